This design comes from an exercise in tuning for a short achievable clock period and few clock cycles per item on the open sky130 flow, not from production work.
Where RTL was checked, it was by simulation tests only, not by an equivalence proof against the original.
Runs are listed by start time; runs that overlapped did not see each other's results, and the first one shown may already differ from the original design.
The series may have gaps, and a smaller design here may also do less where the tests do not look.
The RTL of runs 2, 3, 6 and 7 was laid out without a check of its function.
The clock cells of runs 8 to 10 and 12 to 15 come from the design's own scripts or RTL, not from TritonCTS.
The flow treats the clock pin as an ideal source. Dropping or thinning the clock tree relies on that and would not hold on a real chip.
No activity file was given, so power comes from the tool's default toggle rates.

### constraint.sdc
create_clock -name core_clock -period 8.0 [get_ports {clk}]
set_input_delay 1.6000 -clock core_clock [delete_from_list [all_inputs] [get_ports {clk}]]
set_output_delay 1.6000 -clock core_clock [all_outputs]
set_load 0.01 [all_outputs]
### design.v
package core_pkg;
    localparam int XLEN          = 32;
    localparam int NUM_REGS      = 32;
    localparam int MAX_IN_FLIGHT = 2;      
    typedef logic [XLEN-1:0] word_t;
    typedef logic [31:0]     instr_t;
    typedef logic [4:0]      reg_addr_t;
    localparam logic [6:0] OPCODE_OP     = 7'b0110011;
    localparam logic [6:0] OPCODE_OP_IMM = 7'b0010011;
    localparam logic [6:0] FUNCT7_BASE   = 7'b0000000;
    localparam logic [6:0] FUNCT7_ALT    = 7'b0100000;   
    typedef enum logic [3:0] {
        ALU_ADD = 4'd0,
        ALU_SUB = 4'd1,
        ALU_AND = 4'd2,
        ALU_OR  = 4'd3,
        ALU_XOR = 4'd4,
        ALU_SLL = 4'd5,
        ALU_SRL = 4'd6,
        ALU_SRA = 4'd7
    } alu_op_e;
    typedef struct packed {
        alu_op_e   alu_op;
        reg_addr_t rs1;
        reg_addr_t rs2;
        reg_addr_t rd;
        logic      use_imm;      
        word_t     imm;
        logic      reg_write;
        logic      illegal;
    } decoded_t;
    typedef struct packed {
        alu_op_e   alu_op;
        word_t     op_a;
        word_t     op_b;
        reg_addr_t rd;
        logic      reg_write;
        logic      illegal;
    } ex_payload_t;
    typedef struct packed {
        reg_addr_t rd;
        word_t     value;
        logic      reg_write;
        logic      illegal;
    } retire_t;
    localparam int EX_PAYLOAD_W = 4 + 2 * XLEN + 5 + 2;
    localparam int RETIRE_W     = 5 + XLEN + 2;
endpackage
`timescale 1ns/1ps
import core_pkg::*;
module instr_decoder (
    input  core_pkg::instr_t   instr,
    output core_pkg::decoded_t decoded
);
    logic [6:0] opcode;
    logic [2:0] funct3;
    logic [6:0] funct7;
    core_pkg::alu_op_e    op;
    logic       bad;
    assign opcode = instr[6:0];
    assign funct3 = instr[14:12];
    assign funct7 = instr[31:25];
    always_comb begin
        op  = ALU_ADD;
        bad = 1'b0;
        if (opcode == OPCODE_OP) begin
            case ({funct7, funct3})
                {FUNCT7_BASE, 3'b000}: op = ALU_ADD;
                {FUNCT7_ALT,  3'b000}: op = ALU_SUB;
                {FUNCT7_BASE, 3'b111}: op = ALU_AND;
                {FUNCT7_BASE, 3'b110}: op = ALU_OR;
                {FUNCT7_BASE, 3'b100}: op = ALU_XOR;
                {FUNCT7_BASE, 3'b001}: op = ALU_SLL;
                {FUNCT7_BASE, 3'b101}: op = ALU_SRL;
                {FUNCT7_ALT,  3'b101}: op = ALU_SRA;
                default:               bad = 1'b1;   
            endcase
        end else if (opcode == OPCODE_OP_IMM) begin
            case (funct3)
                3'b000: op = ALU_ADD;
                3'b111: op = ALU_AND;
                3'b110: op = ALU_OR;
                3'b100: op = ALU_XOR;
                3'b001: begin
                    op  = ALU_SLL;
                    bad = (funct7 != FUNCT7_BASE);   
                end
                3'b101: begin
                    if (funct7 == FUNCT7_BASE) begin
                        op = ALU_SRL;
                    end else if (funct7 == FUNCT7_ALT) begin
                        op = ALU_SRA;
                    end else begin
                        bad = 1'b1;
                    end
                end
                default: bad = 1'b1;
            endcase
        end else begin
            bad = 1'b1;
        end
    end
    assign decoded.alu_op    = op;
    assign decoded.rs1       = instr[19:15];
    assign decoded.rs2       = instr[24:20];
    assign decoded.rd        = instr[11:7];
    assign decoded.use_imm   = (opcode == OPCODE_OP_IMM);
    assign decoded.imm       = {{(XLEN-12){instr[31]}}, instr[31:20]};   
    assign decoded.reg_write = !bad;
    assign decoded.illegal   = bad;
endmodule
`timescale 1ns/1ps
import core_pkg::*;
module reg_file (
    input  logic                clk,
    input  logic                reset_n,
    input  core_pkg::reg_addr_t read_addr_1,
    input  core_pkg::reg_addr_t read_addr_2,
    output core_pkg::word_t     read_data_1,
    output core_pkg::word_t     read_data_2,
    input  logic                write_enable,
    input  core_pkg::reg_addr_t write_addr,
    input  core_pkg::word_t     write_data
);
    core_pkg::word_t regs [NUM_REGS];
    always_ff @(posedge clk or negedge reset_n) begin
        if (!reset_n) begin
            for (int i = 0; i < NUM_REGS; i++) begin
                regs[i] <= '0;
            end
        end else if (write_enable && (write_addr != '0)) begin   
            regs[write_addr] <= write_data;
        end
    end
    assign read_data_1 = (read_addr_1 == '0) ? '0 : regs[read_addr_1];
    assign read_data_2 = (read_addr_2 == '0) ? '0 : regs[read_addr_2];
endmodule
`timescale 1ns/1ps
import core_pkg::*;
module alu (
    input  core_pkg::alu_op_e op,
    input  core_pkg::word_t   a,
    input  core_pkg::word_t   b,
    output core_pkg::word_t   result
);
    logic [4:0] shamt;
    assign shamt = b[4:0];   
    always_comb begin
        case (op)
            ALU_ADD: result = a + b;
            ALU_SUB: result = a - b;
            ALU_AND: result = a & b;
            ALU_OR:  result = a | b;
            ALU_XOR: result = a ^ b;
            ALU_SLL: result = a << shamt;
            ALU_SRL: result = a >> shamt;
            ALU_SRA: result = $signed(a) >>> shamt;        
            default: result = '0;
        endcase
    end
endmodule
`timescale 1ns/1ps
module pipe_stage #(
    parameter int WIDTH = 1
) (
    input  logic             clk,
    input  logic             reset_n,
    input  logic             in_valid,
    output logic             in_ready,
    input  logic [WIDTH-1:0] in_data,
    output logic             out_valid,
    input  logic             out_ready,
    output logic [WIDTH-1:0] out_data
);
    assign in_ready = !out_valid || out_ready;
    always_ff @(posedge clk or negedge reset_n) begin
        if (!reset_n) begin
            out_valid <= 1'b0;
        end else if (in_ready) begin
            out_valid <= in_valid;
        end
    end
    always_ff @(posedge clk) begin
        if (in_valid && in_ready) begin
            out_data <= in_data;
        end
    end
endmodule
`timescale 1ns/1ps
import core_pkg::*;
module hazard_control (
    input  logic                clk,
    input  logic                reset_n,
    input  logic                in_valid,
    input  core_pkg::reg_addr_t rs1,
    input  core_pkg::reg_addr_t rs2,
    input  logic                uses_rs2,
    input  logic                ex_pending,
    input  logic                wb_pending,
    input  core_pkg::reg_addr_t ex_rd,
    input  core_pkg::reg_addr_t wb_rd,
    input  logic                stage_ready,
    input  logic                retire,
    output logic                in_ready,
    output logic                issue,
    output logic                idle
);
    localparam int CNT_W = $clog2(MAX_IN_FLIGHT + 1);
    logic             armed;         
    logic [CNT_W-1:0] in_flight;
    logic             rs1_hit;
    logic             rs2_hit;
    assign rs1_hit = (rs1 != '0) &&
                     ((ex_pending && (ex_rd == rs1)) || (wb_pending && (wb_rd == rs1)));
    assign rs2_hit = uses_rs2 && (rs2 != '0) &&
                     ((ex_pending && (ex_rd == rs2)) || (wb_pending && (wb_rd == rs2)));
    assign in_ready = armed && stage_ready && !rs1_hit && !rs2_hit;
    assign issue    = in_valid && in_ready;
    assign idle     = (in_flight == '0);
    always_ff @(posedge clk or negedge reset_n) begin
        if (!reset_n) begin
            armed     <= 1'b0;
            in_flight <= '0;
        end else begin
            armed <= 1'b1;
            case ({issue, retire})
                2'b10:   in_flight <= in_flight + 1'b1;
                2'b01:   in_flight <= in_flight - 1'b1;
                default: in_flight <= in_flight;   
            endcase
        end
    end
endmodule
`timescale 1ns/1ps
import core_pkg::*;
module alu_core_top (
    input  logic              clk,
    input  logic              reset_n,
    input  logic              in_valid,
    output logic              in_ready,
    input  core_pkg::instr_t  in_instr,
    output logic              out_valid,
    input  logic              out_ready,
    output core_pkg::retire_t out_retire,
    output logic              idle
);
    core_pkg::decoded_t    dec;
    core_pkg::word_t       rd_data_1;
    core_pkg::word_t       rd_data_2;
    core_pkg::ex_payload_t ex_in;
    core_pkg::ex_payload_t ex_out;
    logic        ex_valid;
    logic        ex_ready;
    logic        issue;
    core_pkg::word_t       alu_result;
    core_pkg::retire_t     wb_in;
    logic        wb_ready;
    logic        retire_fire;
    instr_decoder u_decoder (
        .instr   (in_instr),
        .decoded (dec)
    );
    assign retire_fire = out_valid && out_ready;
    reg_file u_reg_file (
        .clk          (clk),
        .reset_n      (reset_n),
        .read_addr_1  (dec.rs1),
        .read_addr_2  (dec.rs2),
        .read_data_1  (rd_data_1),
        .read_data_2  (rd_data_2),
        .write_enable (retire_fire && out_retire.reg_write),   
        .write_addr   (out_retire.rd),
        .write_data   (out_retire.value)
    );
    hazard_control u_hazard (
        .clk         (clk),
        .reset_n     (reset_n),
        .in_valid    (in_valid),
        .rs1         (dec.rs1),
        .rs2         (dec.rs2),
        .uses_rs2    (!dec.use_imm),
        .ex_pending  (ex_valid && ex_out.reg_write),
        .wb_pending  (out_valid && out_retire.reg_write),
        .ex_rd       (ex_out.rd),
        .wb_rd       (out_retire.rd),
        .stage_ready (ex_ready),
        .retire      (retire_fire),
        .in_ready    (in_ready),
        .issue       (issue),
        .idle        (idle)
    );
    assign ex_in.alu_op    = dec.alu_op;
    assign ex_in.op_a      = rd_data_1;
    assign ex_in.op_b      = dec.use_imm ? dec.imm : rd_data_2;
    assign ex_in.rd        = dec.rd;
    assign ex_in.reg_write = dec.reg_write;
    assign ex_in.illegal   = dec.illegal;
    pipe_stage #(.WIDTH(core_pkg::EX_PAYLOAD_W)) u_ex_stage (
        .clk       (clk),
        .reset_n   (reset_n),
        .in_valid  (issue),
        .in_ready  (ex_ready),
        .in_data   (ex_in),
        .out_valid (ex_valid),
        .out_ready (wb_ready),
        .out_data  (ex_out)
    );
    alu u_alu (
        .op     (ex_out.alu_op),
        .a      (ex_out.op_a),
        .b      (ex_out.op_b),
        .result (alu_result)
    );
    assign wb_in.rd        = ex_out.rd;
    assign wb_in.value     = alu_result;
    assign wb_in.reg_write = ex_out.reg_write;
    assign wb_in.illegal   = ex_out.illegal;
    pipe_stage #(.WIDTH(core_pkg::RETIRE_W)) u_wb_stage (
        .clk       (clk),
        .reset_n   (reset_n),
        .in_valid  (ex_valid),
        .in_ready  (wb_ready),
        .in_data   (wb_in),
        .out_valid (out_valid),
        .out_ready (out_ready),
        .out_data  (out_retire)
    );
endmodule
`timescale 1ns/1ps
module alu_core (
    input  logic        clk,
    input  logic        reset_n,
    input  logic        in_valid,
    output logic        in_ready,
    input  logic [31:0] in_instr,
    output logic        out_valid,
    input  logic        out_ready,
    output logic [4:0]  out_rd,
    output logic [31:0] out_value,
    output logic        out_reg_write,
    output logic        out_illegal,
    output logic        idle
);
    core_pkg::retire_t retire;
    alu_core_top u_core (
        .clk        (clk),
        .reset_n    (reset_n),
        .in_valid   (in_valid),
        .in_ready   (in_ready),
        .in_instr   (in_instr),
        .out_valid  (out_valid),
        .out_ready  (out_ready),
        .out_retire (retire),
        .idle       (idle)
    );
    assign out_rd        = retire.rd;
    assign out_value     = retire.value;
    assign out_reg_write = retire.reg_write;
    assign out_illegal   = retire.illegal;
endmodule
### config.mk
export PLATFORM = sky130hd
export DESIGN_NAME = alu_core
export DESIGN_NICKNAME = alu_core
export VERILOG_FILES = /design/flow/design.v
export SDC_FILE = /design/flow/constraint.sdc
export NUM_CORES = 8
export LEC_CHECK = 0
export CAP_MARGIN = 20
export CORE_MARGIN = 2
export CORE_UTILIZATION = 30
export SLEW_MARGIN = 20
### run.sh
#!/bin/bash
# synth_recipe.tcl (not shown) runs the flow's synth.tcl, then flattens the netlist and writes it again
# the make line also repeats each setting of config.mk as NAME=value (left out here)
make -C /OpenROAD-flow-scripts/flow DESIGN_CONFIG=/design/flow/config.mk WORK_HOME=/design/flow/orfs CLKGATE_MAP_FILE= SYNTH_SCRIPT=/design/flow/synth_recipe.tcl finish
==> impl_results.md, run 1 <==
- Inserted Clock Buffers: 116
- Most used flip-flop cell after synthesis: dfrtp_1
- Crit path depth: 7
- DRT iter0 DRCs: 12,700
- Tcrit/Tclk final: a little over four fifths
- Max_slew headroom: 11.6%
- Crit-path slowest cell: clkdlybuf4s50_1
- Finish-stage setup viols: 0
- Reg2reg start: u_core.u_ex_stage.out_data[8]
- Site row count: 165
- Post-CTS Setup Repair Bufs: 0
- Pin count of the biggest net entering global routing: 188
- CP Cell Sequence: clkdlybuf4s50_1, or2_2, nor2_1, a21oi_1, a211oi_1, buf_4, clkdlybuf4s50_1
- Layout cell share with drive strength beyond 1: 29.2%
- Setup Skew: 84.3 ps
- P_leak: 0.0300 uW
- Worst Hold Class: reg2reg
- Die height: 455 um
- Crit path max-delay family: buffers and inverters
- Maxcap violations: 0
- Synth cell types: between 90 and 100
- Worst-path clk slew: roughly 60 ps
- CP most frequent cell: clkdlybuf4s50_1
- Die area: 207,000 um2
- CP Launch Point: in_instr[16]
- Die width: 455 um
- GP Congestion: 1.00
- Simple-Gate Fraction of Synth Area: 7.53%
- CP max FO: 17
- WP buf/inv: 3
- Worst-skew pair later-pin latency: 820 ps
- Total core area: 202,000 um2
- Post-synth EDFFs: 113
- Ys async rst share: between 80% and 90%
- XOR/XNOR Fraction of Synth Area: 1.06%
- Number of detailed-route iterations in the first pass: 16
- Worst reg-to-reg path cell count: 16
- Hold buffers post-CTS: 0
- Pre-CTS setup slack: 1320 ps
- Min Tclk post-route: roughly 6800 ps
- Crit path required time: 6400 ps
- Final Net Count: 5,443
- WP data arrival: 5150 ps
- Initial core utilization: 30.2%
- Post-synthesis mux area share: between 20% and 30%
- Fin Hold WS: 433 ps
- Compound-Gate Fraction of Synth Area: between 15 and 20%
- Syn_area_per_cell: 11.3 um2
- Setup crit start kind: primary input
- Adder-cell share of the synthesized area: between 2 and 2.5%
- Status: no timing/DRC/antenna violations
- CTS root buffer: clkbuf_16
- Power per Cell Area: 207 nW/um2
- Unrepaired setup endpoints after global routing: false
- Port Buffers: 77
- Syn Inst Count: between 5,000 and 6,000
- WL final: 308 mm
- DRC Markers: 0
- Final Hold Fails: 0
- Total of cells resized after clock tree synthesis: 0
- Maximum VDD drop: 194 uV
- IO Count: 78
- Remaining Overflow, GRT: 0
- Routed length per placed instance: 38.0 um
- FF-to-FF End: u_core.u_wb_stage.out_data[30]
- Area delta synth->final: 13.8%
- Post-synthesis register bit count: 1,110
- Clock tree sinks: 1,110
- Synth Warn #: 7
- Commonest non-fill, non-tap cell in the layout: mux2_2
- Post-detail-place hpwl: about 190 mm
- Syn Nets: approximately 5,600
- Worst Path Class, Setup: in2out
- Number of global-route vias before repair: 52,700
- ANT nets after route: 0
- R2R Setup Slk: 2510 ps
- Setup TNS: 0 ps
- Via/cell ratio: 6.84
- Tightest Pin Transition: between 1000 and 1500 ps
- H-tree depth: 3
- CTS tree: done
- First-pass GRT wire length: 423 mm
- Sequential fraction of the synthesis area: a little under half
- Max Freq: 148 MHz
- Vias: 55,400
- Crit path largest cell delay: 1020 ps
- Clock Tree Buf Depth: 3
- Mapped Area: 61,100 um2
- Crit path capture: in_ready
- Final-report max-slew violation count: 0
- Commonest non-fill, non-tap cells in the layout: mux2_2 (1,002), dfrtp_1 (997), a22oi_1 (613)
- Crit end category: output pin
- Main combinational cell family by area after synthesis: multiplexers
- Final worst slack: 1250 ps
- GRT Overall Usage: between 20 and 30%
- Initial antenna violation count: 24
[synth_stat cells (16+ instances only)]
master	number	area, um2
nor3_1	74	370
clkbuf_1	242	908
a221oi_1	140	1230
xor2_1	20	175
o21ai_0	114	571
edfxtp_1	113	3390
mux2i_1	76	761
mux2_2	1002	11300
a21oi_1	211	1060
buf_2	200	1000
inv_1	78	293
a22o_1	120	1050
o221ai_1	20	175
buf_1	44	165
nand2b_1	24	150
nor4_1	24	150
o21ai_1	27	135
nand3_1	76	380
nor2_1	268	1010
a211oi_1	25	188
a22oi_1	613	4600
xnor2_1	54	473
a222oi_1	53	531
o22ai_1	23	144
o211ai_1	16	120
mux4_2	27	608
ha_1	98	1230
a31oi_1	26	163
nand4_1	140	876
nand2_1	231	867
dfrtp_1	997	24900
[worst reg2reg max path: stages, from the launching register on]
cell	delay [ps]
edfxtp_1	610
buf_4	420
nor2_2	400
nand2_1	340
nor3_1	380
nand2_1	80
o21ai_0	320
xnor2_1	120
ha_1	410
a21o_1	200
a31oi_1	280
o22ai_1	170
a311oi_2	620
o31ai_1	190
a41oi_1	270
xor2_1	190
o21ai_1	130
[layer usage]
layer  global-route usage (%)  vias to the layer above  share of wire [%]
li1                         -                    20600                  -
met4                     17.3                       20                8.3
met1                     35.5                    27400                 36
met3                     13.8                     1852                 16
met2                     39.4                     5430                 39
met5                    0.896                        -              0.066
[how the worst min path moves through the flow]
stage | from | endpoint | slack, ps | cells past startpoint
after CTS | u_core.u_ex_stage.out_data[0] | u_core.u_wb_stage.out_data[0] | 420 | 0
after global routing | u_core.u_ex_stage.out_data[0] | u_core.u_wb_stage.out_data[0] | 430 | 0
after floorplan | u_core.u_ex_stage.out_data[0] | u_core.u_wb_stage.out_data[0] | 400 | 0
after detailed placement | u_core.u_ex_stage.out_data[0] | u_core.u_wb_stage.out_data[0] | 410 | 0
final | u_core.u_ex_stage.out_data[0] | u_core.u_wb_stage.out_data[0] | 430 | 0
after global placement | u_core.u_ex_stage.out_data[0] | u_core.u_wb_stage.out_data[0] | 400 | 0
[area by class of cell]
class / count / area [um2]
Fill cell: 20000 / 133000
Multi-Input combinational cell: 3709 / 30800
Sequential cell: 1110 / 28300
Clock buffer: 163 / 3380
Tap cell: 2672 / 3340
Timing Repair Buffer: 289 / 2690
Clock inverter: 55 / 627
Inverter: 82 / 309
Antenna cell: 21 / 52.6
[sequential cells by signal, summed over array words and instances, names as in the netlist]
register and cells:
u_core.u_reg_file.regs 992, u_core.u_ex_stage.out_data 74, u_core.u_wb_stage.out_data 39, u_core.u_hazard.in_flight 2
u_core.u_ex_stage.out_valid 1, u_core.u_hazard.armed 1, u_core.u_wb_stage.out_valid 1
[through the flow]
stage	std cells	power [uW]	area (um2)	utilization, %
5_1_grt	8085	14800	69500	34.4
3_5_place_dp	7846	8600	65200	32.2
2_1_floorplan	5415	7680	61100	-
3_3_place_gp	7842	8560	65100	32.2
6_report	8101	14400	69600	34.4
4_1_cts	8064	14300	69200	34.2
[power by group]
part	total (uW)	switching [uW]	internal [uW]
clock	5770	2520	3250
combinational	1850	1130	723
sequential	6800	602	6190
total	14400	4250	10200
[cells by family after synthesis]
kind of cell,Yosys count
AND/OR/NAND/NOR,943
XOR/XNOR,74
multiplexers,1111
AO/OA/AOI/OAI,1481
adder cells (fa/ha/maj),99
other,1
flip-flops,1110
buffers and inverters,596
Testbench counts, summed over its fixed seeds: cycles 23,987, items 12,000.
==> run 2: changes to the inputs <==
==> design.v (replaced) <==
package core_pkg;
    localparam int XLEN     = 32;
    localparam int NUM_REGS = 32;
    localparam int CAPACITY = 5;
    localparam int QDEPTH   = 4;     
    typedef logic [XLEN-1:0] word_t;
    typedef logic [31:0]     instr_t;
    typedef logic [4:0]      reg_addr_t;
    localparam logic [6:0] OPCODE_OP     = 7'b0110011;
    localparam logic [6:0] OPCODE_OP_IMM = 7'b0010011;
    localparam logic [6:0] FUNCT7_BASE   = 7'b0000000;
    localparam logic [6:0] FUNCT7_ALT    = 7'b0100000;   
    localparam int OP_ADD = 0;
    localparam int OP_SUB = 1;
    localparam int OP_AND = 2;
    localparam int OP_OR  = 3;
    localparam int OP_XOR = 4;
    localparam int OP_SLL = 5;
    localparam int OP_SRL = 6;    
    localparam int NUM_OPS = 7;
endpackage
`timescale 1ns/1ps
import core_pkg::*;
module instr_decoder (
    input  core_pkg::instr_t     instr,
    output logic [NUM_OPS-1:0]   op_sel,
    output logic                 sra,        
    output logic                 use_imm,
    output core_pkg::word_t      imm,
    output logic                 legal
);
    logic [6:0] opcode;
    logic [2:0] funct3;
    logic [6:0] funct7;
    logic       is_op;
    logic       is_imm;
    logic       f7_base;
    logic       f7_alt;
    assign opcode  = instr[6:0];
    assign funct3  = instr[14:12];
    assign funct7  = instr[31:25];
    assign is_op   = (opcode == OPCODE_OP);
    assign is_imm  = (opcode == OPCODE_OP_IMM);
    assign f7_base = (funct7 == FUNCT7_BASE);
    assign f7_alt  = (funct7 == FUNCT7_ALT);
    always_comb begin
        op_sel = '0;
        sra    = 1'b0;
        legal  = 1'b0;
        case (funct3)
            3'b000: begin
                op_sel[OP_ADD] = !(is_op && f7_alt);
                op_sel[OP_SUB] = is_op && f7_alt;
                legal = is_imm || (is_op && (f7_base || f7_alt));
            end
            3'b111: begin
                op_sel[OP_AND] = 1'b1;
                legal = is_imm || (is_op && f7_base);
            end
            3'b110: begin
                op_sel[OP_OR] = 1'b1;
                legal = is_imm || (is_op && f7_base);
            end
            3'b100: begin
                op_sel[OP_XOR] = 1'b1;
                legal = is_imm || (is_op && f7_base);
            end
            3'b001: begin
                op_sel[OP_SLL] = 1'b1;
                legal = (is_imm || is_op) && f7_base;
            end
            3'b101: begin
                op_sel[OP_SRL] = 1'b1;
                sra   = f7_alt;
                legal = (is_imm || is_op) && (f7_base || f7_alt);
            end
            default: ;   
        endcase
    end
    assign use_imm = is_imm;
    assign imm     = {{(XLEN-12){instr[31]}}, instr[31:20]};   
endmodule
`timescale 1ns/1ps
import core_pkg::*;
module reg_file (
    input  logic                  clk,
    input  logic                  reset_n,
    input  logic [NUM_REGS-1:0]   read_sel_1,
    input  logic [NUM_REGS-1:0]   read_sel_2,
    output core_pkg::word_t       read_data_1,
    output core_pkg::word_t       read_data_2,
    input  logic [NUM_REGS-1:0]   write_sel,
    input  core_pkg::word_t       write_data
);
    core_pkg::word_t regs [1:NUM_REGS-1];
    always_ff @(posedge clk or negedge reset_n) begin
        if (!reset_n) begin
            for (int i = 1; i < NUM_REGS; i++) begin
                regs[i] <= '0;
            end
        end else begin
            for (int i = 1; i < NUM_REGS; i++) begin
                if (write_sel[i]) begin
                    regs[i] <= write_data;
                end
            end
        end
    end
    always_comb begin
        read_data_1 = '0;
        read_data_2 = '0;
        for (int i = 1; i < NUM_REGS; i++) begin
            read_data_1 = read_data_1 | ({XLEN{read_sel_1[i]}} & regs[i]);
            read_data_2 = read_data_2 | ({XLEN{read_sel_2[i]}} & regs[i]);
        end
    end
endmodule
`timescale 1ns/1ps
import core_pkg::*;
module alu (
    input  logic [NUM_OPS-1:0] op_sel,
    input  logic               sra,
    input  core_pkg::word_t    a,
    input  core_pkg::word_t    b,
    output core_pkg::word_t    result
);
    core_pkg::word_t sum;
    core_pkg::word_t diff;
    core_pkg::word_t sll;
    core_pkg::word_t srl;
    core_pkg::word_t sra_r;
    logic [4:0]      shamt;
    assign shamt = b[4:0];   
    assign sum   = a + b;
    assign diff  = a - b;
    assign sll   = a << shamt;
    assign srl   = a >> shamt;
    assign sra_r = $signed(a) >>> shamt;   
    assign result = ({XLEN{op_sel[OP_ADD]}} & sum)
                  | ({XLEN{op_sel[OP_SUB]}} & diff)
                  | ({XLEN{op_sel[OP_AND]}} & (a & b))
                  | ({XLEN{op_sel[OP_OR]}}  & (a | b))
                  | ({XLEN{op_sel[OP_XOR]}} & (a ^ b))
                  | ({XLEN{op_sel[OP_SLL]}} & sll)
                  | ({XLEN{op_sel[OP_SRL] && !sra}} & srl)
                  | ({XLEN{op_sel[OP_SRL] && sra}}  & sra_r);
endmodule
`timescale 1ns/1ps
import core_pkg::*;
module pipe_stage #(
    parameter int WIDTH = 1
) (
    input  logic             clk,
    input  logic             reset_n,
    input  logic             in_valid,
    input  logic [WIDTH-1:0] in_data,
    output logic             out_valid,
    input  logic             out_ready,
    output logic [WIDTH-1:0] out_data
);
    localparam int PTR_W = $clog2(QDEPTH);
    logic [WIDTH-1:0] q [QDEPTH];
    logic [PTR_W-1:0] rptr;
    logic [PTR_W-1:0] wptr;
    logic [PTR_W:0]   qcnt;
    logic             o_free;
    logic             q_empty;
    logic             take_q;
    logic             direct;
    logic             push_q;
    assign o_free  = !out_valid || out_ready;
    assign q_empty = (qcnt == '0);
    assign take_q  = o_free && !q_empty;
    assign direct  = o_free && q_empty && in_valid;
    assign push_q  = in_valid && !direct;
    always_ff @(posedge clk or negedge reset_n) begin
        if (!reset_n) begin
            out_valid <= 1'b0;
            rptr      <= '0;
            wptr      <= '0;
            qcnt      <= '0;
        end else begin
            if (o_free) begin
                out_valid <= !q_empty || in_valid;
            end
            if (take_q) begin
                rptr <= rptr + 1'b1;
            end
            if (push_q) begin
                wptr <= wptr + 1'b1;
            end
            case ({push_q, take_q})
                2'b10:   qcnt <= qcnt + 1'b1;
                2'b01:   qcnt <= qcnt - 1'b1;
                default: qcnt <= qcnt;
            endcase
        end
    end
    always_ff @(posedge clk) begin
        if (take_q) begin
            out_data <= q[rptr];
        end else if (direct) begin
            out_data <= in_data;
        end
        if (push_q) begin
            q[wptr] <= in_data;
        end
    end
endmodule
`timescale 1ns/1ps
import core_pkg::*;
module hazard_control (
    input  logic clk,
    input  logic reset_n,
    input  logic in_valid,
    input  logic retire,
    output logic in_ready,
    output logic accept,
    output logic idle
);
    localparam int CNT_W = $clog2(CAPACITY + 1);
    logic [CNT_W-1:0] in_flight;
    logic [CNT_W-1:0] in_flight_next;
    assign accept = in_valid && in_ready;
    always_comb begin
        case ({accept, retire})
            2'b10:   in_flight_next = in_flight + 1'b1;
            2'b01:   in_flight_next = in_flight - 1'b1;
            default: in_flight_next = in_flight;   
        endcase
    end
    always_ff @(posedge clk or negedge reset_n) begin
        if (!reset_n) begin
            in_flight <= '0;
            in_ready  <= 1'b0;
            idle      <= 1'b1;
        end else begin
            in_flight <= in_flight_next;
            in_ready  <= (in_flight_next < CNT_W'(CAPACITY));
            idle      <= (in_flight_next == '0);
        end
    end
endmodule
`timescale 1ns/1ps
import core_pkg::*;
module alu_core_top (
    input  logic        clk,
    input  logic        reset_n,
    input  logic        in_valid,
    output logic        in_ready,
    input  logic [31:0] in_instr,
    output logic        out_valid,
    input  logic        out_ready,
    output logic [4:0]  out_rd,
    output logic [31:0] out_value,
    output logic        out_reg_write,
    output logic        out_illegal,
    output logic        idle
);
    logic accept;
    logic retire;
    assign retire = out_valid && out_ready;
    hazard_control u_hazard (
        .clk      (clk),
        .reset_n  (reset_n),
        .in_valid (in_valid),
        .retire   (retire),
        .in_ready (in_ready),
        .accept   (accept),
        .idle     (idle)
    );
    core_pkg::instr_t      s0_instr;
    logic                  s0_valid;
    logic [NUM_REGS-1:0]   s0_rs1_sel;
    logic [NUM_REGS-1:0]   s0_rs2_sel;
    always_ff @(posedge clk or negedge reset_n) begin
        if (!reset_n) begin
            s0_valid <= 1'b0;
        end else begin
            s0_valid <= accept;
        end
    end
    always_ff @(posedge clk) begin
        s0_instr   <= in_instr;
        s0_rs1_sel <= NUM_REGS'(1) << in_instr[19:15];
        s0_rs2_sel <= NUM_REGS'(1) << in_instr[24:20];
    end
    logic [NUM_OPS-1:0] dec_op_sel;
    logic               dec_sra;
    logic               dec_use_imm;
    core_pkg::word_t    dec_imm;
    logic               dec_legal;
    instr_decoder u_decoder (
        .instr   (s0_instr),
        .op_sel  (dec_op_sel),
        .sra     (dec_sra),
        .use_imm (dec_use_imm),
        .imm     (dec_imm),
        .legal   (dec_legal)
    );
    core_pkg::word_t     rf_data_1;
    core_pkg::word_t     rf_data_2;
    logic [NUM_REGS-1:0] s2_write_sel;
    core_pkg::word_t     s2_value;
    reg_file u_reg_file (
        .clk         (clk),
        .reset_n     (reset_n),
        .read_sel_1  (s0_rs1_sel),
        .read_sel_2  (s0_rs2_sel),
        .read_data_1 (rf_data_1),
        .read_data_2 (rf_data_2),
        .write_sel   (s2_write_sel),
        .write_data  (s2_value)
    );
    logic               s1_valid;
    logic               s1_write;      
    core_pkg::reg_addr_t s1_rd;
    logic               s1_legal;
    logic [NUM_OPS-1:0] s1_op_sel;
    logic               s1_sra;
    core_pkg::word_t    s1_a;
    core_pkg::word_t    s1_b;
    core_pkg::word_t    alu_result;
    logic               s2_valid;
    logic               s2_write;
    core_pkg::reg_addr_t s2_rd;
    logic               s2_legal;
    logic fwd_a1, fwd_a2, fwd_b1, fwd_b2;
    core_pkg::word_t a_older;
    core_pkg::word_t b_older;
    core_pkg::word_t a_next;
    core_pkg::word_t b_next;
    assign fwd_a1 = s1_write && (s1_rd == s0_instr[19:15]);
    assign fwd_a2 = s2_write && (s2_rd == s0_instr[19:15]);
    assign fwd_b1 = s1_write && (s1_rd == s0_instr[24:20]);
    assign fwd_b2 = s2_write && (s2_rd == s0_instr[24:20]);
    assign a_older = fwd_a2 ? s2_value : rf_data_1;
    assign b_older = dec_use_imm ? dec_imm : (fwd_b2 ? s2_value : rf_data_2);
    assign a_next  = fwd_a1 ? alu_result : a_older;
    assign b_next  = (fwd_b1 && !dec_use_imm) ? alu_result : b_older;
    always_ff @(posedge clk or negedge reset_n) begin
        if (!reset_n) begin
            s1_valid <= 1'b0;
            s1_write <= 1'b0;
        end else begin
            s1_valid <= s0_valid;
            s1_write <= s0_valid && dec_legal && (s0_instr[11:7] != '0);
        end
    end
    always_ff @(posedge clk) begin
        s1_rd     <= s0_instr[11:7];
        s1_legal  <= dec_legal;
        s1_op_sel <= dec_op_sel;
        s1_sra    <= dec_sra;
        s1_a      <= a_next;
        s1_b      <= b_next;
    end
    alu u_alu (
        .op_sel (s1_op_sel),
        .sra    (s1_sra),
        .a      (s1_a),
        .b      (s1_b),
        .result (alu_result)
    );
    always_ff @(posedge clk or negedge reset_n) begin
        if (!reset_n) begin
            s2_valid     <= 1'b0;
            s2_write     <= 1'b0;
            s2_write_sel <= '0;
        end else begin
            s2_valid     <= s1_valid;
            s2_write     <= s1_write;
            s2_write_sel <= s1_write ? (NUM_REGS'(1) << s1_rd) : '0;
        end
    end
    always_ff @(posedge clk) begin
        s2_rd    <= s1_rd;
        s2_legal <= s1_legal;
        s2_value <= alu_result;
    end
    localparam int RETIRE_W = 5 + XLEN + 2;
    logic [RETIRE_W-1:0] out_rec;
    pipe_stage #(.WIDTH(RETIRE_W)) u_out_queue (
        .clk       (clk),
        .reset_n   (reset_n),
        .in_valid  (s2_valid),
        .in_data   ({s2_rd, s2_value, s2_legal, !s2_legal}),
        .out_valid (out_valid),
        .out_ready (out_ready),
        .out_data  (out_rec)
    );
    assign {out_rd, out_value, out_reg_write, out_illegal} = out_rec;
endmodule
`timescale 1ns/1ps
module alu_core (
    input  logic        clk,
    input  logic        reset_n,
    input  logic        in_valid,
    output logic        in_ready,
    input  logic [31:0] in_instr,
    output logic        out_valid,
    input  logic        out_ready,
    output logic [4:0]  out_rd,
    output logic [31:0] out_value,
    output logic        out_reg_write,
    output logic        out_illegal,
    output logic        idle
);
    alu_core_top u_core (
        .clk           (clk),
        .reset_n       (reset_n),
        .in_valid      (in_valid),
        .in_ready      (in_ready),
        .in_instr      (in_instr),
        .out_valid     (out_valid),
        .out_ready     (out_ready),
        .out_rd        (out_rd),
        .out_value     (out_value),
        .out_reg_write (out_reg_write),
        .out_illegal   (out_illegal),
        .idle          (idle)
    );
endmodule
--- a/config.mk
+++ b/config.mk
@@ -7,2 +7,3 @@
 export LEC_CHECK = 0
+export ABC_CLOCK_PERIOD_IN_PS = 2000
 export CAP_MARGIN = 20
@@ -10,2 +11,3 @@
 export CORE_UTILIZATION = 30
+export SETUP_SLACK_MARGIN = 5
 export SLEW_MARGIN = 20
==> run 2 against run 1 <==
Against the previous run:
- still clean
- final area up 21%
- register-to-register slack improved by 2000 ps
- worst setup slack improved by 3300 ps
- largest cell class is now registers
- largest power group unchanged
==> impl_results.md, run 2 <==
- Status: no timing/DRC/antenna violations
- Die area: between 200,000 and 250,000 um2
- Commonest non-fill, non-tap cell in the layout: mux2_2
- Crit-path slowest cell: a2111oi_1
- Setup TNS: 0 ps
- H-tree depth: 4
- Max reg flops: 992
- Total core area: 236,000 um2
- Post-synthesis register bit count: 1,446
- DRC Markers: 0
- Vias: 61,000
- GP Congestion: 0.982
- Number of global-route vias before repair: just under 60,000
- CP Cell Sequence: buf_4, buf_4, buf_12, buf_12, buf_16, buf_12, mux2i_4, mux2_2, a2111oi_1, nor4_1, a21oi_1, a211o_1, a311oi_2, buf_4, o21ai_1
- Syn Inst Count: slightly below 6,000
- Worst reg-to-reg path cell count: 15
- Most used flip-flop cell after synthesis: dfrtp_1
- Footprint of the multi-input gates: between 30,000 and 40,000 um2
- FF+latch area: 36,300 um2
- Synth Warn #: 6
- Crit end category: flop
- Commonest non-fill, non-tap cells in the layout: mux2_2 (1,049), dfrtp_1 (1,007), a221oi_1 (306)
- Pre-CTS setup slack: 3600 ps
- CTS root buffer: clkbuf_16
- Hold Startpoint: u_core.s1_legal
- Clock tree sinks: 1,446
- DRT iter0 DRCs: 12,000
- IO Count: 78
- GRT Overall Usage: 26.7%
- Sw frac: 24.9%
- Tcrit/Tclk final: between 40% and 50%
- Initial core utilization: between 30% and 40%
- # fillers: 23,000
- CTS tree: done
- Die height: 491 um
- P_sw: between 4000 and 5000 uW
- Worst Hold End: u_core.s2_legal
- Met2 WL: 134 mm
- Hold Path Cell Cnt: 0
- Syn Nets: 6,090
- Synth top cells by count: mux2_2 (1,059), dfrtp_1 (1,040), clkbuf_1 (377)
- WL final: 337 mm
- ANT nets after route: 0
- Worst-path clk slew: 70 ps
- Min Tclk post-route: 3460 ps
- Combinational power share: 7.7%
- Top cells by area, synth: dfrtp_1 (37%), mux2_2 (17%), edfxtp_1 (8.2%)
- Ys async rst share: 72.0%
- Unrepaired setup endpoints after global routing: true
- Clock Tree Buf Depth: 3
- Initial antenna violation count: 20
- Setup Skew: 79.6 ps
- Syn_area_per_cell: 12.0 um2
- Site row count: about 180
- Crit path required time: 8760 ps
- Most flop-heavy register: u_core.u_reg_file.regs
- Inserted Clock Buffers: 158
- Met1 WL: 126 mm
- WP data arrival: 4210 ps
- First-pass GRT wire length: 463 mm
- Worst Path Class, Setup: reg2reg
- Synth cell types: 86
- Count leader, synth: mux2_2
- Max Freq: 289 MHz
- Yosys top cell area share: a little over a third
- CP max FO: 8
- Max_slew headroom: 13.1%
- Maxcap violations: 0
- Reg2reg start: u_core.s1_b[1]
- Number of detailed-route iterations in the first pass: 12
- Setup crit start kind: flop
- Final worst slack: about 4500 ps
- Crit path largest cell delay: around 600 ps
- Via/cell ratio: 6.63
- FF-to-FF End: u_core.s1_a[29]
- Clock Power Share: roughly 45%
- Layout cell share with drive strength beyond 1: 35.7%
- Final Net Count: between 6,000 and 7,000
- Hold buffers post-CTS: 0
- Post-detail-place hpwl: 185 mm
- Mapped Area: 71,200 um2
- P_leak: 0.0353 uW
- Sequential fraction of the synthesis area: 50.7%
- Fin Hold WS: 319 ps
- Power Internal: ~13,000 uW
- Remaining Overflow, GRT: 0
- Top Metal Used: met5
- Routed length per placed instance: 36.6 um
- Pin count of the biggest net entering global routing: ~200
- Port Buffers: 77
- Top Registers: u_core.u_reg_file.regs x992, u_core.u_out_queue.q x156, u_core.u_out_queue.out_data x39
- Power per Cell Area: 202 nW/um2
- Sequential power share: 47.1%
- Worst Hold Class: reg2reg
- Cell taking the most area after synthesis: dfrtp_1
- Final-report max-slew violation count: 0
- Maximum VDD drop: between 200 and 250 uV
- R2R Setup Slk: 4540 ps
- Final Hold Fails: 0
- Die width: 491 um
- Finish-stage setup viols: 0
- Met3 WL: 52.5 mm
- Worst-skew pair later-pin latency: about 850 ps
- Area delta synth->final: 18.3%
- Tightest Pin Transition: 1300 ps
- Post-synth EDFFs: 195
## run 2: cell types whose count changed in the layout (fill, tap and decap cells not counted), sizes merged, moves of 40 or more
| cell | delta |
|---|---|
| dfxtp | +210 |
| mux2 | +58 |
| inv | +60 |
| a22oi | -316 |
| dfrtp | +43 |
| edfxtp | +82 |
| a22o | +183 |
| buf | +113 |
| a221oi | +181 |
| a21oi | -69 |
| clkdlybuf4s50 | -40 |
| clkbuf | +69 |
## run 2: per-layer routing
layer | GRT usage, % | vias to the layer above
li1 | - | 22900
met4 | 15.2 | 14
met3 | 12.0 | 1596
met2 | 36.8 | 5477
met1 | 34.3 | 30900
met5 | 0.159 | -
## run 2: timing repair
action	4_1_cts	5_1_grt
endpoints found under the setup margin	140	113
setup buffers	56	46
pin swaps	59	74
gates cloned	11	2
resized for setup	485	211
## run 2: worst max-delay path by stage
stage                         startpoint  cells past startpoint              end
after floorplan           u_core.s1_b[1]                     14  u_core.s1_b[31]
after global placement    u_core.s1_b[2]                     13  u_core.s1_b[31]
after detailed placement  u_core.s1_b[2]                     13  u_core.s1_b[31]
after CTS                 u_core.s1_b[1]                     12  u_core.s1_b[31]
after global routing      u_core.s1_b[1]                     13  u_core.s1_b[23]
final                     u_core.s1_b[1]                     15  u_core.s1_a[29]
## run 2: kinds of logic (layout without fill, tap and decap cells)
kind of cell	count (synthesis)	in the layout	synth area share (%)
xor+xnor	54	54	0.665
buf+inv	711	802	3.81
other cells	0	11	0
flops	1446	1446	50.7
compound gates	1579	1579	17.1
fa+ha+maj	106	106	1.91
simple gates	858	858	5.86
mux	1194	1194	19.9
## run 2: worst max-delay path: cells and delay by family, from the launching register on
| kind | cells | cell delay (ps) |
|---|---|---|
| DFF | 1 | 360 |
| and+or+nand+nor | 1 | 120 |
| muxes | 2 | 490 |
| AOI/OAI and AO/OA | 5 | 1370 |
| buffers and inverters | 7 | 1020 |
## run 2: through the flow
| stage | cells | total power [uW] | area (um2) | utilization [%] |
|---|---|---|---|---|
| 6_report | 9200 | 17000 | 84200 | 35.7 |
| 5_1_grt | 9190 | 17400 | 84200 | 35.7 |
| 4_1_cts | 9140 | 17000 | 82800 | 35.2 |
| 3_5_place_dp | 8783 | 9460 | 75500 | 32.0 |
| 3_3_place_gp | 8783 | 9440 | 75500 | 32.0 |
| 2_1_floorplan | 5948 | 8740 | 71500 | - |
## run 2: power by group through the flow
stage / clock network [uW] / registers (uW) / logic [uW]
6_report: 7680 / 7990 / 1300
2_1_floorplan: 0 / 8010 / 730
4_1_cts: 7720 / 7990 / 1290
5_1_grt: 8030 / 8010 / 1400
3_5_place_dp: 0 / 8130 / 1330
3_3_place_gp: 0 / 8120 / 1320
## run 2: final cells by class
type,count,share of cell area [%]
tap,3150,4.68
clock buffer,230,5.53
inverter,141,0.652
clock inverter,60,0.931
multi-input combinational,3791,40.9
sequential,1446,43.1
antenna,11,0.0327
timing repair buffer,371,4.16
==> run 3: changes to the inputs <==
--- a/design.v
+++ b/design.v
@@ -18,3 +18,3 @@
     localparam int OP_SLL = 5;
-    localparam int OP_SRL = 6;    
+    localparam int OP_SR  = 6;    
     localparam int NUM_OPS = 7;
@@ -72,3 +72,3 @@
             3'b101: begin
-                op_sel[OP_SRL] = 1'b1;
+                op_sel[OP_SR] = 1'b1;
                 sra   = f7_alt;
@@ -120,28 +120,52 @@
 module alu (
-    input  logic [NUM_OPS-1:0] op_sel,
-    input  logic               sra,
-    input  core_pkg::word_t    a,
-    input  core_pkg::word_t    b,
-    output core_pkg::word_t    result
+    input  core_pkg::word_t  a,
+    input  core_pkg::word_t  b,
+    input  logic [3:0]       sh_lo,
+    input  logic [7:0]       sh_hi,
+    input  logic             sra,        
+    output core_pkg::word_t  sum,
+    output core_pkg::word_t  diff,
+    output core_pkg::word_t  and_r,
+    output core_pkg::word_t  or_r,
+    output core_pkg::word_t  xor_r,
+    output core_pkg::word_t  sll,
+    output core_pkg::word_t  sr
 );
-    core_pkg::word_t sum;
-    core_pkg::word_t diff;
-    core_pkg::word_t sll;
-    core_pkg::word_t srl;
-    core_pkg::word_t sra_r;
-    logic [4:0]      shamt;
-    assign shamt = b[4:0];   
     assign sum   = a + b;
     assign diff  = a - b;
-    assign sll   = a << shamt;
-    assign srl   = a >> shamt;
-    assign sra_r = $signed(a) >>> shamt;   
-    assign result = ({XLEN{op_sel[OP_ADD]}} & sum)
-                  | ({XLEN{op_sel[OP_SUB]}} & diff)
-                  | ({XLEN{op_sel[OP_AND]}} & (a & b))
-                  | ({XLEN{op_sel[OP_OR]}}  & (a | b))
-                  | ({XLEN{op_sel[OP_XOR]}} & (a ^ b))
-                  | ({XLEN{op_sel[OP_SLL]}} & sll)
-                  | ({XLEN{op_sel[OP_SRL] && !sra}} & srl)
-                  | ({XLEN{op_sel[OP_SRL] && sra}}  & sra_r);
+    assign and_r = a & b;
+    assign or_r  = a | b;
+    assign xor_r = a ^ b;
+    core_pkg::word_t sll_1;
+    always_comb begin
+        for (int i = 0; i < XLEN; i++) begin
+            sll_1[i] = 1'b0;
+            for (int k = 0; k < 4; k++) begin
+                if (i - k >= 0) sll_1[i] = sll_1[i] | (sh_lo[k] & a[i-k]);
+            end
+        end
+        for (int i = 0; i < XLEN; i++) begin
+            sll[i] = 1'b0;
+            for (int j = 0; j < 8; j++) begin
+                if (i - 4 * j >= 0) sll[i] = sll[i] | (sh_hi[j] & sll_1[i-4*j]);
+            end
+        end
+    end
+    core_pkg::word_t sr_1;
+    logic            fill;
+    assign fill = sra & a[XLEN-1];
+    always_comb begin
+        for (int i = 0; i < XLEN; i++) begin
+            sr_1[i] = 1'b0;
+            for (int k = 0; k < 4; k++) begin
+                sr_1[i] = sr_1[i] | (sh_lo[k] & ((i + k < XLEN) ? a[i+k] : fill));
+            end
+        end
+        for (int i = 0; i < XLEN; i++) begin
+            sr[i] = 1'b0;
+            for (int j = 0; j < 8; j++) begin
+                sr[i] = sr[i] | (sh_hi[j] & ((i + 4 * j < XLEN) ? sr_1[i+4*j] : fill));
+            end
+        end
+    end
 endmodule
@@ -314,16 +338,35 @@
     );
-    logic               s1_valid;
-    logic               s1_write;      
+    logic                s1_valid;
+    logic                s1_write;      
     core_pkg::reg_addr_t s1_rd;
-    logic               s1_legal;
-    logic [NUM_OPS-1:0] s1_op_sel;
-    logic               s1_sra;
-    core_pkg::word_t    s1_a;
-    core_pkg::word_t    s1_b;
-    core_pkg::word_t    alu_result;
-    logic               s2_valid;
-    logic               s2_write;
+    logic                s1_legal;
+    logic [NUM_OPS-1:0]  s1_op_sel;
+    logic                s1_sra;
+    core_pkg::word_t     s1_a;
+    core_pkg::word_t     s1_b;
+    logic [3:0]          s1_sh_lo;      
+    logic [7:0]          s1_sh_hi;      
+    core_pkg::word_t     unit [NUM_OPS];
+    core_pkg::word_t     alu_result;
+    alu u_alu (
+        .a     (s1_a),
+        .b     (s1_b),
+        .sh_lo (s1_sh_lo),
+        .sh_hi (s1_sh_hi),
+        .sra   (s1_sra),
+        .sum   (unit[OP_ADD]),
+        .diff  (unit[OP_SUB]),
+        .and_r (unit[OP_AND]),
+        .or_r  (unit[OP_OR]),
+        .xor_r (unit[OP_XOR]),
+        .sll   (unit[OP_SLL]),
+        .sr    (unit[OP_SR])
+    );
+    logic                s2_valid;
+    logic                s2_write;
     core_pkg::reg_addr_t s2_rd;
-    logic               s2_legal;
+    logic                s2_legal;
     logic fwd_a1, fwd_a2, fwd_b1, fwd_b2;
+    logic [NUM_OPS-1:0] sel_a;          
+    logic [NUM_OPS-1:0] sel_b;
     core_pkg::word_t a_older;
@@ -334,8 +377,18 @@
     assign fwd_a2 = s2_write && (s2_rd == s0_instr[19:15]);
-    assign fwd_b1 = s1_write && (s1_rd == s0_instr[24:20]);
+    assign fwd_b1 = s1_write && (s1_rd == s0_instr[24:20]) && !dec_use_imm;
     assign fwd_b2 = s2_write && (s2_rd == s0_instr[24:20]);
+    assign sel_a = fwd_a1 ? s1_op_sel : '0;
+    assign sel_b = fwd_b1 ? s1_op_sel : '0;
     assign a_older = fwd_a2 ? s2_value : rf_data_1;
     assign b_older = dec_use_imm ? dec_imm : (fwd_b2 ? s2_value : rf_data_2);
-    assign a_next  = fwd_a1 ? alu_result : a_older;
-    assign b_next  = (fwd_b1 && !dec_use_imm) ? alu_result : b_older;
+    always_comb begin
+        alu_result = '0;
+        a_next     = fwd_a1 ? '0 : a_older;
+        b_next     = fwd_b1 ? '0 : b_older;
+        for (int k = 0; k < NUM_OPS; k++) begin
+            alu_result = alu_result | ({XLEN{s1_op_sel[k]}} & unit[k]);
+            a_next     = a_next     | ({XLEN{sel_a[k]}} & unit[k]);
+            b_next     = b_next     | ({XLEN{sel_b[k]}} & unit[k]);
+        end
+    end
     always_ff @(posedge clk or negedge reset_n) begin
@@ -356,10 +409,5 @@
         s1_b      <= b_next;
+        s1_sh_lo  <= 4'(1) << b_next[1:0];
+        s1_sh_hi  <= 8'(1) << b_next[4:2];
     end
-    alu u_alu (
-        .op_sel (s1_op_sel),
-        .sra    (s1_sra),
-        .a      (s1_a),
-        .b      (s1_b),
-        .result (alu_result)
-    );
     always_ff @(posedge clk or negedge reset_n) begin
--- a/config.mk
+++ b/config.mk
@@ -10,3 +10,3 @@
 export CORE_MARGIN = 2
-export CORE_UTILIZATION = 30
+export CORE_UTILIZATION = 60
 export SETUP_SLACK_MARGIN = 5
==> run 3 against run 2 <==
Against the previous run:
- non-clock buffer count fell by 51
- cell count fell by 19%
- maximum frequency rose by 4.1%
- critical path depth did not move
- sequential power rose by 0.5%
- via count fell by 1.0%
- combinational power barely moved
- routed wire length fell by 8.7%
- critical endpoint is now u_core.s1_a[30]
- largest power group unchanged
==> impl_results.md, run 3 <==
- Commonest non-fill, non-tap cells in the layout: mux2_2 (1,030), dfrtp_1 (1,007), a221oi_1 (343)
- Crit path required time: 8700 ps
- Synth Warn #: 8
- Sequential fraction of the synthesis area: 51.5%
- Count leader, synth: dfrtp_1
- Worst-path clk slew: 60 ps
- Routed length per placed instance: 41.1 um
- Maximum VDD drop: 273 uV
- Number of detailed-route iterations in the first pass: 13
- Max Freq: 301 MHz
- Layout Cells excl Fill: 7,467
- Inserted Clock Buffers: 151
- Crit end category: flop
- Power per Cell Area: approximately 210 nW/um2
- Initial core utilization: 60.6%
- Mapped Area: 70,500 um2
- Cell Area, Placed: a little over 70,000 um2
- DRC Markers: 0
- Final Net Count: 5,950
- Number of global-route vias before repair: roughly 57,000
- Worst-skew pair later-pin latency: 800 ps
- Die width: 347 um
- CTS root buffer: clkbuf_16
- Pin count of the biggest net entering global routing: 167
- Most flop-heavy register: u_core.u_reg_file.regs
- WL final: between 300 and 400 mm
- Fin Hold WS: approximately 360 ps
- Initial antenna violation count: 15
- Port Buffers: 77
- Layout cell share with drive strength beyond 1: 32.3%
- Post-synthesis register bit count: 1,458
- Commonest non-fill, non-tap cell in the layout: mux2_2
- DRT iter0 DRCs: 12,800
- Setup Skew: 34.3 ps
- First-pass GRT wire length: 428 mm
- Yosys top cell area share: 36.9%
- Final-report max-slew violation count: 0
- GP Congestion: ~1.0
- Unrepaired setup endpoints after global routing: true
- Setup crit start kind: flop
- CP max FO: 3
- # fillers: 8,639
- CTS tree: done
- Finish-stage setup viols: 0
- Placed Cells: around 7,100
- Ys async rst share: 71.4%
- Status: no timing/DRC/antenna violations
- Synth cell types: 90
- IO Count: 78
- Die height: between 300 and 400 um
- Top Registers: u_core.u_reg_file.regs x992, u_core.u_out_queue.q x156, u_core.u_out_queue.out_data x39
- Design area: 79,500 um2
- Post-detail-place hpwl: 170 mm
- H-tree depth: 4
- P_leak: 0.0344 uW
- Tcrit/Tclk final: 41.5%
- Vias: around 60,000
- Synth top cells by count: dfrtp_1 (1,040), mux2_2 (1,031), clkbuf_1 (359)
- R2R Setup Slk: 4680 ps
- Remaining Overflow, GRT: 0
- Clock Tree Buf Depth: 3
- Footprint of the multi-input gates: approximately 33,000 um2
- Total core area: 116,000 um2
- Area delta synth->final: 12.7%
- ANT nets after route: 0
- FF+latch area: 36,600 um2
- Maxcap violations: 0
- Via/cell ratio: 8.08
- Final Hold Fails: 0
- GRT Overall Usage: approximately half
- Worst Hold Class: reg2reg
- Syn Inst Count: roughly 5,900
- Syn Nets: 6,037
- Max reg flops: 992
- Cell taking the most area after synthesis: dfrtp_1
- Setup TNS: 0 ps
- Worst Path Class, Setup: reg2reg
- Syn_area_per_cell: 12.0 um2
- Site row count: roughly 130
- Clock tree sinks: 1,458
- Post-synth EDFFs: 195
- Top cells by area, synth: dfrtp_1 (37%), mux2_2 (16%), edfxtp_1 (8.3%)
- Max_slew headroom: 18.5%
- Min Tclk post-route: ~3300 ps
- Tightest Pin Transition: 1220 ps
- Most used flip-flop cell after synthesis: dfrtp_1
- WP data arrival: 4020 ps
- Die area: 120,000 um2
## run 3: cell count changes after synthesis, sizes merged, moves of 31 or more
cell and delta:
a222oi +40, nand2 +67, o21ai -49, mux4 -31, nor2 -64, mux2i -61
nand4 +49
## run 3: layout make-up
| type | instances | area share, % |
|---|---|---|
| Tap cell | 1524 | 2.40 |
| Antenna cell | 8 | 0.0252 |
| Timing Repair Buffer | 320 | 3.29 |
| Clock inverter | 58 | 0.956 |
| Sequential cell | 1458 | 46.0 |
| Multi-Input combinational cell | 3732 | 41.1 |
| Inverter | 146 | 0.708 |
| Clock buffer | 221 | 5.54 |
## run 3: worst paths after layout
| path | start | to | cells past startpoint |
|---|---|---|---|
| min in group asynchronous | reset_n | u_core.u_reg_file.regs[17][3] | 1 |
| worst max-delay path | u_core.s1_a[0] | u_core.s1_a[30] | 15 |
| worst min-delay path | u_core.s1_legal | u_core.s2_legal | 0 |
| worst max register to register | u_core.s1_a[0] | u_core.s1_a[30] | 15 |
| worst min register to register | u_core.s1_legal | u_core.s2_legal | 0 |
| max in group asynchronous | reset_n | u_core.u_reg_file.regs[15][8] | 3 |
## run 3: stage by stage
step	util, %	worst slack, ps	total power, uW
floorplan	-	4930	8800
global placement	62.5	3970	9460
finish	68.3	4680	16700
global route	68.3	4580	17100
CTS	67.6	4670	16700
detailed placement	62.5	3870	9490
## run 3: logic make-up after synthesis
group / count (synthesis) / share of synthesized area (%)
AO/OA/AOI/OAI: 1575 / 17.8
flip-flops: 1458 / 51.5
multiplexers: 1073 / 17.8
AND/OR/NAND/NOR: 918 / 6.43
buffers and inverters: 707 / 3.81
adder cells (fa/ha/maj): 105 / 1.91
XOR/XNOR: 60 / 0.745
## run 3: power by group
part	internal, uW	switching [uW]
clock network	4250	3110
registers	7820	212
logic	522	757
total	12600	4080
## run 3: layer usage
layer / part of all wire [%] / global-route usage [%] / wire, um / up-vias
met2: 40 / 68.6 / 122000 / 5770
li1: - / - / - / 22800
met4: 9.2 / 33.7 / 28300 / 31
met3: 16 / 23.5 / 49800 / 1899
met1: 35 / 62.6 / 107000 / 29900
met5: 0.15 / 2.04 / 460 / -
## run 3: critical path, cell delays in order, from the launching register on
cell,delay (ps)
dfxtp_4,360
buf_4,140
ha_4,160
fa_2,380
a211oi_4,250
o21ai_2,90
o211ai_1,260
o41ai_4,90
buf_4,170
a21bo_4,230
buf_6,120
a2111oi_4,450
nand4_1,140
nand3_1,160
a31oi_4,60
o21ai_1,190
## run 3: timing repair
| item | 4_1_cts | 5_1_grt |
|---|---|---|
| gates resized for setup | 345 | 131 |
| hold buffers | 0 | 0 |
| pin swaps | 61 | 72 |
| setup buffers | 34 | 32 |
| cloned | 1 | 0 |
| endpoints found under the setup margin | 133 | 119 |
==> run 4: changes to the inputs <==
--- a/design.v
+++ b/design.v
@@ -4,3 +4,3 @@
     localparam int CAPACITY = 5;
-    localparam int QDEPTH   = 4;     
+    localparam int QDEPTH   = 5;     
     typedef logic [XLEN-1:0] word_t;
@@ -12,10 +12,11 @@
     localparam logic [6:0] FUNCT7_ALT    = 7'b0100000;   
-    localparam int OP_ADD = 0;
-    localparam int OP_SUB = 1;
-    localparam int OP_AND = 2;
-    localparam int OP_OR  = 3;
-    localparam int OP_XOR = 4;
-    localparam int OP_SLL = 5;
-    localparam int OP_SR  = 6;    
-    localparam int NUM_OPS = 7;
+    localparam int U_ALU = 0;     
+    localparam int U_SLL = 1;
+    localparam int U_SR  = 2;     
+    localparam int NUM_UNITS = 3;
+    localparam logic [3:0] LUT_ADD = 4'b0110;   
+    localparam logic [3:0] LUT_SUB = 4'b0110;   
+    localparam logic [3:0] LUT_AND = 4'b1000;
+    localparam logic [3:0] LUT_OR  = 4'b1110;
+    localparam logic [3:0] LUT_XOR = 4'b0110;
 endpackage
@@ -24,8 +25,11 @@
 module instr_decoder (
-    input  core_pkg::instr_t     instr,
-    output logic [NUM_OPS-1:0]   op_sel,
-    output logic                 sra,        
-    output logic                 use_imm,
-    output core_pkg::word_t      imm,
-    output logic                 legal
+    input  core_pkg::instr_t      instr,
+    output logic [NUM_UNITS-1:0]  unit_sel,
+    output logic [3:0]            lut,
+    output logic                  arith,      
+    output logic                  sub,
+    output logic                  sra,        
+    output logic                  use_imm,
+    output core_pkg::word_t       imm,
+    output logic                  legal
 );
@@ -46,9 +50,14 @@
     always_comb begin
-        op_sel = '0;
-        sra    = 1'b0;
-        legal  = 1'b0;
+        unit_sel = '0;
+        lut      = LUT_ADD;
+        arith    = 1'b0;
+        sub      = 1'b0;
+        sra      = 1'b0;
+        legal    = 1'b0;
         case (funct3)
             3'b000: begin
-                op_sel[OP_ADD] = !(is_op && f7_alt);
-                op_sel[OP_SUB] = is_op && f7_alt;
+                unit_sel[U_ALU] = 1'b1;
+                arith = 1'b1;
+                sub   = is_op && f7_alt;
+                lut   = (is_op && f7_alt) ? LUT_SUB : LUT_ADD;
                 legal = is_imm || (is_op && (f7_base || f7_alt));
@@ -56,3 +65,4 @@
             3'b111: begin
-                op_sel[OP_AND] = 1'b1;
+                unit_sel[U_ALU] = 1'b1;
+                lut   = LUT_AND;
                 legal = is_imm || (is_op && f7_base);
@@ -60,3 +70,4 @@
             3'b110: begin
-                op_sel[OP_OR] = 1'b1;
+                unit_sel[U_ALU] = 1'b1;
+                lut   = LUT_OR;
                 legal = is_imm || (is_op && f7_base);
@@ -64,3 +75,4 @@
             3'b100: begin
-                op_sel[OP_XOR] = 1'b1;
+                unit_sel[U_ALU] = 1'b1;
+                lut   = LUT_XOR;
                 legal = is_imm || (is_op && f7_base);
@@ -68,3 +80,3 @@
             3'b001: begin
-                op_sel[OP_SLL] = 1'b1;
+                unit_sel[U_SLL] = 1'b1;
                 legal = (is_imm || is_op) && f7_base;
@@ -72,3 +84,3 @@
             3'b101: begin
-                op_sel[OP_SR] = 1'b1;
+                unit_sel[U_SR] = 1'b1;
                 sra   = f7_alt;
@@ -122,2 +134,4 @@
     input  core_pkg::word_t  b,
+    input  logic [3:0]       lut,        
+    input  logic             sub,        
     input  logic [3:0]       sh_lo,
@@ -125,7 +139,4 @@
     input  logic             sra,        
-    output core_pkg::word_t  sum,
-    output core_pkg::word_t  diff,
-    output core_pkg::word_t  and_r,
-    output core_pkg::word_t  or_r,
-    output core_pkg::word_t  xor_r,
+    output core_pkg::word_t  base,
+    output core_pkg::word_t  carry,
     output core_pkg::word_t  sll,
@@ -133,7 +144,34 @@
 );
-    assign sum   = a + b;
-    assign diff  = a - b;
-    assign and_r = a & b;
-    assign or_r  = a | b;
-    assign xor_r = a ^ b;
+    core_pkg::word_t gen;
+    core_pkg::word_t prop;
+    assign gen  = a & b;
+    assign prop = a | b;
+    logic [XLEN-1:0] pg_g [6];
+    logic [XLEN-1:0] pg_p [6];
+    always_comb begin
+        pg_g[0][0] = sub;
+        pg_p[0][0] = 1'b0;
+        for (int j = 1; j < XLEN; j++) begin
+            pg_g[0][j] = gen[j-1];
+            pg_p[0][j] = prop[j-1];
+        end
+        for (int l = 0; l < 5; l++) begin
+            for (int j = 0; j < XLEN; j++) begin
+                if (j >= (1 << l)) begin
+                    pg_g[l+1][j] = pg_g[l][j] | (pg_p[l][j] & pg_g[l][j-(1<<l)]);
+                    pg_p[l+1][j] = pg_p[l][j] & pg_p[l][j-(1<<l)];
+                end else begin
+                    pg_g[l+1][j] = pg_g[l][j];
+                    pg_p[l+1][j] = pg_p[l][j];
+                end
+            end
+        end
+    end
+    assign carry = pg_g[5];
+    always_comb begin
+        for (int i = 0; i < XLEN; i++) begin
+            base[i] = (lut[3] & a[i] & b[i]) | (lut[2] & a[i] & !b[i])
+                    | (lut[1] & !a[i] & b[i]) | (lut[0] & !a[i] & !b[i]);
+        end
+    end
     core_pkg::word_t sll_1;
@@ -184,17 +222,31 @@
 );
-    localparam int PTR_W = $clog2(QDEPTH);
-    logic [WIDTH-1:0] q [QDEPTH];
-    logic [PTR_W-1:0] rptr;
-    logic [PTR_W-1:0] wptr;
-    logic [PTR_W:0]   qcnt;
-    logic             o_free;
-    logic             q_empty;
-    logic             take_q;
-    logic             direct;
-    logic             push_q;
-    assign o_free  = !out_valid || out_ready;
-    assign q_empty = (qcnt == '0);
-    assign take_q  = o_free && !q_empty;
-    assign direct  = o_free && q_empty && in_valid;
-    assign push_q  = in_valid && !direct;
+    localparam int CNT_W = $clog2(QDEPTH + 1);
+    logic [WIDTH-1:0]  q [QDEPTH];
+    logic [QDEPTH-1:0] rptr;         
+    logic [QDEPTH-1:0] wptr;         
+    logic [QDEPTH-1:0] rptr_inc;
+    logic [CNT_W-1:0]  count;
+    logic [CNT_W-1:0]  count_next;
+    logic              pop;
+    logic              bypass;
+    logic [WIDTH-1:0]  head;
+    logic [WIDTH-1:0]  head_inc;
+    assign pop      = out_valid && out_ready;
+    assign rptr_inc = {rptr[QDEPTH-2:0], rptr[QDEPTH-1]};
+    always_comb begin
+        case ({in_valid, pop})
+            2'b10:   count_next = count + 1'b1;
+            2'b01:   count_next = count - 1'b1;
+            default: count_next = count;
+        endcase
+    end
+    assign bypass = in_valid && (count == CNT_W'(pop));
+    always_comb begin
+        head     = '0;
+        head_inc = '0;
+        for (int i = 0; i < QDEPTH; i++) begin
+            head     = head     | ({WIDTH{rptr[i]}}     & q[i]);
+            head_inc = head_inc | ({WIDTH{rptr_inc[i]}} & q[i]);
+        end
+    end
     always_ff @(posedge clk or negedge reset_n) begin
@@ -202,20 +254,14 @@
             out_valid <= 1'b0;
-            rptr      <= '0;
-            wptr      <= '0;
-            qcnt      <= '0;
+            rptr      <= QDEPTH'(1);
+            wptr      <= QDEPTH'(1);
+            count     <= '0;
         end else begin
-            if (o_free) begin
-                out_valid <= !q_empty || in_valid;
-            end
-            if (take_q) begin
-                rptr <= rptr + 1'b1;
+            out_valid <= (count_next != '0);
+            count     <= count_next;
+            if (pop) begin
+                rptr <= rptr_inc;
             end
-            if (push_q) begin
-                wptr <= wptr + 1'b1;
+            if (in_valid) begin
+                wptr <= {wptr[QDEPTH-2:0], wptr[QDEPTH-1]};
             end
-            case ({push_q, take_q})
-                2'b10:   qcnt <= qcnt + 1'b1;
-                2'b01:   qcnt <= qcnt - 1'b1;
-                default: qcnt <= qcnt;
-            endcase
         end
@@ -223,9 +269,7 @@
     always_ff @(posedge clk) begin
-        if (take_q) begin
-            out_data <= q[rptr];
-        end else if (direct) begin
-            out_data <= in_data;
-        end
-        if (push_q) begin
-            q[wptr] <= in_data;
+        out_data <= bypass ? in_data : (pop ? head_inc : head);
+        for (int i = 0; i < QDEPTH; i++) begin
+            if (in_valid && wptr[i]) begin
+                q[i] <= in_data;
+            end
         end
@@ -246,2 +290,3 @@
     logic [CNT_W-1:0] in_flight;
+    logic             busy;          
     logic [CNT_W-1:0] in_flight_next;
@@ -255,2 +300,3 @@
     end
+    assign idle = !busy;
     always_ff @(posedge clk or negedge reset_n) begin
@@ -259,3 +305,3 @@
             in_ready  <= 1'b0;
-            idle      <= 1'b1;
+            busy      <= 1'b0;
         end else begin
@@ -263,3 +309,3 @@
             in_ready  <= (in_flight_next < CNT_W'(CAPACITY));
-            idle      <= (in_flight_next == '0);
+            busy      <= (in_flight_next != '0);
         end
@@ -311,3 +357,6 @@
     end
-    logic [NUM_OPS-1:0] dec_op_sel;
+    logic [NUM_UNITS-1:0] dec_unit_sel;
+    logic [3:0]         dec_lut;
+    logic               dec_arith;
+    logic               dec_sub;
     logic               dec_sra;
@@ -318,3 +367,6 @@
         .instr   (s0_instr),
-        .op_sel  (dec_op_sel),
+        .unit_sel(dec_unit_sel),
+        .lut     (dec_lut),
+        .arith   (dec_arith),
+        .sub     (dec_sub),
         .sra     (dec_sra),
@@ -342,9 +394,15 @@
     logic                s1_legal;
-    logic [NUM_OPS-1:0]  s1_op_sel;
+    logic [NUM_UNITS-1:0] s1_unit_sel;
+    logic [3:0]          s1_lut;
+    logic                s1_arith;
+    logic                s1_sub;
     logic                s1_sra;
     core_pkg::word_t     s1_a;
-    core_pkg::word_t     s1_b;
+    core_pkg::word_t     s1_b;          
     logic [3:0]          s1_sh_lo;      
     logic [7:0]          s1_sh_hi;      
-    core_pkg::word_t     unit [NUM_OPS];
+    core_pkg::word_t     alu_base;
+    core_pkg::word_t     alu_carry;
+    core_pkg::word_t     alu_sll;
+    core_pkg::word_t     alu_sr;
     core_pkg::word_t     alu_result;
@@ -353,2 +411,4 @@
         .b     (s1_b),
+        .lut   (s1_lut),
+        .sub   (s1_sub),
         .sh_lo (s1_sh_lo),
@@ -356,9 +416,6 @@
         .sra   (s1_sra),
-        .sum   (unit[OP_ADD]),
-        .diff  (unit[OP_SUB]),
-        .and_r (unit[OP_AND]),
-        .or_r  (unit[OP_OR]),
-        .xor_r (unit[OP_XOR]),
-        .sll   (unit[OP_SLL]),
-        .sr    (unit[OP_SR])
+        .base  (alu_base),
+        .carry (alu_carry),
+        .sll   (alu_sll),
+        .sr    (alu_sr)
     );
@@ -369,4 +426,4 @@
     logic fwd_a1, fwd_a2, fwd_b1, fwd_b2;
-    logic [NUM_OPS-1:0] sel_a;          
-    logic [NUM_OPS-1:0] sel_b;
+    logic [NUM_UNITS-1:0] sel_a;        
+    logic [NUM_UNITS-1:0] sel_b;
     core_pkg::word_t a_older;
@@ -379,16 +436,32 @@
     assign fwd_b2 = s2_write && (s2_rd == s0_instr[24:20]);
-    assign sel_a = fwd_a1 ? s1_op_sel : '0;
-    assign sel_b = fwd_b1 ? s1_op_sel : '0;
+    assign sel_a = fwd_a1 ? s1_unit_sel : '0;
+    assign sel_b = fwd_b1 ? s1_unit_sel : '0;
     assign a_older = fwd_a2 ? s2_value : rf_data_1;
     assign b_older = dec_use_imm ? dec_imm : (fwd_b2 ? s2_value : rf_data_2);
-    always_comb begin
-        alu_result = '0;
-        a_next     = fwd_a1 ? '0 : a_older;
-        b_next     = fwd_b1 ? '0 : b_older;
-        for (int k = 0; k < NUM_OPS; k++) begin
-            alu_result = alu_result | ({XLEN{s1_op_sel[k]}} & unit[k]);
-            a_next     = a_next     | ({XLEN{sel_a[k]}} & unit[k]);
-            b_next     = b_next     | ({XLEN{sel_b[k]}} & unit[k]);
-        end
-    end
+    function automatic core_pkg::word_t pick(
+        input logic [NUM_UNITS-1:0] sel,
+        input logic                 arith,
+        input logic                 keep,
+        input core_pkg::word_t      older,
+        input logic                 inv,
+        input core_pkg::word_t      base,
+        input core_pkg::word_t      carry,
+        input core_pkg::word_t      sll,
+        input core_pkg::word_t      sr
+    );
+        core_pkg::word_t rest;
+        core_pkg::word_t c0;
+        core_pkg::word_t c1;
+        rest = ({XLEN{sel[U_SLL]}} & sll) | ({XLEN{sel[U_SR]}} & sr)
+             | ({XLEN{keep}} & older);
+        c0   = (rest | ({XLEN{sel[U_ALU]}} & base)) ^ {XLEN{inv}};
+        c1   = (rest | ({XLEN{sel[U_ALU]}} & (base ^ {XLEN{arith}}))) ^ {XLEN{inv}};
+        pick = (carry & c1) | (~carry & c0);
+    endfunction
+    assign alu_result = pick(s1_unit_sel, s1_arith, 1'b0, '0, 1'b0,
+                             alu_base, alu_carry, alu_sll, alu_sr);
+    assign a_next     = pick(sel_a, s1_arith, !fwd_a1, a_older, 1'b0,
+                             alu_base, alu_carry, alu_sll, alu_sr);
+    assign b_next     = pick(sel_b, s1_arith, !fwd_b1, b_older, dec_sub,
+                             alu_base, alu_carry, alu_sll, alu_sr);
     always_ff @(posedge clk or negedge reset_n) begin
@@ -403,10 +476,13 @@
     always_ff @(posedge clk) begin
-        s1_rd     <= s0_instr[11:7];
-        s1_legal  <= dec_legal;
-        s1_op_sel <= dec_op_sel;
-        s1_sra    <= dec_sra;
-        s1_a      <= a_next;
-        s1_b      <= b_next;
-        s1_sh_lo  <= 4'(1) << b_next[1:0];
-        s1_sh_hi  <= 8'(1) << b_next[4:2];
+        s1_rd       <= s0_instr[11:7];
+        s1_legal    <= dec_legal;
+        s1_unit_sel <= dec_unit_sel;
+        s1_lut      <= dec_lut;
+        s1_arith    <= dec_arith;
+        s1_sub      <= dec_sub;
+        s1_sra      <= dec_sra;
+        s1_a        <= a_next;
+        s1_b        <= b_next;
+        s1_sh_lo    <= 4'(1) << b_next[1:0];
+        s1_sh_hi    <= 8'(1) << b_next[4:2];
     end
--- a/config.mk
+++ b/config.mk
@@ -7,6 +7,5 @@
 export LEC_CHECK = 0
-export ABC_CLOCK_PERIOD_IN_PS = 2000
 export CAP_MARGIN = 20
 export CORE_MARGIN = 2
-export CORE_UTILIZATION = 60
+export CORE_UTILIZATION = 50
 export SETUP_SLACK_MARGIN = 5
==> run 4 against run 3 <==
Against the previous run:
- via count is 1.4% higher
- combinational power shrank about 40%
- sequential share of layout area increased by 0.70 points
- cell count up 6.2%
- critical path depth is 3 lower
- clock skew grew 24 ps
- flip-flop and latch count rose by 45
- synthesized area hardly changed
- sequential power is 2% lower
- final area increased by 1.2%
- non-clock buffer count up 46
==> impl_results.md, run 4 <==
- Final-report max-slew violation count: 0
- Power Internal: 12,500 uW
- First-pass GRT wire length: 451 mm
- Cell taking the most area after synthesis: dfrtp_1
- Port Buffers: 77
- GRT Overall Usage: 43.9%
- Unrepaired setup endpoints after global routing: true
- DRT iter0 DRCs: 12,100
- Syn_area_per_cell: 11.8 um2
- Tcrit/Tclk final: 41.0%
- Inserted Clock Buffers: 159
- Total core area: 140,000 um2
- CTS root buffer: clkbuf_16
- FF+latch area: 37,600 um2
- Worst-skew pair later-pin latency: between 800 and 900 ps
- Ys async rst share: a little over two thirds
- Setup TNS: 0 ps
- Clock tree sinks: around 1,500
- Commonest non-fill, non-tap cells in the layout: mux2_2 (1,020), dfrtp_1 (1,009), a22oi_1 (494)
- Initial core utilization: approximately half
- CTS tree: done
- ANT nets after route: 0
- Number of global-route vias before repair: 57,200
- Remaining Overflow, GRT: 0
- Power per Cell Area: 205 nW/um2
- Most flop-heavy register: u_core.u_reg_file.regs
- CP Launch Point: u_core.s1_a[7]
- P_sw: 3960 uW
- Worst Path Class, Setup: reg2reg
- Area delta synth->final: 14.0%
- Hold Startpoint: u_core.s1_legal
- Finish-stage setup viols: 0
- Site row count: about 140
- Post-synthesis register bit count: 1,503
- Sw frac: around a quarter
- Fin Hold WS: between 300 and 400 ps
- Placed Cells: between 7,000 and 8,000
- Worst Hold Class: reg2reg
- Synth cell types: 82
- Clock Power Share: 47.4%
- Min Tclk post-route: between 3000 and 4000 ps
- Synth Warn #: 10
- Pin count of the biggest net entering global routing: 156
- GP Congestion: 0.968
- Worst reg-to-reg path cell count: 12
- Tightest Pin Transition: 1240 ps
- Setup crit start kind: flop
- R2R Setup Slk: 4720 ps
- Routed length per placed instance: 41.1 um
- Max_slew headroom: 17.1%
- Initial antenna violation count: 10
- Footprint of the multi-input gates: between 30,000 and 40,000 um2
- Status: no timing/DRC/antenna violations
- Most used flip-flop cell after synthesis: dfrtp_1
- Setup Skew: 58.7 ps
- Layout Cells excl Fill: ~7,900
- Combinational power share: roughly 4.7%
- Syn Inst Count: roughly 6,000
- Clock Tree Buf Depth: 3
- Maximum VDD drop: between 200 and 250 uV
- Yosys top cell area share: 37.1%
- Mapped Area: approximately 71,000 um2
- P_leak: 0.0347 uW
- Via/cell ratio: 7.71
- Number of detailed-route iterations in the first pass: 14
- Vias: 61,200
- Worst-path clk slew: ~60 ps
- DRC Markers: 0
- Final Hold Fails: 0
- Top cells by area, synth: dfrtp_1 (37%), mux2_2 (16%), edfxtp_1 (8.3%)
- Die area: between 100,000 and 150,000 um2
- Reg2reg start: u_core.s1_a[7]
- Synth top cells by count: dfrtp_1 (1,045), mux2_2 (1,020), a22oi_1 (495)
- Maxcap violations: 0
- Count leader, synth: dfrtp_1
- Sequential fraction of the synthesis area: 52.8%
- Sequential power share: 47.9%
- H-tree depth: 4
- Die height: approximately 380 um
- Die width: 380 um
- Crit end category: flop
- Max Freq: 305 MHz
- Top Registers: u_core.u_reg_file.regs x992, u_core.u_out_queue.q x195, u_core.u_out_queue.out_data x39
- Layout cell share with drive strength beyond 1: around 32%
- WP data arrival: 3950 ps
- CP max FO: 6
- Crit path required time: 8670 ps
- Post-synth EDFFs: 195
- Crit path capture: u_core.s1_b[31]
- FF-to-FF End: u_core.s1_b[31]
- Commonest non-fill, non-tap cell in the layout: mux2_2
- WL final: 326 mm
- # fillers: 11,800
- Post-detail-place hpwl: 177 mm
- Syn Nets: roughly 6,000
- Final Net Count: 5,953
- Max reg flops: 992
- IO Count: 78
==> run 4: cell count changes in the layout (fill, tap and decap cells not counted), moves of 19 or more <==
| cell | change |
|---|---|
| a21oi_1 | +36 |
| ha_1 | -69 |
| a22o_1 | +30 |
| ha_4 | -19 |
| inv_1 | -91 |
| nand2_1 | +33 |
| a22oi_1 | +180 |
| nand3_1 | +39 |
| buf_4 | +31 |
| a221oi_1 | -20 |
| a31oi_1 | +36 |
| mux4_2 | -39 |
==> run 4: logic make-up after synthesis <==
logic type / Yosys count / share of synthesized area, %
compound gates: 1757 / 19.4
fa+ha+maj: 17 / 0.278
buf+inv: 656 / 3.52
flops: 1503 / 52.8
mux: 1030 / 16.4
xor+xnor: 84 / 1.04
simple gates: 946 / 6.48
==> run 4: per-stage QoR <==
| step | power, uW | area (um2) | setup WS (ps) | util [%] |
|---|---|---|---|---|
| floorplan | 8340 | 70600 | 4840 | - |
| global placement | 8800 | 73300 | 3630 | 52.4 |
| detailed placement | 8800 | 73300 | 3620 | 52.4 |
| CTS | 16500 | 79500 | 4750 | 56.9 |
| global route | 16900 | 80400 | 4620 | 57.5 |
| finish | 16500 | 80400 | 4720 | 57.5 |
==> run 4: metal layers <==
layer | track usage [%] | vias up | wire length, um
li1 | - | 23300 | -
met1 | 55.7 | 30800 | 117000
met2 | 61.8 | 5478 | 132000
met3 | 18.2 | 1656 | 49300
met4 | 27.6 | 18 | 27000
met5 | 0.827 | - | 508
==> run 4: how the worst min path moves through the flow <==
stage | cells past startpoint | end | slack, ps
finish | 0 | u_core.s2_legal | 330
global route | 0 | u_core.s2_legal | 340
CTS | 0 | u_core.s2_legal | 330
detailed placement | 0 | u_core.s2_legal | 320
global placement | 0 | u_core.s2_legal | 310
floorplan | 0 | u_core.s2_legal | 310
==> run 4: power by group through the flow <==
stage          logic (uW)  registers, uW  clock network [uW]
6_report              767           7900                7820
5_1_grt               823           7900                8140
4_1_cts               748           7900                7820
3_5_place_dp          757           8050                   0
3_3_place_gp          755           8050                   0
2_1_floorplan         324           8010                   0
==> run 4: area by class of cell <==
type | count | area share, %
Antenna cell | 12 | 0.0373
Clock buffer | 220 | 5.61
Clock inverter | 72 | 1.20
Inverter | 45 | 0.236
Multi-Input combinational cell | 3837 | 39.4
Sequential cell | 1503 | 46.7
Tap cell | 1876 | 2.92
Timing Repair Buffer | 366 | 3.87
Timing Repair inverter | 1 | 0.0109
==> run 4: worst max-delay path, stage by stage (launching register included) <==
cell,delay [ps]
dfxtp_4,400
nor2_1,80
or4_4,560
o221ai_4,250
o2111a_2,330
o311ai_4,140
a41oi_4,420
buf_4,200
a31oi_1,100
nand3b_1,180
a31o_2,280
o22ai_2,150
xnor2_1,80
==> run 4: what timing repair did <==
action | CTS | global route
hold buffers | 0 | 0
endpoints found under the setup margin | 174 | 81
resized for setup | 334 | 145
pin swaps | 29 | 64
cloned | 4 | 0
setup buffers | 29 | 51
Testbench counts for the RTL of run 4, summed over its fixed seeds: cycles 12,032, items 12,000.
==> run 5: changes to the inputs <==
==> flow/run.sh (new file) <==
#!/bin/bash
# Own layout flow: the standard layout (standard.sh), with synthesis run
# by flow/synth.tcl, which is the standard flow's synthesis script with a delay-oriented
# ABC script (flow/abc.script). Make's output goes to flow_make.log; each ORFS
# step writes its full log under orfs/logs/.
set -euo pipefail
work=$(pwd)
bash standard.sh SYNTH_SCRIPT="$work/flow/synth.tcl" finish > "$work/flow_make.log" 2>&1
==> flow/abc.script (new file) <==
&get -n
&st
&dch
&nf
&st
&sopb
&dsdb
&nf
&st
&sopb
&dsdb
&nf
&st
&sopb
&dsdb
&nf
&put
buffer -c
topo
stime -c
upsize -c
dnsize -c
==> flow/synth.tcl (new file) <==
# The standard synthesis script (synth_recipe.tcl), with one change: Yosys's
# abc call maps with the ABC script beside this file (abc.script), which
# balances the logic for delay (&sopb, &dsdb) before each mapping
proc synth {args} { yosys synth -nofsm -noshare {*}$args }
set ::own_abc_script [file join [file dirname [file normalize [info script]]] abc.script]
proc abc {args} {
  set i [lsearch -exact $args -script]
  if { $i >= 0 } {
    lset args [expr { $i + 1 }] $::own_abc_script
  }
  yosys abc {*}$args
}
source $::env(SCRIPTS_DIR)/synth.tcl
# left out here: clear keep_hierarchy, flatten, clean up, hide names made inside functions, write 1_2_yosys.v
==> standard.sh (new file) <==
#!/bin/bash
# synth_recipe.tcl (not shown) runs the flow's synth.tcl, then flattens the netlist and writes it again
# the make line also repeats each setting of config.mk as NAME=value (left out here)
make -C /OpenROAD-flow-scripts/flow DESIGN_CONFIG=/design/flow/config.mk WORK_HOME=/design/flow/orfs CLKGATE_MAP_FILE= SYNTH_SCRIPT=/design/flow/synth_recipe.tcl "${@:-finish}"
removed: run.sh
==> run 5 against run 4 <==
Against the previous run:
- power fell by 2.1%
- still clean on timing, DRC and antenna
- sequential share of layout area down 0.098 points
- core utilization decreased by 1.3 points
- largest cell class unchanged
==> impl_results.md, run 5 <==
- Status: no timing/DRC/antenna violations
- DRT iter0 DRCs: 11,700
- Inserted Clock Buffers: 161
- GRT Overall Usage: approximately 43%
- Pin count of the biggest net entering global routing: 171
- Maximum VDD drop: 182 uV
- Number of global-route vias before repair: just under 60,000
- P_leak: 0.0345 uW
- Setup crit start kind: flop
- Crit path required time: 8640 ps
- Finish-stage setup viols: 0
- GP Congestion: 0.978
- Total core area: between 100,000 and 150,000 um2
- Worst Hold Class: reg2reg
- Clock Tree Buf Depth: 3
- Most used flip-flop cell after synthesis: dfrtp_1
- Remaining Overflow, GRT: 0
- Commonest non-fill, non-tap cells in the layout: dfrtp_1 (1,009), mux2_2 (997), a22oi_1 (419)
- Die area: 147,000 um2
- Sequential fraction of the synthesis area: between 50 and 60%
- CTS root buffer: clkbuf_16
- Sequential power share: about 49%
- Max reg flops: 992
- Tcrit/Tclk final: about two fifths
- Power Internal: 12,300 uW
- Commonest non-fill, non-tap cell in the layout: dfrtp_1
- Clock Power Share: 46.9%
- Setup Skew: 28.1 ps
- CP max FO: 26
- Syn_area_per_cell: approximately 11 um2
- Cell taking the most area after synthesis: dfrtp_1
- H-tree depth: 4
- Final Hold Fails: 0
- Met1 Use GR: 54.3%
- Top cells by area, synth: dfrtp_1 (36%), mux2_2 (16%), edfxtp_1 (8.1%)
- DRC Markers: 0
- Die width: 383 um
- Yosys top cell area share: 36.4%
- Finished Core Util: between 50% and 60%
- CTS tree: done
- Post-detail-place hpwl: 177 mm
- Min Tclk post-route: 3140 ps
- Syn Inst Count: 6,256
- First-pass GRT wire length: 451 mm
- Post-synth EDFFs: approximately 200
- Setup TNS: 0 ps
- Power per Cell Area: 200 nW/um2
- Worst-skew pair later-pin latency: 830 ps
- Post-synthesis register bit count: ~1,500
- Initial antenna violation count: 20
- Port Buffers: 77
- Synth Warn #: 10
- P_sw: between 3000 and 4000 uW
- Tightest Pin Transition: around 1200 ps
- Met2 usage: 61.1%
- Crit end category: flop
- Initial core utilization: 50.2%
- Max Freq: 319 MHz
- # fillers: around 12,000
- Ys async rst share: 69.7%
- Final Net Count: 6,126
- Final-report max-slew violation count: 0
- Layout cell share with drive strength beyond 1: ~28%
- IO Count: 78
- Routed length per placed instance: 40.0 um
- Number of detailed-route iterations in the first pass: 11
- Sw frac: about a quarter
- Worst Path Class, Setup: reg2reg
- Met3 global-route usage: 17.7%
- Synth cell types: 95
- Site row count: approximately 140
- Vias: 62,400
- ANT nets after route: 0
- WP data arrival: 3770 ps
- Maxcap violations: 0
- Die height: approximately 380 um
- Mapped Area: 71,900 um2
- Synth top cells by count: dfrtp_1 (1,045), mux2_2 (997), clkbuf_1 (438)
- Via/cell ratio: a little under 8
- Most flop-heavy register: u_core.u_reg_file.regs
- Combinational power share: under 10%
- Top Registers: u_core.u_reg_file.regs x992, u_core.u_out_queue.q x195, u_core.u_out_queue.out_data x39
- Max_slew headroom: 17.8%
- WL final: 325 mm
- Clock tree sinks: 1,503
- Worst-path clk slew: 70 ps
- Top Usage Layer GRT: met2
- Count leader, synth: dfrtp_1
- Unrepaired setup endpoints after global routing: true
- Area delta synth->final: 12.0%
- Syn Nets: 6,296
## run 5: worst max-delay path, stage by stage, from the launching register on
cell and delay [ps]:
dfxtp_2 670, buf_4 770, a22o_1 260, a221oi_1 50
nand3_1 170, nor3_2 100, nand2_1 80, o21ai_0 220
o21ai_1 600
## run 5: cell type report
| type | count | area, um2 | area share [%] |
|---|---|---|---|
| Sequential cell | 1503 | 37500 | 46.6 |
| Multi-Input combinational cell | 4088 | 32500 | 40.4 |
| Clock buffer | 245 | 4700 | 5.84 |
| Timing Repair Buffer | 288 | 2570 | 3.20 |
| Tap cell | 1903 | 2380 | 2.96 |
| Clock inverter | 51 | 576 | 0.715 |
| Inverter | 43 | 193 | 0.239 |
| Timing Repair inverter | 1 | 16.3 | 0.0202 |
| Antenna cell | 4 | 10.0 | 0.0124 |
## run 5: logic make-up (layout without fill, tap and decap cells)
kind of cell | count (synthesis) | count (layout) | share of synthesized area [%]
adders and majority gates | 5 | 5 | 0.106
buffers and inverters | 666 | 628 | 3.54
AOI/OAI and AO/OA | 1766 | 1766 | 19.4
xor gates and xnor gates | 77 | 77 | 0.939
other | 0 | 4 | 0
muxes | 1008 | 1008 | 15.8
and+or+nand+nor | 1231 | 1232 | 8.36
DFF | 1503 | 1503 | 51.9
## run 5: worst paths after layout
check | start | to | slack, ps | depth (start not counted)
setup / recovery | u_core.s0_rs1_sel[5] | u_core.s1_a[0] | 4860 | 8
hold / removal | u_core.s1_legal | u_core.s2_legal | 330 | 0
setup reg to reg | u_core.s0_rs1_sel[5] | u_core.s1_a[0] | 4860 | 8
min in group asynchronous | reset_n | u_core.s2_write_sel[20] | 800 | 1
max in group asynchronous | reset_n | u_core.u_reg_file.regs[25][28] | 5330 | 3
hold reg to reg | u_core.s1_legal | u_core.s2_legal | 330 | 0
## run 5: what timing repair did
action | CTS | global route
pin swaps | 2 | 11
hold endpoints to repair | 0 | 0
setup endpoints to repair | 119 | 63
gates cloned | 1 | 3
hold buffers | 0 | 0
setup buffers | 6 | 13
gates resized for setup | 251 | 98
## run 5: routing by layer
layer / routed length, um / vias to the layer above
li1: - / 24100
met1: 117000 / 31100
met2: 132000 / 5511
met3: 48800 / 1639
met4: 26300 / 26
met5: 587 / -
## run 5: stage by stage
stage	hold WS (ps)	power, uW	cells	cell area [um2]	setup WS [ps]
after global routing	341	16500	8124	80500	4840
after global placement	312	8700	7802	74300	3840
after CTS	327	16100	8105	79900	4950
after floorplan	310	8270	6256	71900	4640
after detailed placement	314	8710	7802	74400	3710
final	326	16100	8126	80500	4860
## run 5: power by group through the flow
stage	Sequential, uW	Clock [uW]	Combinational [uW]
global route	7890	7890	727
global placement	8040	0	668
floorplan	8010	0	260
finish	7890	7560	679
CTS	7890	7590	665
detailed placement	8030	0	677
==> run 6: changes to the inputs <==
--- a/design.v
+++ b/design.v
@@ -3,4 +3,4 @@
     localparam int NUM_REGS = 32;
-    localparam int CAPACITY = 5;
-    localparam int QDEPTH   = 5;     
+    localparam int CAPACITY = 6;
+    localparam int QDEPTH   = 6;     
     typedef logic [XLEN-1:0] word_t;
@@ -228,3 +228,2 @@
     logic [CNT_W-1:0]  count;
-    logic [CNT_W-1:0]  count_next;
     logic              pop;
@@ -235,10 +234,3 @@
     assign rptr_inc = {rptr[QDEPTH-2:0], rptr[QDEPTH-1]};
-    always_comb begin
-        case ({in_valid, pop})
-            2'b10:   count_next = count + 1'b1;
-            2'b01:   count_next = count - 1'b1;
-            default: count_next = count;
-        endcase
-    end
-    assign bypass = in_valid && (count == CNT_W'(pop));
+    assign bypass = in_valid && (pop ? (count == CNT_W'(1)) : (count == '0));
     always_comb begin
@@ -258,4 +250,13 @@
         end else begin
-            out_valid <= (count_next != '0);
-            count     <= count_next;
+            case ({in_valid, pop})
+                2'b10: begin
+                    count     <= count + 1'b1;
+                    out_valid <= 1'b1;
+                end
+                2'b01: begin
+                    count     <= count - 1'b1;
+                    out_valid <= (count != CNT_W'(1));
+                end
+                default: ;   
+            endcase
             if (pop) begin
@@ -291,11 +292,13 @@
     logic             busy;          
-    logic [CNT_W-1:0] in_flight_next;
     assign accept = in_valid && in_ready;
-    always_comb begin
-        case ({accept, retire})
-            2'b10:   in_flight_next = in_flight + 1'b1;
-            2'b01:   in_flight_next = in_flight - 1'b1;
-            default: in_flight_next = in_flight;   
-        endcase
-    end
+    logic [CNT_W-1:0] inc;
+    logic [CNT_W-1:0] dec;
+    logic             ready_inc;
+    logic             ready_same;
+    logic             busy_dec;
+    assign inc        = in_flight + 1'b1;
+    assign dec        = in_flight - 1'b1;
+    assign ready_inc  = (in_flight < CNT_W'(CAPACITY - 1));
+    assign ready_same = (in_flight < CNT_W'(CAPACITY));
+    assign busy_dec   = (in_flight != CNT_W'(1));
     assign idle = !busy;
@@ -307,5 +310,17 @@
         end else begin
-            in_flight <= in_flight_next;
-            in_ready  <= (in_flight_next < CNT_W'(CAPACITY));
-            busy      <= (in_flight_next != '0);
+            case ({accept, retire})
+                2'b10: begin
+                    in_flight <= inc;
+                    in_ready  <= ready_inc;
+                    busy      <= 1'b1;
+                end
+                2'b01: begin
+                    in_flight <= dec;
+                    in_ready  <= 1'b1;
+                    busy      <= busy_dec;
+                end
+                default: begin   
+                    in_ready  <= ready_same;
+                end
+            endcase
         end
@@ -358,19 +373,19 @@
     logic [NUM_UNITS-1:0] dec_unit_sel;
-    logic [3:0]         dec_lut;
-    logic               dec_arith;
-    logic               dec_sub;
-    logic               dec_sra;
-    logic               dec_use_imm;
-    core_pkg::word_t    dec_imm;
-    logic               dec_legal;
+    logic [3:0]           dec_lut;
+    logic                 dec_arith;
+    logic                 dec_sub;
+    logic                 dec_sra;
+    logic                 dec_use_imm;
+    core_pkg::word_t      dec_imm;
+    logic                 dec_legal;
     instr_decoder u_decoder (
-        .instr   (s0_instr),
-        .unit_sel(dec_unit_sel),
-        .lut     (dec_lut),
-        .arith   (dec_arith),
-        .sub     (dec_sub),
-        .sra     (dec_sra),
-        .use_imm (dec_use_imm),
-        .imm     (dec_imm),
-        .legal   (dec_legal)
+        .instr    (s0_instr),
+        .unit_sel (dec_unit_sel),
+        .lut      (dec_lut),
+        .arith    (dec_arith),
+        .sub      (dec_sub),
+        .sra      (dec_sra),
+        .use_imm  (dec_use_imm),
+        .imm      (dec_imm),
+        .legal    (dec_legal)
     );
@@ -378,4 +393,4 @@
     core_pkg::word_t     rf_data_2;
-    logic [NUM_REGS-1:0] s2_write_sel;
-    core_pkg::word_t     s2_value;
+    logic [NUM_REGS-1:0] s3_write_sel;
+    core_pkg::word_t     s3_value;
     reg_file u_reg_file (
@@ -387,4 +402,4 @@
         .read_data_2 (rf_data_2),
-        .write_sel   (s2_write_sel),
-        .write_data  (s2_value)
+        .write_sel   (s3_write_sel),
+        .write_data  (s3_value)
     );
@@ -393,25 +408,81 @@
     core_pkg::reg_addr_t s1_rd;
-    logic                s1_legal;
+    logic                s2_write;
+    core_pkg::reg_addr_t s2_rd;
+    logic                s3_write;
+    core_pkg::reg_addr_t s3_rd;
+    logic hit_a1, hit_a2, hit_a3, hit_b1, hit_b2, hit_b3;
+    assign hit_a1 = s1_write && (s1_rd == s0_instr[19:15]);
+    assign hit_a2 = s2_write && (s2_rd == s0_instr[19:15]);
+    assign hit_a3 = s3_write && (s3_rd == s0_instr[19:15]);
+    assign hit_b1 = s1_write && (s1_rd == s0_instr[24:20]) && !dec_use_imm;
+    assign hit_b2 = s2_write && (s2_rd == s0_instr[24:20]);
+    assign hit_b3 = s3_write && (s3_rd == s0_instr[24:20]);
+    core_pkg::word_t      s1_rf_a;
+    core_pkg::word_t      s1_rf_b;
+    logic                 s1_fwd_a2;     
+    logic                 s1_fwd_a3;     
+    logic                 s1_fwd_a4;     
+    logic                 s1_fwd_b2;
+    logic                 s1_fwd_b3;
+    logic                 s1_fwd_b4;
+    logic                 s1_legal;
     logic [NUM_UNITS-1:0] s1_unit_sel;
-    logic [3:0]          s1_lut;
-    logic                s1_arith;
-    logic                s1_sub;
-    logic                s1_sra;
-    core_pkg::word_t     s1_a;
-    core_pkg::word_t     s1_b;          
-    logic [3:0]          s1_sh_lo;      
-    logic [7:0]          s1_sh_hi;      
-    core_pkg::word_t     alu_base;
-    core_pkg::word_t     alu_carry;
-    core_pkg::word_t     alu_sll;
-    core_pkg::word_t     alu_sr;
-    core_pkg::word_t     alu_result;
+    logic [3:0]           s1_lut;
+    logic                 s1_arith;
+    logic                 s1_sub;
+    logic                 s1_sra;
+    logic                 s1_use_imm;
+    core_pkg::word_t      s1_imm;
+    always_ff @(posedge clk or negedge reset_n) begin
+        if (!reset_n) begin
+            s1_valid <= 1'b0;
+            s1_write <= 1'b0;
+        end else begin
+            s1_valid <= s0_valid;
+            s1_write <= s0_valid && dec_legal && (s0_instr[11:7] != '0);
+        end
+    end
+    always_ff @(posedge clk) begin
+        s1_rd       <= s0_instr[11:7];
+        s1_legal    <= dec_legal;
+        s1_unit_sel <= dec_unit_sel;
+        s1_lut      <= dec_lut;
+        s1_arith    <= dec_arith;
+        s1_sub      <= dec_sub;
+        s1_sra      <= dec_sra;
+        s1_use_imm  <= dec_use_imm;
+        s1_imm      <= dec_imm;
+        s1_rf_a     <= rf_data_1;
+        s1_rf_b     <= rf_data_2;
+        s1_fwd_a2   <= hit_a1;
+        s1_fwd_a3   <= !hit_a1 && hit_a2;
+        s1_fwd_a4   <= !hit_a1 && !hit_a2 && hit_a3;
+        s1_fwd_b2   <= hit_b1;
+        s1_fwd_b3   <= !hit_b1 && hit_b2;
+        s1_fwd_b4   <= !hit_b1 && !hit_b2 && hit_b3;
+    end
+    logic                 s2_valid;
+    logic                 s2_legal;
+    logic [NUM_UNITS-1:0] s2_unit_sel;
+    logic [3:0]           s2_lut;
+    logic                 s2_arith;
+    logic                 s2_sub;
+    logic                 s2_sra;
+    core_pkg::word_t      s2_a;
+    core_pkg::word_t      s2_b;          
+    logic [3:0]           s2_sh_lo;      
+    logic [7:0]           s2_sh_hi;      
+    core_pkg::word_t      alu_base;
+    core_pkg::word_t      alu_carry;
+    core_pkg::word_t      alu_sll;
+    core_pkg::word_t      alu_sr;
+    core_pkg::word_t      alu_result;
     alu u_alu (
-        .a     (s1_a),
-        .b     (s1_b),
-        .lut   (s1_lut),
-        .sub   (s1_sub),
-        .sh_lo (s1_sh_lo),
-        .sh_hi (s1_sh_hi),
-        .sra   (s1_sra),
+        .a     (s2_a),
+        .b     (s2_b),
+        .lut   (s2_lut),
+        .sub   (s2_sub),
+        .sh_lo (s2_sh_lo),
+        .sh_hi (s2_sh_hi),
+        .sra   (s2_sra),
         .base  (alu_base),
@@ -421,21 +492,14 @@
     );
-    logic                s2_valid;
-    logic                s2_write;
-    core_pkg::reg_addr_t s2_rd;
-    logic                s2_legal;
-    logic fwd_a1, fwd_a2, fwd_b1, fwd_b2;
-    logic [NUM_UNITS-1:0] sel_a;        
+    core_pkg::word_t      s4_value;
+    core_pkg::word_t      a_older;
+    core_pkg::word_t      b_older;
+    core_pkg::word_t      a_next;
+    core_pkg::word_t      b_next;
+    logic [NUM_UNITS-1:0] sel_a;         
     logic [NUM_UNITS-1:0] sel_b;
-    core_pkg::word_t a_older;
-    core_pkg::word_t b_older;
-    core_pkg::word_t a_next;
-    core_pkg::word_t b_next;
-    assign fwd_a1 = s1_write && (s1_rd == s0_instr[19:15]);
-    assign fwd_a2 = s2_write && (s2_rd == s0_instr[19:15]);
-    assign fwd_b1 = s1_write && (s1_rd == s0_instr[24:20]) && !dec_use_imm;
-    assign fwd_b2 = s2_write && (s2_rd == s0_instr[24:20]);
-    assign sel_a = fwd_a1 ? s1_unit_sel : '0;
-    assign sel_b = fwd_b1 ? s1_unit_sel : '0;
-    assign a_older = fwd_a2 ? s2_value : rf_data_1;
-    assign b_older = dec_use_imm ? dec_imm : (fwd_b2 ? s2_value : rf_data_2);
+    assign a_older = s1_fwd_a3 ? s3_value : (s1_fwd_a4 ? s4_value : s1_rf_a);
+    assign b_older = s1_use_imm ? s1_imm
+                   : (s1_fwd_b3 ? s3_value : (s1_fwd_b4 ? s4_value : s1_rf_b));
+    assign sel_a = s1_fwd_a2 ? s2_unit_sel : '0;
+    assign sel_b = s1_fwd_b2 ? s2_unit_sel : '0;
     function automatic core_pkg::word_t pick(
@@ -460,7 +524,7 @@
     endfunction
-    assign alu_result = pick(s1_unit_sel, s1_arith, 1'b0, '0, 1'b0,
+    assign alu_result = pick(s2_unit_sel, s2_arith, 1'b0, '0, 1'b0,
                              alu_base, alu_carry, alu_sll, alu_sr);
-    assign a_next     = pick(sel_a, s1_arith, !fwd_a1, a_older, 1'b0,
+    assign a_next     = pick(sel_a, s2_arith, !s1_fwd_a2, a_older, 1'b0,
                              alu_base, alu_carry, alu_sll, alu_sr);
-    assign b_next     = pick(sel_b, s1_arith, !fwd_b1, b_older, dec_sub,
+    assign b_next     = pick(sel_b, s2_arith, !s1_fwd_b2, b_older, s1_sub,
                              alu_base, alu_carry, alu_sll, alu_sr);
@@ -468,7 +532,7 @@
         if (!reset_n) begin
-            s1_valid <= 1'b0;
-            s1_write <= 1'b0;
+            s2_valid <= 1'b0;
+            s2_write <= 1'b0;
         end else begin
-            s1_valid <= s0_valid;
-            s1_write <= s0_valid && dec_legal && (s0_instr[11:7] != '0);
+            s2_valid <= s1_valid;
+            s2_write <= s1_write;
         end
@@ -476,23 +540,25 @@
     always_ff @(posedge clk) begin
-        s1_rd       <= s0_instr[11:7];
-        s1_legal    <= dec_legal;
-        s1_unit_sel <= dec_unit_sel;
-        s1_lut      <= dec_lut;
-        s1_arith    <= dec_arith;
-        s1_sub      <= dec_sub;
-        s1_sra      <= dec_sra;
-        s1_a        <= a_next;
-        s1_b        <= b_next;
-        s1_sh_lo    <= 4'(1) << b_next[1:0];
-        s1_sh_hi    <= 8'(1) << b_next[4:2];
+        s2_rd       <= s1_rd;
+        s2_legal    <= s1_legal;
+        s2_unit_sel <= s1_unit_sel;
+        s2_lut      <= s1_lut;
+        s2_arith    <= s1_arith;
+        s2_sub      <= s1_sub;
+        s2_sra      <= s1_sra;
+        s2_a        <= a_next;
+        s2_b        <= b_next;
+        s2_sh_lo    <= 4'(1) << b_next[1:0];
+        s2_sh_hi    <= 8'(1) << b_next[4:2];
     end
+    logic                s3_valid;
+    logic                s3_legal;
     always_ff @(posedge clk or negedge reset_n) begin
         if (!reset_n) begin
-            s2_valid     <= 1'b0;
-            s2_write     <= 1'b0;
-            s2_write_sel <= '0;
+            s3_valid     <= 1'b0;
+            s3_write     <= 1'b0;
+            s3_write_sel <= '0;
         end else begin
-            s2_valid     <= s1_valid;
-            s2_write     <= s1_write;
-            s2_write_sel <= s1_write ? (NUM_REGS'(1) << s1_rd) : '0;
+            s3_valid     <= s2_valid;
+            s3_write     <= s2_write;
+            s3_write_sel <= s2_write ? (NUM_REGS'(1) << s2_rd) : '0;
         end
@@ -500,5 +566,6 @@
     always_ff @(posedge clk) begin
-        s2_rd    <= s1_rd;
-        s2_legal <= s1_legal;
-        s2_value <= alu_result;
+        s3_rd    <= s2_rd;
+        s3_legal <= s2_legal;
+        s3_value <= alu_result;
+        s4_value <= s3_value;
     end
@@ -509,4 +576,4 @@
         .reset_n   (reset_n),
-        .in_valid  (s2_valid),
-        .in_data   ({s2_rd, s2_value, s2_legal, !s2_legal}),
+        .in_valid  (s3_valid),
+        .in_data   ({s3_rd, s3_value, s3_legal, !s3_legal}),
         .out_valid (out_valid),
==> flow/run.sh (replaced) <==
#!/bin/bash
set -euo pipefail
work=$(pwd)
bash standard.sh SYNTH_SCRIPT="$work/flow/synth.tcl" SETUP_SLACK_MARGIN=5.6 finish \
  > "$work/flow_make.log" 2>&1
==> run 6 against run 5 <==
Against the previous run:
- synthesized cell count up 7.2%
- final area up 12%
- combinational power rose by 43%
- critical path depth down 7
- sequential share of layout area fell by 0.56 points
- routed wire length grew 7.2%
- synthesized area up 7.7%
- cell count rose by 9.5%
- clock-buffer cell count grew 15
- flip-flop and latch count is 172 higher
- maximum frequency increased by 5.9%
==> impl_results.md, run 6 <==
- Ys async rst share: 62.7%
- Reg2reg start: u_core.s2_a[8]
- Crit path largest cell delay: 420 ps
- Combinational power share: 5.2%
- Routed length per placed instance: 39.2 um
- Hold buffers post-CTS: 0
- Crit-path slowest cell: dfrtp_2
- Top cells by area, synth: dfrtp_1 (34%), mux2_2 (15%), dfxtp_1 (10%)
- GRT Overall Usage: 42.7%
- Max_slew headroom: between 10% and 20%
- Most flop-heavy register: u_core.u_reg_file.regs
- WP buf/inv: 1
- Tcrit/Tclk final: 37.0%
- CTS root buffer: clkbuf_16
- Sw frac: about 24%
- Die height: about 400 um
- Unrepaired setup endpoints after global routing: true
- Hold Path Cell Cnt: 0
- Post-synthesis register bit count: ~1,700
- Final Hold Fails: 0
- Compound-Gate Fraction of Synth Area: 17.9%
- First-pass GRT wire length: approximately 480 mm
- Count leader, synth: dfrtp_1
- Clock Tree Buf Depth: 3
- Setup crit start kind: flop
- ANT nets after route: 0
- Final-report max-slew violation count: 0
- Number of global-route vias before repair: 64,400
- Worst-skew pair later-pin latency: 830 ps
- Syn Nets: 6,755
- Adder-cell share of the synthesized area: 0.176%
- Pin count of the biggest net entering global routing: 163
- P_leak: about 0.039 uW
- Most used flip-flop cell after synthesis: dfrtp_1
- Hold Startpoint: u_core.s1_arith
- Number of detailed-route iterations in the first pass: 12
- Yosys top cell area share: 33.9%
- DRC Markers: 0
- Crit end category: output pin
- Commonest non-fill, non-tap cell in the layout: dfrtp_1
- Final Net Count: 6,739
- Mapped Area: 77,400 um2
- Syn Inst Count: 6,709
- GP Congestion: 0.964
- Clock tree sinks: 1,675
- XOR/XNOR Fraction of Synth Area: roughly 1.0%
- Remaining Overflow, GRT: 0
- Sequential power share: 48.3%
- Worst Path Class, Setup: reg2out
- Site row count: 144
- CTS tree: done
- R2R Setup Slk: 5190 ps
- P_sw: 4440 uW
- Maximum VDD drop: ~220 uV
- Synth Warn #: 10
- Finish-stage setup viols: 0
- Top Registers: u_core.u_reg_file.regs x992, u_core.u_out_queue.q x234, u_core.u_out_queue.out_data x39
- Power Internal: between 10,000 and 15,000 uW
- Inserted Clock Buffers: 176
- Post-detail-place hpwl: 185 mm
- Worst Hold End: u_core.s2_arith
- Sequential fraction of the synthesis area: 53.2%
- WL final: 348 mm
- Min Tclk post-route: 2960 ps
- Worst reg-to-reg path cell count: 8
- Initial core utilization: slightly above 50%
- Placed Cells: between 8,000 and 9,000
- Die width: 397 um
- H-tree depth: 4
- Maxcap violations: 0
- Main combinational cell family by area after synthesis: compound AO/OA/AOI/OAI gates
- Layout cell share with drive strength beyond 1: 32.0%
- Worst Hold Class: reg2reg
- # fillers: 12,700
- Vias: 67,700
- Area delta synth->final: 16.5%
- Worst-path clk slew: 60 ps
- Tightest Pin Transition: 1240 ps
- Max reg flops: 992
- Simple-Gate Fraction of Synth Area: 8.66%
- Cell taking the most area after synthesis: dfrtp_1
- Crit path max-delay family: flip-flops
- Max Freq: 338 MHz
- Clock Power Share: 46.5%
- Post-synthesis mux area share: roughly 16%
- Total core area: about 150,000 um2
- Status: no timing/DRC/antenna violations
- Setup Skew: 76.6 ps
- DRT iter0 DRCs: 12,600
- FF-to-FF End: u_core.s2_b[21]
- Commonest non-fill, non-tap cells in the layout: dfrtp_1 (1,012), mux2_2 (1,003), a22oi_1 (677)
- Power per Cell Area: 205 nW/um2
- Port Buffers: 77
- Layout Cells excl Fill: 8,897
- IO Count: between 70 and 80
- Initial antenna violation count: 17
- Via/cell ratio: 7.60
- CP Cell Sequence: buf_6
- Synth top cells by count: dfrtp_1 (1,049), mux2_2 (1,004), a22oi_1 (690)
- CP max FO: 2
- Syn_area_per_cell: approximately 12 um2
- Crit path required time: 6400 ps
- Synth cell types: 96
- Die area: 158,000 um2
- WP data arrival: 1360 ps
- Post-synth EDFFs: approximately 230
- Setup TNS: 0 ps
-- run 6: worst max path at each step --
stage | start | end | slack, ps | cells past startpoint
final | u_core.u_out_queue.out_valid | out_valid | 5040 | 1
after global routing | u_core.u_hazard.busy | idle | 4980 | 2
after CTS | u_core.u_out_queue.out_valid | out_valid | 4990 | 1
after detailed placement | out_ready | u_core.u_out_queue.out_data[0] | 3730 | 5
after global placement | out_ready | u_core.u_out_queue.out_data[0] | 3760 | 5
after floorplan | out_ready | u_core.u_hazard.busy | 5300 | 7
-- run 6: cell families (layout without fill, tap and decap cells) --
kind of cell    count (synthesis)  after routing
fa+ha+maj                      11             11
mux                          1087           1087
compound gates               1799           1799
xor+xnor                       88             88
flops                        1675           1675
other cells                     0              9
buf+inv                       684            812
simple gates                 1365           1372
-- run 6: power groups by stage --
| stage | Sequential (uW) | Clock [uW] | Combinational, uW |
|---|---|---|---|
| after global placement | 9040 | 0 | 848 |
| after detailed placement | 9040 | 0 | 858 |
| after global routing | 8910 | 8940 | 1030 |
| after floorplan | 8980 | 0 | 362 |
| final | 8910 | 8570 | 968 |
| after CTS | 8900 | 8590 | 944 |
-- run 6: layout make-up --
| cell class | instances | area [um2] | share of cell area [%] |
|---|---|---|---|
| clock inverters | 69 | 867 | 0.962 |
| diodes | 9 | 22.5 | 0.0250 |
| repair buffers | 451 | 4450 | 4.93 |
| inverters | 32 | 129 | 0.143 |
| flip-flops and latches | 1675 | 41500 | 46.0 |
| clock buffers | 260 | 5140 | 5.70 |
| multi-input cells | 4357 | 35500 | 39.4 |
| well taps | 2044 | 2560 | 2.84 |
-- run 6: routing by layer --
metal  vias to the layer above  GRT usage (%)  part of all wire (%)
met2                      6147           61.4                    41
met5                         -          0.454                 0.050
met1                     33600           53.9                    36
li1                      26000              -                     -
met3                      1852           15.5                    15
met4                        10           28.6                   8.4
-- run 6: through the flow --
| stage | power, uW | utilization, % | setup slack [ps] | instance area (um2) | hold slack (ps) |
|---|---|---|---|---|---|
| 6_report | 18400 | 58.6 | 5040 | 90100 | 322 |
| 5_1_grt | 18900 | 58.6 | 4980 | 90100 | 323 |
| 3_5_place_dp | 9900 | 51.9 | 3730 | 79900 | 312 |
| 4_1_cts | 18400 | 57.6 | 4990 | 88600 | 321 |
| 2_1_floorplan | 9340 | - | 5300 | 77600 | 310 |
| 3_3_place_gp | 9890 | 51.9 | 3760 | 79900 | 311 |
-- run 6: repair_timing --
| action | CTS | global route |
|---|---|---|
| gates resized for setup | 595 | 216 |
| setup buffers | 120 | 62 |
| endpoints found under the setup margin | 442 | 424 |
| cloned | 14 | 4 |
| pin swaps | 115 | 126 |
==> run 7: changes to the inputs <==
==> flow/run.sh (replaced) <==
#!/bin/bash
# Own layout flow: the standard layout (standard.sh), with synthesis run
# by flow/synth.tcl, which is the standard flow's synthesis script with a delay-oriented
# ABC script (flow/abc.script). Make's output goes to flow_make.log; each ORFS
# step writes its full log under orfs/logs/.
set -euo pipefail
work=$(pwd)
bash standard.sh SYNTH_SCRIPT="$work/flow/synth.tcl" finish > "$work/flow_make.log" 2>&1
==> run 7 against run 6 <==
Against the previous run:
- power fell by 1.6%
- clock-buffer cell count rose by 12
- via count fell by 2.6%
- routed wire length fell by 2.1%
- final area fell by 4.5%
- highest routed layer unchanged
- critical path depth did not move
==> impl_results.md, run 7 <==
- Status: no timing/DRC/antenna violations
- CP max FO: 1
- Placed Cells: around 8,400
- Layout Cells excl Fill: 8,727
- Setup TNS: 0 ps
- Reg2reg start: u_core.s2_a[4]
- Design area: ~86,000 um2
- Max_slew headroom: 18.6%
- Worst-path clk slew: 60 ps
- DRT iter0 DRCs: 12,000
- H-tree depth: 4
- Final Hold Fails: 0
- IO Count: between 70 and 80
- Finished Core Util: 55.9%
- Unrepaired setup endpoints after global routing: true
- Yosys top cell area share: between 30% and 40%
- Cell Area, Placed: 79,800 um2
- Crit path capture: out_value[20]
- WL final: 341 mm
- Die height: 397 um
- Layout cell share with drive strength beyond 1: a little over a quarter
- Max Freq: roughly 340 MHz
- Worst reg-to-reg path cell count: 9
- Syn Nets: 6,755
- Initial antenna violation count: 16
- Commonest non-fill, non-tap cell in the layout: dfrtp_1
- Routed length per placed instance: 39.1 um
- Sequential fraction of the synthesis area: 53.2%
- Crit path depth: 1
- FF-to-FF End: u_core.s2_b[17]
- Post-synth EDFFs: 234
- Remaining Overflow, GRT: 0
- Most flop-heavy register: u_core.u_reg_file.regs
- Crit end category: output pin
- WP buf/inv: 1
- Top Registers: u_core.u_reg_file.regs x992, u_core.u_out_queue.q x234, u_core.u_out_queue.out_data x39
- Commonest non-fill, non-tap cells in the layout: dfrtp_1 (1,012), mux2_2 (1,004), a22oi_1 (690)
- P_leak: ~0.037 uW
- Crit path largest cell delay: about 380 ps
- Clock tree sinks: roughly 1,700
- Clock Tree Buf Depth: 3
- Worst-skew pair later-pin latency: 840 ps
- Maximum VDD drop: roughly 240 uV
- Final Net Count: 6,568
- GRT Overall Usage: between 40% and 50%
- Count leader, synth: dfrtp_1
- Final worst slack: 5030 ps
- Worst Path Class, Setup: reg2out
- Worst Hold Class: reg2reg
- Synth Warn #: 10
- Final-report max-slew violation count: 0
- Crit path max-delay family: flip-flops
- Setup Skew: 33.1 ps
- Site row count: around 140
- WP data arrival: 1370 ps
- Top cells by area, synth: dfrtp_1 (34%), mux2_2 (15%), dfxtp_1 (10%)
- Min Tclk post-route: 2970 ps
- Total core area: roughly 150,000 um2
- Finish-stage setup viols: 0
- First-pass GRT wire length: 473 mm
- Port Buffers: 77
- Most used flip-flop cell after synthesis: dfrtp_1
- Crit path required time: between 6000 and 7000 ps
- Vias: roughly 66,000
- Tightest Pin Transition: 1220 ps
- Die area: ~160,000 um2
- Setup crit start kind: flop
- Die width: roughly 400 um
- CTS root buffer: clkbuf_16
- Pin count of the biggest net entering global routing: ~180
- Syn Inst Count: 6,709
- Post-detail-place hpwl: between 150 and 200 mm
- Cell taking the most area after synthesis: dfrtp_1
- Area delta synth->final: 11.2%
- Synth cell types: 96
- Power per Cell Area: 211 nW/um2
- CP Cell Sequence: buf_4
- CTS tree: done
- Via/cell ratio: 7.55
- Number of detailed-route iterations in the first pass: 12
- Synth top cells by count: dfrtp_1 (1,049), mux2_2 (1,004), a22oi_1 (690)
- Initial core utilization: around half
- Mapped Area: approximately 77,000 um2
- Number of global-route vias before repair: 62,800
- CP Launch Point: u_core.u_out_queue.out_data[22]
- Hold Path Cell Cnt: 0
- Ys async rst share: a little over three fifths
- Post-synthesis register bit count: 1,675
- ANT nets after route: 0
- DRC Markers: 0
- R2R Setup Slk: between 5000 and 6000 ps
- Pre-CTS setup slack: between 3000 and 4000 ps
- Tcrit/Tclk final: between 30 and 40%
- Maxcap violations: 0
- Crit-path slowest cell: dfxtp_2
- Max reg flops: just under 1,000
- GP Congestion: 0.926
- Syn_area_per_cell: 11.5 um2
- Inserted Clock Buffers: around 180
run 7: cell counts after synthesis:
No cell type changed its count.
run 7: cells by family after synthesis:
group | share of synthesized area (%)
mux | 15.7
compound gates | 17.9
xor+xnor | 1.01
buf+inv | 3.36
simple gates | 8.66
flops | 53.2
fa+ha+maj | 0.176
run 7: power by group:
| group | leakage, uW | switching, uW | internal [uW] |
|---|---|---|---|
| Combinational | 0.0140 | 596 | 241 |
| Clock | 0.00291 | 3640 | 4800 |
| Sequential | 0.0204 | 148 | 8730 |
| Total | 0.0373 | 4390 | 13800 |
run 7: timing repair:
action | CTS | global route
setup buffers | 5 | 23
hold buffers | 0 | 0
pin swaps | 3 | 12
setup endpoints to repair | 112 | 60
resized for setup | 211 | 42
cloned | 2 | 0
run 7: area by class of cell:
class / instances / area, um2
antenna: 6 / 15.0
clock buffer: 272 / 5280
clock inverter: 61 / 659
fill: 13000 / 67800
inverter: 32 / 120
multi-input combinational: 4352 / 33900
sequential: 1675 / 41300
tap: 2044 / 2560
timing repair buffer: 285 / 2230
run 7: through the flow:
| stage | total power [uW] | hold WS [ps] |
|---|---|---|
| finish | 18100 | 325 |
| global placement | 9880 | 311 |
| floorplan | 9320 | 310 |
| CTS | 18200 | 328 |
| global route | 18600 | 327 |
| detailed placement | 9890 | 314 |
run 7: how the worst min path moves through the flow:
stage	from	to
floorplan	u_core.s1_arith	u_core.s2_arith
global placement	u_core.s1_legal	u_core.s2_legal
detailed placement	u_core.s1_legal	u_core.s2_legal
CTS	u_core.s1_legal	u_core.s2_legal
global route	u_core.s1_legal	u_core.s2_legal
finish	u_core.s1_legal	u_core.s2_legal
run 7: metal layers:
metal  vias to the layer above  wire length, um  GRT usage (%)
li1                      25600                -              -
met1                     32800           124000           54.3
met2                      5860           141000           59.7
met3                      1593            50300           15.4
met4                        21            25600           25.5
met5                         -              247          0.545
==> run 8: changes to the inputs <==
--- a/design.v
+++ b/design.v
@@ -496,2 +496,3 @@
     core_pkg::word_t      a_next;
+    core_pkg::word_t      b_pick;
     core_pkg::word_t      b_next;
@@ -509,3 +510,2 @@
         input core_pkg::word_t      older,
-        input logic                 inv,
         input core_pkg::word_t      base,
@@ -520,12 +520,13 @@
              | ({XLEN{keep}} & older);
-        c0   = (rest | ({XLEN{sel[U_ALU]}} & base)) ^ {XLEN{inv}};
-        c1   = (rest | ({XLEN{sel[U_ALU]}} & (base ^ {XLEN{arith}}))) ^ {XLEN{inv}};
+        c0   = rest | ({XLEN{sel[U_ALU]}} & base);
+        c1   = rest | ({XLEN{sel[U_ALU]}} & (base ^ {XLEN{arith}}));
         pick = (carry & c1) | (~carry & c0);
     endfunction
-    assign alu_result = pick(s2_unit_sel, s2_arith, 1'b0, '0, 1'b0,
+    assign alu_result = pick(s2_unit_sel, s2_arith, 1'b0, '0,
                              alu_base, alu_carry, alu_sll, alu_sr);
-    assign a_next     = pick(sel_a, s2_arith, !s1_fwd_a2, a_older, 1'b0,
+    assign a_next     = pick(sel_a, s2_arith, !s1_fwd_a2, a_older,
                              alu_base, alu_carry, alu_sll, alu_sr);
-    assign b_next     = pick(sel_b, s2_arith, !s1_fwd_b2, b_older, s1_sub,
+    assign b_pick     = pick(sel_b, s2_arith, !s1_fwd_b2, b_older,
                              alu_base, alu_carry, alu_sll, alu_sr);
+    assign b_next     = b_pick ^ {XLEN{s1_sub}};
     always_ff @(posedge clk or negedge reset_n) begin
@@ -549,4 +550,4 @@
         s2_b        <= b_next;
-        s2_sh_lo    <= 4'(1) << b_next[1:0];
-        s2_sh_hi    <= 8'(1) << b_next[4:2];
+        s2_sh_lo    <= 4'(1) << b_pick[1:0];
+        s2_sh_hi    <= 8'(1) << b_pick[4:2];
     end
==> flow/run.sh (replaced) <==
#!/bin/bash
set -euo pipefail
work=$(pwd)
bash standard.sh SYNTH_SCRIPT="$work/flow/synth.tcl" SETUP_SLACK_MARGIN=5.6 \
  PRE_CTS_TCL="$work/flow/clock_tree.tcl" finish > "$work/flow_make.log" 2>&1
==> flow/clock_tree.tcl (new file) <==
# Two-level clock tree, built in place of TritonCTS's (sourced as PRE_CTS_TCL):
# the clock port drives 4 root buffers, one per quarter of the clock pins
# (split at the median x, then the median y); each root drives the leaf
# buffers of its quarter; each leaf drives a group of at most ct_max_pins
# clock pins, for a short clock slew at every pin. The groups come from
# cutting each quarter across its longer side into parts sized for the number
# of groups each part gets, until every part is one group. Each buffer sits at the
# centre of what it drives. Every register's clock passes through one root
# and one leaf buffer, so the tree is balanced. clock_tree_synthesis is then
# replaced by a no-op for the rest of cts.tcl.

set ct_max_pins 20

proc ct_split {pts levels axis} {
  if {$levels == 0} { return [list $pts] }
  set idx [expr {$axis == 0 ? 1 : 2}]
  set sorted [lsort -integer -index $idx $pts]
  set half [expr {[llength $sorted] / 2}]
  set lo [lrange $sorted 0 [expr {$half - 1}]]
  set hi [lrange $sorted $half end]
  set next [expr {1 - $axis}]
  return [concat [ct_split $lo [expr {$levels - 1}] $next] [ct_split $hi [expr {$levels - 1}] $next]]
}

# Splits pts into k groups of near-equal size, cutting each part across its
# longer side
proc ct_split_k {pts k} {
  if {$k <= 1} { return [list $pts] }
  set xs [lsort -integer [lmap p $pts { lindex $p 1 }]]
  set ys [lsort -integer [lmap p $pts { lindex $p 2 }]]
  set dx [expr {[lindex $xs end] - [lindex $xs 0]}]
  set dy [expr {[lindex $ys end] - [lindex $ys 0]}]
  set sorted [lsort -integer -index [expr {$dx >= $dy ? 1 : 2}] $pts]
  set k1 [expr {$k / 2}]
  set n1 [expr {([llength $sorted] * $k1 + $k / 2) / $k}]
  return [concat [ct_split_k [lrange $sorted 0 [expr {$n1 - 1}]] $k1] \
                 [ct_split_k [lrange $sorted $n1 end] [expr {$k - $k1}]]]
}

proc ct_centre {pts} {
  set sx 0; set sy 0
  foreach p $pts { set sx [expr {$sx + [lindex $p 1]}]; set sy [expr {$sy + [lindex $p 2]}] }
  set n [llength $pts]
  return [list [expr {$sx / $n}] [expr {$sy / $n}]]
}

proc ct_buffer {block master name x y} {
  set inst [odb::dbInst_create $block $master $name]
  set w [$master getWidth]
  set h [$master getHeight]
  $inst setLocation [expr {$x - $w / 2}] [expr {$y - $h / 2}]
  $inst setPlacementStatus PLACED
  return $inst
}

proc ct_out {inst} {
  set it [$inst findITerm X]
  if {$it eq "NULL"} { set it [$inst findITerm Y] }
  return $it
}

proc ct_build {root_levels max_pins root_cell leaf_cell} {
  set db [ord::get_db]
  set block [ord::get_db_block]
  set rmaster [$db findMaster $root_cell]
  set master [$db findMaster $leaf_cell]
  set clk [$block findNet clk]
  set pts {}
  foreach it [$clk getITerms] {
    set bb [[$it getInst] getBBox]
    lappend pts [list $it [expr {([$bb xMin] + [$bb xMax]) / 2}] [expr {([$bb yMin] + [$bb yMax]) / 2}]]
  }
  puts "clock tree: [llength $pts] clock pins"
  set r 0
  set l 0
  foreach group [ct_split $pts $root_levels 0] {
    set leaves [ct_split_k $group [expr {([llength $group] + $max_pins - 1) / $max_pins}]]
    set lpts {}
    set rnet [odb::dbNet_create $block "clknet_root_$r"]
    $rnet setSigType CLOCK
    foreach leaf $leaves {
      lassign [ct_centre $leaf] x y
      set buf [ct_buffer $block $master "clkbuf_leaf_$l" $x $y]
      set lnet [odb::dbNet_create $block "clknet_leaf_$l"]
      $lnet setSigType CLOCK
      foreach p $leaf {
        set it [lindex $p 0]
        $it disconnect
        $it connect $lnet
      }
      [ct_out $buf] connect $lnet
      [$buf findITerm A] connect $rnet
      lappend lpts [list $buf $x $y]
      puts "clock tree: leaf $l [llength $leaf] pins at $x $y"
      incr l
    }
    lassign [ct_centre $lpts] x y
    set rbuf [ct_buffer $block $rmaster "clkbuf_root_$r" $x $y]
    [ct_out $rbuf] connect $rnet
    [$rbuf findITerm A] connect $clk
    puts "clock tree: root $r at $x $y drives [llength $leaves] leaves"
    incr r
  }
  $clk setSigType CLOCK
}

ct_build 2 $ct_max_pins sky130_fd_sc_hd__clkbuf_16 sky130_fd_sc_hd__clkbuf_16
set_propagated_clock [all_clocks]
rename clock_tree_synthesis ct_unused_clock_tree_synthesis
proc clock_tree_synthesis {args} { puts "clock tree: built by clock_tree.tcl; TritonCTS not run" }
==> flow/synth.tcl (replaced) <==
# The standard synthesis script (synth_recipe.tcl), with one change in
# Yosys's abc call: it maps with the ABC script beside this file
# (abc.script), which balances the logic for delay (&sopb, &dsdb) before each
# mapping, and leaves out the library's slowest multi-input cells (wide OR,
# AND and NOR gates, majority, 3-input XOR, 4-input mux and the larger
# AND-OR cells), which abc otherwise puts on the ALU's critical paths
proc synth {args} { yosys synth -nofsm -noshare {*}$args }
set ::own_abc_script [file join [file dirname [file normalize [info script]]] abc.script]
set ::own_abc_dont_use {
  or3_* or3b_* or4_* or4b_* or4bb_* and4_* and4b_* and4bb_*
  nor3_* nor3b_* nor4_* nor4b_* nor4bb_* maj3_*
  a2111o_* a2111oi_* o2111a_* o2111ai_* a311o_* o311a_* a41o_* o41a_*
  a221o_* a222oi_* o221a_* a32o_* o32a_* xor3_* xnor3_* mux4_*
  a311oi_* o311ai_* a41oi_* o41ai_*
}
proc abc {args} {
  set i [lsearch -exact $args -script]
  if { $i >= 0 } {
    lset args [expr { $i + 1 }] $::own_abc_script
  }
  foreach cell $::own_abc_dont_use {
    lappend args -dont_use sky130_fd_sc_hd__$cell
  }
  yosys abc {*}$args
}
source $::env(SCRIPTS_DIR)/synth.tcl
# left out here: clear keep_hierarchy, flatten, clean up, hide names made inside functions, write 1_2_yosys.v
==> run 8 against run 7 <==
Against the previous run:
- sequential share of layout area rose by 0.27 points
- maximum frequency grew 9.3%
- critical path depth unchanged
- clock power shrank 45%
- register-to-register slack gained 410 ps
- synthesized area increased by 1.1%
- via count rose by 1.8%
- critical endpoint is now out_valid
- routed wire length up 2.1%
- core utilization decreased by 0.82 points
- final area fell by 0.20%
- still clean on timing, DRC and antenna
- largest cell class unchanged
==> impl_results.md, run 8 <==
- Max Freq: about 370 MHz
- Die area: 160,000 um2
- Final worst slack: around 5300 ps
- Maxcap violations: 0
- Setup Skew: 87.0 ps
- Combinational power share: under 10%
- Final Hold Fails: 0
- Setup TNS: 0 ps
- Min Tclk post-route: 2720 ps
- Number of detailed-route iterations in the first pass: 11
- Synth cell types: 80
- Syn Inst Count: approximately 7,100
- Worst Path Class, Setup: reg2out
- Crit end category: output pin
- P_leak: between 0.03 and 0.04 uW
- WL final: 348 mm
- Count leader, synth: a22oi_1
- Crit-path slowest cell: dfrtp_2
- GRT Overall Usage: 42.1%
- CP max FO: 2
- Final Net Count: 6,952
- Area delta synth->final: 9.83%
- Mapped Area: slightly below 80,000 um2
- Number of global-route vias before repair: between 60,000 and 70,000
- Maximum VDD drop: 227 uV
- Crit path required time: between 6000 and 7000 ps
- # fillers: roughly 13,000
- Setup crit start kind: flop
- Sequential fraction of the synthesis area: 52.6%
- IO Count: just under 80
- Finish-stage setup viols: 0
- Unrepaired setup endpoints after global routing: true
- Most used flip-flop cell after synthesis: dfrtp_1
- DRT iter0 DRCs: 12,900
- Remaining Overflow, GRT: 0
- Yosys top cell area share: 33.6%
- Post-detail-place hpwl: 181 mm
- ANT nets after route: 0
- Max reg flops: 992
- GP Congestion: 0.988
- Pin count of the biggest net entering global routing: 149
- Tcrit/Tclk final: 34.0%
- Top Registers: u_core.u_reg_file.regs x992, u_core.u_out_queue.q x234, u_core.u_out_queue.out_data x39
- Post-synthesis register bit count: approximately 1,700
- P_sw: 3570 uW
- Status: no timing/DRC/antenna violations
- Worst-path clk slew: 90 ps
- Worst-skew pair later-pin latency: 630 ps
- Final-report max-slew violation count: 0
- Top cells by area, synth: dfrtp_1 (34%), mux2_2 (14%), a22oi_1 (12%)
- Total core area: 156,000 um2
- Site row count: approximately 150
- Max_slew headroom: 17.9%
- Worst Hold Class: reg2reg
- Ys async rst share: 62.7%
- WP buf/inv: 1
- Sequential power share: between 60% and 70%
- Hold buffers post-CTS: 0
- Pre-CTS setup slack: slightly below 4000 ps
- Commonest non-fill, non-tap cells in the layout: a22oi_1 (1,214), dfrtp_1 (1,012), mux2_2 (1,003)
- Synth top cells by count: a22oi_1 (1,236), dfrtp_1 (1,049), mux2_2 (1,005)
- Most flop-heavy register: u_core.u_reg_file.regs
- Power per Cell Area: 170 nW/um2
- Synth Warn #: 10
- Power Internal: about 11,000 uW
- DRC Markers: 0
- Die width: about 400 um
- Cell taking the most area after synthesis: dfrtp_1
- CP Cell Sequence: buf_6
- Clock Power Share: about a third
- Sw frac: 24.5%
- Initial antenna violation count: 27
- Initial core utilization: between 50% and 60%
- Vias: roughly 67,000
- WP data arrival: between 1000 and 1500 ps
- Crit path max-delay family: flip-flops
- Commonest non-fill, non-tap cell in the layout: a22oi_1
- Routed length per placed instance: 38.8 um
- Tightest Pin Transition: 1230 ps
- Post-synth EDFFs: 234
- First-pass GRT wire length: 480 mm
- Via/cell ratio: between 7 and 8
- Die height: 399 um
- Syn_area_per_cell: 11.0 um2
- Port Buffers: 77
- Crit path largest cell delay: 440 ps
- Layout cell share with drive strength beyond 1: 27.9%
- Syn Nets: 7,131
[run 8: layout make-up]
cell class                      instances  area (um2)  area share, %
Antenna cell                           13        32.5         0.0379
Buffer                                 88        2200           2.56
Inverter                               37         155          0.181
Multi-Input combinational cell       4735       35900           41.8
Sequential cell                      1675       41500           48.3
Tap cell                             2058        2570           3.00
Timing Repair Buffer                  369        3530           4.11
[run 8: power groups by stage]
stage,Combinational [uW],Sequential (uW),Clock (uW)
after floorplan,432,8980,0
after global placement,921,9020,0
after detailed placement,931,9010,0
after CTS,992,8860,4700
after global routing,1120,8880,4990
final,1050,8870,4680
[run 8: layer usage]
layer	routed length, um	vias to the layer above	track usage [%]
met5	217	-	0.515
met4	24500	18	23.0
met3	50100	1517	14.0
met2	145000	5899	61.0
met1	129000	33400	55.5
li1	-	26300	-
[run 8: through the flow]
step,std cells,power (uW),util (%),instance area [um2],hold WS (ps)
2_1_floorplan,7085,9410,-,78500,310
3_3_place_gp,8746,9940,51.8,80700,311
3_5_place_dp,8746,9950,51.8,80700,315
4_1_cts,8912,14600,54.2,84400,333
5_1_grt,8964,15000,55.1,85900,336
6_report,8975,14600,55.1,85900,331
[run 8: logic make-up after synthesis]
group                    share of synthesized area (%)
AO/OA/AOI/OAI                                     17.1
AND/OR/NAND/NOR                                   10.2
flip-flops                                        52.6
multiplexers                                      15.5
buffers and inverters                             3.48
XOR/XNOR                                         0.941
adder cells (fa/ha/maj)                          0.160
[run 8: path summary, 6_finish.rpt]
check                                             start                             to  slack, ps  cells past startpoint
setup / recovery           u_core.u_out_queue.out_valid                      out_valid       5280                      1
hold / removal                          u_core.s1_arith                u_core.s2_arith        330                      0
setup reg to reg                         u_core.s2_a[0]                u_core.s2_b[13]       5470                      9
hold reg to reg                         u_core.s1_arith                u_core.s2_arith        330                      0
max in group asynchronous                       reset_n  u_core.u_reg_file.regs[5][23]       5710                      2
min in group asynchronous                       reset_n  u_core.u_reg_file.regs[2][12]        930                      1
[run 8: timing repair]
item / in CTS / in global routing
pin swaps: 63 / 85
endpoints found under the setup margin: 316 / 345
resized for setup: 462 / 222
setup buffers: 71 / 43
gates cloned: 7 / 7
Testbench counts for the RTL of run 8, summed over its fixed seeds: cycles 12,040, items 12,000.
==> run 9: changes to the inputs <==
--- a/config.mk
+++ b/config.mk
@@ -9,3 +9,3 @@
 export CORE_MARGIN = 2
-export CORE_UTILIZATION = 50
+export CORE_UTILIZATION = 65
 export SETUP_SLACK_MARGIN = 5
==> run 9 against run 8 <==
Against the previous run:
- power shrank 0.38%
- sequential power grew 0.7%
- still clean on timing, DRC and antenna
- cell count shrank 5.3%
- worst hold slack lost 2.2 ps
- final area shrank 1.0%
- highest routed layer unchanged
==> impl_results.md, run 9 <==
- Min Tclk post-route: 2720 ps
- Hold buffers post-CTS: 0
- Area delta synth->final: 8.69%
- Die area: 123,000 um2
- Max_slew headroom: slightly above 20%
- Synth Warn #: 10
- Initial antenna violation count: 26
- Post-detail-place hpwl: 172 mm
- Placed Cells: just over 8,000
- Via/cell ratio: about 8.0
- Final Net Count: approximately 6,900
- Power per Cell Area: ~170 nW/um2
- Sequential power share: 61.4%
- Mapped Area: 78,200 um2
- Syn Inst Count: about 7,100
- CP max FO: 2
- Final Hold Fails: 0
- Combinational power share: under 10%
- Synth top cells by count: a22oi_1 (1,236), dfrtp_1 (1,049), mux2_2 (1,005)
- Post-synthesis register bit count: 1,675
- Count leader, synth: a22oi_1
- Commonest non-fill, non-tap cell in the layout: a22oi_1
- Syn_area_per_cell: 11.0 um2
- Reg2reg start: u_core.s2_a[4]
- GRT Overall Usage: 51.5%
- Layout cell share with drive strength beyond 1: a little over a quarter
- Syn Nets: 7,131
- Number of global-route vias before repair: ~64,000
- Pin count of the biggest net entering global routing: roughly 180
- Setup TNS: 0 ps
- Number of detailed-route iterations in the first pass: 14
- Worst-skew pair later-pin latency: 610 ps
- Sequential fraction of the synthesis area: 52.6%
- Top Registers: u_core.u_reg_file.regs x992, u_core.u_out_queue.q x234, u_core.u_out_queue.out_data x39
- Unrepaired setup endpoints after global routing: true
- WP buf/inv: 1
- Final-report max-slew violation count: 0
- Port Buffers: 77
- Initial core utilization: 65.4%
- P_sw: 3520 uW
- Hold Path Cell Cnt: 0
- Remaining Overflow, GRT: 0
- Post-synth EDFFs: about 230
- Total core area: 120,000 um2
- Final worst slack: 5280 ps
- IO Count: 78
- Pre-CTS setup slack: 4000 ps
- Crit path required time: 6400 ps
- Yosys top cell area share: 33.6%
- Worst-path clk slew: 80 ps
- Layout Cells excl Fill: 8,502
- Power Internal: around 11,000 uW
- Setup crit start kind: flop
- Vias: 68,300
- Maxcap violations: 0
- Routed length per placed instance: 38.6 um
- Max Freq: 368 MHz
- Status: no timing/DRC/antenna violations
- Crit path max-delay family: flip-flops
- Tcrit/Tclk final: 34.0%
- Die width: about 350 um
- Maximum VDD drop: around 220 uV
- Worst Hold Class: reg2reg
- Finish-stage setup viols: 0
- GP Congestion: around 0.99
- WL final: 328 mm
- FF-to-FF End: u_core.s2_b[9]
- CP Cell Sequence: buf_6
- DRC Markers: 0
- First-pass GRT wire length: 456 mm
- Worst reg-to-reg path cell count: 8
- Fin Hold WS: about 330 ps
- Synth cell types: 80
- Worst Hold End: u_core.s2_arith
- P_leak: 0.0359 uW
- Die height: 351 um
- Crit end category: output pin
- Hold Startpoint: u_core.s1_arith
- ANT nets after route: 0
- Crit path largest cell delay: ~440 ps
- Most used flip-flop cell after synthesis: dfrtp_1
- Sw frac: 24.2%
- Crit-path slowest cell: dfrtp_2
- DRT iter0 DRCs: between 10,000 and 15,000
- WP data arrival: 1120 ps
- Commonest non-fill, non-tap cells in the layout: a22oi_1 (1,217), dfrtp_1 (1,012), mux2_2 (1,004)
- Worst Path Class, Setup: reg2out
- Site row count: 127
- Clock Power Share: 31.6%
- Design Power: 14,600 uW
- Top cells by area, synth: dfrtp_1 (34%), mux2_2 (14%), a22oi_1 (12%)
- Cell taking the most area after synthesis: dfrtp_1
- Most flop-heavy register: u_core.u_reg_file.regs
- Setup Skew: 70.3 ps
- Crit path depth: 1
- Ys async rst share: 62.7%
- R2R Setup Slk: 5470 ps
- Tightest Pin Transition: 1190 ps
- Max reg flops: between 900 and 1,000
==> run 9: cell counts after synthesis <==
Identical to the previous run, type by type.
==> run 9: final cells by class <==
cell class / instances / area (um2)
flip-flops and latches: 1675 / 41600
multi-input cells: 4744 / 35900
fillers: 8781 / 34700
repair buffers: 329 / 3120
plain buffers: 88 / 2200
well taps: 1612 / 2020
inverters: 37 / 165
diodes: 17 / 42.5
==> run 9: timing repair <==
item | CTS | global route
setup endpoints to repair | 797 | 700
resized for setup | 438 | 216
cloned | 15 | 5
pin swaps | 40 | 60
setup buffers | 44 | 50
==> run 9: stage by stage <==
| stage | util (%) | cell area [um2] |
|---|---|---|
| finish | 71.0 | 85000 |
| global route | 71.0 | 85000 |
| CTS | 69.9 | 83600 |
| detailed placement | 66.9 | 80000 |
| global placement | 66.9 | 80000 |
| floorplan | - | 78500 |
==> run 9: cells by family after synthesis <==
| kind of cell | after synthesis | share of synthesized area, % |
|---|---|---|
| compound gates | 1868 | 17.1 |
| xor+xnor | 84 | 0.941 |
| fa+ha+maj | 10 | 0.160 |
| buf+inv | 679 | 3.48 |
| flops | 1675 | 52.6 |
| mux | 1084 | 15.5 |
| simple gates | 1685 | 10.2 |
==> run 9: power groups by stage <==
| stage | Sequential, uW | Combinational (uW) | Clock [uW] |
|---|---|---|---|
| final | 8930 | 1030 | 4590 |
| after CTS | 8910 | 993 | 4560 |
| after global routing | 8930 | 1100 | 4860 |
| after floorplan | 8980 | 432 | 0 |
| after detailed placement | 9040 | 865 | 0 |
| after global placement | 9050 | 846 | 0 |
==> run 9: worst max-delay path by stage <==
stage	from	to
floorplan	out_ready	u_core.u_out_queue.out_valid
global placement	out_ready	u_core.u_hazard.in_flight[2]
detailed placement	out_ready	u_core.u_hazard.in_flight[2]
CTS	u_core.u_out_queue.out_valid	out_valid
global route	u_core.u_out_queue.out_valid	out_valid
finish	u_core.u_out_queue.out_valid	out_valid
==> run 9: layer usage <==
layer / wire (um) / global-route usage, % / vias up
met5: 211 / 0.706 / -
met4: 29300 / 32.7 / 26
met3: 57400 / 24.2 / 2100
met2: 129000 / 71.2 / 6819
met1: 112000 / 65.0 / 33100
li1: - / - / 26200
==> run 10: changes to the inputs <==
--- a/design.v
+++ b/design.v
@@ -220,2 +220,3 @@
     input  logic             out_ready,
+    output logic             taken,       
     output logic [WIDTH-1:0] out_data
@@ -232,3 +233,4 @@
     logic [WIDTH-1:0]  head_inc;
-    assign pop      = out_valid && out_ready;
+    assign pop      = (count != '0) && out_ready;
+    assign taken    = pop;
     assign rptr_inc = {rptr[QDEPTH-2:0], rptr[QDEPTH-1]};
@@ -259,3 +261,5 @@
                 end
-                default: ;   
+                default: begin   
+                    out_valid <= (count != '0);
+                end
             endcase
@@ -292,3 +296,4 @@
     logic             busy;          
-    assign accept = in_valid && in_ready;
+    logic armed;
+    assign accept = in_valid && armed && (in_flight < CNT_W'(CAPACITY));
     logic [CNT_W-1:0] inc;
@@ -307,2 +312,3 @@
             in_flight <= '0;
+            armed     <= 1'b0;
             in_ready  <= 1'b0;
@@ -310,2 +316,3 @@
         end else begin
+            armed <= 1'b1;
             case ({accept, retire})
@@ -323,2 +330,3 @@
                     in_ready  <= ready_same;
+                    busy      <= (in_flight != '0);
                 end
@@ -346,3 +354,2 @@
     logic retire;
-    assign retire = out_valid && out_ready;
     hazard_control u_hazard (
@@ -581,2 +588,3 @@
         .out_ready (out_ready),
+        .taken     (retire),
         .out_data  (out_rec)
--- a/config.mk
+++ b/config.mk
@@ -9,3 +9,3 @@
 export CORE_MARGIN = 2
-export CORE_UTILIZATION = 65
+export CORE_UTILIZATION = 50
 export SETUP_SLACK_MARGIN = 5
==> run 10 against run 9 <==
Against the previous run:
- routed wire length up 4.8%
- sequential share of layout area fell by 0.27 points
- synthesized area is 0.24% higher
- flip-flop and latch count up 1
- worst setup slack gained 13 ps
- register-to-register slack better by 40 ps
==> impl_results.md, run 10 <==
- Status: no timing/DRC/antenna violations
- Top Registers: u_core.u_reg_file.regs x992, u_core.u_out_queue.q x234, u_core.u_out_queue.out_data x39
- Die area: 160,000 um2
- Hold buffers post-CTS: 0
- Crit path required time: about 6400 ps
- R2R Setup Slk: ~5500 ps
- Cell taking the most area after synthesis: dfrtp_1
- Final-report max-slew violation count: 0
- Final Hold Fails: 0
- CP max FO: 1
- Worst-path clk slew: 80 ps
- Design area: 85,500 um2
- P_sw: ~3500 uW
- Number of detailed-route iterations in the first pass: 9
- Die width: approximately 400 um
- DRT iter0 DRCs: around 12,000
- Sw frac: approximately 24%
- Worst Hold Class: reg2reg
- Number of global-route vias before repair: 62,800
- Die height: 400 um
- Maximum VDD drop: 233 uV
- Syn Nets: 7,118
- Hold Startpoint: u_core.s1_arith
- Tightest Pin Transition: roughly 1200 ps
- Layout cell share with drive strength beyond 1: approximately a quarter
- WL final: about 340 mm
- Worst Path Class, Setup: reg2out
- Pin count of the biggest net entering global routing: between 150 and 200
- Commonest non-fill, non-tap cells in the layout: a22oi_1 (1,290), dfrtp_1 (1,014), mux2_2 (999)
- Final Net Count: 6,896
- Crit-path slowest cell: dfxtp_4
- Ys async rst share: a little over three fifths
- Top cells by area, synth: dfrtp_1 (34%), mux2_2 (14%), a22oi_1 (13%)
- Cell Area, Placed: 80,700 um2
- Via/cell ratio: 7.52
- Combinational power share: around 6.6%
- Synth Warn #: 10
- WP data arrival: 1110 ps
- Max reg flops: 992
- Yosys top cell area share: 33.5%
- Routed length per placed instance: 38.6 um
- Power per Cell Area: roughly 170 nW/um2
- Count leader, synth: a22oi_1
- Initial antenna violation count: 18
- Syn Inst Count: 7,070
- Remaining Overflow, GRT: 0
- Max_slew headroom: 18.1%
- Commonest non-fill, non-tap cell in the layout: a22oi_1
- Mapped Area: 78,400 um2
- Power Internal: 11,000 uW
- Area delta synth->final: 9.05%
- Syn_area_per_cell: around 11 um2
- IO Count: 78
- Most used flip-flop cell after synthesis: dfrtp_1
- Initial core utilization: 50.2%
- Setup crit start kind: flop
- Crit path largest cell delay: 400 ps
- ANT nets after route: 0
- First-pass GRT wire length: 475 mm
- Setup TNS: 0 ps
- Tcrit/Tclk final: 33.8%
- Worst-skew pair later-pin latency: between 600 and 700 ps
- Most flop-heavy register: u_core.u_reg_file.regs
- Synth cell types: 75
- Synth top cells by count: a22oi_1 (1,310), dfrtp_1 (1,050), mux2_2 (999)
- Min Tclk post-route: roughly 2700 ps
- Vias: 67,000
- P_leak: 0.0364 uW
- Clock Power Share: 32.1%
- Crit end category: output pin
- Setup Skew: between 70 and 80 ps
- Maxcap violations: 0
- Sequential fraction of the synthesis area: 52.5%
- Reg2reg start: u_core.s2_b[4]
- Post-synth EDFFs: 234
- GRT Overall Usage: 41.5%
- Finish-stage setup viols: 0
- WP buf/inv: 1
- Total core area: 156,000 um2
- Site row count: 145
- DRC Markers: 0
- Crit path max-delay family: flip-flops
- Sequential power share: 61.3%
- Unrepaired setup endpoints after global routing: true
- CP Launch Point: u_core.u_out_queue.out_data[29]
- Max Freq: 369 MHz
- Post-detail-place hpwl: 177 mm
- Port Buffers: 77
- CP Cell Sequence: buf_6
- Post-synthesis register bit count: approximately 1,700
- GP Congestion: slightly below 1
==> run 10: cell types whose count changed after synthesis, sizes merged, moves of 10 or more <==
cell / delta
nand2: -138
a22oi: +74
a21oi: -62
nand3: +52
nand4: -44
o21ai: +35
clkbuf: +20
a31oi: +19
and3: +19
nand3b: -12
and3b: +10
==> run 10: final cells by class <==
| cell class | instances | area (um2) |
|---|---|---|
| Inverter | 36 | 151 |
| Timing Repair Buffer | 339 | 3240 |
| Antenna cell | 8 | 20.0 |
| Buffer | 88 | 2200 |
| Sequential cell | 1676 | 41600 |
| Multi-Input combinational cell | 4707 | 35700 |
| Fill cell | 13600 | 70500 |
| Tap cell | 2058 | 2570 |
==> run 10: power groups by stage <==
stage	sequential [uW]	clock, uW	combinational (uW)
3_5_place_dp	9050	0	863
5_1_grt	8920	4970	1030
4_1_cts	8910	4670	927
3_3_place_gp	9060	0	854
2_1_floorplan	9000	0	353
6_report	8910	4660	963
==> run 10: kinds of logic after synthesis <==
kind of cell    count (synthesis)  share of synthesized area [%]
other cells                     1                        0.00478
buf+inv                       692                           3.41
flops                        1676                           52.5
fa+ha+maj                      12                          0.192
simple gates                 1597                           9.85
xor+xnor                       84                          0.938
compound gates               1930                           17.7
mux                          1078                           15.4
==> run 10: final timing paths <==
check / to / depth (start not counted)
worst min register to register: u_core.s2_arith / 0
worst min-delay path: u_core.s2_arith / 0
max in group asynchronous: u_core.u_out_queue.rptr[0] / 3
worst max register to register: u_core.s2_b[19] / 10
min in group asynchronous: u_core.u_reg_file.regs[20][6] / 1
worst max-delay path: out_value[27] / 1
==> run 10: metrics by stage <==
stage | power (uW) | hold slack (ps) | std cells | util [%] | setup WS (ps)
final | 14500 | 334 | 8912 | 54.8 | 5290
after global routing | 14900 | 344 | 8905 | 54.8 | 5260
after CTS | 14500 | 336 | 8842 | 53.9 | 5280
after detailed placement | 9920 | 312 | 8704 | 51.7 | 4200
after global placement | 9910 | 310 | 8704 | 51.7 | 4190
after floorplan | 9350 | 310 | 7070 | - | 5340
==> run 10: what timing repair did <==
item,in CTS,in global routing
cloned,7,6
endpoints found under the setup margin,820,615
pin swaps,29,73
setup buffers,43,56
resized for setup,428,214
==> run 10: worst register-to-register path: cells and delay by family (launching register included) <==
family,cells,cell delay [ps]
AO/OA/AOI/OAI,5,1150
XOR/XNOR,1,130
buffers and inverters,2,330
AND/OR/NAND/NOR,2,370
flip-flops,1,380
==> run 10: metal layers <==
layer	vias up	global-route usage, %	wire, um	part of all wire (%)
li1	26200	-	-	-
met3	1509	13.0	48400	14
met4	11	23.0	25200	7.3
met2	5722	61.0	144000	42
met1	33500	54.4	126000	37
met5	-	0	120	0.035
Testbench counts for the RTL of run 10, summed over its fixed seeds: cycles 12,040, items 12,000.
==> run 11: changes to the inputs <==
--- a/flow/clock_tree.tcl
+++ b/flow/clock_tree.tcl
@@ -1,13 +1,4 @@
-# Two-level clock tree, built in place of TritonCTS's (sourced as PRE_CTS_TCL):
-# the clock port drives 4 root buffers, one per quarter of the clock pins
-# (split at the median x, then the median y); each root drives the leaf
-# buffers of its quarter; each leaf drives a group of at most ct_max_pins
-# clock pins, for a short clock slew at every pin. The groups come from
-# cutting each quarter across its longer side into parts sized for the number
-# of groups each part gets, until every part is one group. Each buffer sits at the
-# centre of what it drives. Every register's clock passes through one root
-# and one leaf buffer, so the tree is balanced. clock_tree_synthesis is then
-# replaced by a no-op for the rest of cts.tcl.
 
-set ct_max_pins 20
+set ct_max_pins 18
+set ct_pull 0.8
 
@@ -77,2 +68,5 @@
     set leaves [ct_split_k $group [expr {([llength $group] + $max_pins - 1) / $max_pins}]]
+    set cpts {}
+    foreach leaf $leaves { lappend cpts [concat [list {}] [ct_centre $leaf]] }
+    lassign [ct_centre $cpts] rx ry
     set lpts {}
@@ -82,2 +76,4 @@
       lassign [ct_centre $leaf] x y
+      set x [expr {int($x + $::ct_pull * ($rx - $x))}]
+      set y [expr {int($y + $::ct_pull * ($ry - $y))}]
       set buf [ct_buffer $block $master "clkbuf_leaf_$l" $x $y]
==> run 11 against run 10 <==
Against the previous run:
- the flow now stops in clock tree synthesis
- synthesized cell count unchanged
- synthesized area unchanged
==> impl_results.md, run 11 <==
- Top cells by area, synth: dfrtp_1 (34%), mux2_2 (14%), a22oi_1 (13%)
- Syn Inst Count: 7,070
- Post-synthesis mux area share: 15.4%
- Synth Warn #: 10
- Syn Nets: slightly above 7,000
- Sequential fraction of the synthesis area: 52.5%
- GP Congestion: 0.971
- Simple-Gate Fraction of Synth Area: 9.85%
- Ys async rst share: 62.8%
- Post-synthesis register bit count: 1,676
- Initial core utilization: 50.2%
- Main combinational cell family by area after synthesis: compound AO/OA/AOI/OAI gates
- Mapped Area: 78,400 um2
- Die width: 400 um
- Synth cell types: 75
- Post-detail-place hpwl: 177 mm
- Cell taking the most area after synthesis: dfrtp_1
- Compound-Gate Fraction of Synth Area: 17.7%
- Run Error: Error: cts.tcl, 6 can't read "::ct_pull": no such variable
- Status: did not finish
- Pre-CTS setup slack: 4200 ps
- Yosys top cell area share: approximately a third
- Fail Step: clock tree synthesis
- Die height: about 400 um
- XOR/XNOR Fraction of Synth Area: 0.938%
- Adder-cell share of the synthesized area: 0.192%
- Syn_area_per_cell: between 10 and 15 um2
- Port Buffers: 77
- IO Count: 78
- Most used flip-flop cell after synthesis: dfrtp_1
- Post-synth EDFFs: approximately 230
- Count leader, synth: a22oi_1
- Synth top cells by count: a22oi_1 (1,310), dfrtp_1 (1,050), mux2_2 (999)
- Site row count: 145
## run 11: worst max-delay path by stage
stage                                           endpoint  slack, ps  cells after the start
after floorplan                 u_core.u_hazard.in_ready       5340                      9
after global placement    u_core.u_out_queue.out_data[0]       4190                      7
after detailed placement  u_core.u_out_queue.out_data[0]       4200                      7
## run 11: cells by family after synthesis
logic type	Yosys count
mux	1078
buf+inv	692
compound gates	1930
fa+ha+maj	12
simple gates	1597
other cells	1
flops	1676
xor+xnor	84
## run 11: power groups by stage
stage | Clock, uW | Sequential (uW) | Combinational, uW
floorplan | 0 | 9000 | 353
detailed placement | 0 | 9050 | 863
global placement | 0 | 9060 | 854
## run 11: through the flow
step | hold WS [ps] | utilization [%] | instances | cell area, um2 | power [uW]
3_5_place_dp | 312 | 51.7 | 8704 | 80700 | 9920
3_3_place_gp | 310 | 51.7 | 8704 | 80700 | 9910
2_1_floorplan | 310 | - | 7070 | 78500 | 9350
==> run 12: changes to the inputs <==
--- a/flow/clock_tree.tcl
+++ b/flow/clock_tree.tcl
@@ -1,4 +1,4 @@
 
-set ct_max_pins 18
-set ct_pull 0.8
+set ::ct_max_pins 18
+set ::ct_pull 0.8
 
@@ -102,3 +102,3 @@
 
-ct_build 2 $ct_max_pins sky130_fd_sc_hd__clkbuf_16 sky130_fd_sc_hd__clkbuf_16
+ct_build 2 $::ct_max_pins sky130_fd_sc_hd__clkbuf_16 sky130_fd_sc_hd__clkbuf_16
 set_propagated_clock [all_clocks]
==> run 12 against run 11 <==
Against the previous run:
- now clean on timing, DRC and antenna
- synthesized area unchanged
- synthesized cell count unchanged
==> impl_results.md, run 12 <==
- Design area: 85,900 um2
- Die width: approximately 400 um
- Top Registers: u_core.u_reg_file.regs x992, u_core.u_out_queue.q x234, u_core.u_out_queue.out_data x39
- Count leader, synth: a22oi_1
- Power per Cell Area: 175 nW/um2
- Final-report max-slew violation count: 0
- Final worst slack: 5370 ps
- Finish-stage setup viols: 0
- Die area: 160,000 um2
- Via/cell ratio: 7.54
- Crit path max-delay family: flip-flops
- Number of global-route vias before repair: 63,300
- Remaining Overflow, GRT: 0
- Hold Path Cell Cnt: 0
- Max_slew headroom: 19.3%
- Tcrit/Tclk final: 32.9%
- WP buf/inv: 2
- WP data arrival: 1030 ps
- Final Hold Fails: 0
- WL final: 347 mm
- CP Cell Sequence: inv_1, buf_2
- Hold Startpoint: u_core.s1_legal
- Setup Skew: 40.0 ps
- Reg2reg start: u_core.s2_sh_lo[3]
- Number of detailed-route iterations in the first pass: 9
- Crit path largest cell delay: 360 ps
- Site row count: 145
- Crit end category: output pin
- Routed length per placed instance: 38.8 um
- DRC Markers: 0
- Min Tclk post-route: approximately 2600 ps
- Layout cell share with drive strength beyond 1: 26.8%
- CP Launch Point: u_core.u_hazard.busy
- Crit-path slowest cell: dfrtp_1
- Port Buffers: 77
- Ys async rst share: 62.8%
- ANT nets after route: 0
- Final Net Count: around 7,000
- GP Congestion: 0.971
- Total core area: 156,000 um2
- Unrepaired setup endpoints after global routing: true
- Worst Hold End: u_core.s2_legal
- First-pass GRT wire length: roughly 480 mm
- Cell taking the most area after synthesis: dfrtp_1
- Cell Area, Placed: 80,700 um2
- GRT Overall Usage: 41.9%
- Syn Nets: 7,118
- Top cells by area, synth: dfrtp_1 (34%), mux2_2 (14%), a22oi_1 (13%)
- CP max FO: 1
- Worst reg-to-reg path cell count: 9
- Max Freq: 380 MHz
- Setup TNS: 0 ps
- Initial core utilization: 50.2%
- IO Count: 78
- Commonest non-fill, non-tap cell in the layout: a22oi_1
- Worst Path Class, Setup: reg2out
- Layout Cells excl Fill: 8,953
- Area delta synth->final: 9.53%
- Initial antenna violation count: 16
- Vias: 67,500
- Post-synthesis register bit count: 1,676
- Die height: between 300 and 400 um
- Commonest non-fill, non-tap cells in the layout: a22oi_1 (1,289), dfrtp_1 (1,014), mux2_2 (999)
- Setup crit start kind: flop
- FF-to-FF End: u_core.s2_b[5]
- Status: no timing/DRC/antenna violations
- P_leak: 0.0367 uW
- Maximum VDD drop: 306 uV
- Maxcap violations: 0
- R2R Setup Slk: approximately 5500 ps
- Synth cell types: 75
- Design Power: 15,000 uW
- Synth Warn #: 10
- Pre-CTS setup slack: 4200 ps
- Pin count of the biggest net entering global routing: around 130
- Yosys top cell area share: 33.5%
- Sequential fraction of the synthesis area: 52.5%
- Placed Cells: between 8,000 and 9,000
- Synth top cells by count: a22oi_1 (1,310), dfrtp_1 (1,050), mux2_2 (999)
- Post-detail-place hpwl: 177 mm
- Crit path required time: 6400 ps
- Max reg flops: 992
- Syn Inst Count: between 7,000 and 8,000
- Worst Hold Class: reg2reg
- Worst-skew pair later-pin latency: 520 ps
- Most used flip-flop cell after synthesis: dfrtp_1
- DRT iter0 DRCs: between 10,000 and 15,000
- Mapped Area: ~80,000 um2
- Most flop-heavy register: u_core.u_reg_file.regs
- Syn_area_per_cell: between 10 and 15 um2
- Worst-path clk slew: 90 ps
- Post-synth EDFFs: 234
- Tightest Pin Transition: between 1000 and 1500 ps
==> run 12: cell counts after synthesis <==
No cell type changed its count.
==> run 12: cell families after synthesis <==
group / synth area share, %
multiplexers: 15.4
AO/OA/AOI/OAI: 17.7
other: 0.00478
AND/OR/NAND/NOR: 9.85
buffers and inverters: 3.41
flip-flops: 52.5
adder cells (fa/ha/maj): 0.192
XOR/XNOR: 0.938
==> run 12: power breakdown <==
part	switching, uW	internal, uW	total, uW
sequential	190	8720	8910
clock	2920	2200	5120
combinational	621	366	987
total	3730	11300	15000
==> run 12: how the worst max path moves through the flow <==
stage / end / depth (start not counted) / slack [ps]
2_1_floorplan: u_core.u_hazard.in_ready / 9 / 5340
3_3_place_gp: u_core.u_out_queue.out_data[0] / 7 / 4190
3_5_place_dp: u_core.u_out_queue.out_data[0] / 7 / 4200
4_1_cts: idle / 2 / 5360
5_1_grt: idle / 2 / 5320
6_report: idle / 2 / 5370
==> run 12: final cells by class <==
cell class                 instances  area (um2)
inverter                          36         149
buffer                           100        2500
sequential                      1676       41600
tap                             2058        2570
antenna                           21        52.6
timing repair buffer             356        3330
multi-input combinational       4706       35700
fill                           13500       70200
==> run 12: timing repair <==
action                     4_1_cts  5_1_grt
setup buffers                   52       66
gates cloned                     9        1
setup endpoints to repair      895      430
hold buffers                     0        0
pin swaps                       31       69
resized for setup              433      201
hold endpoints to repair         0        0
==> run 12: stage by stage <==
stage                     utilization, %  hold slack (ps)
after floorplan                        -              310
after global placement              51.7              310
after detailed placement            51.7              312
after CTS                           54.1              335
after global routing                55.0              341
final                               55.0              333
==> run 12: per-layer routing <==
metal | vias up | routed length [um] | global-route usage, %
met5 | - | 102 | 0
met4 | 8 | 23700 | 23.6
met3 | 1509 | 48400 | 12.7
met2 | 5967 | 147000 | 61.6
met1 | 33700 | 128000 | 55.2
li1 | 26300 | - | -
==> run 13: changes to the inputs <==
--- a/flow/clock_tree.tcl
+++ b/flow/clock_tree.tcl
@@ -2,3 +2,3 @@
 set ::ct_max_pins 18
-set ::ct_pull 0.8
+set ::ct_pull 1.0
 
==> run 13 against run 12 <==
Against the previous run:
- still clean
- worst hold slack better by 3.1 ps
- register-to-register slack better by 50 ps
- combinational power hardly changed
- first-iteration DRC count is 1.7% lower
- die area stayed put
- critical path type unchanged
==> impl_results.md, run 13 <==
- Crit path largest cell delay: approximately 370 ps
- Yosys top cell area share: about 34%
- Synth top cells by count: a22oi_1 (1,310), dfrtp_1 (1,050), mux2_2 (999)
- WL final: 350 mm
- Status: no timing/DRC/antenna violations
- First-pass GRT wire length: 483 mm
- Tightest Pin Transition: 1220 ps
- Setup TNS: 0 ps
- Crit-path slowest cell: dfrtp_1
- Commonest non-fill, non-tap cells in the layout: a22oi_1 (1,288), dfrtp_1 (1,014), mux2_2 (999)
- WP data arrival: 1020 ps
- Commonest non-fill, non-tap cell in the layout: a22oi_1
- Die area: 160,000 um2
- Pre-CTS setup slack: 4200 ps
- ANT nets after route: 0
- Post-synthesis register bit count: approximately 1,700
- Setup Skew: 45.4 ps
- Power per Cell Area: 177 nW/um2
- Number of global-route vias before repair: 63,500
- Layout cell share with drive strength beyond 1: 26.8%
- FF-to-FF End: u_core.s3_value[26]
- Maxcap violations: 0
- Synth cell types: 75
- Die width: 400 um
- Worst Path Class, Setup: reg2out
- Area delta synth->final: 9.60%
- Most used flip-flop cell after synthesis: dfrtp_1
- Cell taking the most area after synthesis: dfrtp_1
- Crit path max-delay family: flip-flops
- Hold buffers post-CTS: 0
- Port Buffers: slightly below 80
- Min Tclk post-route: around 2600 ps
- Syn_area_per_cell: 11.1 um2
- P_leak: approximately 0.037 uW
- CP Cell Sequence: inv_1, buf_2
- DRT iter0 DRCs: approximately 12,000
- Worst Hold Class: reg2reg
- Final Hold Fails: 0
- DRC Markers: 0
- Synth Warn #: 10
- Syn Nets: 7,118
- Top Registers: u_core.u_reg_file.regs x992, u_core.u_out_queue.q x234, u_core.u_out_queue.out_data x39
- Number of detailed-route iterations in the first pass: 10
- R2R Setup Slk: 5580 ps
- Crit path required time: 6400 ps
- Initial core utilization: 50.2%
- Sequential fraction of the synthesis area: 52.5%
- Worst-skew pair later-pin latency: between 500 and 600 ps
- Post-detail-place hpwl: 177 mm
- GRT Overall Usage: ~42%
- Hold Path Cell Cnt: 0
- # fillers: 13,500
- Most flop-heavy register: u_core.u_reg_file.regs
- Hold Startpoint: u_core.s1_legal
- Finish-stage setup viols: 0
- Worst Hold End: u_core.s2_legal
- Reg2reg start: u_core.s2_a[4]
- Total core area: about 160,000 um2
- Setup crit start kind: flop
- WP buf/inv: 2
- IO Count: 78
- Max_slew headroom: 18.6%
- Die height: 400 um
- Maximum VDD drop: 313 uV
- Max reg flops: between 900 and 1,000
- Crit end category: output pin
- Ys async rst share: about 63%
- Pin count of the biggest net entering global routing: 134
- Worst reg-to-reg path cell count: 11
- Syn Inst Count: 7,070
- Final worst slack: 5380 ps
- Site row count: 145
- Max Freq: 382 MHz
- CP max FO: 1
- Routed length per placed instance: 39.1 um
- Top cells by area, synth: dfrtp_1 (34%), mux2_2 (14%), a22oi_1 (13%)
- Tcrit/Tclk final: between 30% and 40%
- Final-report max-slew violation count: 0
- Unrepaired setup endpoints after global routing: true
- Vias: 67,200
- Post-synth EDFFs: about 230
- GP Congestion: 0.971
- Final Net Count: slightly below 7,000
- Mapped Area: 78,400 um2
- Remaining Overflow, GRT: 0
- Via/cell ratio: roughly 7.5
- Count leader, synth: a22oi_1
- Worst-path clk slew: ~100 ps
- Initial antenna violation count: 16
[run 13: cell types whose count changed in the layout (fill, tap and decap cells not counted), moves of 2 or more]
cell	before	now
a21oi_2	12	14
dfxtp_1	223	227
dlymetal6s2s_1	7	5
dfxtp_4	65	61
nand2_1	447	445
o32ai_2	2	4
clkbuf_4	5	2
a21oi_1	164	162
clkbuf_16	101	104
buf_6	45	49
buf_4	244	238
dlygate4sd2_1	4	6
[run 13: metal layers]
metal	global-route usage [%]	routed length (um)	vias up
met5	0.0908	146	-
li1	-	-	26300
met1	55.3	129000	33700
met3	13.4	47900	1479
met2	62.0	147000	5770
met4	23.9	24900	14
[run 13: cell families after synthesis]
| group | share of synthesized area [%] |
|---|---|
| compound gates | 17.7 |
| xor+xnor | 0.938 |
| fa+ha+maj | 0.192 |
| buf+inv | 3.41 |
| flops | 52.5 |
| mux | 15.4 |
| other cells | 0.00478 |
| simple gates | 9.85 |
[run 13: worst register-to-register path: cells and delay by family, from the launching register on]
kind | cells | cell delay, ps
simple gates | 3 | 390
buf+inv | 3 | 600
xor+xnor | 1 | 210
compound gates | 4 | 680
flops | 1 | 410
[run 13: what timing repair did]
action | CTS | global route
hold endpoints to repair | 0 | 0
gates cloned | 9 | 5
setup endpoints to repair | 901 | 434
gates resized for setup | 449 | 188
setup buffers | 53 | 59
pin swaps | 30 | 69
[run 13: area by class of cell]
class | count | area, um2 | share of cell area (%)
inverters | 36 | 153 | 0.178
multi-input cells | 4706 | 35700 | 41.6
well taps | 2058 | 2570 | 3.00
repair buffers | 354 | 3370 | 3.92
diodes | 20 | 50.0 | 0.0582
plain buffers | 100 | 2500 | 2.91
flip-flops and latches | 1676 | 41600 | 48.4
[run 13: worst max-delay path by stage]
stage | startpoint | end | slack (ps) | depth (start not counted)
6_report | u_core.u_hazard.busy | idle | 5380 | 2
5_1_grt | u_core.u_hazard.busy | idle | 5340 | 2
4_1_cts | u_core.u_hazard.busy | idle | 5370 | 2
3_5_place_dp | out_ready | u_core.u_out_queue.out_data[0] | 4200 | 7
3_3_place_gp | out_ready | u_core.u_out_queue.out_data[0] | 4190 | 7
2_1_floorplan | out_ready | u_core.u_hazard.in_ready | 5340 | 9
[run 13: power by group]
group          internal [uW]  switching (uW)  leakage, uW
clock network           2210            3080      0.00123
logic                    374             632       0.0149
registers               8730             193       0.0205
total                  11300            3910       0.0366
[run 13: stage by stage]
| step | cells | total power, uW | utilization [%] | cell area, um2 | hold WS, ps |
|---|---|---|---|---|---|
| after floorplan | 7070 | 9350 | - | 78500 | 310 |
| after global placement | 8704 | 9910 | 51.7 | 80700 | 310 |
| after detailed placement | 8704 | 9920 | 51.7 | 80700 | 312 |
| after CTS | 8866 | 15100 | 54.2 | 84500 | 337 |
| after global routing | 8931 | 15500 | 55.0 | 85900 | 343 |
| final | 8950 | 15200 | 55.1 | 85900 | 336 |
==> run 14: changes to the inputs <==
--- a/flow/clock_tree.tcl
+++ b/flow/clock_tree.tcl
@@ -2,3 +2,3 @@
 set ::ct_max_pins 18
-set ::ct_pull 1.0
+set ::ct_pull 0.8
 
@@ -102,3 +102,3 @@
 
-ct_build 2 $::ct_max_pins sky130_fd_sc_hd__clkbuf_16 sky130_fd_sc_hd__clkbuf_16
+ct_build 2 $::ct_max_pins sky130_fd_sc_hd__buf_16 sky130_fd_sc_hd__clkbuf_16
 set_propagated_clock [all_clocks]
==> run 14 against run 13 <==
Against the previous run:
- routed wire length shrank 0.59%
- sequential power about the same
- via count is 0.11% higher
- critical path type unchanged
==> impl_results.md, run 14 <==
- Fin Hold WS: 334 ps
- Port Buffers: 77
- DRT iter0 DRCs: 12,100
- Top cells by area, synth: dfrtp_1 (34%), mux2_2 (14%), a22oi_1 (13%)
- Commonest non-fill, non-tap cells in the layout: a22oi_1 (1,289), dfrtp_1 (1,014), mux2_2 (999)
- Met3 global-route usage: between 10% and 20%
- Post-synthesis register bit count: 1,676
- Final Hold Fails: 0
- Status: no timing/DRC/antenna violations
- Crit path max-delay family: flip-flops
- Max Freq: between 300 and 400 MHz
- Layout cell share with drive strength beyond 1: 26.7%
- Crit end category: output pin
- WL final: between 300 and 400 mm
- Worst-path clk slew: 90 ps
- Vias: slightly below 70,000
- Max_slew headroom: ~17%
- IO Count: 78
- Most used flip-flop cell after synthesis: dfrtp_1
- CP max FO: 1
- Yosys top cell area share: about 34%
- Worst Path Class, Setup: reg2out
- GRT Overall Usage: a little over two fifths
- Via/cell ratio: 7.52
- Max reg flops: 992
- Final Net Count: 6,921
- WP data arrival: around 1000 ps
- Tightest Pin Transition: around 1200 ps
- Post-detail-place hpwl: approximately 180 mm
- Synth Warn #: 10
- Remaining Overflow, GRT: 0
- P_leak: 0.0366 uW
- Top Usage Layer GRT: met2
- Maxcap violations: 0
- Syn Inst Count: a little over 7,000
- Site row count: 145
- ANT nets after route: 0
- Number of global-route vias before repair: between 60,000 and 70,000
- Ys async rst share: 62.8%
- CP Cell Sequence: inv_1, buf_2
- Initial core utilization: 50.2%
- Post-synth EDFFs: approximately 230
- Mapped Area: a little under 80,000 um2
- Met1 Use GR: 55.2%
- GP Congestion: 0.971
- Top Registers: u_core.u_reg_file.regs x992, u_core.u_out_queue.q x234, u_core.u_out_queue.out_data x39
- Sequential fraction of the synthesis area: between 50% and 60%
- Power per Cell Area: 176 nW/um2
- Footprint of the multi-input gates: around 36,000 um2
- Synth top cells by count: a22oi_1 (1,310), dfrtp_1 (1,050), mux2_2 (999)
- Pin count of the biggest net entering global routing: 134
- Finish-stage setup viols: 0
- Cell Area, Placed: around 81,000 um2
- Most flop-heavy register: u_core.u_reg_file.regs
- Cell taking the most area after synthesis: dfrtp_1
- FF+latch area: between 40,000 and 50,000 um2
- Design area: 85,800 um2
- Count leader, synth: a22oi_1
- Synth cell types: 75
- Commonest non-fill, non-tap cell in the layout: a22oi_1
- First-pass GRT wire length: around 480 mm
- Number of detailed-route iterations in the first pass: 9
- Die area: between 150,000 and 200,000 um2
- WP buf/inv: 2
- Syn Nets: 7,118
- Crit-path slowest cell: dfrtp_1
- Total core area: 156,000 um2
- Unrepaired setup endpoints after global routing: true
- Crit path largest cell delay: 370 ps
- Initial antenna violation count: 16
- Syn_area_per_cell: 11.1 um2
- Routed length per placed instance: 38.8 um
- Worst-skew pair later-pin latency: 500 ps
- # fillers: between 10,000 and 15,000
- Area delta synth->final: 9.47%
- Finished Core Util: a little under three fifths
- Setup crit start kind: flop
- Crit path required time: 6400 ps
- Met2 usage: between 60 and 70%
- DRC Markers: 0
- Maximum VDD drop: 311 uV
- Setup TNS: 0 ps
- Tcrit/Tclk final: roughly a third
- Die height: 400 um
- Min Tclk post-route: ~2600 ps
- Die width: 400 um
- Final-report max-slew violation count: 0
- Worst Hold Class: reg2reg
- Setup Skew: 35.3 ps
## run 14: changes by cell type in the layout (fill, tap and decap cells not counted), moves of 3 or more
cell,previous run,this run
buf_16,9,13
buf_4,238,241
clkbuf_16,104,99
diode_2,20,16
dlygate4sd2_1,6,10
dlymetal6s2s_1,5,1
## run 14: metrics by stage
| stage | std cells | total power [uW] | setup WS [ps] |
|---|---|---|---|
| 6_report | 8945 | 15100 | 5390 |
| 5_1_grt | 8930 | 15400 | 5350 |
| 4_1_cts | 8863 | 15000 | 5380 |
| 3_5_place_dp | 8704 | 9920 | 4200 |
| 3_3_place_gp | 8704 | 9910 | 4190 |
| 2_1_floorplan | 7070 | 9350 | 5340 |
## run 14: final cells by class
class / count / share of cell area, %
Buffer: 100 / 2.93
Tap cell: 2058 / 3.00
Antenna cell: 16 / 0.0467
Timing Repair Buffer: 353 / 3.88
Multi-Input combinational cell: 4706 / 41.5
Sequential cell: 1676 / 48.4
Inverter: 36 / 0.176
## run 14: metal layers
layer	vias to the layer above	share of wire, %
li1	26300	-
met2	5716	42
met3	1475	14
met1	33800	37
met5	-	0.043
met4	14	7.1
## run 14: worst reg2reg max path, delay by kind of cell, from the launching register on
kind	cells	cell delay [ps]
multiplexers	1	300
flip-flops	1	380
buffers and inverters	3	550
AO/OA/AOI/OAI	4	630
AND/OR/NAND/NOR	2	290
XOR/XNOR	1	160
## run 14: kinds of logic after synthesis
group | Yosys count | synth area share [%]
flip-flops | 1676 | 52.5
adder cells (fa/ha/maj) | 12 | 0.192
multiplexers | 1078 | 15.4
AO/OA/AOI/OAI | 1930 | 17.7
XOR/XNOR | 84 | 0.938
buffers and inverters | 692 | 3.41
other | 1 | 0.00478
AND/OR/NAND/NOR | 1597 | 9.85
## run 14: final timing paths
kind,startpoint,endpoint,slack (ps),cells after the start
min in group asynchronous,reset_n,u_core.u_reg_file.regs[15][6],990,1
max in group asynchronous,reset_n,u_core.u_out_queue.wptr[0],5840,3
worst min-delay path,u_core.s1_legal,u_core.s2_legal,330,0
worst min register to register,u_core.s1_legal,u_core.s2_legal,330,0
worst max-delay path,u_core.u_hazard.busy,idle,5390,2
worst max register to register,u_core.s2_a[6],u_core.s2_b[11],5540,11
## run 14: where the power goes
part | switching [uW] | internal, uW
Combinational | 626 | 371
Sequential | 191 | 8720
Clock | 2930 | 2230
Total | 3750 | 11300
## run 14: what timing repair did
item                       4_1_cts  5_1_grt
setup buffers                   49       63
pin swaps                       34       64
gates cloned                    10        3
setup endpoints to repair     1009      359
hold buffers                     0        0
resized for setup              446      182
==> run 15: changes to the inputs <==
--- a/flow/clock_tree.tcl
+++ b/flow/clock_tree.tcl
@@ -2,3 +2,3 @@
 set ::ct_max_pins 18
-set ::ct_pull 0.8
+set ::ct_pull 1.0
 
==> run 15 against run 14 <==
Against the previous run:
- still clean on timing, DRC and antenna
- synthesized area unchanged
- routed wire length increased by 0.62%
- synthesized cell count unchanged
- via count increased by 0.55%
- power increased by 1.1%
- critical path depth unchanged
- cell count decreased by 0.15%
- worst hold slack improved by 2.4 ps
- die area unchanged
- combinational power about the same
- global-route usage increased by 0.32 points
- critical endpoint unchanged
- largest power group unchanged
==> impl_results.md, run 15 <==
- Post-synth EDFFs: 234
- Die height: 400 um
- Syn Nets: 7,118
- Cell Area, Placed: 80,700 um2
- Maxcap violations: 0
- First-pass GRT wire length: a little under 500 mm
- Top Usage Layer GRT: met2
- Syn Inst Count: around 7,100
- Cell taking the most area after synthesis: dfrtp_1
- Port Buffers: 77
- Sequential fraction of the synthesis area: 52.5%
- Hold Startpoint: u_core.s1_legal
- Max reg flops: 992
- Worst Path Class, Setup: reg2out
- Worst-skew pair later-pin latency: 490 ps
- Mapped Area: 78,400 um2
- Power per Cell Area: about 180 nW/um2
- Placed Cells: between 8,000 and 9,000
- Power Internal: ~11,000 uW
- Commonest non-fill, non-tap cell in the layout: a22oi_1
- Initial antenna violation count: 14
- Top cells by area, synth: dfrtp_1 (34%), mux2_2 (14%), a22oi_1 (13%)
- Worst-path clk slew: 100 ps
- Design area: 85,800 um2
- Number of detailed-route iterations in the first pass: 14
- Status: no timing/DRC/antenna violations
- Die width: 400 um
- FF-to-FF End: u_core.s1_rf_b[6]
- CP Launch Point: u_core.u_hazard.busy
- Clock Power Share: 34.9%
- Met2 usage: just over 60%
- Final-report max-slew violation count: 0
- Max_slew headroom: 17.2%
- Synth Warn #: 10
- Setup Skew: 42.0 ps
- Count leader, synth: a22oi_1
- Finished Core Util: 55.0%
- Crit end category: output pin
- Via/cell ratio: 7.57
- Synth top cells by count: a22oi_1 (1,310), dfrtp_1 (1,050), mux2_2 (999)
- GRT Overall Usage: 42.3%
- DRC Markers: 0
- WP data arrival: 1000 ps
- Top Registers: u_core.u_reg_file.regs x992, u_core.u_out_queue.q x234, u_core.u_out_queue.out_data x39
- Number of global-route vias before repair: between 60,000 and 70,000
- Final Hold Fails: 0
- Layout Cells excl Fill: 8,932
- Max Freq: 385 MHz
- Synth cell types: 75
- Routed length per placed instance: slightly below 40 um
- Area delta synth->final: 9.43%
- Tightest Pin Transition: 1240 ps
- Commonest non-fill, non-tap cells in the layout: a22oi_1 (1,290), dfrtp_1 (1,014), mux2_2 (999)
- Final Net Count: 6,912
- Most used flip-flop cell after synthesis: dfrtp_1
- Hold Path Cell Cnt: 0
- Yosys top cell area share: 33.5%
- ANT nets after route: 0
- Min Tclk post-route: 2600 ps
- Hold buffers post-CTS: 0
- Finish-stage setup viols: 0
- Unrepaired setup endpoints after global routing: true
- Reg2reg start: u_core.s0_rs2_sel[10]
- WL final: about 350 mm
- Initial core utilization: 50.2%
- Die area: approximately 160,000 um2
- P_sw: 3900 uW
- Most flop-heavy register: u_core.u_reg_file.regs
- Sequential power share: 58.5%
- IO Count: 78
- Sw frac: between 20% and 30%
- Met1 Use GR: 55.2%
- CP max FO: 1
- Crit path capture: idle
- Remaining Overflow, GRT: 0
- Syn_area_per_cell: 11.1 um2
- Worst reg-to-reg path cell count: 5
- DRT iter0 DRCs: 11,700
- Crit path required time: ~6400 ps
- Total core area: ~160,000 um2
- Ys async rst share: 62.8%
- R2R Setup Slk: 5580 ps
- Post-synthesis register bit count: 1,676
- Site row count: 145
- Design Power: 15,200 uW
- Tcrit/Tclk final: about 32%
- Combinational power share: 6.6%
- Vias: 67,600
- Pin count of the biggest net entering global routing: 134
- Maximum VDD drop: 301 uV
- Setup TNS: 0 ps
- P_leak: 0.0366 uW
- Met3 global-route usage: 13.7%
- GP Congestion: between 0.9 and 1
- Post-detail-place hpwl: 177 mm
- Layout cell share with drive strength beyond 1: 26.6%
- Worst Hold Class: reg2reg
- Setup crit start kind: flop
## run 15: cell families (layout without fill, tap and decap cells)
group,Yosys count,count (layout),synth area share (%)
AOI/OAI and AO/OA,1930,1930,17.7
xor gates and xnor gates,84,84,0.938
adders and majority gates,12,12,0.192
buffers and inverters,692,480,3.41
DFF,1676,1676,52.5
muxes,1078,1078,15.4
other,1,13,0.00478
and+or+nand+nor,1597,1601,9.85
## run 15: critical path, stage by stage, from the launching register on
cell and delay, ps:
dfrtp_1 370, inv_1 50, buf_2 120
## run 15: cell type report
type / count / area, um2
multi-input combinational: 4706 / 35600
sequential: 1676 / 41600
tap: 2058 / 2570
timing repair buffer: 344 / 3330
antenna: 12 / 30.0
inverter: 36 / 151
buffer: 100 / 2510
fill: 13500 / 70200
## run 15: how the worst min path moves through the flow
stage | endpoint | slack, ps
detailed placement | u_core.s2_unit_sel[2] | 310
finish | u_core.s2_legal | 340
CTS | u_core.s2_unit_sel[1] | 340
floorplan | u_core.s2_arith | 310
global route | u_core.s2_unit_sel[0] | 340
global placement | u_core.s3_legal | 310
## run 15: through the flow
| stage | worst slack [ps] | hold slack (ps) |
|---|---|---|
| final | 5400 | 337 |
| after global routing | 5360 | 342 |
| after CTS | 5390 | 336 |
| after detailed placement | 4200 | 312 |
| after global placement | 4190 | 310 |
| after floorplan | 5340 | 310 |
## run 15: metal layers
layer	routed length, um	vias to the layer above
li1	-	26300
met4	25300	10
met2	147000	6052
met3	48900	1517
met1	128000	33800
met5	113	-
## run 15: what timing repair did
action,CTS,global route
endpoints found under the setup margin,999,334
resized for setup,446,176
setup buffers,47,55
pin swaps,31,61
cloned,10,4
## run 15: power by group through the flow
stage,sequential (uW),clock (uW),combinational (uW)
finish,8920,5320,999
detailed placement,9050,0,863
floorplan,9000,0,353
CTS,8920,5270,968
global placement,9060,0,854
global route,8920,5560,1070

==> afterwards: timing with drivers on the ports <==
The results above use ideal ports. As a check the final layouts listed here were re-extracted and re-timed, cells and wires unchanged. Step 1 assumes that a clkbuf_16 drives the clock port and a buf_2 every other input. Step 2 times the ports against the registers' clock, not the clock port: input delays grow and output delays shrink by t, the midpoint of the rising clock arrivals with the driver on. a / b / c = ideal ports / drivers / drivers and shift; a / b = the first two.
run | shift t [ns] | setup WS [ns] | hold slack, ns
run 1 | 0.862 | 1.246 / 1.221 / 1.221 | 0.433 / 0.433 / 0.433
run 2 | 0.910 | 4.543 / 4.543 / 4.305 | 0.319 / 0.319 / 0.319
run 3 | 0.859 | 4.680 / 4.680 / 4.270 | 0.357 / 0.357 / 0.357
run 4 | 0.887 | 4.716 / 4.716 / 4.244 | 0.327 / 0.327 / 0.327
run 5 | 0.890 | 4.862 / 4.862 / 4.267 | 0.326 / 0.326 / 0.326
run 6 | 0.882 | 5.037 / 4.951 / 4.694 | 0.322 / 0.322 / 0.322
run 7 | 0.917 | 5.028 / 4.939 / 4.323 | 0.325 / 0.325 / 0.325
run 8 | 0.776 | 5.281 / 5.095 / 4.930 | 0.331 / 0.331 / 0.331
run 9 | 0.758 | 5.280 / 5.101 / 4.892 | 0.329 / 0.329 / 0.329
run 10 | 0.773 | 5.293 / 5.108 / 5.036 | 0.334 / 0.334 / 0.334
run 12 | 0.683 | 5.368 / 5.191 / 5.121 | 0.333 / 0.333 / 0.333
run 13 | 0.661 | 5.380 / 5.214 / 5.148 | 0.336 / 0.336 / 0.336
run 14 | 0.670 | 5.395 / 5.200 / 5.130 | 0.334 / 0.334 / 0.334
run 15 | 0.661 | 5.404 / 5.211 / 5.134 | 0.337 / 0.337 / 0.337
After both steps every run listed still meets setup and hold. The setup slack of run 7, which loses most, moves by -0.089 ns with the drivers and by -0.705 ns with both steps.
